Context: an optimization exercise on an open-source flow, tuned for small area, a short achievable clock period and few clock cycles. The choices shown serve that exercise and are no tape-out recipe. At most, simulation tests tie the RTL to the original design; equivalence was not proved. Runs are listed by start time; runs that overlapped did not see each other's results, and the first one shown may already differ from the original design. Not every run is shown, and edits may drop behaviour that the tests do not exercise. No functional check of the RTL was part of runs 4, 17, 23 and 26. No activity file was given, so power comes from the tool's default toggle rates.

### flow/run.sh
#!/bin/bash
# synth_recipe.tcl (not shown) runs the flow's synth.tcl, then flattens the netlist and writes it again
# the make line also repeats each setting of config.mk as NAME=value (left out here)
make -C /OpenROAD-flow-scripts/flow DESIGN_CONFIG=/design/flow/config.mk WORK_HOME=/design/flow/orfs CLKGATE_MAP_FILE= SYNTH_SCRIPT=/design/flow/synth_recipe.tcl finish
### flow/constraint.sdc
create_clock -name core_clock -period 6.0 [get_ports {clock}]
set_input_delay 1.2000 -clock core_clock [delete_from_list [all_inputs] [get_ports {clock}]]
set_output_delay 1.2000 -clock core_clock [all_outputs]
set_load 0.01 [all_outputs]
### flow/config.mk
export PLATFORM = sky130hd
export DESIGN_NAME = mem_front_top
export DESIGN_NICKNAME = mem_front_top
export VERILOG_FILES = /design/flow/design.v
export SDC_FILE = /design/flow/constraint.sdc
export NUM_CORES = 4
export LEC_CHECK = 0
export CAP_MARGIN = 20
export CORE_MARGIN = 2
export CORE_UTILIZATION = 40
export SLEW_MARGIN = 20
### flow/design.v
`timescale 1ns/1ps
`default_nettype none
package mem_pkg;
  localparam int MEM_TAG_BITS     = 4;
  localparam int NUM_MEM_TAGS     = 1 << MEM_TAG_BITS;
  localparam int WORD_OFFSET_BITS = 3;   
  localparam int ICACHE_IDX_BITS  = 5;
  localparam int ICACHE_TAG_BITS  = 8;
  typedef enum logic [1:0] {
    BUS_NONE  = 2'h0,
    BUS_LOAD  = 2'h1,
    BUS_STORE = 2'h2
  } bus_command_e;
  typedef logic [MEM_TAG_BITS-1:0] mem_tag_t;   
  typedef logic [63:0]             addr_t;
  typedef logic [63:0]             word_t;
  typedef enum logic [0:0] {
    DATA_LOAD  = 1'b0,
    DATA_STORE = 1'b1
  } data_op_e;
  typedef struct packed {
    addr_t addr;
  } fetch_req_t;
  typedef struct packed {
    data_op_e op;
    addr_t    addr;
    word_t    data;
  } data_req_t;
  typedef struct packed {
    bus_command_e command;
    addr_t        addr;
    word_t        data;
  } bus_req_t;
  typedef struct packed {
    mem_tag_t response;   
    mem_tag_t tag;        
    word_t    data;
  } bus_rsp_t;
endpackage
`default_nettype wire
`timescale 1ns/1ps
`default_nettype none
module mem_front_top #(
  parameter int QUEUE_DEPTH = 4
) (
  input  logic         clock,
  input  logic         reset,
  input  logic         fetch_req,           
  input  logic [63:0]  fetch_addr,
  output logic         fetch_ack,
  output logic [63:0]  fetch_data,
  input  logic         data_req,            
  input  logic [128:0] data_cmd,            
  output logic         data_ack,
  output logic [63:0]  load_data,
  output logic [1:0]   proc2mem_command,
  output logic [63:0]  proc2mem_addr,
  output logic [63:0]  proc2mem_data,
  input  logic [3:0]   mem2proc_response,
  input  logic [3:0]   mem2proc_tag,
  input  logic [63:0]  mem2proc_data
);
  logic       f_pend;    
  logic [3:0] f_tag;
  logic       d_pend;    
  logic [3:0] d_tag;
  logic f_bid, d_bid, d_store, d_sel, accepted, f_ret, d_ret;
  assign d_store  = data_cmd[128];
  assign f_bid    = fetch_req && !f_pend;
  assign d_bid    = data_req && !d_pend;
  assign d_sel    = d_bid;                   
  assign accepted = (mem2proc_response != 4'd0);
  assign proc2mem_command = d_sel ? (d_store ? 2'd2 : 2'd1) : (f_bid ? 2'd1 : 2'd0);
  assign proc2mem_addr    = d_sel ? data_cmd[127:64] : fetch_addr;
  assign proc2mem_data    = data_cmd[63:0];
  assign f_ret = f_pend && (mem2proc_tag == f_tag);
  assign d_ret = d_pend && (mem2proc_tag == d_tag);
  assign fetch_ack  = f_ret;
  assign fetch_data = mem2proc_data;
  assign data_ack   = d_ret || (d_sel && d_store && accepted);
  assign load_data  = mem2proc_data;
  always_ff @(posedge clock) begin
    if (reset) begin
      f_pend <= 1'b0;
      d_pend <= 1'b0;
    end else begin
      if (f_ret) f_pend <= 1'b0;
      else if (!d_sel && f_bid && accepted) f_pend <= 1'b1;
      if (d_ret) d_pend <= 1'b0;
      else if (d_sel && !d_store && accepted) d_pend <= 1'b1;
    end
  end
  always_ff @(posedge clock) begin
    if (accepted) begin
      if (d_sel) d_tag <= mem2proc_response;
      else       f_tag <= mem2proc_response;
    end
  end
endmodule
`default_nettype wire
==> flow_metrics.py, run 1 <==
metrics = {
    "status": {
        "status": "did not finish",
        "lastStage": "I/O pin placement",
        "error": "[ERROR PPL-0024] Number of IO pins (529) exceeds maximum number of available positions (304). Increase the die perimeter from 345.70um to 719.44um.",
    },
    "yosys": {
        "synth_edf_count": 8,
        "synth_top_cell_by_area": "buf_4",
        "netlist_area_um2": 2718,
        "yosys-top-cells-count": "194 x buf_4, 192 x nand2_1, 12 x buf_2",
        "ys_types": 18,
        "syn_area_per_cell_um2": 6.276,
        "syn_inst": 433,
        "synth-seq-cells": 10,
        "async_reset_ff_frac": 0,
        "synth_most_common_cell": "buf_4",
        "synth_flop_cell": "edfxtp_1",
        "seq_area_frac_synth": 0.1031,
        "yosys_warnings": 1,
        "synth_top_cell_area_share": 0.5359,
        "synth.area.top_cells": "buf_4 54%, nand2_1 27%, edfxtp_1 8.8%, xor2_1 2.6%, buf_2 2.2%",
    },
    "floorplanning": {
        "start_util": 0.4067,
        "die_height_um": 86.43,
        "chipWidth_um": 86.43,
        "rows": 30,
    },
}
## cell families after synthesis
group                  Yosys count  share of synthesized area
AO/OA/AOI/OAI                    4                    0.01013
XOR/XNOR                         8                    0.02578
AND/OR/NAND/NOR                205                     0.3029
buffers and inverters          206                     0.5580
flip-flops                      10                     0.1031
Testbench counts, summed over its fixed seeds: cycles 24,903.
==> inputs of run 2 (changes only) <==
--- a/flow/config.mk
+++ b/flow/config.mk
@@ -6,6 +6,6 @@
 export NUM_CORES = 4
 export LEC_CHECK = 0
 export CAP_MARGIN = 20
-export CORE_MARGIN = 2
-export CORE_UTILIZATION = 40
+export CORE_AREA = 5 5 195 195
+export DIE_AREA = 0 0 200 200
 export SLEW_MARGIN = 20
==> run 2 against run 1 <==
Effect of this change: the run now finishes clean; synthesized cell count did not move; synthesized area did not move.
==> flow_metrics.py, run 2 <==
metrics = {
    "status": {
        "status": "timing/DRC/antenna clean",
    },
    "yosys": {
        "synth.area.top_cells": "buf_4 54%, nand2_1 27%, edfxtp_1 8.8%, xor2_1 2.6%, buf_2 2.2%",
        "netlist_area_um2": 2718,
        "syn_inst": 433,
        "synth_top_cell_by_area": "buf_4",
        "synth_most_common_cell": "buf_4",
        "synth-seq-cells": 10,
        "synth_top_cell_area_share": 0.5359,
        "ys_types": 18,
        "seq_area_frac_synth": 0.1031,
        "syn_area_per_cell_um2": 6.276,
        "synth_flop_cell": "edfxtp_1",
        "yosys_warnings": 1,
        "yosys-top-cells-count": "194 x buf_4, 192 x nand2_1, 12 x buf_2",
        "async_reset_ff_frac": 0,
        "synth_edf_count": 8,
    },
    "global_route": {
        "grt_overflow": 0,
        "grt_pass1_vias": 2656,
        "grt_max_degree": 37,
        "gr-usage-all-layers": 0.07395,
        "antenna_found_initial": 1,
        "grt_pass1_wl_mm": 20.23,
    },
    "setup_path": {
        "critPathRequiredTime_ns": 4.80,
        "crit_buf_inv": 3,
        "crit_arrival_ns": 3.45,
        "path_max_fanout": 33,
        "critPathKind": "in2out",
        "slowest_delay_ns": 0.55,
        "start_kind": "input pin",
        "critPathSlowestCell": "clkdlybuf4s50_1",
        "path_cells": "clkdlybuf4s50_1 > and2b_2 > buf_4 > nand2_1 > nand2_1 > clkdlybuf4s50_1",
        "cp-end-kind": "output pin",
        "critical_path.top_delay_family": "buffers and inverters",
    },
    "finish": {
        "multi_input_area_um2": 922.1,
        "nets": 712,
        "final_cell_mix": "208 x clkdlybuf4s50_1, 192 x nand2_1, 8 x xor2_1, 8 x edfxtp_1",
        "seqCellArea_um2": 280.3,
        "antennaDiodeCount": 0,
        "reg_top3": "d_tag (4), f_tag (4)",
        "area_growth_pct": 45.81,
        "fillers": 4171,
        "fin_cells": 903,
        "drive_gt1_frac": 0.02036,
        "mostFrequentLayoutCell": "clkdlybuf4s50_1",
    },
    "place": {
        "gp_congestion": 0.7503,
        "place.detailed.instances": 899,
        "dp_hpwl_mm": 14.85,
        "io_buffers": 208,
    },
    "floorplanning": {
        "start_util": 0.07640,
        "io_pins": 529,
        "rows": 69,
        "die-area_um2": 40000,
        "die_height_um": 200,
        "chipWidth_um": 200,
        "design.core.area_um2": 35570,
    },
    "sta": {
        "setup_viol": 0,
        "rsz0062_at_grt": "no",
        "hold_violations": 0,
        "drv_slew": 0,
        "min_period_over_period": 0.7744,
        "clock_skew_ns": 0.0005965,
        "clock.fmax_ghz": 0.2152,
        "tightest_slew_ns": 0.5805,
        "tns_ns": 0,
        "period_needed_ns": 4.646,
        "slew_headroom": 0.6130,
    },
    "drt": {
        "drt-initial-drc-count": 57,
        "postRouteWirelength_mm": 16.76,
        "firstDrtPassIters": 4,
        "ant_nets": 0,
        "wl_per_cell_um": 18.56,
        "drc": 0,
        "vias": 2506,
        "viasPerCell": 2.775,
    },
    "power": {
        "cellLeakagePower_nw": 1.588,
        "ir_drop_mv": 0.1266,
        "pwr-share-comb": 0.610,
        "power_density_nw_per_um2": 130.3,
        "internal_power_mw": 0.3530,
        "seq_power_share": 0.164,
        "pwr-share-clk": 0.227,
        "p_sw_frac": 0.3164,
        "p_sw_mw": 0.1634,
    },
    "clocking": {
        "clk_latency_ns": 0.24,
        "post_cts_buffers": 0,
        "cts_buffers": 3,
        "h-tree-depth": 1,
        "clk_pin_slew_ns": 0.04,
        "clock_path_buffers": 2,
        "hold_buffers": 0,
        "clock-sinks": 10,
        "cts_tree": "built",
        "cts.repair.resized": 0,
        "root_buffer": "clkbuf_16",
    },
    "min_path": {
        "hp-class": "reg2reg",
    },
    "flow_run": {
        "drv_cap": 0,
    },
}
run 2: cell counts after synthesis:
Identical to the previous run, type by type.
run 2: worst paths after layout:
path	startpoint	end	slack (ns)	cells after the start
hold / removal	f_pend$_SDFFE_PP0P_	f_pend$_SDFFE_PP0P_	0.50	2
setup reg to reg	d_pend$_SDFFE_PP0P_	f_tag[3]$_DFFE_PP_	4.50	2
hold reg to reg	f_pend$_SDFFE_PP0P_	f_pend$_SDFFE_PP0P_	0.50	2
setup / recovery	data_req	proc2mem_addr[45]	1.35	6
run 2: power groups by stage:
stage	registers (mW)	clock network [mW]	logic, mW
finish	0.0845	0.117	0.315
detailed placement	0.0855	0	0.322
floorplan	0.0849	0	0.233
global placement	0.0853	0	0.320
global route	0.0851	0.124	0.342
CTS	0.0844	0.120	0.324
run 2: logic make-up (layout without fill, tap and decap cells):
logic type,count (synthesis),in the layout,synth area share
AND/OR/NAND/NOR,205,205,0.3029
buffers and inverters,206,215,0.5580
XOR/XNOR,8,8,0.02578
flip-flops,10,10,0.1031
AO/OA/AOI/OAI,4,4,0.01013
run 2: final cells by class:
class,count,area share
clock buffers,3,0.01895
clock inverters,1,0.0009473
multi-input cells,217,0.2327
flip-flops and latches,10,0.07073
well taps,461,0.1456
repair buffers,211,0.5311
run 2: through the flow:
| step | worst slack [ns] | power [mW] | hold slack [ns] | util | instance area [um2] |
|---|---|---|---|---|---|
| 4_1_cts | 1.241 | 0.5284 | 0.4924 | 0.1114 | 3963 |
| 2_1_floorplan | 2.884 | 0.3178 | 0.4571 | - | 2718 |
| 3_5_place_dp | 1.249 | 0.4073 | 0.4770 | 0.1092 | 3884 |
| 6_report | 1.354 | 0.5164 | 0.4996 | 0.1114 | 3963 |
| 5_1_grt | 1.141 | 0.5510 | 0.5444 | 0.1114 | 3963 |
| 3_3_place_gp | 1.295 | 0.4050 | 0.4737 | 0.1092 | 3884 |
run 2: layer usage:
layer,GRT usage,up-vias,wire length (um)
met2,0.1246,272,7795
met4,0.05258,0,1303
met1,0.05114,998,3967
met5,0.002389,-,0
li1,-,1138,-
met3,0.06781,98,3697
run 2: worst register-to-register path, cell delays in order, from the launching register on:
cell	delay [ns]
dfxtp_1	0.37
and2b_2	0.44
nor2_1	0.36
==> inputs of run 3 (changes only) <==
==> flow/flow/run.sh (new file) <==
#!/bin/bash
# The standard layout, with the smallest buffer on every port.
set -euo pipefail
export BUFFER_PORTS_ARGS="-buffer_cell sky130_fd_sc_hd__buf_1"
bash standard.sh > standard.log 2>&1
==> flow/standard.sh (new file) <==
#!/bin/bash
# synth_recipe.tcl (not shown) runs the flow's synth.tcl, then flattens the netlist and writes it again
# the make line also repeats each setting of config.mk as NAME=value (left out here)
make -C /OpenROAD-flow-scripts/flow DESIGN_CONFIG=/design/flow/config.mk WORK_HOME=/design/flow/orfs CLKGATE_MAP_FILE= SYNTH_SCRIPT=/design/flow/synth_recipe.tcl "${@:-finish}"
removed: flow/run.sh
==> run 3 against run 2 <==
Effect of this change: first-iteration DRC count increased by 23%; non-clock buffer count unchanged; critical path depth unchanged; sequential power about the same; largest power group unchanged; critical path type unchanged; clock skew increased by 0.0010 ns; largest cell class is now multi-input gates; global-route usage decreased by 0.48 points; wire length decreased by 7.3%; cell count unchanged; design area decreased by 33%; setup slack improved by 0.82 ns; total power decreased by 24%.
==> flow_metrics.py, run 3 <==
metrics = {
    "clocking": {
        "clk_latency_ns": 0.23,
        "cts_tree": "built",
        "clock-sinks": 10,
        "post_cts_buffers": 0,
        "cts_buffers": 3,
        "clock_path_buffers": 2,
        "hold_buffers": 0,
        "root_buffer": "clkbuf_16",
        "cts.repair.resized": 0,
        "h-tree-depth": 1,
        "clk_pin_slew_ns": 0.04,
    },
    "setup_path": {
        "path_max_fanout": 34,
        "start_kind": "input pin",
        "cp-end-kind": "output pin",
        "critPathRequiredTime_ns": 4.80,
        "path_cells": "buf_1 > and2b_2 > buf_4 > nand2_1 > nand2_1 > buf_1",
        "critical_path.top_delay_family": "buffers and inverters",
        "critPathKind": "in2out",
        "critPathSlowestCell": "and2b_2",
        "slowest_delay_ns": 0.50,
        "crit_buf_inv": 3,
        "crit_arrival_ns": 2.63,
    },
    "drt": {
        "viasPerCell": 2.685,
        "drt-initial-drc-count": 70,
        "firstDrtPassIters": 4,
        "postRouteWirelength_mm": 15.54,
        "vias": 2425,
        "wl_per_cell_um": 17.21,
        "ant_nets": 0,
        "drc": 0,
    },
    "yosys": {
        "synth.area.top_cells": "buf_4 54%, nand2_1 27%, edfxtp_1 8.8%, xor2_1 2.6%, buf_2 2.2%",
        "seq_area_frac_synth": 0.1031,
        "synth_most_common_cell": "buf_4",
        "async_reset_ff_frac": 0,
        "yosys_warnings": 1,
        "syn_inst": 433,
        "synth_edf_count": 8,
        "synth_top_cell_area_share": 0.5359,
        "yosys-top-cells-count": "194 x buf_4, 192 x nand2_1, 12 x buf_2",
        "synth_flop_cell": "edfxtp_1",
        "ys_types": 18,
        "netlist_area_um2": 2718,
        "synth_top_cell_by_area": "buf_4",
        "synth-seq-cells": 10,
        "syn_area_per_cell_um2": 6.276,
    },
    "floorplanning": {
        "rows": 69,
        "io_pins": 529,
        "chipWidth_um": 200,
        "start_util": 0.07640,
        "die_height_um": 200,
        "die-area_um2": 40000,
        "design.core.area_um2": 35570,
    },
    "sta": {
        "hold_violations": 0,
        "clock_skew_ns": 0.001634,
        "min_period_over_period": 0.6376,
        "rsz0062_at_grt": "no",
        "setup_ws_ns": 2.175,
        "tns_ns": 0,
        "tightest_slew_ns": 0.5243,
        "drv_slew": 0,
        "period_needed_ns": 3.825,
        "slew_headroom": 0.6505,
        "clock.fmax_ghz": 0.2614,
        "holdWs_ns": 0.4943,
        "setup_viol": 0,
    },
    "finish": {
        "nets": 712,
        "mostFrequentLayoutCell": "buf_1",
        "reg_top3": "d_tag (4), f_tag (4)",
        "fin_cells": 903,
        "final_cell_mix": "208 x buf_1, 192 x nand2_1, 8 x xor2_1, 8 x edfxtp_1",
        "fillers": 4276,
        "drive_gt1_frac": 0.02036,
        "design_area_um2": 2661,
        "area_growth_pct": -2.072,
        "utilization": 0.07482,
        "antennaDiodeCount": 0,
    },
    "place": {
        "place.detailed.instances": 899,
        "pre_cts_ws_ns": 2.101,
        "io_buffers": 208,
        "placed_cell_area_um2": 2582,
        "gp_congestion": 0.7422,
        "dp_hpwl_mm": 14.02,
    },
    "power": {
        "cellLeakagePower_nw": 1.025,
        "power_density_nw_per_um2": 147.6,
        "total_power_mw": 0.3927,
        "ir_drop_mv": 0.1647,
    },
    "global_route": {
        "antenna_found_initial": 1,
        "grt_pass1_vias": 2566,
        "gr-usage-all-layers": 0.06919,
        "grt_pass1_wl_mm": 18.86,
        "grt_max_degree": 38,
        "grt_overflow": 0,
    },
    "min_path": {
        "hp-class": "reg2reg",
    },
    "status": {
        "status": "timing/DRC/antenna clean",
    },
    "flow_run": {
        "drv_cap": 0,
    },
}
-- run 3: cell counts after synthesis --
Identical to the previous run, type by type.
-- run 3: power breakdown --
part / switching [mW] / internal [mW] / total, mW / leakage (nW)
registers: 0.00256 / 0.0818 / 0.0844 / 0.0944
clock network: 0.0294 / 0.0872 / 0.117 / 0.0385
logic: 0.124 / 0.0676 / 0.192 / 0.893
-- run 3: worst register-to-register path: cells and delay by family (launching register included) --
family | cells | cell delay (ns)
AND/OR/NAND/NOR | 2 | 0.54
buffers and inverters | 1 | 0.44
AO/OA/AOI/OAI | 1 | 0.26
flip-flops | 1 | 0.35
-- run 3: metal layers --
layer / up-vias / global-route usage / wire length (um)
met4: 0 / 0.05484 / 1333
met3: 100 / 0.06026 / 3511
li1: 1135 / - / -
met2: 274 / 0.1141 / 7084
met1: 916 / 0.04950 / 3613
met5: - / 0.002389 / 0
-- run 3: layout make-up --
class | count | area, um2 | share of cell area
multi-input cells | 217 | 922.1 | 0.3465
repair buffers | 211 | 803.3 | 0.3018
well taps | 461 | 576.8 | 0.2167
flip-flops and latches | 10 | 280.3 | 0.1053
clock buffers | 3 | 75.07 | 0.02821
clock inverters | 1 | 3.754 | 0.001410
-- run 3: worst paths after layout --
kind	start	endpoint	slack, ns	depth (start not counted)
hold / removal	f_pend$_SDFFE_PP0P_	f_pend$_SDFFE_PP0P_	0.49	2
setup / recovery	data_req	proc2mem_addr[41]	2.17	6
hold reg to reg	f_pend$_SDFFE_PP0P_	f_pend$_SDFFE_PP0P_	0.49	2
setup reg to reg	d_pend$_SDFFE_PP0P_	f_pend$_SDFFE_PP0P_	4.30	4
-- run 3: kinds of logic (layout without fill, tap and decap cells) --
logic type             Yosys count  in the layout  share of synthesized area
buffers and inverters          206            215                     0.5580
AND/OR/NAND/NOR                205            205                     0.3029
flip-flops                      10             10                     0.1031
XOR/XNOR                         8              8                    0.02578
AO/OA/AOI/OAI                    4              4                    0.01013
==> inputs of run 4 (changes only) <==
--- a/flow/design.v
+++ b/flow/design.v
@@ -57,44 +57,77 @@
   output logic [63:0]  proc2mem_addr,
   output logic [63:0]  proc2mem_data,
   input  logic [3:0]   mem2proc_response,
-  input  logic [3:0]   mem2proc_tag,
-  input  logic [63:0]  mem2proc_data
+  input  logic [63:0]  mem2proc_data,
+  input  logic [3:0]   mem2proc_tag
 );
-  logic       f_pend;    
-  logic [3:0] f_tag;
-  logic       d_pend;    
-  logic [3:0] d_tag;
-  logic f_bid, d_bid, d_store, d_sel, accepted, f_ret, d_ret;
+  logic [12:0] tgt;
+  logic        tgt_v;
+  logic [15:1] mf0;       
+  logic [15:1] mf1;       
+  logic        d_pend;    
+  logic [3:0]  d_tag;
+  logic        f_seen;    
+  logic        tog;
+  logic [15:1] ret_1h, acc_1h;
+  logic        accepted, d_store, d_bid, f_bid, f_first, f_match, f_pick1;
+  logic [12:0] tgt1, f_addr;
+  always_comb begin
+    ret_1h = '0;
+    acc_1h = '0;
+    for (int t = 1; t < 16; t++) begin
+      ret_1h[t] = (mem2proc_tag == 4'(t));
+      acc_1h[t] = (mem2proc_response == 4'(t));
+    end
+  end
+  assign accepted = (mem2proc_response != 4'd0);
   assign d_store  = data_cmd[128];
-  assign f_bid    = fetch_req && !f_pend;
   assign d_bid    = data_req && !d_pend;
-  assign d_sel    = d_bid;                   
-  assign accepted = (mem2proc_response != 4'd0);
-  assign proc2mem_command = d_sel ? (d_store ? 2'd2 : 2'd1) : (f_bid ? 2'd1 : 2'd0);
-  assign proc2mem_addr    = d_sel ? data_cmd[127:64] : fetch_addr;
-  assign proc2mem_data    = data_cmd[63:0];
-  assign f_ret = f_pend && (mem2proc_tag == f_tag);
-  assign d_ret = d_pend && (mem2proc_tag == d_tag);
-  assign fetch_ack  = f_ret;
+  assign tgt1     = tgt + 13'd1;
+  assign f_first  = fetch_req && !f_seen;
+  assign f_match  = tgt_v && (fetch_addr[15:3] == tgt);
+  assign f_bid    = !d_bid && (f_first || tgt_v);
+  assign f_pick1  = (mf1 == '0) || (tog && mf0 != '0);
+  assign f_addr   = f_first ? fetch_addr[15:3] : (f_pick1 ? tgt1 : tgt);
+  assign proc2mem_command  = d_bid ? (d_store ? 2'd2 : 2'd1) : (f_bid ? 2'd1 : 2'd0);
+  assign proc2mem_addr     = {data_cmd[127:80] & {48{d_bid}}, d_bid ? data_cmd[79:67] : f_addr, data_cmd[66:64]};
+  assign proc2mem_data     = data_cmd[63:0];
+  assign fetch_ack  = fetch_req && f_match && ((ret_1h & mf0) != '0);
   assign fetch_data = mem2proc_data;
-  assign data_ack   = d_ret || (d_sel && d_store && accepted);
+  assign data_ack   = data_req && (d_store ? accepted : (d_pend && mem2proc_tag == d_tag));
   assign load_data  = mem2proc_data;
+  logic [15:1] f_acc0, f_acc1;
+  assign f_acc0 = (!d_bid && (f_first ? 1'b1 : !f_pick1)) ? acc_1h : '0;
+  assign f_acc1 = (!d_bid && !f_first && f_pick1) ? acc_1h : '0;
   always_ff @(posedge clock) begin
     if (reset) begin
-      f_pend <= 1'b0;
+      tgt_v  <= 1'b0;
+      f_seen <= 1'b0;
+      mf0    <= '0;
+      mf1    <= '0;
       d_pend <= 1'b0;
+      tog    <= 1'b0;
     end else begin
-      if (f_ret) f_pend <= 1'b0;
-      else if (!d_sel && f_bid && accepted) f_pend <= 1'b1;
-      if (d_ret) d_pend <= 1'b0;
-      else if (d_sel && !d_store && accepted) d_pend <= 1'b1;
+      f_seen <= fetch_req && !fetch_ack;
+      if (f_bid) tog <= !tog;
+      if (fetch_ack) begin
+        tgt <= tgt1;
+        mf0 <= (mf1 & ~ret_1h) | f_acc1;
+        mf1 <= '0;
+      end else if (f_first && !f_match) begin
+        tgt   <= fetch_addr[15:3];
+        tgt_v <= 1'b1;
+        mf0   <= f_acc0;
+        mf1   <= '0;
+      end else begin
+        mf0 <= (mf0 & ~ret_1h) | f_acc0;
+        mf1 <= (mf1 & ~ret_1h) | f_acc1;
+      end
+      if (data_ack) d_pend <= 1'b0;
+      else if (d_bid && !d_store && accepted) d_pend <= 1'b1;
     end
   end
   always_ff @(posedge clock) begin
-    if (accepted) begin
-      if (d_sel) d_tag <= mem2proc_response;
-      else       f_tag <= mem2proc_response;
-    end
+    if (d_bid && accepted) d_tag <= mem2proc_response;
   end
 endmodule
 `default_nettype wire
==> flow/run.sh (new file) <==
#!/bin/bash
# synth_recipe.tcl (not shown) runs the flow's synth.tcl, then flattens the netlist and writes it again
# the make line also repeats each setting of config.mk as NAME=value (left out here)
make -C /OpenROAD-flow-scripts/flow DESIGN_CONFIG=/design/flow/config.mk WORK_HOME=/design/flow/orfs CLKGATE_MAP_FILE= SYNTH_SCRIPT=/design/flow/synth_recipe.tcl finish
removed: flow/flow/run.sh
removed: flow/standard.sh
==> run 4 against run 3 <==
Effect of this change: still clean on timing, DRC and antenna; synthesized cell count is 48% higher; die area stayed put; combinational power is 53% higher; total power is 150% higher; largest cell class unchanged; largest power group is now sequential cells.
==> flow_metrics.py, run 4 <==
metrics = {
    "power": {
        "power_density_nw_per_um2": 164.2,
        "ir_drop_mv": 0.1122,
        "total_power_mw": 0.9713,
        "cellLeakagePower_nw": 1.832,
    },
    "setup_path": {
        "timing.rr.start": "tgt[4]$_DFFE_PP_",
        "crit_end": "fetch_ack",
        "worstReg2RegEnd": "tgt[1]$_DFFE_PP_",
        "cp-startpoint": "mem2proc_tag[2]",
        "ff2ff_path_depth": 6,
        "critPathKind": "in2out",
        "start_kind": "input pin",
        "path_max_fanout": 15,
        "crit_arrival_ns": 3.73,
        "r2r_slack_ns": 3.13,
        "cp-end-kind": "output pin",
        "critPathRequiredTime_ns": 4.80,
    },
    "yosys": {
        "synth_most_common_cell": "buf_4",
        "yosys_warnings": 1,
        "synth_edf_count": 17,
        "async_reset_ff_frac": 0,
        "synth_top_cell_by_area": "buf_4",
        "syn_area_per_cell_um2": 8.269,
        "synth.area.top_cells": "buf_4 28%, dfxtp_1 13%, edfxtp_1 9.7%, and2_1 6.2%, xnor2_1 3.1%",
        "syn_inst": 639,
        "seq_area_frac_synth": 0.2254,
        "synth_flop_cell": "dfxtp_1",
        "synth_top_cell_area_share": 0.2813,
        "yosys-top-cells-count": "198 x buf_4, 52 x and2_1, 43 x nor2_1",
        "netlist_area_um2": 5284,
        "ys_types": 53,
        "synth-seq-cells": 51,
    },
    "floorplanning": {
        "io_pins": 529,
        "chipWidth_um": 200,
        "die-area_um2": 40000,
        "rows": 69,
        "start_util": 0.1486,
        "die_height_um": 200,
        "design.core.area_um2": 35570,
    },
    "sta": {
        "tightest_slew_ns": 0.8479,
        "rsz0062_at_grt": "no",
        "clock.fmax_ghz": 0.2028,
        "setup_viol": 0,
        "slew_headroom": 0.4347,
        "min_period_over_period": 0.8218,
        "drv_slew": 0,
        "tns_ns": 0,
        "clock_skew_ns": 0.004157,
        "period_needed_ns": 4.931,
        "hold_violations": 0,
    },
    "finish": {
        "design_area_um2": 5914,
        "final_cell_mix": "151 x clkdlybuf4s50_1, 52 x and2_1, 43 x nor2_1",
        "area_growth_pct": 11.93,
        "reg_top3": "mf0 (15), mf1 (15), tgt (13)",
        "nets": 841,
        "mostFrequentLayoutCell": "clkdlybuf4s50_1",
        "drive_gt1_frac": 0.08566,
    },
    "clocking": {
        "post_cts_buffers": 0,
        "cts.repair.resized": 0,
        "clk_latency_ns": 0.30,
        "clock_path_buffers": 2,
        "clock-sinks": 51,
        "cts_buffers": 5,
        "root_buffer": "clkbuf_16",
        "clk_pin_slew_ns": 0.07,
        "h-tree-depth": 2,
        "cts_tree": "built",
        "hold_buffers": 0,
    },
    "flow_run": {
        "drv_cap": 0,
    },
    "drt": {
        "drt-initial-drc-count": 260,
        "wl_per_cell_um": 17.82,
        "postRouteWirelength_mm": 18.43,
        "firstDrtPassIters": 5,
        "vias": 4115,
        "drc": 0,
        "viasPerCell": 3.980,
        "ant_nets": 0,
    },
    "global_route": {
        "grt_pass1_vias": 4258,
        "grt_max_degree": 56,
        "grt_pass1_wl_mm": 26.26,
        "grt_overflow": 0,
        "gr-usage-all-layers": 0.08749,
        "antenna_found_initial": 6,
    },
    "status": {
        "status": "timing/DRC/antenna clean",
    },
    "place": {
        "placed_cell_area_um2": 5764,
        "dp_hpwl_mm": 14.93,
        "io_buffers": 151,
        "gp_congestion": 0.8570,
    },
    "min_path": {
        "hold_start": "tog$_SDFFE_PP0P_",
        "hp-class": "reg2reg",
    },
}
## run 4: cell count changes in the layout (fill, tap and decap cells not counted), moves of 13 or more
cell	change
a21oi_1	+33
a32oi_1	+16
and2_1	+50
buf_1	-208
clkdlybuf4s50_1	+151
dfxtp_1	+32
nand2_1	-161
nand3_1	+13
nor2_1	+41
xnor2_1	+19
## run 4: power breakdown
group          leakage (nW)  total (mW)  switching [mW]  internal, mW
clock network        0.0742       0.300           0.143         0.157
registers             0.434       0.378          0.0104         0.367
logic                  1.32       0.294           0.141         0.152
## run 4: worst min path at each step
stage                     cells past startpoint  slack (ns)          endpoint
after floorplan                               2        0.46  tog$_SDFFE_PP0P_
after global placement                        2        0.48  tog$_SDFFE_PP0P_
after detailed placement                      2        0.49  tog$_SDFFE_PP0P_
after CTS                                     2        0.50  tog$_SDFFE_PP0P_
after global routing                          2        0.54  tog$_SDFFE_PP0P_
final                                         2        0.50  tog$_SDFFE_PP0P_
## run 4: cell type report
class / instances / area (um2)
Antenna cell: 1 / 2.502
Clock buffer: 5 / 125.1
Clock inverter: 3 / 22.52
Fill cell: 4046 / 29650
Inverter: 4 / 15.01
Multi-Input combinational cell: 353 / 2429
Sequential cell: 51 / 1191
Tap cell: 461 / 576.8
Timing Repair Buffer: 156 / 1553
## run 4: per-stage QoR
stage               worst slack, ns  hold slack [ns]    util  std cells
finish                        1.069           0.5027  0.1663       1034
global route                 0.9462           0.5382  0.1662       1033
CTS                           1.080           0.5014  0.1662       1033
detailed placement            1.085           0.4868  0.1621       1025
global placement              1.091           0.4765  0.1617       1024
floorplan                     2.418           0.4581       -        639
## run 4: routing by layer
metal / share of wire / vias up / wire [um] / track usage
met1: 0.32 / 1842 / 5951 / 0.08451
met2: 0.45 / 276 / 8228 / 0.1376
met4: 0.10 / 8 / 1871 / 0.08503
met5: 0.0026 / - / 48 / 0
li1: - / 1868 / - / -
met3: 0.13 / 121 / 2324 / 0.03894
## run 4: logic make-up (layout without fill, tap and decap cells)
| logic type | after synthesis | count (layout) | share of synthesized area |
|---|---|---|---|
| adder cells (fa/ha/maj) | 1 | 1 | 0.002368 |
| other | 0 | 1 | 0 |
| AO/OA/AOI/OAI | 104 | 104 | 0.1584 |
| flip-flops | 51 | 51 | 0.2254 |
| XOR/XNOR | 40 | 40 | 0.07199 |
| buffers and inverters | 235 | 168 | 0.3194 |
| AND/OR/NAND/NOR | 201 | 201 | 0.2063 |
| multiplexers | 7 | 7 | 0.01610 |
## run 4: critical path, cell delays in order
cell             delay [ns]
clkdlybuf4s50_1        0.75
nand3b_1               0.33
a211oi_1               0.32
a311oi_2               0.13
a311oi_4               0.39
clkdlybuf4s50_1        0.61
==> inputs of run 5 (changes only) <==
==> flow/design.v (replaced) <==
`timescale 1ns/1ps
`default_nettype none
package mem_pkg;
  localparam int MEM_TAG_BITS     = 4;
  localparam int NUM_MEM_TAGS     = 1 << MEM_TAG_BITS;
  localparam int WORD_OFFSET_BITS = 3;   
  localparam int ICACHE_IDX_BITS  = 5;
  localparam int ICACHE_TAG_BITS  = 8;
  typedef enum logic [1:0] {
    BUS_NONE  = 2'h0,
    BUS_LOAD  = 2'h1,
    BUS_STORE = 2'h2
  } bus_command_e;
  typedef logic [MEM_TAG_BITS-1:0] mem_tag_t;   
  typedef logic [63:0]             addr_t;
  typedef logic [63:0]             word_t;
  typedef enum logic [0:0] {
    DATA_LOAD  = 1'b0,
    DATA_STORE = 1'b1
  } data_op_e;
  typedef struct packed {
    addr_t addr;
  } fetch_req_t;
  typedef struct packed {
    data_op_e op;
    addr_t    addr;
    word_t    data;
  } data_req_t;
  typedef struct packed {
    bus_command_e command;
    addr_t        addr;
    word_t        data;
  } bus_req_t;
  typedef struct packed {
    mem_tag_t response;   
    mem_tag_t tag;        
    word_t    data;
  } bus_rsp_t;
endpackage
`default_nettype wire
`timescale 1ns/1ps
`default_nettype none
module mem_front_top #(
  parameter int QUEUE_DEPTH = 4
) (
  input  logic         clock,
  input  logic         reset,
  input  logic         fetch_req,           
  input  logic [63:0]  fetch_addr,
  output logic         fetch_ack,
  output logic [63:0]  fetch_data,
  input  logic         data_req,            
  input  logic [128:0] data_cmd,            
  output logic         data_ack,
  output logic [63:0]  load_data,
  output logic [1:0]   proc2mem_command,
  output logic [63:0]  proc2mem_addr,
  output logic [63:0]  proc2mem_data,
  input  logic [3:0]   mem2proc_response,
  input  logic [63:0]  mem2proc_data,
  input  logic [3:0]   mem2proc_tag
);
  logic       own_f;     
  logic       f_acked;   
  logic       f_pend;    
  logic [3:0] f_tag;
  logic       d_pend;    
  logic f_bid, d_bid, d_store, accepted, f_ret, d_ret;
  assign d_store  = data_cmd[128];
  assign f_bid    = own_f && fetch_req && !f_pend;
  assign d_bid    = !own_f && data_req && !d_pend;
  assign accepted = (mem2proc_response != 4'd0);
  assign proc2mem_command = {d_bid && d_store, f_bid || (d_bid && !d_store)};
  assign proc2mem_addr    = {data_cmd[127:80] & {48{!own_f}},
                             own_f ? fetch_addr[15:3] : data_cmd[79:67],
                             data_cmd[66:64]};
  assign proc2mem_data    = data_cmd[63:0];
  assign f_ret = f_pend && (mem2proc_tag == f_tag);
  assign d_ret = d_pend && (mem2proc_tag != 4'd0) && !f_ret;
  assign fetch_ack  = f_ret;
  assign fetch_data = mem2proc_data;
  assign data_ack   = d_ret || (d_bid && d_store && accepted);
  assign load_data  = mem2proc_data;
  always_ff @(posedge clock) begin
    if (reset) begin
      own_f   <= 1'b0;
      f_acked <= 1'b0;
      f_pend  <= 1'b0;
      d_pend  <= 1'b0;
    end else begin
      own_f   <= f_acked || (fetch_req && !f_pend && !(f_bid && accepted) && !f_ret);
      f_acked <= f_ret;
      if (f_ret) f_pend <= 1'b0;
      else if (f_bid && accepted) f_pend <= 1'b1;
      if (d_ret) d_pend <= 1'b0;
      else if (d_bid && !d_store && accepted) d_pend <= 1'b1;
    end
  end
  always_ff @(posedge clock) begin
    if (f_bid && accepted) f_tag <= mem2proc_response;
  end
endmodule
`default_nettype wire
==> flow/flow/run.sh (new file) <==
#!/bin/bash
# The standard layout, with the smallest buffer on every port.
set -euo pipefail
export BUFFER_PORTS_ARGS="-buffer_cell sky130_fd_sc_hd__buf_1"
bash standard.sh > standard.log 2>&1
==> flow/standard.sh (new file) <==
#!/bin/bash
# synth_recipe.tcl (not shown) runs the flow's synth.tcl, then flattens the netlist and writes it again
# the make line also repeats each setting of config.mk as NAME=value (left out here)
make -C /OpenROAD-flow-scripts/flow DESIGN_CONFIG=/design/flow/config.mk WORK_HOME=/design/flow/orfs CLKGATE_MAP_FILE= SYNTH_SCRIPT=/design/flow/synth_recipe.tcl "${@:-finish}"
removed: flow/run.sh
==> run 5 against run 4 <==
Effect of this change: highest routed layer is now met4; sequential power decreased by 83%; design area decreased by 65%; sequential share of layout area decreased by 10 points.
==> flow_metrics.py, run 5 <==
metrics = {
    "drt": {
        "ant_nets": 0,
        "vias": 1620,
        "viasPerCell": 2.259,
        "drc": 0,
        "postRouteWirelength_mm": 9.431,
        "drt-initial-drc-count": 52,
        "wl_per_cell_um": 13.15,
        "firstDrtPassIters": 4,
    },
    "clocking": {
        "clk_latency_ns": 0.23,
        "clock-sinks": 8,
        "cts_tree": "built",
        "post_cts_buffers": 0,
        "cts_buffers": 3,
        "clk_pin_slew_ns": 0.04,
        "hold_buffers": 0,
        "h-tree-depth": 1,
        "cts.repair.resized": 0,
        "clock_path_buffers": 2,
        "root_buffer": "clkbuf_16",
    },
    "finish": {
        "multi_input_area_um2": 623.1,
        "area_growth_pct": -11.16,
        "mostFrequentLayoutCell": "buf_1",
        "fin_cells": 717,
        "top_register": "f_tag",
        "largest_reg_flops": 4,
        "seqCellArea_um2": 201.4,
        "nets": 526,
        "antennaDiodeCount": 0,
        "drive_gt1_frac": 0.08203,
        "fillers": 4234,
        "final_cell_mix": "151 x buf_1, 49 x nor2b_1, 13 x mux2_2",
    },
    "yosys": {
        "seq_area_frac_synth": 0.08547,
        "synth.area.top_cells": "buf_4 63%, nor2b_1 13%, mux2_2 6.3%, edfxtp_1 5.1%, dfxtp_1 3.4%",
        "synth_top_cell_by_area": "buf_4",
        "syn_inst": 302,
        "synth_most_common_cell": "buf_4",
        "ys_types": 27,
        "netlist_area_um2": 2342,
        "synth_flop_cell": "edfxtp_1",
        "synth_edf_count": 4,
        "yosys_warnings": 1,
        "syn_area_per_cell_um2": 7.756,
        "async_reset_ff_frac": 0,
        "yosys-top-cells-count": "195 x buf_4, 49 x nor2b_1, 13 x mux2_2",
        "synth-seq-cells": 8,
        "synth_top_cell_area_share": 0.6250,
    },
    "global_route": {
        "antenna_found_initial": 0,
        "grt_max_degree": 55,
        "grt_pass1_vias": 1721,
        "grt_pass1_wl_mm": 11.54,
        "grt_overflow": 0,
        "gr-usage-all-layers": 0.04090,
    },
    "status": {
        "status": "timing/DRC/antenna clean",
    },
    "min_path": {
        "hp-class": "reg2reg",
        "min_path_cells": 2,
    },
    "power": {
        "total_power_mw": 0.2877,
        "ir_drop_mv": 0.1565,
        "cellLeakagePower_nw": 0.5473,
        "power_density_nw_per_um2": 138.3,
    },
    "sta": {
        "rsz0062_at_grt": "no",
        "tightest_slew_ns": 0.5936,
        "period_needed_ns": 3.639,
        "drv_slew": 0,
        "clock_skew_ns": 0.001033,
        "slew_headroom": 0.6043,
        "tns_ns": 0,
        "clock.fmax_ghz": 0.2748,
        "setup_viol": 0,
        "hold_violations": 0,
        "min_period_over_period": 0.6066,
    },
    "floorplanning": {
        "die_height_um": 200,
        "die-area_um2": 40000,
        "start_util": 0.06585,
        "io_pins": 529,
        "chipWidth_um": 200,
        "design.core.area_um2": 35570,
        "rows": 69,
    },
    "setup_path": {
        "critPathKind": "in2out",
        "critPathRequiredTime_ns": 4.80,
        "crit_arrival_ns": 2.44,
        "cp-end-kind": "output pin",
        "path_max_fanout": 4,
        "ff2ff_path_depth": 4,
        "start_kind": "input pin",
    },
    "place": {
        "io_buffers": 151,
        "dp_hpwl_mm": 8.094,
        "gp_congestion": 0.7127,
        "place.detailed.instances": 713,
    },
    "flow_run": {
        "drv_cap": 0,
    },
}
## run 5: cell types whose count changed after synthesis, sizes merged, moves of 13 or more
cell,change
buf,-18
a21oi,-38
dfxtp,-30
nor2,-39
a32oi,-16
xor2,-16
a211oi,-15
edfxtp,-13
xnor2,-23
nor2b,+39
and2,-53
nand2,-30
## run 5: cells by family (layout without fill, tap and decap cells)
kind of cell,Yosys count,in the layout,synth area share
xor+xnor,1,1,0.003740
flops,8,8,0.08547
mux,13,13,0.06250
simple gates,64,64,0.1757
buf+inv,209,163,0.6485
compound gates,7,7,0.02404
## run 5: worst max-delay path, stage by stage
cell	delay, ns
buf_1	0.14
inv_1	0.05
a222oi_1	0.39
nor3b_2	0.36
o32ai_1	0.14
buf_1	0.15
## run 5: cell type report
cell class,count,area share
Inverter,7,0.01263
Clock buffer,4,0.03788
Timing Repair Buffer,152,0.2760
Multi-Input combinational cell,85,0.2995
Tap cell,461,0.2772
Sequential cell,8,0.09681
## run 5: through the flow
step	setup slack, ns	instance area [um2]	utilization	hold WS [ns]
global route	2.189	2081	0.05850	0.4519
CTS	2.363	2081	0.05850	0.4249
finish	2.361	2081	0.05850	0.4222
detailed placement	2.379	2002	0.05628	0.4201
global placement	2.478	2002	0.05628	0.4149
floorplan	2.726	2342	-	0.4048
## run 5: final timing paths
kind                                          from                to  slack, ns
worst max-delay path               mem2proc_tag[1]          data_ack       2.36
worst min register to register  f_acked$_SDFF_PP0_  own_f$_SDFF_PP0_       0.42
worst max register to register    own_f$_SDFF_PP0_  own_f$_SDFF_PP0_       4.59
worst min-delay path            f_acked$_SDFF_PP0_  own_f$_SDFF_PP0_       0.42
## run 5: layer usage
| metal | up-vias | global-route usage | share of wire |
|---|---|---|---|
| li1 | 650 | - | - |
| met5 | - | 0 | 0 |
| met1 | 637 | 0.03212 | 0.25 |
| met2 | 203 | 0.04928 | 0.34 |
| met4 | 0 | 0.05937 | 0.15 |
| met3 | 130 | 0.03760 | 0.25 |
## run 5: where the power goes
group	total (mW)	internal [mW]	switching, mW
clock network	0.113	0.0884	0.0248
registers	0.0640	0.0600	0.00394
logic	0.111	0.0459	0.0647
total	0.288	0.194	0.0934
Testbench counts for the RTL of run 5, summed over its fixed seeds: cycles 24,588.
==> inputs of run 6 (changes only) <==
--- a/flow/config.mk
+++ b/flow/config.mk
@@ -5,7 +5,10 @@
 export SDC_FILE = /design/flow/constraint.sdc
 export NUM_CORES = 4
 export LEC_CHECK = 0
+export ABC_CLOCK_PERIOD_IN_PS = 500
 export CAP_MARGIN = 20
 export CORE_AREA = 5 5 195 195
+export CTS_BUF_LIST = sky130_fd_sc_hd__clkbuf_2
 export DIE_AREA = 0 0 200 200
+export SETUP_SLACK_MARGIN = 3.0
 export SLEW_MARGIN = 20
==> run 6 against run 5 <==
Effect of this change: non-clock buffer count grew 2; synthesized area is the same; utilization is essentially flat; critical endpoint unchanged; largest power group is now combinational cells.
==> flow_metrics.py, run 6 <==
metrics = {
    "min_path": {
        "hp-class": "reg2reg",
        "min_to": "own_f$_SDFF_PP0_",
        "min_path_cells": 2,
        "hold_start": "f_acked$_SDFF_PP0_",
    },
    "drt": {
        "drt-initial-drc-count": 67,
        "drc": 0,
        "wl_per_cell_um": 10.99,
        "ant_nets": 0,
        "firstDrtPassIters": 4,
        "postRouteWirelength_mm": 7.915,
        "viasPerCell": 2.274,
        "vias": 1637,
    },
    "global_route": {
        "antenna_found_initial": 1,
        "grt_pass1_wl_mm": 10.06,
        "grt_max_degree": 64,
        "gr-usage-all-layers": 0.03395,
        "grt_pass1_vias": 1627,
        "grt_overflow": 0,
    },
    "sta": {
        "rsz0062_at_grt": "yes",
        "clock_skew_ns": 0.002463,
        "drv_slew": 0,
        "setup_viol": 0,
        "slew_headroom": 0.6631,
        "period_needed_ns": 3.460,
        "tns_ns": 0,
        "min_period_over_period": 0.5766,
        "clock.fmax_ghz": 0.2890,
        "hold_violations": 0,
        "tightest_slew_ns": 0.5054,
        "holdWs_ns": 0.4259,
    },
    "yosys": {
        "synth_edf_count": 4,
        "syn_inst": 302,
        "synth_top_cell_by_area": "buf_4",
        "netlist_area_um2": 2342,
        "seq_area_frac_synth": 0.08547,
        "ys_types": 27,
        "async_reset_ff_frac": 0,
        "yosys-top-cells-count": "195 x buf_4, 49 x nor2b_1, 13 x mux2_2",
        "synth_flop_cell": "edfxtp_1",
        "synth.area.top_cells": "buf_4 63%, nor2b_1 13%, mux2_2 6.3%, edfxtp_1 5.1%, dfxtp_1 3.4%",
        "synth_top_cell_area_share": 0.6250,
        "synth-seq-cells": 8,
        "syn_area_per_cell_um2": 7.756,
        "synth_most_common_cell": "buf_4",
        "yosys_warnings": 1,
    },
    "setup_path": {
        "critPathKind": "in2out",
        "crit_arrival_ns": 2.26,
        "critPathRequiredTime_ns": 4.80,
        "timing.rr.start": "f_tag[1]$_DFFE_PP_",
        "critPathSlowestCell": "a222oi_1",
        "crit_buf_inv": 2,
        "path_cells": "buf_6 > a222oi_1 > nor3b_4 > o32ai_2 > buf_2",
        "path_max_fanout": 3,
        "start_kind": "input pin",
        "critical_path.top_delay_family": "compound AO/OA/AOI/OAI gates",
        "r2r_slack_ns": 4.48,
        "slowest_delay_ns": 0.39,
        "ff2ff_path_depth": 5,
        "worstReg2RegEnd": "f_acked$_SDFF_PP0_",
        "cp-end-kind": "output pin",
    },
    "finish": {
        "final_cell_mix": "146 x buf_1, 49 x nor2b_1, 13 x mux2_2",
        "fillers": 4229,
        "utilization": 0.05874,
        "top_register": "f_tag",
        "largest_reg_flops": 4,
        "mostFrequentLayoutCell": "buf_1",
        "drive_gt1_frac": 0.1202,
        "nets": 528,
        "area_growth_pct": -10.79,
        "design_area_um2": 2090,
    },
    "power": {
        "ir_drop_mv": 0.1091,
        "cellLeakagePower_nw": 0.5675,
        "power_density_nw_per_um2": 100.7,
    },
    "floorplanning": {
        "design.core.area_um2": 35570,
        "die_height_um": 200,
        "rows": 69,
        "start_util": 0.06585,
        "chipWidth_um": 200,
        "io_pins": 529,
        "die-area_um2": 40000,
    },
    "clocking": {
        "h-tree-depth": 1,
        "clk_latency_ns": 0.24,
        "root_buffer": "clkbuf_2",
        "cts_tree": "built",
        "clk_pin_slew_ns": 0.07,
        "clock-sinks": 8,
        "clock_path_buffers": 2,
        "cts_buffers": 3,
        "hold_buffers": 0,
    },
    "place": {
        "gp_congestion": 0.7052,
        "placed_cell_area_um2": 2023,
        "dp_hpwl_mm": 6.705,
        "io_buffers": 151,
    },
    "status": {
        "status": "timing/DRC/antenna clean",
    },
    "flow_run": {
        "drv_cap": 0,
    },
}
## run 6: cell counts after synthesis
Identical to the previous run, type by type.
## run 6: through the flow
step           total power [mW]  setup WS (ns)  instances
2_1_floorplan            0.2541          2.761        302
3_3_place_gp             0.1720          2.361        713
3_5_place_dp             0.1735          2.342        713
4_1_cts                  0.2111          2.575        718
5_1_grt                  0.2237          2.495        720
6_report                 0.2104          2.540        720
## run 6: cells by family (layout without fill, tap and decap cells)
group,count (synthesis),after routing,share of synthesized area
xor+xnor,1,1,0.003740
other cells,0,1,0
buf+inv,209,165,0.6485
compound gates,7,7,0.02404
flops,8,8,0.08547
mux,13,13,0.06250
simple gates,64,64,0.1757
## run 6: worst max path at each step
stage                                from       end  slack (ns)  cells after the start
after floorplan           mem2proc_tag[1]  data_ack        2.76                      4
after global placement    mem2proc_tag[1]  data_ack        2.36                      6
after detailed placement  mem2proc_tag[1]  data_ack        2.34                      6
after CTS                 mem2proc_tag[0]  data_ack        2.57                      5
after global routing      mem2proc_tag[0]  data_ack        2.49                      5
final                     mem2proc_tag[0]  data_ack        2.54                      5
## run 6: timing repair
item / 4_1_cts / 5_1_grt
setup buffers: 1 / 1
resized for setup: 8 / 2
pin swaps: 2 / 2
setup endpoints to repair: 3 / 3
## run 6: area by class of cell
cell class | instances | area (um2) | area share
Clock buffer | 4 | 20.02 | 0.009581
Antenna cell | 1 | 2.502 | 0.001198
Timing Repair Buffer | 154 | 618.1 | 0.2958
Tap cell | 461 | 576.8 | 0.2760
Multi-Input combinational cell | 85 | 636.9 | 0.3048
Inverter | 7 | 33.78 | 0.01617
Sequential cell | 8 | 201.4 | 0.09641
## run 6: worst register-to-register path: stages (launching register included)
cell	delay, ns
edfxtp_1	0.40
a222oi_1	0.39
nor3b_4	0.29
buf_4	0.16
buf_4	0.10
nor2b_1	0.12
## run 6: metal layers
layer | GRT usage | vias up | part of all wire
met2 | 0.04304 | 182 | 0.37
met4 | 0.05560 | 0 | 0.16
li1 | - | 657 | -
met1 | 0.02705 | 695 | 0.26
met3 | 0.02350 | 103 | 0.21
met5 | 0 | - | 0
## run 6: where the power goes
group / switching (mW) / leakage [nW] / internal [mW]
logic: 0.0650 / 0.481 / 0.0485
registers: 0.00122 / 0.0695 / 0.0596
clock network: 0.0184 / 0.0166 / 0.0177
total: 0.0846 / 0.567 / 0.126
==> inputs of run 7 (changes only) <==
--- a/flow/config.mk
+++ b/flow/config.mk
@@ -5,10 +5,10 @@
 export SDC_FILE = /design/flow/constraint.sdc
 export NUM_CORES = 4
 export LEC_CHECK = 0
-export ABC_CLOCK_PERIOD_IN_PS = 500
+export ABC_CLOCK_PERIOD_IN_PS = 1500
 export CAP_MARGIN = 20
 export CORE_AREA = 5 5 195 195
 export CTS_BUF_LIST = sky130_fd_sc_hd__clkbuf_2
 export DIE_AREA = 0 0 200 200
-export SETUP_SLACK_MARGIN = 3.0
+export SETUP_SLACK_MARGIN = 2.8
 export SLEW_MARGIN = 20
==> run 7 against run 6 <==
Effect of this change: synthesized area unchanged; first-iteration DRC count shrank 46%; flip-flop and latch count unchanged; synthesized cell count is the same; clock skew is 0.00081 ns lower; sequential share of layout area is essentially flat; total power shrank 0.66%; fmax shrank 0.10%; die area unchanged; register-to-register slack worse by 0.15 ns; count of clock-buffer cells in the layout is the same.
==> flow_metrics.py, run 7 <==
metrics = {
    "status": {
        "status": "timing/DRC/antenna clean",
    },
    "setup_path": {
        "crit_buf_inv": 2,
        "critPathKind": "in2out",
        "path_cells": "buf_6 > a222oi_1 > nor3b_4 > o32ai_2 > buf_2",
        "crit_end": "data_ack",
        "critical_path.top_delay_family": "compound AO/OA/AOI/OAI gates",
        "r2r_slack_ns": 4.33,
        "slowest_delay_ns": 0.39,
        "ff2ff_path_depth": 5,
        "cp-startpoint": "mem2proc_tag[0]",
        "critPathRequiredTime_ns": 4.80,
        "cp.depth": 5,
        "start_kind": "input pin",
        "timing.rr.start": "own_f$_SDFF_PP0_",
        "critPathSlowestCell": "a222oi_1",
        "cp-end-kind": "output pin",
        "worstReg2RegEnd": "own_f$_SDFF_PP0_",
        "crit_arrival_ns": 2.26,
        "path_max_fanout": 3,
    },
    "floorplanning": {
        "io_pins": 529,
        "design.core.area_um2": 35570,
        "start_util": 0.06585,
        "rows": 69,
        "die-area_um2": 40000,
        "chipWidth_um": 200,
        "die_height_um": 200,
    },
    "sta": {
        "rsz0062_at_grt": "yes",
        "drv_slew": 0,
        "tightest_slew_ns": 0.6909,
        "min_period_over_period": 0.5772,
        "clock_skew_ns": 0.001652,
        "setup_ws_ns": 2.537,
        "clock.fmax_ghz": 0.2887,
        "tns_ns": 0,
        "slew_headroom": 0.5394,
        "setup_viol": 0,
        "hold_violations": 0,
        "period_needed_ns": 3.463,
    },
    "yosys": {
        "synth_edf_count": 4,
        "syn_inst": 302,
        "synth.area.top_cells": "buf_4 63%, nor2b_1 13%, mux2_2 6.3%, edfxtp_1 5.1%, dfxtp_1 3.4%",
        "syn_area_per_cell_um2": 7.756,
        "seq_area_frac_synth": 0.08547,
        "yosys-top-cells-count": "195 x buf_4, 49 x nor2b_1, 13 x mux2_2",
        "synth_flop_cell": "edfxtp_1",
        "synth-seq-cells": 8,
        "async_reset_ff_frac": 0,
        "synth_most_common_cell": "buf_4",
        "synth_top_cell_area_share": 0.6250,
        "netlist_area_um2": 2342,
        "yosys_warnings": 1,
        "ys_types": 27,
        "synth_top_cell_by_area": "buf_4",
    },
    "power": {
        "power_density_nw_per_um2": 100.3,
        "ir_drop_mv": 0.1085,
        "cellLeakagePower_nw": 0.5633,
    },
    "global_route": {
        "grt_pass1_wl_mm": 10.06,
        "grt_pass1_vias": 1627,
        "gr-usage-all-layers": 0.03395,
        "antenna_found_initial": 1,
        "grt_overflow": 0,
        "grt_max_degree": 64,
    },
    "place": {
        "io_buffers": 151,
        "pre_cts_ws_ns": 2.342,
        "dp_hpwl_mm": 6.705,
        "gp_congestion": 0.7052,
    },
    "finish": {
        "largest_reg_flops": 4,
        "top_register": "f_tag",
        "mostFrequentLayoutCell": "buf_1",
        "drive_gt1_frac": 0.1163,
        "nets": 528,
        "final_cell_mix": "147 x buf_1, 49 x nor2b_1, 13 x mux2_2",
        "area_growth_pct": -11.00,
    },
    "drt": {
        "vias": 1639,
        "viasPerCell": 2.276,
        "wl_per_cell_um": 11.01,
        "ant_nets": 0,
        "postRouteWirelength_mm": 7.924,
        "firstDrtPassIters": 4,
        "drt-initial-drc-count": 36,
        "drc": 0,
    },
    "clocking": {
        "cts_buffers": 3,
        "h-tree-depth": 1,
        "clock_path_buffers": 2,
        "cts_tree": "built",
        "clk_pin_slew_ns": 0.07,
        "clock-sinks": 8,
        "clk_latency_ns": 0.23,
        "root_buffer": "clkbuf_2",
    },
    "min_path": {
        "hp-class": "reg2reg",
    },
    "flow_run": {
        "drv_cap": 0,
    },
}
-- run 7: cell counts after synthesis --
Identical to the previous run, type by type.
-- run 7: how the worst min path moves through the flow --
stage | start | to | slack [ns] | depth (start not counted)
3_3_place_gp | f_acked$_SDFF_PP0_ | own_f$_SDFF_PP0_ | 0.41 | 2
5_1_grt | f_acked$_SDFF_PP0_ | own_f$_SDFF_PP0_ | 0.44 | 2
4_1_cts | f_acked$_SDFF_PP0_ | own_f$_SDFF_PP0_ | 0.43 | 2
3_5_place_dp | f_acked$_SDFF_PP0_ | own_f$_SDFF_PP0_ | 0.42 | 2
2_1_floorplan | f_acked$_SDFF_PP0_ | own_f$_SDFF_PP0_ | 0.40 | 2
6_report | f_acked$_SDFF_PP0_ | own_f$_SDFF_PP0_ | 0.43 | 2
-- run 7: final cells by class --
| type | instances | area [um2] |
|---|---|---|
| fillers | 4230 | 33480 |
| multi-input cells | 85 | 636.9 |
| repair buffers | 154 | 613.1 |
| well taps | 461 | 576.8 |
| flip-flops and latches | 8 | 201.4 |
| inverters | 7 | 33.78 |
| clock buffers | 4 | 20.02 |
| diodes | 1 | 2.502 |
-- run 7: metrics by stage --
stage	instance area [um2]	hold slack [ns]	cells	power [mW]	util
detailed placement	2023	0.4206	713	0.1735	0.05688
floorplan	2364	0.4048	302	0.2541	-
global placement	2023	0.4108	713	0.1720	0.05688
finish	2085	0.4261	720	0.2090	0.05860
global route	2085	0.4361	720	0.2233	0.05860
CTS	2068	0.4304	718	0.2107	0.05815
-- run 7: timing repair --
action	in CTS	in global routing
pin swaps	2	2
setup endpoints to repair	2	2
gates resized for setup	7	1
hold buffers	0	0
setup buffers	1	1
-- run 7: metal layers --
layer / vias up / track usage / wire, um
met2: 182 / 0.04304 / 2960
met4: 0 / 0.05560 / 1277
met1: 698 / 0.02705 / 2048
met3: 101 / 0.02350 / 1637
li1: 658 / - / -
met5: - / 0 / 0
-- run 7: worst reg2reg max path, stage by stage, from the launching register on --
cell      delay [ns]
dfxtp_2         0.31
buf_4           0.51
nand3b_1        0.22
nor2_2          0.29
or3b_1          0.16
a21oi_1         0.06
-- run 7: logic make-up (layout without fill, tap and decap cells) --
kind of cell / after synthesis / in the layout / share of synthesized area
AOI/OAI and AO/OA: 7 / 7 / 0.02404
muxes: 13 / 13 / 0.06250
DFF: 8 / 8 / 0.08547
and+or+nand+nor: 64 / 64 / 0.1757
xor gates and xnor gates: 1 / 1 / 0.003740
other: 0 / 1 / 0
buffers and inverters: 209 / 165 / 0.6485
-- run 7: power breakdown --
| part | internal (mW) | switching (mW) | leakage [nW] |
|---|---|---|---|
| Combinational | 0.0481 | 0.0652 | 0.477 |
| Sequential | 0.0596 | 0.00115 | 0.0695 |
| Clock | 0.0177 | 0.0174 | 0.0166 |
==> inputs of run 8 (changes only) <==
--- a/flow/config.mk
+++ b/flow/config.mk
@@ -5,7 +5,6 @@
 export SDC_FILE = /design/flow/constraint.sdc
 export NUM_CORES = 4
 export LEC_CHECK = 0
-export ABC_CLOCK_PERIOD_IN_PS = 1500
 export CAP_MARGIN = 20
 export CORE_AREA = 5 5 195 195
 export CTS_BUF_LIST = sky130_fd_sc_hd__clkbuf_2
==> run 8 against run 7 <==
Effect of this change: sequential share of layout area did not move; critical path depth did not move; still clean on timing, DRC and antenna; utilization did not move; synthesized cell count did not move; via count did not move; largest power group unchanged; die area did not move; design area did not move; cell count did not move; highest routed layer unchanged.
==> flow_metrics.py, run 8 <==
metrics = {
    "status": {
        "status": "timing/DRC/antenna clean",
    },
    "yosys": {
        "yosys_warnings": 1,
        "synth_top_cell_by_area": "buf_4",
        "netlist_area_um2": 2342,
        "async_reset_ff_frac": 0,
        "synth_edf_count": 4,
        "synth_flop_cell": "edfxtp_1",
        "synth_most_common_cell": "buf_4",
        "syn_inst": 302,
        "yosys-top-cells-count": "195 x buf_4, 49 x nor2b_1, 13 x mux2_2",
        "ys_types": 27,
        "synth.area.top_cells": "buf_4 63%, nor2b_1 13%, mux2_2 6.3%, edfxtp_1 5.1%, dfxtp_1 3.4%",
        "seq_area_frac_synth": 0.08547,
        "synth-seq-cells": 8,
        "synth_top_cell_area_share": 0.6250,
        "syn_area_per_cell_um2": 7.756,
    },
    "clocking": {
        "h-tree-depth": 1,
        "root_buffer": "clkbuf_2",
        "cts_buffers": 3,
        "clock_path_buffers": 2,
        "cts_tree": "built",
        "clk_pin_slew_ns": 0.07,
        "hold_buffers": 0,
        "clock-sinks": 8,
        "clk_latency_ns": 0.23,
    },
    "setup_path": {
        "critPathRequiredTime_ns": 4.80,
        "critPathKind": "in2out",
        "start_kind": "input pin",
        "crit_arrival_ns": 2.26,
        "path_max_fanout": 3,
        "cp-end-kind": "output pin",
    },
    "sta": {
        "holdWs_ns": 0.4261,
        "clock_skew_ns": 0.001652,
        "period_needed_ns": 3.463,
        "tns_ns": 0,
        "min_period_over_period": 0.5772,
        "tightest_slew_ns": 0.6909,
        "hold_violations": 0,
        "rsz0062_at_grt": "yes",
        "slew_headroom": 0.5394,
        "setup_viol": 0,
        "clock.fmax_ghz": 0.2887,
        "drv_slew": 0,
    },
    "place": {
        "dp_hpwl_mm": 6.705,
        "io_buffers": 151,
        "gp_congestion": 0.7052,
    },
    "global_route": {
        "grt_max_degree": 64,
        "gr-usage-all-layers": 0.03395,
        "grt_pass1_wl_mm": 10.06,
        "grt_pass1_vias": 1627,
        "antenna_found_initial": 1,
        "grt_overflow": 0,
    },
    "power": {
        "cellLeakagePower_nw": 0.5633,
        "ir_drop_mv": 0.1085,
        "power_density_nw_per_um2": 100.3,
    },
    "floorplanning": {
        "start_util": 0.06585,
        "die-area_um2": 40000,
        "rows": 69,
        "io_pins": 529,
        "die_height_um": 200,
        "design.core.area_um2": 35570,
        "chipWidth_um": 200,
    },
    "finish": {
        "top_register": "f_tag",
        "largest_reg_flops": 4,
        "fillers": 4230,
        "nets": 528,
        "mostFrequentLayoutCell": "buf_1",
        "final_cell_mix": "147 x buf_1, 49 x nor2b_1, 13 x mux2_2",
        "drive_gt1_frac": 0.1163,
        "area_growth_pct": -11.00,
    },
    "drt": {
        "drc": 0,
        "drt-initial-drc-count": 36,
        "wl_per_cell_um": 11.01,
        "viasPerCell": 2.276,
        "vias": 1639,
        "postRouteWirelength_mm": 7.924,
        "ant_nets": 0,
        "firstDrtPassIters": 4,
    },
    "min_path": {
        "hp-class": "reg2reg",
    },
    "flow_run": {
        "drv_cap": 0,
    },
}
==> run 8: cell counts after synthesis <==
No cell type changed its count.
==> run 8: cells by family after synthesis <==
group	after synthesis	share of synthesized area
multiplexers	13	0.06250
XOR/XNOR	1	0.003740
AND/OR/NAND/NOR	64	0.1757
flip-flops	8	0.08547
buffers and inverters	209	0.6485
AO/OA/AOI/OAI	7	0.02404
==> run 8: area by class of cell <==
| cell class | count | area [um2] | share of cell area |
|---|---|---|---|
| antenna | 1 | 2.502 | 0.001200 |
| clock buffer | 4 | 20.02 | 0.009604 |
| inverter | 7 | 33.78 | 0.01621 |
| multi-input combinational | 85 | 636.9 | 0.3055 |
| sequential | 8 | 201.4 | 0.09664 |
| tap | 461 | 576.8 | 0.2767 |
| timing repair buffer | 154 | 613.1 | 0.2941 |
==> run 8: critical path: stages <==
cell and delay (ns):
buf_6 0.10, a222oi_1 0.39, nor3b_4 0.29, o32ai_2 0.13, buf_2 0.16
==> run 8: report_power, final <==
part | leakage, nW | internal (mW) | switching, mW | total [mW]
Combinational | 0.477 | 0.0481 | 0.0652 | 0.113
Sequential | 0.0695 | 0.0596 | 0.00115 | 0.0607
Clock | 0.0166 | 0.0177 | 0.0174 | 0.0351
Total | 0.563 | 0.125 | 0.0837 | 0.209
==> run 8: worst paths after layout <==
kind                      endpoint  cells after the start               start  slack, ns
setup / recovery          data_ack                      5     mem2proc_tag[0]       2.54
hold / removal    own_f$_SDFF_PP0_                      2  f_acked$_SDFF_PP0_       0.43
setup reg to reg  own_f$_SDFF_PP0_                      5    own_f$_SDFF_PP0_       4.33
hold reg to reg   own_f$_SDFF_PP0_                      2  f_acked$_SDFF_PP0_       0.43
==> run 8: layer usage <==
metal  share of wire  GRT usage  up-vias
met5               0          0        -
met4            0.16    0.05560        0
met3            0.21    0.02350      101
met2            0.37    0.04304      182
met1            0.26    0.02705      698
li1                -          -      658
==> run 8: what timing repair did <==
action                                  CTS  global route
gates cloned                              0             0
endpoints found under the setup margin    2             2
pin swaps                                 2             2
resized for setup                         7             1
setup buffers                             1             1
==> run 8: stage by stage <==
stage | setup slack [ns] | instance area [um2] | util | cells | total power [mW]
2_1_floorplan | 2.761 | 2364 | - | 302 | 0.2541
3_3_place_gp | 2.361 | 2023 | 0.05688 | 713 | 0.1720
3_5_place_dp | 2.342 | 2023 | 0.05688 | 713 | 0.1735
4_1_cts | 2.575 | 2068 | 0.05815 | 718 | 0.2107
5_1_grt | 2.495 | 2085 | 0.05860 | 720 | 0.2233
6_report | 2.537 | 2085 | 0.05860 | 720 | 0.2090
==> inputs of run 9 (changes only) <==
--- a/flow/design.v
+++ b/flow/design.v
@@ -75,8 +75,13 @@
                              own_f ? fetch_addr[15:3] : data_cmd[79:67],
                              data_cmd[66:64]};
   assign proc2mem_data    = data_cmd[63:0];
-  assign f_ret = f_pend && (mem2proc_tag == f_tag);
-  assign d_ret = d_pend && (mem2proc_tag != 4'd0) && !f_ret;
+  logic [3:0] tag_x;
+  logic       tag_eq, tag_nz;
+  assign tag_x  = mem2proc_tag ^ f_tag;
+  assign tag_eq = !(tag_x[0] || tag_x[1] || tag_x[2] || tag_x[3]);
+  assign tag_nz = mem2proc_tag[0] || mem2proc_tag[1] || mem2proc_tag[2] || mem2proc_tag[3];
+  assign f_ret  = f_pend && tag_eq;
+  assign d_ret  = d_pend && tag_nz && !tag_eq;
   assign fetch_ack  = f_ret;
   assign fetch_data = mem2proc_data;
   assign data_ack   = d_ret || (d_bid && d_store && accepted);
@@ -97,7 +102,8 @@
     end
   end
   always_ff @(posedge clock) begin
-    if (f_bid && accepted) f_tag <= mem2proc_response;
+    if (reset || f_ret) f_tag <= 4'd0;
+    else if (f_bid && accepted) f_tag <= mem2proc_response;
   end
 endmodule
 `default_nettype wire
==> run 9 against run 8 <==
Effect of this change: still clean on timing, DRC and antenna; count of clock-buffer cells in the layout fell by 1; first-iteration DRC count rose by 22%; via count rose by 3.5%; non-clock buffer count rose by 1; combinational power rose by 9.7%; critical path depth did not move; fmax rose by 7.8%; register-to-register slack got worse by 0.06 ns; cell count rose by 1.1%; synthesized cell count rose by 2.3%; sequential power rose by 3.3%; largest cell class unchanged.
==> flow_metrics.py, run 9 <==
metrics = {
    "finish": {
        "design_area_um2": 2240,
        "area_growth_pct": -5.640,
        "fillers": 4192,
        "utilization": 0.06297,
        "drive_gt1_frac": 0.1629,
        "largest_reg_flops": 4,
        "final_cell_mix": "141 x buf_1, 48 x nor2b_1, 13 x mux2_2",
        "top_register": "f_tag",
        "nets": 535,
        "mostFrequentLayoutCell": "buf_1",
        "multi_input_area_um2": 804.5,
        "seqCellArea_um2": 163.9,
    },
    "floorplanning": {
        "start_util": 0.06673,
        "io_pins": 529,
        "die_height_um": 200,
        "chipWidth_um": 200,
        "rows": 69,
        "die-area_um2": 40000,
        "design.core.area_um2": 35570,
    },
    "drt": {
        "firstDrtPassIters": 4,
        "postRouteWirelength_mm": 10.93,
        "vias": 1697,
        "ant_nets": 0,
        "wl_per_cell_um": 15.02,
        "drt-initial-drc-count": 44,
        "viasPerCell": 2.331,
        "drc": 0,
    },
    "sta": {
        "slew_headroom": 0.7394,
        "setup_viol": 0,
        "rsz0062_at_grt": "yes",
        "tns_ns": 0,
        "period_needed_ns": 3.213,
        "hold_violations": 0,
        "drv_slew": 0,
        "min_period_over_period": 0.5355,
        "holdWs_ns": 0.4523,
        "clock_skew_ns": 0.002662,
        "tightest_slew_ns": 0.3866,
        "clock.fmax_ghz": 0.3112,
    },
    "power": {
        "cellLeakagePower_nw": 0.6067,
        "ir_drop_mv": 0.03739,
        "total_power_mw": 0.2190,
        "power_density_nw_per_um2": 97.78,
    },
    "setup_path": {
        "critPathRequiredTime_ns": 4.80,
        "cp-end-kind": "output pin",
        "critPathKind": "in2out",
        "timing.rr.start": "own_f$_SDFF_PP0_",
        "r2r_slack_ns": 4.27,
        "ff2ff_path_depth": 5,
        "crit_arrival_ns": 2.01,
        "start_kind": "input pin",
        "worstReg2RegEnd": "own_f$_SDFF_PP0_",
        "path_max_fanout": 2,
    },
    "clocking": {
        "h-tree-depth": 1,
        "clock-sinks": 8,
        "clk_latency_ns": 0.24,
        "clock_path_buffers": 2,
        "cts_tree": "built",
        "cts_buffers": 3,
        "hold_buffers": 0,
        "root_buffer": "clkbuf_2",
        "clk_pin_slew_ns": 0.07,
    },
    "yosys": {
        "synth_most_common_cell": "buf_4",
        "netlist_area_um2": 2374,
        "seq_area_frac_synth": 0.06747,
        "syn_inst": 309,
        "yosys-top-cells-count": "196 x buf_4, 48 x nor2b_1, 13 x mux2_2",
        "synth_xor_xnor_area_share": 0.01476,
        "synth_flop_cell": "dfxtp_1",
        "synth_top_cell_by_area": "buf_4",
        "synthMuxAreaShare": 0.06168,
        "ys_types": 27,
        "synth-simple-area-share": 0.1682,
        "synth_comb_area_leader": "buffers and inverters",
        "synth_compound_area_frac": 0.05113,
        "syn_area_per_cell_um2": 7.681,
        "synth_top_cell_area_share": 0.6199,
        "synthAdderAreaFrac": 0,
        "synth-seq-cells": 8,
        "synth_edf_count": 0,
        "synth.area.top_cells": "buf_4 62%, nor2b_1 13%, dfxtp_1 6.7%, mux2_2 6.2%, a221oi_1 1.5%",
        "yosys_warnings": 1,
        "async_reset_ff_frac": 0,
    },
    "status": {
        "status": "timing/DRC/antenna clean",
    },
    "global_route": {
        "use_met3": 0.05018,
        "grt_overflow": 0,
        "grt_pass1_wl_mm": 13.45,
        "grt.busiest_layer": "met2",
        "grtUsageMet2": 0.07710,
        "antenna_found_initial": 5,
        "grt_pass1_vias": 1782,
        "grt_max_degree": 35,
        "gr-usage-all-layers": 0.04847,
        "grtUsageMet1": 0.03009,
    },
    "flow_run": {
        "drv_cap": 0,
    },
    "place": {
        "placed_cell_area_um2": 2026,
        "gp_congestion": 0.5926,
        "io_buffers": 151,
        "dp_hpwl_mm": 9.573,
    },
    "min_path": {
        "hold_start": "f_acked$_SDFF_PP0_",
        "hp-class": "reg2reg",
        "min_path_cells": 1,
        "min_to": "own_f$_SDFF_PP0_",
    },
}
-- run 9: cell count changes after synthesis, moves of 2 or more --
cell,delta
xnor2_1,+4
nor2_1,-2
dfxtp_1,+4
edfxtp_1,-4
a221oi_1,+4
nand3_1,-2
nand2_1,+3
o21ai_1,+4
o211a_1,+2
inv_1,-4
-- run 9: cells by family (layout without fill, tap and decap cells) --
kind of cell	Yosys count	count (layout)
XOR/XNOR	4	4
AO/OA/AOI/OAI	16	16
other	0	3
multiplexers	13	13
AND/OR/NAND/NOR	62	62
flip-flops	8	8
buffers and inverters	206	161
-- run 9: final cells by class --
cell class,instances,share of cell area
Sequential cell,8,0.07318
Clock buffer,3,0.006704
Antenna cell,3,0.003352
Timing Repair Buffer,155,0.2950
Tap cell,461,0.2575
Inverter,3,0.005028
Multi-Input combinational cell,95,0.3592
-- run 9: worst max-delay path, stage by stage --
cell      delay [ns]
buf_6           0.10
nor4_4          0.32
nand2b_4        0.19
o21ai_2         0.05
buf_2           0.15
-- run 9: power by group --
group | internal [mW] | total, mW | switching (mW)
clock network | 0.0136 | 0.0320 | 0.0184
logic | 0.0585 | 0.124 | 0.0657
registers | 0.0553 | 0.0627 | 0.00745
total | 0.127 | 0.219 | 0.0915
-- run 9: worst max-delay path by stage --
stage | start | end | slack [ns] | cells past startpoint
3_5_place_dp | mem2proc_response[3] | data_ack | 2.55 | 5
6_report | mem2proc_response[2] | data_ack | 2.79 | 5
5_1_grt | mem2proc_response[2] | data_ack | 2.74 | 5
4_1_cts | mem2proc_tag[0] | fetch_ack | 2.76 | 5
3_3_place_gp | mem2proc_response[3] | data_ack | 2.56 | 5
2_1_floorplan | data_req | data_ack | 2.85 | 3
-- run 9: through the flow --
| stage | std cells | setup WS (ns) |
|---|---|---|
| 2_1_floorplan | 309 | 2.847 |
| 3_3_place_gp | 719 | 2.562 |
| 3_5_place_dp | 719 | 2.555 |
| 4_1_cts | 723 | 2.757 |
| 5_1_grt | 725 | 2.743 |
| 6_report | 728 | 2.787 |
-- run 9: repair_timing --
| action | CTS | global route |
|---|---|---|
| setup buffers | 1 | 2 |
| pin swaps | 6 | 7 |
| setup endpoints to repair | 14 | 3 |
| resized for setup | 38 | 4 |
-- run 9: metal layers --
metal  vias up  routed length (um)
li1        694                   -
met4         6                1070
met1       672                2318
met5         -                  41
met3       100                2667
met2       225                4836
Testbench counts for the RTL of run 9, summed over its fixed seeds: cycles 24,588.
==> inputs of run 10 (changes only) <==
--- a/flow/config.mk
+++ b/flow/config.mk
@@ -9,5 +9,5 @@
 export CORE_AREA = 5 5 195 195
 export CTS_BUF_LIST = sky130_fd_sc_hd__clkbuf_2
 export DIE_AREA = 0 0 200 200
-export SETUP_SLACK_MARGIN = 2.8
+export SETUP_SLACK_MARGIN = 2.5
 export SLEW_MARGIN = 20
==> run 10 against run 9 <==
Effect of this change: design area shrank 8.5%; wire length shrank 1.3%; register-to-register slack lost 0.12 ns; via count shrank 1.2%; sequential power shrank 2%; utilization shrank 0.53 points; cell count shrank 0.55%; critical path type unchanged; critical endpoint unchanged.
==> flow_metrics.py, run 10 <==
metrics = {
    "status": {
        "status": "timing/DRC/antenna clean",
    },
    "finish": {
        "multi_input_area_um2": 701.9,
        "seqCellArea_um2": 163.9,
        "area_growth_pct": -13.65,
        "top_register": "f_tag",
        "nets": 532,
        "drive_gt1_frac": 0.08046,
        "fillers": 4211,
        "final_cell_mix": "150 x buf_1, 48 x nor2b_1, 13 x mux2_2",
        "fin_cells": 724,
        "mostFrequentLayoutCell": "buf_1",
        "largest_reg_flops": 4,
    },
    "floorplanning": {
        "io_pins": 529,
        "rows": 69,
        "die-area_um2": 40000,
        "start_util": 0.06673,
        "design.core.area_um2": 35570,
        "die_height_um": 200,
        "chipWidth_um": 200,
    },
    "setup_path": {
        "path_max_fanout": 8,
        "critPathSlowestCell": "nor4_4",
        "r2r_slack_ns": 4.15,
        "crit_end": "data_ack",
        "critical_path.top_delay_family": "simple AND/OR/NAND/NOR gates",
        "start_kind": "input pin",
        "path_cells": "buf_1 > nor4_4 > nand2b_1 > o21ai_0 > buf_1",
        "worstReg2RegEnd": "own_f$_SDFF_PP0_",
        "cp.depth": 5,
        "slowest_delay_ns": 0.49,
        "cp_common_cell": "buf_1",
        "ff2ff_path_depth": 4,
        "critPathKind": "in2out",
        "cp-startpoint": "mem2proc_response[3]",
        "cp-end-kind": "output pin",
        "critPathRequiredTime_ns": 4.80,
        "crit_arrival_ns": 2.24,
        "crit_buf_inv": 2,
        "timing.rr.start": "own_f$_SDFF_PP0_",
    },
    "yosys": {
        "synth_most_common_cell": "buf_4",
        "seq_area_frac_synth": 0.06747,
        "async_reset_ff_frac": 0,
        "synth-seq-cells": 8,
        "yosys-top-cells-count": "196 x buf_4, 48 x nor2b_1, 13 x mux2_2",
        "netlist_area_um2": 2374,
        "syn_area_per_cell_um2": 7.681,
        "syn_inst": 309,
        "synth_top_cell_area_share": 0.6199,
        "synth.area.top_cells": "buf_4 62%, nor2b_1 13%, dfxtp_1 6.7%, mux2_2 6.2%, a221oi_1 1.5%",
        "ys_types": 27,
        "synth_flop_cell": "dfxtp_1",
        "synth_edf_count": 0,
        "yosys_warnings": 1,
        "synth_top_cell_by_area": "buf_4",
    },
    "clocking": {
        "clk_latency_ns": 0.24,
        "clock-sinks": 8,
        "clock_path_buffers": 2,
        "root_buffer": "clkbuf_2",
        "hold_buffers": 0,
        "cts_buffers": 3,
        "h-tree-depth": 1,
        "clk_pin_slew_ns": 0.07,
        "cts_tree": "built",
    },
    "drt": {
        "vias": 1676,
        "firstDrtPassIters": 4,
        "ant_nets": 0,
        "viasPerCell": 2.315,
        "drt-initial-drc-count": 42,
        "postRouteWirelength_mm": 10.79,
        "drc": 0,
        "wl_per_cell_um": 14.91,
    },
    "global_route": {
        "gr-usage-all-layers": 0.04784,
        "grt_pass1_wl_mm": 13.19,
        "grt_overflow": 0,
        "antenna_found_initial": 6,
        "grt_pass1_vias": 1753,
        "grt_max_degree": 35,
    },
    "power": {
        "cellLeakagePower_nw": 0.5146,
        "power_density_nw_per_um2": 99.49,
        "ir_drop_mv": 0.03567,
    },
    "place": {
        "io_buffers": 151,
        "place.detailed.instances": 719,
        "gp_congestion": 0.5926,
        "dp_hpwl_mm": 9.573,
    },
    "sta": {
        "slew_headroom": 0.6850,
        "min_period_over_period": 0.5740,
        "tns_ns": 0,
        "setup_viol": 0,
        "drv_slew": 0,
        "period_needed_ns": 3.444,
        "tightest_slew_ns": 0.4664,
        "clock.fmax_ghz": 0.2904,
        "rsz0062_at_grt": "no",
        "clock_skew_ns": 0.007015,
        "hold_violations": 0,
    },
    "flow_run": {
        "drv_cap": 0,
    },
    "min_path": {
        "hp-class": "reg2reg",
        "hold_start": "f_acked$_SDFF_PP0_",
    },
}
[run 10: logic make-up (layout without fill, tap and decap cells)]
logic type | after synthesis | after routing | share of synthesized area
AOI/OAI and AO/OA | 16 | 16 | 0.05113
xor gates and xnor gates | 4 | 4 | 0.01476
buffers and inverters | 206 | 158 | 0.6368
DFF | 8 | 8 | 0.06747
muxes | 13 | 13 | 0.06168
other | 0 | 2 | 0
and+or+nand+nor | 62 | 62 | 0.1682
[run 10: worst min path at each step]
| stage | endpoint | cells past startpoint |
|---|---|---|
| finish | own_f$_SDFF_PP0_ | 1 |
| global route | own_f$_SDFF_PP0_ | 1 |
| CTS | own_f$_SDFF_PP0_ | 1 |
| detailed placement | own_f$_SDFF_PP0_ | 1 |
| global placement | own_f$_SDFF_PP0_ | 1 |
| floorplan | own_f$_SDFF_PP0_ | 1 |
[run 10: area by class of cell]
cell class	count	share of cell area
inverters	3	0.005494
clock buffers	3	0.007326
repair buffers	152	0.2808
multi-input cells	95	0.3425
flip-flops and latches	8	0.07998
diodes	2	0.002442
well taps	461	0.2814
[run 10: timing repair]
action | in CTS | in global routing
gates resized for setup | 1 | 1
endpoints found under the hold margin | 0 | 0
setup buffers | 0 | 0
endpoints found under the setup margin | 1 | 1
[run 10: where the power goes]
group,leakage [nW],switching (mW),internal [mW]
sequential,0.0658,0.00632,0.0553
combinational,0.436,0.0625,0.0485
clock,0.0125,0.0177,0.0136
[run 10: worst reg2reg max path, stage by stage (launching register included)]
cell      delay [ns]
dfxtp_4         0.56
buf_4           0.42
nand3b_1        0.31
o211a_1         0.30
o21a_1          0.16
[run 10: metrics by stage]
stage	utilization	setup WS [ns]	area (um2)	hold WS, ns	total power [mW]
floorplan	-	2.847	2374	0.4177	0.2538
global placement	0.05695	2.562	2026	0.4287	0.1766
detailed placement	0.05695	2.555	2026	0.4296	0.1780
CTS	0.05744	2.554	2043	0.4527	0.2081
global route	0.05748	2.504	2044	0.4908	0.2271
finish	0.05762	2.556	2049	0.4600	0.2039
[run 10: per-layer routing]
metal,vias up,track usage,part of all wire
met5,-,0,0.0044
met4,8,0.04428,0.098
met3,102,0.05153,0.25
met2,203,0.07560,0.44
met1,676,0.02856,0.21
li1,687,-,-
==> inputs of run 11 (changes only) <==
--- a/flow/config.mk
+++ b/flow/config.mk
@@ -9,5 +9,5 @@
 export CORE_AREA = 5 5 195 195
 export CTS_BUF_LIST = sky130_fd_sc_hd__clkbuf_2
 export DIE_AREA = 0 0 200 200
-export SETUP_SLACK_MARGIN = 2.5
+export SETUP_SLACK_MARGIN = 2.65
 export SLEW_MARGIN = 20
==> run 11 against run 10 <==
Effect of this change: non-clock buffer count increased by 1; still clean on timing, DRC and antenna; clock power rose by 1%; global-route usage barely moved; register-to-register slack better by 0.13 ns; fmax grew 3.1%.
==> flow_metrics.py, run 11 <==
metrics = {
    "setup_path": {
        "crit_arrival_ns": 2.14,
        "cp-startpoint": "mem2proc_tag[1]",
        "path_max_fanout": 2,
        "cp-end-kind": "output pin",
        "ff2ff_path_depth": 4,
        "start_kind": "input pin",
        "critPathKind": "in2out",
        "critPathRequiredTime_ns": 4.80,
        "timing.rr.start": "own_f$_SDFF_PP0_",
    },
    "yosys": {
        "yosys_warnings": 1,
        "synth_flop_cell": "dfxtp_1",
        "syn_area_per_cell_um2": 7.681,
        "synth_most_common_cell": "buf_4",
        "async_reset_ff_frac": 0,
        "synth-seq-cells": 8,
        "synth_top_cell_by_area": "buf_4",
        "synth_edf_count": 0,
        "synth_top_cell_area_share": 0.6199,
        "syn_inst": 309,
        "yosys-top-cells-count": "196 x buf_4, 48 x nor2b_1, 13 x mux2_2",
        "seq_area_frac_synth": 0.06747,
        "netlist_area_um2": 2374,
        "synth.area.top_cells": "buf_4 62%, nor2b_1 13%, dfxtp_1 6.7%, mux2_2 6.2%, a221oi_1 1.5%",
        "ys_types": 27,
    },
    "clocking": {
        "hold_buffers": 0,
        "root_buffer": "clkbuf_2",
        "clk_latency_ns": 0.25,
        "cts_tree": "built",
        "h-tree-depth": 1,
        "clk_pin_slew_ns": 0.07,
        "clock_path_buffers": 2,
        "clock-sinks": 8,
        "cts_buffers": 3,
    },
    "power": {
        "p_sw_frac": 0.4252,
        "p_sw_mw": 0.08749,
        "seq_power_share": 0.300,
        "cellLeakagePower_nw": 0.5217,
        "power_density_nw_per_um2": 99.25,
        "pwr-share-comb": 0.546,
        "ir_drop_mv": 0.03646,
        "pwr-share-clk": 0.154,
        "internal_power_mw": 0.1183,
    },
    "finish": {
        "fillers": 4211,
        "mostFrequentLayoutCell": "buf_1",
        "fin_cells": 726,
        "area_growth_pct": -12.65,
        "seqCellArea_um2": 163.9,
        "multi_input_area_um2": 711.9,
        "nets": 533,
        "largest_reg_flops": 4,
        "final_cell_mix": "150 x buf_1, 48 x nor2b_1, 13 x mux2_2",
        "drive_gt1_frac": 0.09542,
        "top_register": "f_tag",
    },
    "floorplanning": {
        "design.core.area_um2": 35570,
        "io_pins": 529,
        "rows": 69,
        "start_util": 0.06673,
        "chipWidth_um": 200,
        "die_height_um": 200,
        "die-area_um2": 40000,
    },
    "place": {
        "pre_cts_ws_ns": 2.555,
        "dp_hpwl_mm": 9.573,
        "gp_congestion": 0.5926,
        "io_buffers": 151,
        "place.detailed.instances": 719,
    },
    "min_path": {
        "hp-class": "reg2reg",
        "hold_start": "f_acked$_SDFF_PP0_",
        "min_path_cells": 1,
    },
    "global_route": {
        "grt_pass1_wl_mm": 13.32,
        "antenna_found_initial": 5,
        "grt_max_degree": 35,
        "gr-usage-all-layers": 0.04805,
        "grt_overflow": 0,
        "grt_pass1_vias": 1779,
    },
    "sta": {
        "slew_headroom": 0.6779,
        "period_needed_ns": 3.341,
        "drv_slew": 0,
        "setup_viol": 0,
        "clock_skew_ns": 0.006010,
        "clock.fmax_ghz": 0.2993,
        "setup_ws_ns": 2.659,
        "min_period_over_period": 0.5568,
        "tns_ns": 0,
        "hold_violations": 0,
        "tightest_slew_ns": 0.4769,
        "rsz0062_at_grt": "yes",
    },
    "drt": {
        "vias": 1697,
        "firstDrtPassIters": 4,
        "drc": 0,
        "postRouteWirelength_mm": 10.81,
        "viasPerCell": 2.337,
        "wl_per_cell_um": 14.89,
        "drt-initial-drc-count": 42,
        "ant_nets": 0,
    },
    "status": {
        "status": "timing/DRC/antenna clean",
    },
    "flow_run": {
        "drv_cap": 0,
    },
}
-- run 11: cell types whose count changed in the layout (fill, tap and decap cells not counted) --
cell and change:
diode_2 +1, and4_2 +1, buf_6 +1, nor4bb_1 -1
nor4bb_2 +1, nor2_1 -1, nor2_2 +1, and4_1 -1
-- run 11: repair_timing --
action                                  in CTS  in global routing
endpoints found under the setup margin       3                  3
pin swaps                                    1                  0
gates resized for setup                      2                  4
setup buffers                                1                  0
-- run 11: final timing paths --
kind         slack [ns]          endpoint
max                2.66          data_ack
max reg2reg        4.28  own_f$_SDFF_PP0_
min                0.45  own_f$_SDFF_PP0_
min reg2reg        0.45  own_f$_SDFF_PP0_
-- run 11: critical path, cell delays in order --
cell     delay [ns]
buf_1          0.10
o41ai_1        0.51
o21ai_0        0.16
buf_1          0.16
-- run 11: power groups by stage --
stage	Sequential [mW]	Combinational (mW)	Clock (mW)
after detailed placement	0.0634	0.115	0
after CTS	0.0620	0.116	0.0309
after global routing	0.0627	0.127	0.0383
after floorplan	0.0581	0.196	0
after global placement	0.0629	0.114	0
final	0.0618	0.112	0.0317
-- run 11: per-layer routing --
metal | vias up | global-route usage | routed length [um]
met5 | - | 0 | 41
met4 | 6 | 0.04478 | 1052
met3 | 103 | 0.04985 | 2627
met2 | 210 | 0.07597 | 4815
met1 | 686 | 0.02968 | 2275
li1 | 692 | - | -
-- run 11: per-stage QoR --
stage	instance area [um2]	hold slack, ns	utilization	power [mW]
final	2073	0.4528	0.05829	0.2058
after global placement	2026	0.4287	0.05695	0.1766
after global routing	2066	0.4908	0.05808	0.2285
after CTS	2053	0.4527	0.05772	0.2085
after detailed placement	2026	0.4296	0.05695	0.1780
after floorplan	2374	0.4177	-	0.2538
-- run 11: final cells by class --
type	instances	area share
Clock buffer	3	0.007242
Multi-Input combinational cell	95	0.3434
Sequential cell	8	0.07906
Antenna cell	3	0.003621
Inverter	3	0.005431
Tap cell	461	0.2782
Timing Repair Buffer	153	0.2830
-- run 11: cell families (layout without fill, tap and decap cells) --
logic type	Yosys count	after routing	synth area share
xor+xnor	4	4	0.01476
simple gates	62	62	0.1682
flops	8	8	0.06747
compound gates	16	16	0.05113
mux	13	13	0.06168
other cells	0	3	0
buf+inv	206	159	0.6368
==> inputs of run 12 (changes only) <==
--- a/flow/config.mk
+++ b/flow/config.mk
@@ -8,6 +8,8 @@
 export CAP_MARGIN = 20
 export CORE_AREA = 5 5 195 195
 export CTS_BUF_LIST = sky130_fd_sc_hd__clkbuf_2
+export CTS_CLUSTER_DIAMETER = 300
+export CTS_CLUSTER_SIZE = 30
 export DIE_AREA = 0 0 200 200
 export SETUP_SLACK_MARGIN = 2.65
 export SLEW_MARGIN = 20
==> run 12 against run 11 <==
Effect of this change: still clean on timing, DRC and antenna; register-to-register slack about the same; setup slack unchanged; design area stayed put; largest cell class unchanged; highest routed layer unchanged.
==> flow_metrics.py, run 12 <==
metrics = {
    "status": {
        "status": "timing/DRC/antenna clean",
    },
    "sta": {
        "setup_ws_ns": 2.659,
        "clock.fmax_ghz": 0.2993,
        "rsz0062_at_grt": "yes",
        "period_needed_ns": 3.341,
        "holdWs_ns": 0.4528,
        "tns_ns": 0,
        "tightest_slew_ns": 0.4769,
        "drv_slew": 0,
        "setup_viol": 0,
        "min_period_over_period": 0.5568,
        "slew_headroom": 0.6779,
        "clock_skew_ns": 0.006010,
        "hold_violations": 0,
    },
    "yosys": {
        "synth.area.top_cells": "buf_4 62%, nor2b_1 13%, dfxtp_1 6.7%, mux2_2 6.2%, a221oi_1 1.5%",
        "synth_top_cell_by_area": "buf_4",
        "ys_types": 27,
        "async_reset_ff_frac": 0,
        "synth-seq-cells": 8,
        "synth_edf_count": 0,
        "yosys_warnings": 1,
        "seq_area_frac_synth": 0.06747,
        "netlist_area_um2": 2374,
        "synth_top_cell_area_share": 0.6199,
        "synth_flop_cell": "dfxtp_1",
        "syn_inst": 309,
        "synth_most_common_cell": "buf_4",
        "yosys-top-cells-count": "196 x buf_4, 48 x nor2b_1, 13 x mux2_2",
        "syn_area_per_cell_um2": 7.681,
    },
    "global_route": {
        "use_met3": 0.04985,
        "grt.busiest_layer": "met2",
        "grtUsageMet1": 0.02968,
        "grtUsageMet2": 0.07597,
        "antenna_found_initial": 5,
        "grt_pass1_vias": 1779,
        "grt_max_degree": 35,
        "gr-usage-all-layers": 0.04805,
        "grt_overflow": 0,
        "grt_pass1_wl_mm": 13.32,
    },
    "floorplanning": {
        "die_height_um": 200,
        "io_pins": 529,
        "design.core.area_um2": 35570,
        "rows": 69,
        "chipWidth_um": 200,
        "die-area_um2": 40000,
        "start_util": 0.06673,
    },
    "power": {
        "power_density_nw_per_um2": 99.25,
        "ir_drop_mv": 0.03646,
        "cellLeakagePower_nw": 0.5217,
        "total_power_mw": 0.2058,
    },
    "clocking": {
        "cts_tree": "built",
        "root_buffer": "clkbuf_2",
        "clock_path_buffers": 2,
        "hold_buffers": 0,
        "clk_pin_slew_ns": 0.07,
        "clk_latency_ns": 0.25,
        "clock-sinks": 8,
        "h-tree-depth": 1,
        "cts_buffers": 3,
    },
    "setup_path": {
        "path_cells": "buf_1 > o41ai_1 > o21ai_0 > buf_1",
        "cp_common_cell": "buf_1",
        "critPathRequiredTime_ns": 4.80,
        "critical_path.top_delay_family": "compound AO/OA/AOI/OAI gates",
        "crit_arrival_ns": 2.14,
        "slowest_delay_ns": 0.51,
        "ff2ff_path_depth": 4,
        "critPathKind": "in2out",
        "path_max_fanout": 2,
        "crit_buf_inv": 2,
        "cp.depth": 4,
        "critPathSlowestCell": "o41ai_1",
        "cp-end-kind": "output pin",
        "start_kind": "input pin",
    },
    "drt": {
        "postRouteWirelength_mm": 10.81,
        "firstDrtPassIters": 4,
        "ant_nets": 0,
        "drt-initial-drc-count": 42,
        "viasPerCell": 2.337,
        "drc": 0,
        "vias": 1697,
        "wl_per_cell_um": 14.89,
    },
    "min_path": {
        "min_path_cells": 1,
        "hp-class": "reg2reg",
    },
    "finish": {
        "nets": 533,
        "seqCellArea_um2": 163.9,
        "drive_gt1_frac": 0.09542,
        "top_register": "f_tag",
        "fillers": 4211,
        "largest_reg_flops": 4,
        "mostFrequentLayoutCell": "buf_1",
        "final_cell_mix": "150 x buf_1, 48 x nor2b_1, 13 x mux2_2",
        "area_growth_pct": -12.65,
        "multi_input_area_um2": 711.9,
    },
    "place": {
        "pre_cts_ws_ns": 2.555,
        "gp_congestion": 0.5926,
        "dp_hpwl_mm": 9.573,
        "io_buffers": 151,
    },
    "flow_run": {
        "drv_cap": 0,
    },
}
-- run 12: final timing paths --
check,startpoint,end,slack (ns)
worst min register to register,f_acked$_SDFF_PP0_,own_f$_SDFF_PP0_,0.45
worst max-delay path,mem2proc_tag[1],data_ack,2.66
worst min-delay path,f_acked$_SDFF_PP0_,own_f$_SDFF_PP0_,0.45
worst max register to register,own_f$_SDFF_PP0_,own_f$_SDFF_PP0_,4.28
-- run 12: final cells by class --
type,instances,share of cell area
timing repair buffer,153,0.2830
multi-input combinational,95,0.3434
inverter,3,0.005431
tap,461,0.2782
clock buffer,3,0.007242
sequential,8,0.07906
antenna,3,0.003621
-- run 12: cells by family (layout without fill, tap and decap cells) --
kind of cell	Yosys count	after routing	synth area share
simple gates	62	62	0.1682
mux	13	13	0.06168
buf+inv	206	159	0.6368
flops	8	8	0.06747
compound gates	16	16	0.05113
other cells	0	3	0
xor+xnor	4	4	0.01476
-- run 12: repair_timing --
item,in CTS,in global routing
setup endpoints to repair,3,3
resized for setup,2,4
setup buffers,1,0
pin swaps,1,0
-- run 12: through the flow --
step	cell area [um2]	utilization	std cells
2_1_floorplan	2374	-	309
3_3_place_gp	2026	0.05695	719
3_5_place_dp	2026	0.05695	719
4_1_cts	2053	0.05772	723
5_1_grt	2066	0.05808	723
6_report	2073	0.05829	726
-- run 12: report_power, final --
part | internal [mW] | switching (mW) | total, mW
combinational | 0.0494 | 0.0629 | 0.112
clock | 0.0136 | 0.0181 | 0.0317
sequential | 0.0553 | 0.00645 | 0.0618
-- run 12: metal layers --
metal	vias up	routed length [um]
met1	686	2275
met5	-	41
met4	6	1052
li1	692	-
met3	103	2627
met2	210	4815
==> inputs of run 13 (changes only) <==
==> flow/config.mk (replaced) <==
export PLATFORM = sky130hd
export DESIGN_NAME = mem_front_top
export DESIGN_NICKNAME = mem_front_top
export VERILOG_FILES = /design/flow/design.v
export SDC_FILE = /design/flow/constraint.sdc
export NUM_CORES = 4
export LEC_CHECK = 0
export ABC_AREA = 1
export CAP_MARGIN = 20
export CORE_AREA = 5 5 180 180
export CTS_BUF_LIST = sky130_fd_sc_hd__clkbuf_2
export DIE_AREA = 0 0 185 185
export SETUP_SLACK_MARGIN = 2.72
export SLEW_MARGIN = 20
==> run 13 against run 12 <==
Effect of this change: sequential share of layout area decreased by 0.11 points; synthesized area is 5.6% higher; die area down 14%; critical path depth increased by 5; first-iteration DRC count rose by 55%; sequential power grew 0.8%; non-clock buffer count down 1; fmax is 5.4% higher; combinational power grew 6%; utilization increased by 1.1 points; via count rose by 22%; largest power group unchanged.
==> flow_metrics.py, run 13 <==
metrics = {
    "sta": {
        "clock.fmax_ghz": 0.3154,
        "rsz0062_at_grt": "no",
        "tightest_slew_ns": 0.4775,
        "slew_headroom": 0.6813,
        "min_period_over_period": 0.5284,
        "drv_slew": 0,
        "tns_ns": 0,
        "holdWs_ns": 0.4343,
        "period_needed_ns": 3.170,
        "hold_violations": 0,
        "clock_skew_ns": 0.009678,
        "setup_viol": 0,
    },
    "yosys": {
        "synth_flop_cell": "dfxtp_1",
        "async_reset_ff_frac": 0,
        "syn_area_per_cell_um2": 5.939,
        "ys_types": 15,
        "syn_inst": 422,
        "synth_top_cell_area_share": 0.5841,
        "synth_most_common_cell": "buf_4",
        "seq_area_frac_synth": 0.06390,
        "synth.area.top_cells": "buf_4 58%, inv_1 10%, nand2_1 10%, nor2_1 9.0%, dfxtp_1 6.4%",
        "synth_top_cell_by_area": "buf_4",
        "netlist_area_um2": 2506,
        "synth-seq-cells": 8,
        "synth_edf_count": 0,
        "yosys-top-cells-count": "195 x buf_4, 68 x inv_1, 68 x nand2_1",
        "yosys_warnings": 1,
    },
    "finish": {
        "nets": 645,
        "largest_reg_flops": 4,
        "antennaDiodeCount": 0,
        "top_register": "f_tag",
        "mostFrequentLayoutCell": "buf_1",
        "final_cell_mix": "148 x buf_1, 68 x inv_1, 68 x nand2_1",
        "fillers": 3661,
        "area_growth_pct": -16.13,
        "drive_gt1_frac": 0.04011,
    },
    "floorplanning": {
        "chipWidth_um": 185,
        "die_height_um": 185,
        "die-area_um2": 34230,
        "io_pins": 529,
        "rows": 64,
        "start_util": 0.08236,
        "design.core.area_um2": 30430,
    },
    "clocking": {
        "clock_path_buffers": 2,
        "clock-sinks": 8,
        "cts_tree": "built",
        "cts_buffers": 3,
        "clk_pin_slew_ns": 0.07,
        "post_cts_buffers": 0,
        "root_buffer": "clkbuf_2",
        "clk_latency_ns": 0.25,
        "h-tree-depth": 1,
    },
    "drt": {
        "firstDrtPassIters": 4,
        "wl_per_cell_um": 13.70,
        "drc": 0,
        "vias": 2067,
        "postRouteWirelength_mm": 10.55,
        "viasPerCell": 2.684,
        "ant_nets": 0,
        "drt-initial-drc-count": 65,
    },
    "global_route": {
        "antenna_found_initial": 0,
        "grt_pass1_wl_mm": 12.74,
        "grt_overflow": 0,
        "gr-usage-all-layers": 0.05185,
        "grt_pass1_vias": 1807,
        "grt_max_degree": 37,
    },
    "setup_path": {
        "crit_arrival_ns": 1.97,
        "crit_buf_inv": 3,
        "critical_path.top_delay_family": "simple AND/OR/NAND/NOR gates",
        "critPathKind": "in2out",
        "cp-end-kind": "output pin",
        "path_cells": "buf_1 > inv_1 > nand2_1 > nand2_1 > nor2_2 > nand2_1 > nand2_1 > nand2_1 > clkbuf_2",
        "critPathSlowestCell": "nor2_2",
        "critPathRequiredTime_ns": 4.80,
        "path_max_fanout": 2,
        "cp_common_cell": "nand2_1",
        "start_kind": "input pin",
        "slowest_delay_ns": 0.14,
    },
    "flow_run": {
        "drv_cap": 0,
    },
    "power": {
        "ir_drop_mv": 0.09947,
        "cellLeakagePower_nw": 0.9536,
        "total_power_mw": 0.2147,
        "power_density_nw_per_um2": 102.1,
    },
    "min_path": {
        "hp-class": "reg2reg",
    },
    "status": {
        "status": "timing/DRC/antenna clean",
    },
    "place": {
        "io_buffers": 151,
        "gp_congestion": 0.6902,
        "dp_hpwl_mm": 9.155,
    },
}
[run 13: cell count changes after synthesis, sizes merged, moves of 6 or more]
cell,change
o21ai,-6
nor2,+59
mux2,-13
nor2b,-48
inv,+66
nand2,+65
nand3,+7
[run 13: final cells by class]
type	count	area [um2]	share of cell area
well taps	396	495.5	0.2357
multi-input cells	142	586.8	0.2792
clock buffers	3	15.01	0.007143
inverters	69	259.0	0.1232
repair buffers	152	581.8	0.2768
flip-flops and latches	8	163.9	0.07798
[run 13: path summary, 6_finish.rpt]
kind / from / end / slack, ns / depth (start not counted)
setup / recovery: mem2proc_tag[2] / data_ack / 2.83 / 9
hold / removal: f_acked$_SDFF_PP0_ / own_f$_SDFF_PP0_ / 0.43 / 2
setup reg to reg: own_f$_SDFF_PP0_ / f_tag[0]$_SDFFE_PP0P_ / 4.54 / 5
hold reg to reg: f_acked$_SDFF_PP0_ / own_f$_SDFF_PP0_ / 0.43 / 2
[run 13: power by group]
group / switching, mW / internal [mW] / total [mW]
clock: 0.0197 / 0.0136 / 0.0333
sequential: 0.00704 / 0.0553 / 0.0623
combinational: 0.0755 / 0.0436 / 0.119
[run 13: timing repair]
| action | CTS | global route |
|---|---|---|
| resized for setup | 1 | 7 |
| endpoints found under the setup margin | 13 | 9 |
| hold buffers | 0 | 0 |
| pin swaps | 0 | 1 |
[run 13: per-layer routing]
metal	up-vias	part of all wire	track usage	wire length (um)
li1	915	-	-	-
met1	816	0.29	0.04759	3093
met2	248	0.35	0.05694	3676
met3	84	0.25	0.05931	2670
met4	4	0.094	0.04668	997
met5	-	0.011	0.02429	115
[run 13: worst register-to-register path: cells and delay by family (launching register included)]
family	cells	cell delay (ns)
DFF	1	0.62
and+or+nand+nor	3	0.41
AOI/OAI and AO/OA	1	0.18
buffers and inverters	1	0.16
[run 13: cell families (layout without fill, tap and decap cells)]
kind of cell	count (synthesis)	after routing	synth area share
DFF	8	8	0.06390
buffers and inverters	272	224	0.7059
and+or+nand+nor	138	138	0.2207
AOI/OAI and AO/OA	4	4	0.009489
[run 13: metrics by stage]
step | instance area, um2 | cells | setup slack [ns] | util
after global routing | 2102 | 770 | 2.741 | 0.06908
final | 2102 | 770 | 2.830 | 0.06908
after CTS | 2085 | 770 | 2.745 | 0.06850
after detailed placement | 2067 | 767 | 2.759 | 0.06793
after floorplan | 2506 | 422 | 3.084 | -
after global placement | 2067 | 767 | 2.799 | 0.06793
==> inputs of run 14 (changes only) <==
--- a/flow/config.mk
+++ b/flow/config.mk
@@ -5,10 +5,9 @@
 export SDC_FILE = /design/flow/constraint.sdc
 export NUM_CORES = 4
 export LEC_CHECK = 0
-export ABC_AREA = 1
 export CAP_MARGIN = 20
 export CORE_AREA = 5 5 180 180
 export CTS_BUF_LIST = sky130_fd_sc_hd__clkbuf_2
 export DIE_AREA = 0 0 185 185
-export SETUP_SLACK_MARGIN = 2.72
+export SETUP_SLACK_MARGIN = 2.85
 export SLEW_MARGIN = 20
==> run 14 against run 13 <==
Effect of this change: clock power shrank 3%; clock skew is essentially flat; wire length grew 6.2%; synthesized area shrank 5.3%; global-route usage grew 0.42 points; flip-flop and latch count is the same; sequential share of layout area grew 0.089 points; hold slack gained 0.011 ns; highest routed layer unchanged; count of clock-buffer cells in the layout is the same; design area shrank 1.1%; synthesized cell count shrank 27%; via count shrank 15%.
==> flow_metrics.py, run 14 <==
metrics = {
    "finish": {
        "largest_reg_flops": 4,
        "top_register": "f_tag",
        "mostFrequentLayoutCell": "buf_1",
        "area_growth_pct": -12.44,
        "drive_gt1_frac": 0.1504,
        "design_area_um2": 2078,
        "final_cell_mix": "143 x buf_1, 48 x nor2b_1, 13 x mux2_2",
        "nets": 537,
        "antennaDiodeCount": 0,
    },
    "drt": {
        "postRouteWirelength_mm": 11.20,
        "viasPerCell": 2.654,
        "firstDrtPassIters": 4,
        "drc": 0,
        "drt-initial-drc-count": 29,
        "wl_per_cell_um": 16.92,
        "ant_nets": 0,
        "vias": 1757,
    },
    "sta": {
        "drv_slew": 0,
        "holdWs_ns": 0.4453,
        "setup_ws_ns": 2.824,
        "clock_skew_ns": 0.01010,
        "slew_headroom": 0.7459,
        "clock.fmax_ghz": 0.3149,
        "rsz0062_at_grt": "yes",
        "tightest_slew_ns": 0.3812,
        "tns_ns": 0,
        "setup_viol": 0,
        "period_needed_ns": 3.176,
        "hold_violations": 0,
        "min_period_over_period": 0.5293,
    },
    "yosys": {
        "synth_top_cell_area_share": 0.6199,
        "syn_inst": 309,
        "synth_flop_cell": "dfxtp_1",
        "netlist_area_um2": 2374,
        "synth.area.top_cells": "buf_4 62%, nor2b_1 13%, dfxtp_1 6.7%, mux2_2 6.2%, a221oi_1 1.5%",
        "async_reset_ff_frac": 0,
        "synth_most_common_cell": "buf_4",
        "synth_edf_count": 0,
        "yosys-top-cells-count": "196 x buf_4, 48 x nor2b_1, 13 x mux2_2",
        "synth_top_cell_by_area": "buf_4",
        "ys_types": 27,
        "yosys_warnings": 1,
        "synth-seq-cells": 8,
        "syn_area_per_cell_um2": 7.681,
        "seq_area_frac_synth": 0.06747,
    },
    "floorplanning": {
        "die-area_um2": 34230,
        "design.core.area_um2": 30430,
        "die_height_um": 185,
        "rows": 64,
        "io_pins": 529,
        "chipWidth_um": 185,
        "start_util": 0.07800,
    },
    "clocking": {
        "h-tree-depth": 1,
        "clk_pin_slew_ns": 0.07,
        "hold_buffers": 0,
        "cts_buffers": 3,
        "root_buffer": "clkbuf_2",
        "clock-sinks": 8,
        "clk_latency_ns": 0.24,
        "clock_path_buffers": 2,
        "cts_tree": "built",
    },
    "place": {
        "io_buffers": 151,
        "dp_hpwl_mm": 9.918,
        "gp_congestion": 0.6118,
        "placed_cell_area_um2": 1951,
        "pre_cts_ws_ns": 2.599,
    },
    "global_route": {
        "grt_pass1_wl_mm": 13.10,
        "grt_pass1_vias": 1675,
        "grt_max_degree": 50,
        "antenna_found_initial": 2,
        "grt_overflow": 0,
        "gr-usage-all-layers": 0.05601,
    },
    "setup_path": {
        "critPathKind": "in2out",
        "critPathRequiredTime_ns": 4.80,
        "start_kind": "input pin",
        "r2r_slack_ns": 4.23,
        "path_max_fanout": 2,
        "cp-end-kind": "output pin",
        "crit_arrival_ns": 1.98,
    },
    "power": {
        "power_density_nw_per_um2": 101.3,
        "total_power_mw": 0.2105,
        "cellLeakagePower_nw": 0.5914,
        "ir_drop_mv": 0.02969,
    },
    "flow_run": {
        "drv_cap": 0,
    },
    "min_path": {
        "hp-class": "reg2reg",
    },
    "status": {
        "status": "timing/DRC/antenna clean",
    },
}
==> run 14: changes by cell type after synthesis, sizes merged, moves of 6 or more <==
cell,before,now
inv,69,3
mux2,0,13
nand2,69,4
nand3,7,0
nor2,60,1
nor2b,0,48
o21ai,0,6
==> run 14: kinds of logic (layout without fill, tap and decap cells) <==
logic type,count (synthesis),count (layout),synth area share
AOI/OAI and AO/OA,16,16,0.05113
and+or+nand+nor,62,62,0.1682
muxes,13,13,0.06168
xor gates and xnor gates,4,4,0.01476
DFF,8,8,0.06747
buffers and inverters,206,163,0.6368
==> run 14: report_power, final <==
group          total [mW]  internal [mW]  switching (mW)
clock              0.0324         0.0136          0.0187
sequential         0.0607         0.0553         0.00543
combinational       0.117         0.0542          0.0632
==> run 14: cell type report <==
class,instances,area [um2]
repair buffers,157,644.4
multi-input cells,95,748.2
clock buffers,3,15.01
fillers,3593,28350
flip-flops and latches,8,163.9
inverters,3,11.26
well taps,396,495.5
==> run 14: what timing repair did <==
item	CTS	global route
pin swaps	3	2
setup buffers	3	2
endpoints found under the setup margin	9	3
resized for setup	9	17
==> run 14: metal layers <==
| layer | up-vias | share of wire | track usage |
|---|---|---|---|
| li1 | 702 | - | - |
| met4 | 6 | 0.077 | 0.04844 |
| met1 | 721 | 0.24 | 0.04039 |
| met3 | 88 | 0.25 | 0.05872 |
| met5 | - | 0.011 | 0.02286 |
| met2 | 240 | 0.42 | 0.08045 |
==> run 14: worst max-delay path, stage by stage <==
cell and delay, ns:
buf_8 0.10, nor4_4 0.32, nand2b_1 0.15, o21ai_1 0.06, buf_2 0.15
==> run 14: final timing paths <==
kind	end	from	cells past startpoint
worst max register to register	own_f$_SDFF_PP0_	own_f$_SDFF_PP0_	4
worst min-delay path	own_f$_SDFF_PP0_	f_acked$_SDFF_PP0_	1
worst max-delay path	data_ack	mem2proc_response[3]	5
worst min register to register	own_f$_SDFF_PP0_	f_acked$_SDFF_PP0_	1
==> run 14: through the flow <==
step,utilization,cells
after floorplan,-,309
after global placement,0.06410,654
after detailed placement,0.06410,654
after CTS,0.06608,660
after global routing,0.06830,662
final,0.06830,662
==> inputs of run 15 (changes only) <==
--- a/flow/config.mk
+++ b/flow/config.mk
@@ -8,6 +8,8 @@
 export CAP_MARGIN = 20
 export CORE_AREA = 5 5 180 180
 export CTS_BUF_LIST = sky130_fd_sc_hd__clkbuf_2
+export CTS_CLUSTER_DIAMETER = 300
+export CTS_CLUSTER_SIZE = 30
 export DIE_AREA = 0 0 185 185
-export SETUP_SLACK_MARGIN = 2.85
+export SETUP_SLACK_MARGIN = 2.72
 export SLEW_MARGIN = 20
==> run 15 against run 14 <==
Effect of this change: utilization decreased by 0.20 points; fmax down 2.1%; first-iteration DRC count is 76% higher; global-route usage fell by 1.1 points; die area is the same; clock power down 6%; critical path type unchanged; critical endpoint unchanged.
==> flow_metrics.py, run 15 <==
metrics = {
    "status": {
        "status": "timing/DRC/antenna clean",
    },
    "place": {
        "dp_hpwl_mm": 7.930,
        "io_buffers": 151,
        "gp_congestion": 0.6481,
        "placed_cell_area_um2": 1944,
    },
    "clocking": {
        "h-tree-depth": 1,
        "clock-sinks": 8,
        "clk_latency_ns": 0.23,
        "hold_buffers": 0,
        "root_buffer": "clkbuf_2",
        "clk_pin_slew_ns": 0.07,
        "cts_buffers": 3,
        "clock_path_buffers": 2,
        "cts_tree": "built",
    },
    "yosys": {
        "yosys-top-cells-count": "196 x buf_4, 48 x nor2b_1, 13 x mux2_2",
        "syn_area_per_cell_um2": 7.681,
        "synth_edf_count": 0,
        "seq_area_frac_synth": 0.06747,
        "synth.area.top_cells": "buf_4 62%, nor2b_1 13%, dfxtp_1 6.7%, mux2_2 6.2%, a221oi_1 1.5%",
        "netlist_area_um2": 2374,
        "yosys_warnings": 1,
        "synth-seq-cells": 8,
        "synth_top_cell_by_area": "buf_4",
        "synth_most_common_cell": "buf_4",
        "syn_inst": 309,
        "synth_top_cell_area_share": 0.6199,
        "synth_flop_cell": "dfxtp_1",
        "async_reset_ff_frac": 0,
        "ys_types": 27,
    },
    "setup_path": {
        "start_kind": "input pin",
        "cp-end-kind": "output pin",
        "path_cells": "buf_1 > xnor2_2 > and4_4 > o21ai_0 > buf_2",
        "ff2ff_path_depth": 3,
        "r2r_slack_ns": 4.34,
        "crit_arrival_ns": 2.04,
        "path_max_fanout": 6,
        "crit_end": "data_ack",
        "critPathKind": "in2out",
        "cp-startpoint": "mem2proc_tag[0]",
        "worstReg2RegEnd": "own_f$_SDFF_PP0_",
        "critPathSlowestCell": "and4_4",
        "critPathRequiredTime_ns": 4.80,
        "timing.rr.start": "own_f$_SDFF_PP0_",
        "slowest_delay_ns": 0.28,
    },
    "power": {
        "power_density_nw_per_um2": 102.8,
        "cellLeakagePower_nw": 0.5524,
        "ir_drop_mv": 0.03807,
        "total_power_mw": 0.2074,
    },
    "finish": {
        "final_cell_mix": "148 x buf_1, 48 x nor2b_1, 13 x mux2_2",
        "drive_gt1_frac": 0.1179,
        "top_register": "f_tag",
        "mostFrequentLayoutCell": "buf_1",
        "area_growth_pct": -14.97,
        "largest_reg_flops": 4,
        "design_area_um2": 2018,
        "antennaDiodeCount": 0,
        "nets": 534,
    },
    "sta": {
        "holdWs_ns": 0.4488,
        "min_period_over_period": 0.5405,
        "hold_violations": 0,
        "clock_skew_ns": 0.001186,
        "tightest_slew_ns": 0.6456,
        "rsz0062_at_grt": "no",
        "clock.fmax_ghz": 0.3084,
        "setup_viol": 0,
        "period_needed_ns": 3.243,
        "tns_ns": 0,
        "slew_headroom": 0.5696,
        "drv_slew": 0,
    },
    "min_path": {
        "hp-class": "reg2reg",
    },
    "floorplanning": {
        "chipWidth_um": 185,
        "start_util": 0.07800,
        "rows": 64,
        "io_pins": 529,
        "die-area_um2": 34230,
        "die_height_um": 185,
        "design.core.area_um2": 30430,
    },
    "flow_run": {
        "drv_cap": 0,
    },
    "drt": {
        "drt-initial-drc-count": 51,
        "postRouteWirelength_mm": 9.185,
        "viasPerCell": 2.552,
        "drc": 0,
        "ant_nets": 0,
        "wl_per_cell_um": 13.94,
        "vias": 1682,
        "firstDrtPassIters": 4,
    },
    "global_route": {
        "grt_overflow": 0,
        "grt_max_degree": 41,
        "grt_pass1_wl_mm": 10.92,
        "grt_pass1_vias": 1646,
        "gr-usage-all-layers": 0.04479,
        "antenna_found_initial": 0,
    },
}
run 15: worst min path at each step:
stage,from,end,slack (ns),depth (start not counted)
CTS,f_acked$_SDFF_PP0_,own_f$_SDFF_PP0_,0.45,1
finish,f_acked$_SDFF_PP0_,own_f$_SDFF_PP0_,0.45,1
floorplan,f_acked$_SDFF_PP0_,own_f$_SDFF_PP0_,0.42,1
global route,f_acked$_SDFF_PP0_,own_f$_SDFF_PP0_,0.49,1
detailed placement,f_acked$_SDFF_PP0_,own_f$_SDFF_PP0_,0.44,1
global placement,f_acked$_SDFF_PP0_,own_f$_SDFF_PP0_,0.43,1
run 15: final cells by class:
class | instances | area [um2]
well taps | 396 | 495.5
inverters | 3 | 11.26
flip-flops and latches | 8 | 161.4
repair buffers | 154 | 593.1
clock buffers | 3 | 15.01
multi-input cells | 95 | 742.0
fillers | 3613 | 28410
run 15: critical path, delay by kind of cell:
| kind | cells | cell delay, ns |
|---|---|---|
| AOI/OAI and AO/OA | 1 | 0.10 |
| buffers and inverters | 2 | 0.31 |
| and+or+nand+nor | 1 | 0.28 |
| xor gates and xnor gates | 1 | 0.14 |
run 15: cell families after synthesis:
family,count (synthesis),share of synthesized area
XOR/XNOR,4,0.01476
buffers and inverters,206,0.6368
multiplexers,13,0.06168
flip-flops,8,0.06747
AND/OR/NAND/NOR,62,0.1682
AO/OA/AOI/OAI,16,0.05113
run 15: what timing repair did:
| item | 4_1_cts | 5_1_grt |
|---|---|---|
| setup buffers | 1 | 1 |
| pin swaps | 1 | 1 |
| gates resized for setup | 2 | 8 |
| setup endpoints to repair | 1 | 2 |
run 15: where the power goes:
part	leakage [nW]	switching (mW)	total (mW)	internal, mW
logic	0.474	0.0637	0.115	0.0512
clock network	0.0125	0.0169	0.0305	0.0136
registers	0.0655	0.00657	0.0621	0.0555
total	0.552	0.0872	0.207	0.120
run 15: per-layer routing:
layer | GRT usage | vias up | wire length [um]
li1 | - | 692 | -
met1 | 0.03804 | 679 | 2482
met2 | 0.05563 | 193 | 3436
met3 | 0.04144 | 118 | 2140
met4 | 0.05402 | 0 | 1125
met5 | 0 | - | 0
run 15: through the flow:
stage / instances / setup slack, ns / utilization
after global routing: 659 / 2.724 / 0.06632
after detailed placement: 654 / 2.613 / 0.06390
after CTS: 658 / 2.722 / 0.06472
final: 659 / 2.757 / 0.06632
after floorplan: 309 / 2.847 / -
after global placement: 654 / 2.618 / 0.06390
==> inputs of run 16 (changes only) <==
==> flow/config.mk (replaced) <==
export PLATFORM = sky130hd
export DESIGN_NAME = mem_front_top
export DESIGN_NICKNAME = mem_front_top
export VERILOG_FILES = /design/flow/design.v
export SDC_FILE = /design/flow/constraint.sdc
export NUM_CORES = 4
export LEC_CHECK = 0
export CAP_MARGIN = 20
export CORE_AREA = 5 5 176 176
export CTS_BUF_LIST = sky130_fd_sc_hd__clkbuf_2
export DIE_AREA = 0 0 181 181
export SETUP_SLACK_MARGIN = 2.72
export SLEW_MARGIN = 20
==> run 16 against run 15 <==
Effect of this change: largest power group unchanged; flip-flop and latch count unchanged; critical path depth unchanged; total power up 5.1%; still clean; combinational power up 9%; synthesized cell count unchanged; fmax up 0.77%; highest routed layer unchanged; non-clock buffer count unchanged; count of clock-buffer cells in the layout unchanged.
==> flow_metrics.py, run 16 <==
metrics = {
    "finish": {
        "final_cell_mix": "142 x buf_1, 48 x nor2b_1, 13 x mux2_2",
        "area_growth_pct": -12.55,
        "seqCellArea_um2": 163.9,
        "multi_input_area_um2": 778.2,
        "utilization": 0.07212,
        "drive_gt1_frac": 0.1521,
        "mostFrequentLayoutCell": "buf_1",
        "nets": 534,
        "largest_reg_flops": 4,
        "top_register": "f_tag",
        "fillers": 3399,
    },
    "global_route": {
        "gr-usage-all-layers": 0.05739,
        "grtUsageMet2": 0.09290,
        "grt.busiest_layer": "met2",
        "grtUsageMet1": 0.04450,
        "grt_pass1_vias": 1698,
        "antenna_found_initial": 1,
        "grt_pass1_wl_mm": 13.22,
        "grt_max_degree": 38,
        "use_met3": 0.04705,
        "grt_overflow": 0,
    },
    "place": {
        "dp_hpwl_mm": 9.243,
        "gp_congestion": 0.7012,
        "io_buffers": 151,
    },
    "floorplanning": {
        "io_pins": 529,
        "design.core.area_um2": 28780,
        "start_util": 0.08247,
        "rows": 62,
        "die_height_um": 181,
        "chipWidth_um": 181,
        "die-area_um2": 32760,
    },
    "power": {
        "ir_drop_mv": 0.03229,
        "pwr-share-clk": 0.145,
        "p_sw_frac": 0.4280,
        "internal_power_mw": 0.1247,
        "power_density_nw_per_um2": 105.0,
        "seq_power_share": 0.283,
        "pwr-share-comb": 0.571,
        "total_power_mw": 0.2180,
        "cellLeakagePower_nw": 0.5861,
        "p_sw_mw": 0.09329,
    },
    "clocking": {
        "root_buffer": "clkbuf_2",
        "clock-sinks": 8,
        "clk_latency_ns": 0.24,
        "h-tree-depth": 1,
        "clock_path_buffers": 2,
        "clk_pin_slew_ns": 0.07,
        "cts_buffers": 3,
        "cts_tree": "built",
        "hold_buffers": 0,
    },
    "setup_path": {
        "cp-end-kind": "output pin",
        "cp_common_cell": "clkbuf_2",
        "crit_arrival_ns": 2.02,
        "critPathKind": "in2out",
        "critPathSlowestCell": "nand4_1",
        "critPathRequiredTime_ns": 4.80,
        "start_kind": "input pin",
        "path_max_fanout": 3,
        "slowest_delay_ns": 0.21,
        "path_cells": "clkbuf_2 > xnor2_2 > nand4_1 > nor2_1 > clkbuf_2",
    },
    "sta": {
        "clock_skew_ns": 0.0009929,
        "setup_viol": 0,
        "min_period_over_period": 0.5363,
        "rsz0062_at_grt": "no",
        "clock.fmax_ghz": 0.3107,
        "tns_ns": 0,
        "slew_headroom": 0.7212,
        "period_needed_ns": 3.218,
        "tightest_slew_ns": 0.4123,
        "drv_slew": 0,
        "hold_violations": 0,
    },
    "yosys": {
        "synth_compound_area_frac": 0.05113,
        "syn_inst": 309,
        "yosys_warnings": 1,
        "synth_edf_count": 0,
        "yosys-top-cells-count": "196 x buf_4, 48 x nor2b_1, 13 x mux2_2",
        "seq_area_frac_synth": 0.06747,
        "synth-seq-cells": 8,
        "ys_types": 27,
        "synthMuxAreaShare": 0.06168,
        "synth-simple-area-share": 0.1682,
        "synth_most_common_cell": "buf_4",
        "synth.area.top_cells": "buf_4 62%, nor2b_1 13%, dfxtp_1 6.7%, mux2_2 6.2%, a221oi_1 1.5%",
        "async_reset_ff_frac": 0,
        "synth_top_cell_by_area": "buf_4",
        "synthAdderAreaFrac": 0,
        "syn_area_per_cell_um2": 7.681,
        "synth_comb_area_leader": "buffers and inverters",
        "synth_xor_xnor_area_share": 0.01476,
        "synth_top_cell_area_share": 0.6199,
        "synth_flop_cell": "dfxtp_1",
        "netlist_area_um2": 2374,
    },
    "drt": {
        "vias": 1660,
        "postRouteWirelength_mm": 10.82,
        "firstDrtPassIters": 4,
        "ant_nets": 0,
        "viasPerCell": 2.562,
        "wl_per_cell_um": 16.70,
        "drt-initial-drc-count": 77,
        "drc": 0,
    },
    "flow_run": {
        "drv_cap": 0,
    },
    "min_path": {
        "hp-class": "reg2reg",
    },
    "status": {
        "status": "timing/DRC/antenna clean",
    },
}
-- run 16: cell counts after synthesis --
No cell type changed its count.
-- run 16: per-stage QoR --
stage | hold slack (ns) | cells | worst slack [ns] | area [um2]
finish | 0.4438 | 648 | 2.782 | 2076
global route | 0.4596 | 648 | 2.713 | 2076
CTS | 0.4454 | 646 | 2.727 | 1968
floorplan | 0.4177 | 309 | 2.847 | 2374
detailed placement | 0.4253 | 642 | 2.546 | 1929
global placement | 0.4291 | 642 | 2.559 | 1929
-- run 16: path summary, 6_finish.rpt --
| kind | endpoint | depth (start not counted) | from | slack [ns] |
|---|---|---|---|---|
| worst max-delay path | fetch_ack | 5 | mem2proc_tag[0] | 2.78 |
| worst min-delay path | own_f$_SDFF_PP0_ | 1 | f_acked$_SDFF_PP0_ | 0.44 |
| worst max register to register | own_f$_SDFF_PP0_ | 4 | own_f$_SDFF_PP0_ | 4.23 |
| worst min register to register | own_f$_SDFF_PP0_ | 1 | f_acked$_SDFF_PP0_ | 0.44 |
-- run 16: cell families (layout without fill, tap and decap cells) --
| logic type | count (synthesis) | count (layout) |
|---|---|---|
| other cells | 0 | 1 |
| buf+inv | 206 | 160 |
| compound gates | 16 | 16 |
| mux | 13 | 13 |
| flops | 8 | 8 |
| simple gates | 62 | 62 |
| xor+xnor | 4 | 4 |
-- run 16: layer usage --
metal / part of all wire / vias to the layer above
met3: 0.20 / 94
met1: 0.27 / 638
met2: 0.46 / 238
li1: - / 690
met4: 0.067 / 0
met5: 0 / -
-- run 16: critical path, delay by kind of cell --
family / cells / cell delay (ns)
xor gates and xnor gates: 1 / 0.16
buffers and inverters: 2 / 0.28
and+or+nand+nor: 2 / 0.37
-- run 16: power groups by stage --
stage          Combinational, mW  Clock, mW  Sequential, mW
6_report                   0.125     0.0317          0.0618
5_1_grt                    0.137     0.0354          0.0625
4_1_cts                    0.116     0.0322          0.0624
3_5_place_dp               0.114          0          0.0637
3_3_place_gp               0.113          0          0.0634
2_1_floorplan              0.196          0          0.0581
-- run 16: layout make-up --
class / instances / share of cell area
antenna: 1 / 0.001206
clock buffer: 3 / 0.007233
inverter: 3 / 0.005425
multi-input combinational: 95 / 0.3749
sequential: 8 / 0.07896
tap: 384 / 0.2315
timing repair buffer: 154 / 0.3008
-- run 16: timing repair --
item                       CTS  global route
pin swaps                    1             3
resized for setup            6            23
setup buffers                1             1
setup endpoints to repair    4             3
==> inputs of run 17 (changes only) <==
--- a/flow/design.v
+++ b/flow/design.v
@@ -62,11 +62,11 @@
 );
   logic       own_f;     
   logic       f_acked;   
-  logic       f_pend;    
-  logic [3:0] f_tag;
+  logic [3:0] f_tag;     
   logic       d_pend;    
-  logic f_bid, d_bid, d_store, accepted, f_ret, d_ret;
+  logic f_pend, f_bid, d_bid, d_store, accepted, f_ret, d_ret;
   assign d_store  = data_cmd[128];
+  assign f_pend   = (f_tag != 4'd0);
   assign f_bid    = own_f && fetch_req && !f_pend;
   assign d_bid    = !own_f && data_req && !d_pend;
   assign accepted = (mem2proc_response != 4'd0);
@@ -80,7 +80,7 @@
   assign tag_x  = mem2proc_tag ^ f_tag;
   assign tag_eq = !(tag_x[0] || tag_x[1] || tag_x[2] || tag_x[3]);
   assign tag_nz = mem2proc_tag[0] || mem2proc_tag[1] || mem2proc_tag[2] || mem2proc_tag[3];
-  assign f_ret  = f_pend && tag_eq;
+  assign f_ret  = tag_nz && tag_eq;
   assign d_ret  = d_pend && tag_nz && !tag_eq;
   assign fetch_ack  = f_ret;
   assign fetch_data = mem2proc_data;
@@ -90,13 +90,10 @@
     if (reset) begin
       own_f   <= 1'b0;
       f_acked <= 1'b0;
-      f_pend  <= 1'b0;
       d_pend  <= 1'b0;
     end else begin
-      own_f   <= f_acked || (fetch_req && !f_pend && !(f_bid && accepted) && !f_ret);
+      own_f   <= f_acked || (fetch_req && !f_pend && !(own_f && accepted));
       f_acked <= f_ret;
-      if (f_ret) f_pend <= 1'b0;
-      else if (f_bid && accepted) f_pend <= 1'b1;
       if (d_ret) d_pend <= 1'b0;
       else if (d_bid && !d_store && accepted) d_pend <= 1'b1;
     end
--- a/flow/config.mk
+++ b/flow/config.mk
@@ -6,8 +6,10 @@
 export NUM_CORES = 4
 export LEC_CHECK = 0
 export CAP_MARGIN = 20
-export CORE_AREA = 5 5 176 176
+export CORE_AREA = 5 5 180 180
 export CTS_BUF_LIST = sky130_fd_sc_hd__clkbuf_2
-export DIE_AREA = 0 0 181 181
+export CTS_CLUSTER_DIAMETER = 300
+export CTS_CLUSTER_SIZE = 30
+export DIE_AREA = 0 0 185 185
 export SETUP_SLACK_MARGIN = 2.72
 export SLEW_MARGIN = 20
==> run 17 against run 16 <==
Effect of this change: wire length down 4.6%; count of clock-buffer cells in the layout increased by 1; fmax decreased by 5.2%; die area up 4.5%; largest cell class is now buffers; largest power group unchanged.
==> flow_metrics.py, run 17 <==
metrics = {
    "status": {
        "status": "timing/DRC/antenna clean",
    },
    "place": {
        "dp_hpwl_mm": 8.572,
        "pre_cts_ws_ns": 2.504,
        "place.detailed.instances": 649,
        "gp_congestion": 0.6362,
        "io_buffers": 151,
    },
    "clocking": {
        "root_buffer": "clkbuf_2",
        "clock_path_buffers": 2,
        "hold_buffers": 0,
        "cts_tree": "built",
        "clk_latency_ns": 0.23,
        "cts_buffers": 3,
        "h-tree-depth": 1,
        "clk_pin_slew_ns": 0.07,
        "clock-sinks": 7,
    },
    "setup_path": {
        "crit_arrival_ns": 2.19,
        "cp-end-kind": "output pin",
        "path_max_fanout": 4,
        "critPathRequiredTime_ns": 4.80,
        "critical_path.top_delay_family": "simple AND/OR/NAND/NOR gates",
        "path_cells": "buf_6 > or4_4 > nand2_4 > o21ai_2 > buf_2",
        "start_kind": "input pin",
        "critPathKind": "in2out",
        "slowest_delay_ns": 0.57,
        "critPathSlowestCell": "or4_4",
        "crit_buf_inv": 2,
    },
    "drt": {
        "wl_per_cell_um": 15.45,
        "drt-initial-drc-count": 56,
        "top_layer_used": "met5",
        "drc": 0,
        "vias": 1756,
        "wl_met2_mm": 5.135,
        "firstDrtPassIters": 4,
        "postRouteWirelength_mm": 10.32,
        "ant_nets": 0,
        "m1WireLength_mm": 1.922,
        "viasPerCell": 2.629,
        "route.met3.wl_mm": 2.205,
    },
    "yosys": {
        "synth_top_cell_area_share": 0.6247,
        "yosys-top-cells-count": "195 x buf_4, 49 x nor2b_1, 13 x mux2_2",
        "synth_edf_count": 0,
        "syn_inst": 304,
        "async_reset_ff_frac": 0,
        "synth_flop_cell": "dfxtp_1",
        "synth_most_common_cell": "buf_4",
        "yosys_warnings": 1,
        "synth-seq-cells": 7,
        "ys_types": 26,
        "syn_area_per_cell_um2": 7.709,
        "netlist_area_um2": 2343,
        "synth_top_cell_by_area": "buf_4",
        "seq_area_frac_synth": 0.05980,
        "synth.area.top_cells": "buf_4 62%, nor2b_1 13%, mux2_2 6.2%, dfxtp_1 6.0%, xor2_1 1.5%",
    },
    "floorplanning": {
        "io_pins": 529,
        "die-area_um2": 34230,
        "rows": 64,
        "design.core.area_um2": 30430,
        "chipWidth_um": 185,
        "die_height_um": 185,
        "start_util": 0.07701,
    },
    "global_route": {
        "grt_max_degree": 43,
        "grt_overflow": 0,
        "grt_pass1_wl_mm": 12.03,
        "grt_pass1_vias": 1750,
        "antenna_found_initial": 1,
        "gr-usage-all-layers": 0.05075,
    },
    "finish": {
        "drive_gt1_frac": 0.1618,
        "area_growth_pct": -11.37,
        "antennaDiodeCount": 0,
        "fin_cells": 668,
        "utilization": 0.06826,
        "nets": 542,
        "mostFrequentLayoutCell": "buf_1",
        "top_register": "f_tag",
        "final_cell_mix": "147 x buf_1, 48 x nor2b_1, 15 x buf_4",
        "largest_reg_flops": 4,
    },
    "sta": {
        "period_needed_ns": 3.395,
        "tns_ns": 0,
        "min_period_over_period": 0.5658,
        "clock.fmax_ghz": 0.2946,
        "hold_violations": 0,
        "rsz0062_at_grt": "yes",
        "tightest_slew_ns": 0.4756,
        "setup_viol": 0,
        "slew_headroom": 0.6821,
        "setup_ws_ns": 2.605,
        "drv_slew": 0,
        "clock_skew_ns": 0.004723,
    },
    "flow_run": {
        "drv_cap": 0,
    },
    "power": {
        "ir_drop_mv": 0.04278,
        "total_power_mw": 0.2344,
        "cellLeakagePower_nw": 0.6000,
        "power_density_nw_per_um2": 112.9,
    },
    "min_path": {
        "hp-class": "reg2reg",
    },
}
## run 17: changes by cell type in the layout (fill, tap and decap cells not counted), sizes merged, moves of 4 or more
cell	before	now
buf	147	166
a31oi	0	5
xnor2	4	0
o21ai	6	1
clkbuf	10	5
a211oi	0	4
a221oi	4	0
xor2	0	4
## run 17: path summary, 6_finish.rpt
check | from | slack, ns | cells after the start | to
max reg2reg | d_pend$_SDFFE_PP0P_ | 3.81 | 13 | d_pend$_SDFFE_PP0P_
min reg2reg | f_acked$_SDFF_PP0_ | 0.46 | 2 | own_f$_SDFF_PP0_
min | f_acked$_SDFF_PP0_ | 0.46 | 2 | own_f$_SDFF_PP0_
max | mem2proc_tag[3] | 2.61 | 5 | data_ack
## run 17: kinds of logic (layout without fill, tap and decap cells)
group           after synthesis  count (layout)  synth area share
compound gates               13              13           0.04058
buf+inv                     205             173            0.6455
simple gates                 62              62            0.1767
flops                         7               7           0.05980
mux                          13              13           0.06247
xor+xnor                      4               4           0.01495
## run 17: power breakdown
group | internal (mW) | switching, mW | leakage (nW) | total, mW
clock network | 0.0177 | 0.0167 | 0.0166 | 0.0344
logic | 0.0635 | 0.0799 | 0.526 | 0.143
registers | 0.0489 | 0.00771 | 0.0576 | 0.0566
## run 17: worst reg2reg max path, stage by stage (launching register included)
cell	delay (ns)
dfxtp_1	0.44
nand2_4	0.09
buf_4	0.14
buf_4	0.12
buf_4	0.12
buf_4	0.12
buf_4	0.12
buf_4	0.12
buf_4	0.12
buf_4	0.12
buf_4	0.12
buf_4	0.12
buf_4	0.12
o221a_1	0.22
## run 17: cell type report
cell class                 count  area (um2)
sequential                     7       143.9
inverter                       2       7.507
timing repair buffer         167       708.2
multi-input combinational     92       701.9
clock buffer                   4       20.02
tap                          396       495.5
fill                        3594       28350
## run 17: what timing repair did
action	4_1_cts	5_1_grt
setup buffers	13	2
setup endpoints to repair	11	4
pin swaps	3	4
resized for setup	4	8
cloned	0	0
## run 17: layer usage
layer	track usage	up-vias
li1	-	701
met1	0.02516	686
met2	0.09534	260
met3	0.04144	107
met4	0.04903	2
met5	0	-
## run 17: per-stage QoR
step	hold WS, ns	instance area, um2
global route	0.5049	2077
detailed placement	0.4323	1909
floorplan	0.4130	2344
CTS	0.4611	2039
finish	0.4627	2077
global placement	0.4512	1909
==> inputs of run 18 (changes only) <==
--- a/flow/design.v
+++ b/flow/design.v
@@ -62,11 +62,11 @@
 );
   logic       own_f;     
   logic       f_acked;   
-  logic [3:0] f_tag;     
+  logic       f_pend;    
+  logic [3:0] f_tag;
   logic       d_pend;    
-  logic f_pend, f_bid, d_bid, d_store, accepted, f_ret, d_ret;
+  logic f_bid, d_bid, d_store, accepted, f_ret, d_ret;
   assign d_store  = data_cmd[128];
-  assign f_pend   = (f_tag != 4'd0);
   assign f_bid    = own_f && fetch_req && !f_pend;
   assign d_bid    = !own_f && data_req && !d_pend;
   assign accepted = (mem2proc_response != 4'd0);
@@ -80,7 +80,7 @@
   assign tag_x  = mem2proc_tag ^ f_tag;
   assign tag_eq = !(tag_x[0] || tag_x[1] || tag_x[2] || tag_x[3]);
   assign tag_nz = mem2proc_tag[0] || mem2proc_tag[1] || mem2proc_tag[2] || mem2proc_tag[3];
-  assign f_ret  = tag_nz && tag_eq;
+  assign f_ret  = f_pend && tag_eq;
   assign d_ret  = d_pend && tag_nz && !tag_eq;
   assign fetch_ack  = f_ret;
   assign fetch_data = mem2proc_data;
@@ -90,10 +90,13 @@
     if (reset) begin
       own_f   <= 1'b0;
       f_acked <= 1'b0;
+      f_pend  <= 1'b0;
       d_pend  <= 1'b0;
     end else begin
-      own_f   <= f_acked || (fetch_req && !f_pend && !(own_f && accepted));
+      own_f   <= f_acked || (fetch_req && !f_pend && !(f_bid && accepted) && !f_ret);
       f_acked <= f_ret;
+      if (f_ret) f_pend <= 1'b0;
+      else if (f_bid && accepted) f_pend <= 1'b1;
       if (d_ret) d_pend <= 1'b0;
       else if (d_bid && !d_store && accepted) d_pend <= 1'b1;
     end
--- a/flow/config.mk
+++ b/flow/config.mk
@@ -8,8 +8,6 @@
 export CAP_MARGIN = 20
 export CORE_AREA = 5 5 180 180
 export CTS_BUF_LIST = sky130_fd_sc_hd__clkbuf_2
-export CTS_CLUSTER_DIAMETER = 300
-export CTS_CLUSTER_SIZE = 30
 export DIE_AREA = 0 0 185 185
-export SETUP_SLACK_MARGIN = 2.72
+export SETUP_SLACK_MARGIN = 2.68
 export SLEW_MARGIN = 20
==> run 18 against run 17 <==
Effect of this change: cell count decreased by 1.5%; largest cell class is now multi-input gates; synthesized area grew 1.3%; total power down 12%; largest power group unchanged; global-route usage down 0.60 points; setup slack better by 0.13 ns; hold slack worse by 0.014 ns; flip-flop and latch count is 1 higher; non-clock buffer count decreased by 14; utilization down 0.32 points; still clean; clock power shrank 11%; die area stayed put; via count is 3.5% lower; highest routed layer is now met4.
==> flow_metrics.py, run 18 <==
metrics = {
    "clocking": {
        "cts_tree": "built",
        "h-tree-depth": 1,
        "root_buffer": "clkbuf_2",
        "clk_pin_slew_ns": 0.07,
        "cts_buffers": 3,
        "clock_path_buffers": 2,
        "clock-sinks": 8,
        "clk_latency_ns": 0.23,
    },
    "yosys": {
        "synth.area.top_cells": "buf_4 62%, nor2b_1 13%, dfxtp_1 6.7%, mux2_2 6.2%, a221oi_1 1.5%",
        "netlist_area_um2": 2374,
        "yosys_warnings": 1,
        "syn_inst": 309,
        "synth_most_common_cell": "buf_4",
        "synth-seq-cells": 8,
        "synth_top_cell_area_share": 0.6199,
        "syn_area_per_cell_um2": 7.681,
        "synth_edf_count": 0,
        "async_reset_ff_frac": 0,
        "synth_flop_cell": "dfxtp_1",
        "yosys-top-cells-count": "196 x buf_4, 48 x nor2b_1, 13 x mux2_2",
        "seq_area_frac_synth": 0.06747,
        "synth_top_cell_by_area": "buf_4",
        "ys_types": 27,
    },
    "global_route": {
        "antenna_found_initial": 0,
        "gr-usage-all-layers": 0.04479,
        "grt_overflow": 0,
        "grt_max_degree": 41,
        "grt_pass1_wl_mm": 10.92,
        "grt_pass1_vias": 1646,
    },
    "drt": {
        "postRouteWirelength_mm": 9.215,
        "firstDrtPassIters": 4,
        "vias": 1695,
        "drt-initial-drc-count": 52,
        "viasPerCell": 2.576,
        "wl_per_cell_um": 14.00,
        "drc": 0,
        "ant_nets": 0,
    },
    "sta": {
        "clock_skew_ns": 0.001185,
        "clock.fmax_ghz": 0.3065,
        "rsz0062_at_grt": "no",
        "tightest_slew_ns": 0.6461,
        "tns_ns": 0,
        "hold_violations": 0,
        "setup_viol": 0,
        "slew_headroom": 0.5693,
        "min_period_over_period": 0.5438,
        "setup_ws_ns": 2.737,
        "period_needed_ns": 3.263,
        "holdWs_ns": 0.4488,
        "drv_slew": 0,
    },
    "place": {
        "placed_cell_area_um2": 1944,
        "gp_congestion": 0.6481,
        "dp_hpwl_mm": 7.930,
        "place.detailed.instances": 654,
        "pre_cts_ws_ns": 2.613,
        "io_buffers": 151,
    },
    "power": {
        "power_density_nw_per_um2": 103.8,
        "total_power_mw": 0.2053,
        "cellLeakagePower_nw": 0.5218,
        "ir_drop_mv": 0.03819,
    },
    "setup_path": {
        "cp-end-kind": "output pin",
        "crit_arrival_ns": 2.06,
        "start_kind": "input pin",
        "critPathKind": "in2out",
        "path_max_fanout": 6,
        "critPathRequiredTime_ns": 4.80,
    },
    "min_path": {
        "hp-class": "reg2reg",
    },
    "finish": {
        "fin_cells": 658,
        "design_area_um2": 1978,
        "utilization": 0.06501,
        "nets": 533,
        "area_growth_pct": -16.66,
        "top_register": "f_tag",
        "mostFrequentLayoutCell": "buf_1",
        "antennaDiodeCount": 0,
        "final_cell_mix": "150 x buf_1, 48 x nor2b_1, 13 x mux2_2",
        "drive_gt1_frac": 0.09160,
        "largest_reg_flops": 4,
    },
    "floorplanning": {
        "chipWidth_um": 185,
        "die-area_um2": 34230,
        "die_height_um": 185,
        "start_util": 0.07800,
        "io_pins": 529,
        "rows": 64,
        "design.core.area_um2": 30430,
    },
    "status": {
        "status": "timing/DRC/antenna clean",
    },
    "flow_run": {
        "drv_cap": 0,
    },
}
[run 18: cell types whose count changed after synthesis, sizes merged, moves of 4 or more]
cell,previous run,this run
a211oi,4,0
a221oi,0,4
a31oi,5,0
o21ai,1,6
xnor2,0,4
xor2,4,0
[run 18: routing by layer]
metal,vias up,GRT usage,share of wire
met4,0,0.05402,0.12
met3,123,0.04144,0.24
met5,-,0,0
met1,685,0.03804,0.27
li1,690,-,-
met2,197,0.05563,0.38
[run 18: path summary, 6_finish.rpt]
kind	endpoint	depth (start not counted)	start	slack (ns)
worst max register to register	own_f$_SDFF_PP0_	3	own_f$_SDFF_PP0_	4.34
worst min register to register	own_f$_SDFF_PP0_	1	f_acked$_SDFF_PP0_	0.45
worst min-delay path	own_f$_SDFF_PP0_	1	f_acked$_SDFF_PP0_	0.45
worst max-delay path	data_ack	5	mem2proc_tag[3]	2.74
[run 18: critical path: stages]
cell and delay, ns:
buf_1 0.15, xnor2_1 0.17, and4_4 0.29, o21ai_0 0.10
clkbuf_2 0.15
[run 18: cells by family (layout without fill, tap and decap cells)]
logic type                after synthesis  count (layout)  share of synthesized area
xor gates and xnor gates                4               4                    0.01476
muxes                                  13              13                    0.06168
DFF                                     8               8                    0.06747
buffers and inverters                 206             159                     0.6368
AOI/OAI and AO/OA                      16              16                    0.05113
and+or+nand+nor                        62              62                     0.1682
[run 18: repair_timing]
item,4_1_cts,5_1_grt
pin swaps,1,0
gates resized for setup,0,4
hold buffers,0,0
setup endpoints to repair,1,1
setup buffers,1,0
[run 18: area by class of cell]
cell class                 instances  area [um2]
clock buffer                       3       15.01
tap                              396       495.5
multi-input combinational         95       711.9
sequential                         8       161.4
timing repair buffer             153       583.1
inverter                           3       11.26
fill                            3619       28450
[run 18: power by group]
part / switching, mW / total (mW) / internal, mW
Sequential: 0.00637 / 0.0619 / 0.0555
Combinational: 0.0636 / 0.113 / 0.0493
Clock: 0.0170 / 0.0306 / 0.0136
Total: 0.0869 / 0.205 / 0.118
Testbench counts for the RTL of run 18, summed over its fixed seeds: cycles 24,588.
==> inputs of run 19 (changes only) <==
--- a/flow/design.v
+++ b/flow/design.v
@@ -73,7 +73,7 @@
   assign proc2mem_command = {d_bid && d_store, f_bid || (d_bid && !d_store)};
   assign proc2mem_addr    = {data_cmd[127:80] & {48{!own_f}},
                              own_f ? fetch_addr[15:3] : data_cmd[79:67],
-                             data_cmd[66:64]};
+                             3'b000};
   assign proc2mem_data    = data_cmd[63:0];
   logic [3:0] tag_x;
   logic       tag_eq, tag_nz;
==> run 19 against run 18 <==
Effect of this change: global-route usage rose by 0.22 points; design area up 0.25%; cell count up 0.46%; count of clock-buffer cells in the layout unchanged; die area is the same; synthesized area grew 0.16%; critical endpoint unchanged; non-clock buffer count unchanged; combinational power is essentially flat.
==> flow_metrics.py, run 19 <==
metrics = {
    "status": {
        "status": "timing/DRC/antenna clean",
    },
    "clocking": {
        "clock_path_buffers": 2,
        "root_buffer": "clkbuf_2",
        "cts_buffers": 3,
        "h-tree-depth": 1,
        "clk_latency_ns": 0.23,
        "hold_buffers": 0,
        "clk_pin_slew_ns": 0.07,
        "clock-sinks": 8,
        "cts_tree": "built",
    },
    "place": {
        "place.detailed.instances": 657,
        "dp_hpwl_mm": 8.079,
        "gp_congestion": 0.6322,
        "io_buffers": 151,
    },
    "sta": {
        "rsz0062_at_grt": "yes",
        "tightest_slew_ns": 0.5926,
        "holdWs_ns": 0.4557,
        "min_period_over_period": 0.5435,
        "period_needed_ns": 3.261,
        "clock.fmax_ghz": 0.3066,
        "hold_violations": 0,
        "slew_headroom": 0.6049,
        "clock_skew_ns": 0.003538,
        "tns_ns": 0,
        "drv_slew": 0,
        "setup_viol": 0,
    },
    "power": {
        "ir_drop_mv": 0.04380,
        "total_power_mw": 0.2046,
        "cellLeakagePower_nw": 0.5269,
        "power_density_nw_per_um2": 103.2,
    },
    "yosys": {
        "synthMuxAreaShare": 0.06158,
        "synth-simple-area-share": 0.1679,
        "ys_types": 28,
        "synth_top_cell_area_share": 0.6189,
        "synth_flop_cell": "dfxtp_1",
        "seq_area_frac_synth": 0.06737,
        "synthAdderAreaFrac": 0,
        "synth_edf_count": 0,
        "yosys_warnings": 1,
        "yosys-top-cells-count": "196 x buf_4, 48 x nor2b_1, 13 x mux2_2",
        "syn_inst": 310,
        "synth_comb_area_leader": "buffers and inverters",
        "synth-seq-cells": 8,
        "netlist_area_um2": 2377,
        "synth_most_common_cell": "buf_4",
        "async_reset_ff_frac": 0,
        "syn_area_per_cell_um2": 7.669,
        "synth_compound_area_frac": 0.05105,
        "synth.area.top_cells": "buf_4 62%, nor2b_1 13%, dfxtp_1 6.7%, mux2_2 6.2%, a221oi_1 1.5%",
        "synth_top_cell_by_area": "buf_4",
        "synth_xor_xnor_area_share": 0.01474,
    },
    "floorplanning": {
        "chipWidth_um": 185,
        "design.core.area_um2": 30430,
        "rows": 64,
        "die-area_um2": 34230,
        "die_height_um": 185,
        "start_util": 0.07813,
        "io_pins": 529,
    },
    "finish": {
        "antennaDiodeCount": 0,
        "final_cell_mix": "151 x buf_1, 48 x nor2b_1, 13 x mux2_2",
        "top_register": "f_tag",
        "area_growth_pct": -16.58,
        "multi_input_area_um2": 714.4,
        "largest_reg_flops": 4,
        "nets": 536,
        "drive_gt1_frac": 0.08302,
        "fin_cells": 661,
        "seqCellArea_um2": 161.4,
        "mostFrequentLayoutCell": "buf_1",
        "fillers": 3623,
    },
    "global_route": {
        "grt_overflow": 0,
        "grt_pass1_wl_mm": 11.42,
        "grt_max_degree": 44,
        "gr-usage-all-layers": 0.04704,
        "antenna_found_initial": 0,
        "grt_pass1_vias": 1707,
    },
    "drt": {
        "drc": 0,
        "vias": 1671,
        "ant_nets": 0,
        "postRouteWirelength_mm": 9.380,
        "wl_per_cell_um": 14.19,
        "firstDrtPassIters": 3,
        "viasPerCell": 2.528,
        "drt-initial-drc-count": 56,
    },
    "setup_path": {
        "critical_path.top_delay_family": "simple AND/OR/NAND/NOR gates",
        "path_max_fanout": 6,
        "start_kind": "input pin",
        "cp-end-kind": "output pin",
        "critPathSlowestCell": "and4_2",
        "crit_buf_inv": 2,
        "crit_arrival_ns": 2.06,
        "critPathKind": "in2out",
        "path_cells": "buf_1 > xnor2_1 > and4_2 > o21ai_0 > buf_1",
        "cp_common_cell": "buf_1",
        "slowest_delay_ns": 0.28,
        "critPathRequiredTime_ns": 4.80,
    },
    "min_path": {
        "hp-class": "reg2reg",
    },
    "flow_run": {
        "drv_cap": 0,
    },
}
-- run 19: final cells by class --
type	instances	share of cell area
repair buffers	153	0.2953
clock buffers	3	0.007571
flip-flops and latches	8	0.08139
inverters	3	0.005678
well taps	396	0.2498
multi-input cells	98	0.3603
-- run 19: final timing paths --
check,start,endpoint,slack [ns],depth (start not counted)
hold reg to reg,f_acked$_SDFF_PP0_,own_f$_SDFF_PP0_,0.46,1
setup reg to reg,own_f$_SDFF_PP0_,own_f$_SDFF_PP0_,4.38,3
hold / removal,f_acked$_SDFF_PP0_,own_f$_SDFF_PP0_,0.46,1
setup / recovery,mem2proc_tag[0],data_ack,2.74,5
-- run 19: per-stage QoR --
stage | util | worst slack (ns) | area, um2
floorplan | - | 2.847 | 2385
global placement | 0.06427 | 2.635 | 1956
detailed placement | 0.06427 | 2.601 | 1956
CTS | 0.06501 | 2.691 | 1978
global route | 0.06517 | 2.608 | 1983
finish | 0.06517 | 2.739 | 1983
-- run 19: timing repair --
| item | 4_1_cts | 5_1_grt |
|---|---|---|
| setup buffers | 1 | 0 |
| endpoints found under the setup margin | 1 | 4 |
| pin swaps | 1 | 0 |
| gates resized for setup | 0 | 2 |
-- run 19: logic make-up after synthesis --
| group | count (synthesis) |
|---|---|
| other cells | 1 |
| buf+inv | 206 |
| flops | 8 |
| compound gates | 16 |
| mux | 13 |
| simple gates | 62 |
| xor+xnor | 4 |
-- run 19: worst register-to-register path, cell delays in order, from the launching register on --
cell,delay [ns]
dfxtp_2,0.70
nand3b_1,0.36
o211a_1,0.30
o21a_1,0.16
-- run 19: power by group --
group | internal (mW) | total (mW) | leakage [nW] | switching [mW]
Combinational | 0.0491 | 0.113 | 0.449 | 0.0639
Sequential | 0.0555 | 0.0613 | 0.0655 | 0.00584
Clock | 0.0136 | 0.0304 | 0.0125 | 0.0167
Total | 0.118 | 0.205 | 0.527 | 0.0865
-- run 19: metal layers --
metal | up-vias | share of wire | global-route usage
li1 | 690 | - | -
met1 | 644 | 0.26 | 0.03852
met2 | 213 | 0.39 | 0.06220
met3 | 120 | 0.19 | 0.03319
met4 | 4 | 0.14 | 0.06312
met5 | - | 0.012 | 0.02429
Testbench counts for the RTL of run 19, summed over its fixed seeds: cycles 24,588.
==> inputs of run 20 (changes only) <==
--- a/flow/config.mk
+++ b/flow/config.mk
@@ -9,5 +9,6 @@
 export CORE_AREA = 5 5 180 180
 export CTS_BUF_LIST = sky130_fd_sc_hd__clkbuf_2
 export DIE_AREA = 0 0 185 185
-export SETUP_SLACK_MARGIN = 2.68
+export PLACE_DENSITY = 0.9
+export SETUP_SLACK_MARGIN = 2.72
 export SLEW_MARGIN = 20
==> run 20 against run 19 <==
Effect of this change: global-route usage up 0.35 points; die area unchanged; largest power group unchanged; design area grew 2.3%; critical path type unchanged; sequential share of layout area fell by 0.18 points; via count down 0.84%.
==> flow_metrics.py, run 20 <==
metrics = {
    "status": {
        "status": "timing/DRC/antenna clean",
    },
    "sta": {
        "rsz0062_at_grt": "no",
        "drv_slew": 0,
        "setup_viol": 0,
        "tns_ns": 0,
        "min_period_over_period": 0.5359,
        "clock.fmax_ghz": 0.3110,
        "clock_skew_ns": 0.003698,
        "holdWs_ns": 0.4464,
        "hold_violations": 0,
        "period_needed_ns": 3.215,
    },
    "yosys": {
        "seq_area_frac_synth": 0.06737,
        "syn_area_per_cell_um2": 7.669,
        "synth_compound_area_frac": 0.05105,
        "synth_top_cell_by_area": "buf_4",
        "syn_inst": 310,
        "synth_top_cell_area_share": 0.6189,
        "synth-simple-area-share": 0.1679,
        "synthAdderAreaFrac": 0,
        "synth.area.top_cells": "buf_4 62%, nor2b_1 13%, dfxtp_1 6.7%, mux2_2 6.2%, a221oi_1 1.5%",
        "synthMuxAreaShare": 0.06158,
        "yosys_warnings": 1,
        "netlist_area_um2": 2377,
        "synth-seq-cells": 8,
        "ys_types": 28,
        "async_reset_ff_frac": 0,
        "synth_edf_count": 0,
        "synth_most_common_cell": "buf_4",
        "synth_xor_xnor_area_share": 0.01474,
        "synth_comb_area_leader": "buffers and inverters",
        "synth_flop_cell": "dfxtp_1",
        "yosys-top-cells-count": "196 x buf_4, 48 x nor2b_1, 13 x mux2_2",
    },
    "clocking": {
        "clk_pin_slew_ns": 0.07,
        "clock-sinks": 8,
        "hold_buffers": 0,
        "h-tree-depth": 1,
        "clk_latency_ns": 0.23,
        "cts_buffers": 3,
        "root_buffer": "clkbuf_2",
        "clock_path_buffers": 2,
        "cts_tree": "built",
    },
    "floorplanning": {
        "chipWidth_um": 185,
        "die_height_um": 185,
        "die-area_um2": 34230,
        "rows": 64,
        "io_pins": 529,
        "design.core.area_um2": 30430,
        "start_util": 0.07813,
    },
    "setup_path": {
        "path_max_fanout": 6,
        "critPathKind": "in2out",
        "start_kind": "input pin",
        "cp-end-kind": "output pin",
        "crit_arrival_ns": 2.02,
        "critPathRequiredTime_ns": 4.80,
        "r2r_slack_ns": 4.57,
    },
    "global_route": {
        "gr-usage-all-layers": 0.05058,
        "grt_pass1_vias": 1660,
        "grt_max_degree": 50,
        "grt_pass1_wl_mm": 12.29,
        "grt_overflow": 0,
        "antenna_found_initial": 0,
    },
    "power": {
        "cellLeakagePower_nw": 0.5610,
        "power_density_nw_per_um2": 103.7,
        "ir_drop_mv": 0.09309,
    },
    "drt": {
        "drt-initial-drc-count": 65,
        "vias": 1657,
        "viasPerCell": 2.507,
        "wl_per_cell_um": 15.23,
        "postRouteWirelength_mm": 10.07,
        "ant_nets": 0,
        "firstDrtPassIters": 4,
        "drc": 0,
    },
    "min_path": {
        "hp-class": "reg2reg",
    },
    "finish": {
        "largest_reg_flops": 4,
        "area_growth_pct": -14.68,
        "drive_gt1_frac": 0.1170,
        "antennaDiodeCount": 0,
        "nets": 536,
        "final_cell_mix": "146 x buf_1, 48 x nor2b_1, 13 x mux2_2",
        "mostFrequentLayoutCell": "buf_1",
        "top_register": "f_tag",
    },
    "place": {
        "gp_congestion": 0.7506,
        "io_buffers": 151,
        "dp_hpwl_mm": 8.781,
    },
    "flow_run": {
        "drv_cap": 0,
    },
}
-- run 20: cell counts after synthesis --
Identical to the previous run, type by type.
-- run 20: where the power goes --
group          internal [mW]  switching, mW
Combinational         0.0512         0.0683
Clock                 0.0136         0.0168
Sequential            0.0555        0.00498
-- run 20: final timing paths --
check                startpoint          endpoint  depth (start not counted)
max             mem2proc_tag[1]          data_ack                          5
min reg2reg  f_acked$_SDFF_PP0_  own_f$_SDFF_PP0_                          1
max reg2reg    own_f$_SDFF_PP0_  own_f$_SDFF_PP0_                          3
min          f_acked$_SDFF_PP0_  own_f$_SDFF_PP0_                          1
-- run 20: through the flow --
step / worst slack (ns) / total power, mW / cell area, um2 / util / std cells
finish: 2.785 / 0.2104 / 2028 / 0.06665 / 661
global placement: 2.643 / 0.1740 / 1956 / 0.06427 / 657
detailed placement: 2.653 / 0.1759 / 1956 / 0.06427 / 657
global route: 2.727 / 0.2256 / 2028 / 0.06665 / 661
floorplan: 2.847 / 0.2540 / 2385 / - / 312
CTS: 2.723 / 0.2088 / 1987 / 0.06530 / 661
-- run 20: layer usage --
metal / share of wire / up-vias / global-route usage
met4: 0.12 / 0 / 0.06019
met3: 0.22 / 110 / 0.04419
met2: 0.42 / 186 / 0.07271
met1: 0.24 / 669 / 0.03684
li1: - / 692 / -
met5: 0 / - / 0
-- run 20: logic make-up after synthesis --
kind of cell,Yosys count
muxes,13
xor gates and xnor gates,4
other,1
DFF,8
AOI/OAI and AO/OA,16
and+or+nand+nor,62
buffers and inverters,206
-- run 20: cell type report --
type | count | area [um2]
multi-input cells | 98 | 757.0
fillers | 3597 | 28400
clock buffers | 3 | 15.01
repair buffers | 153 | 588.1
well taps | 396 | 495.5
inverters | 3 | 11.26
flip-flops and latches | 8 | 161.4
-- run 20: worst max-delay path, cell delays in order --
cell      delay [ns]
clkbuf_2        0.12
xnor2_1         0.19
and4_4          0.29
o21ai_1         0.08
clkbuf_2        0.13
-- run 20: timing repair --
action / in CTS / in global routing
pin swaps: 1 / 0
setup endpoints to repair: 1 / 2
setup buffers: 1 / 0
gates resized for setup: 2 / 11
==> inputs of run 21 (changes only) <==
--- a/flow/config.mk
+++ b/flow/config.mk
@@ -9,6 +9,5 @@
 export CORE_AREA = 5 5 180 180
 export CTS_BUF_LIST = sky130_fd_sc_hd__clkbuf_2
 export DIE_AREA = 0 0 185 185
-export PLACE_DENSITY = 0.9
-export SETUP_SLACK_MARGIN = 2.72
+export SETUP_SLACK_MARGIN = 2.76
 export SLEW_MARGIN = 20
==> run 21 against run 20 <==
Effect of this change: sequential share of layout area up 0.079 points; setup slack better by 0.0099 ns; via count up 1.8%; register-to-register slack better by 0.04 ns; clock skew down 0.0035 ns; synthesized cell count unchanged; first-iteration DRC count up 9.2%; non-clock buffer count up 1; critical endpoint is now fetch_ack; largest power group unchanged.
==> flow_metrics.py, run 21 <==
metrics = {
    "status": {
        "status": "timing/DRC/antenna clean",
    },
    "yosys": {
        "synth-seq-cells": 8,
        "synth_xor_xnor_area_share": 0.01474,
        "synth-simple-area-share": 0.1679,
        "syn_area_per_cell_um2": 7.669,
        "synth_most_common_cell": "buf_4",
        "synth_edf_count": 0,
        "synth.area.top_cells": "buf_4 62%, nor2b_1 13%, dfxtp_1 6.7%, mux2_2 6.2%, a221oi_1 1.5%",
        "synth_flop_cell": "dfxtp_1",
        "netlist_area_um2": 2377,
        "synthMuxAreaShare": 0.06158,
        "synth_compound_area_frac": 0.05105,
        "ys_types": 28,
        "synth_top_cell_by_area": "buf_4",
        "yosys-top-cells-count": "196 x buf_4, 48 x nor2b_1, 13 x mux2_2",
        "synth_top_cell_area_share": 0.6189,
        "syn_inst": 310,
        "async_reset_ff_frac": 0,
        "synthAdderAreaFrac": 0,
        "seq_area_frac_synth": 0.06737,
        "yosys_warnings": 1,
        "synth_comb_area_leader": "buffers and inverters",
    },
    "floorplanning": {
        "die_height_um": 185,
        "design.core.area_um2": 30430,
        "chipWidth_um": 185,
        "rows": 64,
        "io_pins": 529,
        "die-area_um2": 34230,
        "start_util": 0.07813,
    },
    "clocking": {
        "h-tree-depth": 1,
        "root_buffer": "clkbuf_2",
        "clock_path_buffers": 2,
        "clock-sinks": 8,
        "cts_tree": "built",
        "cts_buffers": 3,
        "hold_buffers": 0,
        "clk_latency_ns": 0.23,
        "clk_pin_slew_ns": 0.07,
    },
    "finish": {
        "largest_reg_flops": 4,
        "area_growth_pct": -14.21,
        "fin_cells": 662,
        "nets": 537,
        "utilization": 0.06702,
        "final_cell_mix": "147 x buf_1, 48 x nor2b_1, 13 x mux2_2",
        "drive_gt1_frac": 0.1241,
        "mostFrequentLayoutCell": "buf_1",
        "antennaDiodeCount": 0,
        "top_register": "f_tag",
        "fillers": 3615,
    },
    "drt": {
        "wl_met2_mm": 3.777,
        "route.met3.wl_mm": 1.843,
        "top_layer_used": "met5",
        "postRouteWirelength_mm": 9.517,
        "drc": 0,
        "vias": 1686,
        "wl_per_cell_um": 14.38,
        "drt-initial-drc-count": 71,
        "firstDrtPassIters": 4,
        "ant_nets": 0,
        "viasPerCell": 2.547,
        "m1WireLength_mm": 2.414,
    },
    "global_route": {
        "grt_overflow": 0,
        "grt_pass1_vias": 1707,
        "gr-usage-all-layers": 0.04704,
        "grt_max_degree": 44,
        "antenna_found_initial": 0,
        "grt_pass1_wl_mm": 11.42,
    },
    "sta": {
        "rsz0062_at_grt": "yes",
        "setup_ws_ns": 2.795,
        "clock.fmax_ghz": 0.3120,
        "drv_slew": 0,
        "setup_viol": 0,
        "clock_skew_ns": 0.0002204,
        "holdWs_ns": 0.4551,
        "tns_ns": 0,
        "period_needed_ns": 3.205,
        "min_period_over_period": 0.5342,
        "hold_violations": 0,
    },
    "setup_path": {
        "critPathRequiredTime_ns": 4.80,
        "critPathKind": "in2out",
        "start_kind": "input pin",
        "path_max_fanout": 3,
        "crit_arrival_ns": 2.01,
        "cp-end-kind": "output pin",
    },
    "flow_run": {
        "drv_cap": 0,
    },
    "place": {
        "gp_congestion": 0.6322,
        "dp_hpwl_mm": 8.079,
        "place.detailed.instances": 657,
        "pre_cts_ws_ns": 2.601,
        "io_buffers": 151,
    },
    "min_path": {
        "hp-class": "reg2reg",
    },
    "power": {
        "cellLeakagePower_nw": 0.5662,
        "power_density_nw_per_um2": 102.6,
        "ir_drop_mv": 0.04519,
    },
}
-- run 21: kinds of logic after synthesis --
logic type,after synthesis
buf+inv,206
mux,13
compound gates,16
simple gates,62
xor+xnor,4
flops,8
other cells,1
-- run 21: cell type report --
cell class	count	area, um2	area share
multi-input combinational	98	759.5	0.3724
timing repair buffer	154	594.3	0.2914
inverter	3	11.26	0.005521
tap	396	495.5	0.2429
clock buffer	3	15.01	0.007362
sequential	8	163.9	0.08037
-- run 21: worst max-delay path, cell delays in order --
cell and delay [ns]:
buf_1 0.17, xnor2_2 0.14, nand4_1 0.20, nor2_1 0.13
buf_1 0.16
-- run 21: power breakdown --
part,switching (mW),internal [mW]
registers,0.00642,0.0553
logic,0.0652,0.0516
clock network,0.0170,0.0136
total,0.0887,0.121
-- run 21: metal layers --
layer,global-route usage,up-vias
met3,0.03319,121
met1,0.03852,654
met2,0.06220,214
met4,0.06312,4
met5,0.02429,-
li1,-,693
-- run 21: timing repair --
item,4_1_cts,5_1_grt
setup endpoints to repair,4,2
pin swaps,1,1
gates resized for setup,1,13
setup buffers,1,1
endpoints found under the hold margin,0,0
cloned,0,0
-- run 21: stage by stage --
stage                     instance area, um2  power [mW]
after floorplan                         2385      0.2540
after global placement                  1956      0.1760
after detailed placement                1956      0.1772
after CTS                               1981      0.2090
after global routing                    2039      0.2300
final                                   2039      0.2092
-- run 21: path summary, 6_finish.rpt --
kind | startpoint | end | slack, ns | cells past startpoint
max | mem2proc_tag[3] | fetch_ack | 2.79 | 5
min | f_acked$_SDFF_PP0_ | own_f$_SDFF_PP0_ | 0.46 | 1
max reg2reg | own_f$_SDFF_PP0_ | own_f$_SDFF_PP0_ | 4.61 | 3
min reg2reg | f_acked$_SDFF_PP0_ | own_f$_SDFF_PP0_ | 0.46 | 1
==> inputs of run 22 (changes only) <==
==> flow/run.sh (new file) <==
#!/bin/bash
# synth_recipe.tcl (not shown) runs the flow's synth.tcl, then flattens the netlist and writes it again
# the make line also repeats each setting of config.mk as NAME=value (left out here)
make -C /OpenROAD-flow-scripts/flow DESIGN_CONFIG=/design/flow/config.mk WORK_HOME=/design/flow/orfs CLKGATE_MAP_FILE= SYNTH_SCRIPT=/design/flow/synth_recipe.tcl finish
--- a/flow/config.mk
+++ b/flow/config.mk
@@ -9,5 +9,5 @@
 export CORE_AREA = 5 5 180 180
 export CTS_BUF_LIST = sky130_fd_sc_hd__clkbuf_2
 export DIE_AREA = 0 0 185 185
-export SETUP_SLACK_MARGIN = 2.76
+export SETUP_SLACK_MARGIN = 2.68
 export SLEW_MARGIN = 20
removed: flow/flow/run.sh
removed: flow/standard.sh
==> run 22 against run 21 <==
Effect of this change: die area did not move; highest routed layer unchanged; register-to-register slack got worse by 0.05 ns; wire length rose by 3.8%; still clean; largest power group unchanged; clock skew rose by 0.0023 ns.
==> flow_metrics.py, run 22 <==
metrics = {
    "status": {
        "status": "timing/DRC/antenna clean",
    },
    "yosys": {
        "synth_flop_cell": "dfxtp_1",
        "ys_types": 28,
        "synth_edf_count": 0,
        "synthAdderAreaFrac": 0,
        "synth_top_cell_area_share": 0.6189,
        "synth_most_common_cell": "buf_4",
        "syn_inst": 310,
        "synth_top_cell_by_area": "buf_4",
        "synth_xor_xnor_area_share": 0.01474,
        "synth_compound_area_frac": 0.05105,
        "async_reset_ff_frac": 0,
        "syn_area_per_cell_um2": 7.669,
        "synth.area.top_cells": "buf_4 62%, nor2b_1 13%, dfxtp_1 6.7%, mux2_2 6.2%, a221oi_1 1.5%",
        "yosys-top-cells-count": "196 x buf_4, 48 x nor2b_1, 13 x mux2_2",
        "seq_area_frac_synth": 0.06737,
        "synth-simple-area-share": 0.1679,
        "synth_comb_area_leader": "buffers and inverters",
        "netlist_area_um2": 2377,
        "synthMuxAreaShare": 0.06158,
        "yosys_warnings": 1,
        "synth-seq-cells": 8,
    },
    "sta": {
        "period_needed_ns": 3.289,
        "tns_ns": 0,
        "clock.fmax_ghz": 0.3040,
        "drv_slew": 0,
        "rsz0062_at_grt": "yes",
        "min_period_over_period": 0.5482,
        "setup_viol": 0,
        "clock_skew_ns": 0.002502,
        "hold_violations": 0,
        "holdWs_ns": 0.4489,
    },
    "flow_run": {
        "drv_cap": 0,
    },
    "setup_path": {
        "cp-startpoint": "fetch_addr[4]",
        "worstReg2RegEnd": "own_f$_SDFF_PP0_",
        "crit_arrival_ns": 2.09,
        "critPathKind": "in2out",
        "path_max_fanout": 1,
        "critPathRequiredTime_ns": 4.80,
        "critical_path.top_delay_family": "buffers and inverters",
        "cp-end-kind": "output pin",
        "path_cells": "clkdlybuf4s50_1 > mux2_2 > clkdlybuf4s15_1",
        "r2r_slack_ns": 4.56,
        "start_kind": "input pin",
        "crit_buf_inv": 2,
        "timing.rr.start": "own_f$_SDFF_PP0_",
        "critPathSlowestCell": "clkdlybuf4s50_1",
        "ff2ff_path_depth": 4,
        "slowest_delay_ns": 0.40,
        "crit_end": "proc2mem_addr[4]",
        "cp.depth": 3,
    },
    "power": {
        "total_power_mw": 0.2623,
        "p_sw_frac": 0.3414,
        "cellLeakagePower_nw": 1.086,
        "internal_power_mw": 0.1728,
        "pwr-share-clk": 0.116,
        "ir_drop_mv": 0.02842,
        "p_sw_mw": 0.08955,
        "power_density_nw_per_um2": 91.16,
        "seq_power_share": 0.237,
        "pwr-share-comb": 0.647,
    },
    "drt": {
        "ant_nets": 0,
        "drt-initial-drc-count": 46,
        "wl_per_cell_um": 14.87,
        "viasPerCell": 2.562,
        "drc": 0,
        "vias": 1701,
        "firstDrtPassIters": 4,
        "postRouteWirelength_mm": 9.875,
    },
    "clocking": {
        "root_buffer": "clkbuf_2",
        "clock-sinks": 8,
        "h-tree-depth": 1,
        "clk_pin_slew_ns": 0.07,
        "clock_path_buffers": 2,
        "cts_tree": "built",
        "cts_buffers": 3,
        "clk_latency_ns": 0.23,
    },
    "floorplanning": {
        "die-area_um2": 34230,
        "die_height_um": 185,
        "io_pins": 529,
        "start_util": 0.07813,
        "chipWidth_um": 185,
        "design.core.area_um2": 30430,
        "rows": 64,
    },
    "finish": {
        "seqCellArea_um2": 163.9,
        "fillers": 3555,
        "final_cell_mix": "76 x clkdlybuf4s50_1, 46 x nor2b_1, 32 x dlygate4sd2_1",
        "mostFrequentLayoutCell": "clkdlybuf4s50_1",
        "area_growth_pct": 21.05,
        "multi_input_area_um2": 780.7,
        "largest_reg_flops": 4,
        "antennaDiodeCount": 0,
        "top_register": "f_tag",
        "nets": 539,
        "drive_gt1_frac": 0.2201,
    },
    "place": {
        "io_buffers": 151,
        "dp_hpwl_mm": 8.380,
        "gp_congestion": 0.6564,
    },
    "global_route": {
        "grt_max_degree": 44,
        "grt_pass1_wl_mm": 11.97,
        "grt_overflow": 0,
        "grt_pass1_vias": 1728,
        "antenna_found_initial": 0,
        "gr-usage-all-layers": 0.04887,
    },
    "min_path": {
        "hp-class": "reg2reg",
    },
}
[run 22: cell type report]
class                      instances  area share
clock buffer                       3    0.005217
inverter                           3    0.003913
multi-input combinational         98      0.2713
sequential                         8     0.05696
tap                              396      0.1722
timing repair buffer             156      0.4904
[run 22: routing by layer]
layer | wire, um | GRT usage | vias to the layer above
met3 | 1889 | 0.03535 | 125
met2 | 3952 | 0.06629 | 206
met5 | 116 | 0.02429 | -
met1 | 2537 | 0.03886 | 669
met4 | 1379 | 0.06400 | 4
li1 | - | - | 697
[run 22: power by group through the flow]
stage / clock network (mW) / logic (mW) / registers (mW)
final: 0.0305 / 0.170 / 0.0621
after global routing: 0.0388 / 0.183 / 0.0634
after CTS: 0.0328 / 0.175 / 0.0625
after detailed placement: 0 / 0.193 / 0.0631
after global placement: 0 / 0.192 / 0.0631
after floorplan: 0 / 0.196 / 0.0581
[run 22: kinds of logic after synthesis]
family / Yosys count
compound gates: 16
xor+xnor: 4
buf+inv: 206
flops: 8
mux: 13
other cells: 1
simple gates: 62
[run 22: worst min-delay path by stage]
stage / from / to / slack [ns] / cells past startpoint
final: f_acked$_SDFF_PP0_ / own_f$_SDFF_PP0_ / 0.45 / 1
after global routing: f_acked$_SDFF_PP0_ / own_f$_SDFF_PP0_ / 0.49 / 1
after CTS: f_acked$_SDFF_PP0_ / own_f$_SDFF_PP0_ / 0.45 / 1
after detailed placement: f_acked$_SDFF_PP0_ / own_f$_SDFF_PP0_ / 0.43 / 1
after global placement: f_acked$_SDFF_PP0_ / own_f$_SDFF_PP0_ / 0.43 / 1
after floorplan: f_acked$_SDFF_PP0_ / own_f$_SDFF_PP0_ / 0.42 / 1
[run 22: what timing repair did]
| item | in CTS | in global routing |
|---|---|---|
| hold buffers | 0 | 0 |
| hold endpoints to repair | 0 | 0 |
| setup endpoints to repair | 65 | 21 |
| setup buffers | 4 | 0 |
| pin swaps | 7 | 7 |
| gates resized for setup | 133 | 37 |
[run 22: worst reg2reg max path: stages (launching register included)]
cell	delay (ns)
dfxtp_4	0.57
nand3b_1	0.20
buf_4	0.20
o211a_1	0.22
o21a_1	0.16
[run 22: metrics by stage]
stage                     area (um2)  setup slack, ns  utilization  cells
final                           2878            2.711      0.09457    664
after global routing            2878            2.669      0.09457    664
after CTS                       2912            2.541      0.09568    664
after detailed placement        2900            1.908      0.09531    657
after global placement          2900            1.902      0.09531    657
after floorplan                 2385            2.847            -    312
==> inputs of run 23 (changes only) <==
--- a/flow/design.v
+++ b/flow/design.v
@@ -75,13 +75,8 @@
                              own_f ? fetch_addr[15:3] : data_cmd[79:67],
                              3'b000};
   assign proc2mem_data    = data_cmd[63:0];
-  logic [3:0] tag_x;
-  logic       tag_eq, tag_nz;
-  assign tag_x  = mem2proc_tag ^ f_tag;
-  assign tag_eq = !(tag_x[0] || tag_x[1] || tag_x[2] || tag_x[3]);
-  assign tag_nz = mem2proc_tag[0] || mem2proc_tag[1] || mem2proc_tag[2] || mem2proc_tag[3];
-  assign f_ret  = f_pend && tag_eq;
-  assign d_ret  = d_pend && tag_nz && !tag_eq;
+  assign f_ret = f_pend && (mem2proc_tag == f_tag);
+  assign d_ret = d_pend && (mem2proc_tag != 4'd0) && !f_ret;
   assign fetch_ack  = f_ret;
   assign fetch_data = mem2proc_data;
   assign data_ack   = d_ret || (d_bid && d_store && accepted);
@@ -102,8 +97,7 @@
     end
   end
   always_ff @(posedge clock) begin
-    if (reset || f_ret) f_tag <= 4'd0;
-    else if (f_bid && accepted) f_tag <= mem2proc_response;
+    if (f_bid && accepted) f_tag <= mem2proc_response;
   end
 endmodule
 `default_nettype wire
==> flow/flow/run.sh (new file) <==
#!/bin/bash
# The standard layout, with the smallest buffer on every port.
set -euo pipefail
export BUFFER_PORTS_ARGS="-buffer_cell sky130_fd_sc_hd__buf_1"
bash standard.sh > standard.log 2>&1
==> flow/standard.sh (new file) <==
#!/bin/bash
# synth_recipe.tcl (not shown) runs the flow's synth.tcl, then flattens the netlist and writes it again
# the make line also repeats each setting of config.mk as NAME=value (left out here)
make -C /OpenROAD-flow-scripts/flow DESIGN_CONFIG=/design/flow/config.mk WORK_HOME=/design/flow/orfs CLKGATE_MAP_FILE= SYNTH_SCRIPT=/design/flow/synth_recipe.tcl "${@:-finish}"
removed: flow/run.sh
==> run 23 against run 22 <==
Effect of this change: highest routed layer is now met4; die area unchanged; total power decreased by 18%; first-iteration DRC count decreased by 37%; global-route usage decreased by 0.68 points; critical path type unchanged; non-clock buffer count increased by 9; via count decreased by 2.9%; clock skew decreased by 0.0011 ns; synthesized area decreased by 1.3%; setup slack got worse by 0.21 ns.
==> flow_metrics.py, run 23 <==
metrics = {
    "status": {
        "status": "timing/DRC/antenna clean",
    },
    "yosys": {
        "ys_types": 28,
        "netlist_area_um2": 2346,
        "syn_area_per_cell_um2": 7.743,
        "synth_most_common_cell": "buf_4",
        "synth_top_cell_by_area": "buf_4",
        "synth.area.top_cells": "buf_4 62%, nor2b_1 13%, mux2_2 6.2%, edfxtp_1 5.1%, dfxtp_1 3.4%",
        "synth-seq-cells": 8,
        "yosys-top-cells-count": "195 x buf_4, 49 x nor2b_1, 13 x mux2_2",
        "yosys_warnings": 1,
        "seq_area_frac_synth": 0.08533,
        "synth_edf_count": 4,
        "async_reset_ff_frac": 0,
        "synth_flop_cell": "edfxtp_1",
        "synth_top_cell_area_share": 0.6240,
        "syn_inst": 303,
    },
    "floorplanning": {
        "design.core.area_um2": 30430,
        "rows": 64,
        "chipWidth_um": 185,
        "io_pins": 529,
        "die-area_um2": 34230,
        "die_height_um": 185,
        "start_util": 0.07710,
    },
    "setup_path": {
        "path_max_fanout": 3,
        "r2r_slack_ns": 3.89,
        "start_kind": "input pin",
        "critical_path.top_delay_family": "compound AO/OA/AOI/OAI gates",
        "timing.rr.start": "f_tag[0]$_DFFE_PP_",
        "slowest_delay_ns": 0.32,
        "critPathRequiredTime_ns": 4.80,
        "crit_buf_inv": 3,
        "critPathKind": "in2out",
        "worstReg2RegEnd": "d_pend$_SDFFE_PP0P_",
        "critPathSlowestCell": "a222oi_1",
        "ff2ff_path_depth": 13,
        "path_cells": "buf_6 > a222oi_1 > buf_4 > nor3b_4 > o32ai_2 > buf_2",
        "cp.depth": 6,
        "crit_arrival_ns": 2.30,
        "cp-startpoint": "mem2proc_tag[0]",
        "crit_end": "data_ack",
        "cp-end-kind": "output pin",
    },
    "sta": {
        "hold_violations": 0,
        "min_period_over_period": 0.5829,
        "tightest_slew_ns": 0.6767,
        "tns_ns": 0,
        "slew_headroom": 0.5489,
        "setup_viol": 0,
        "clock.fmax_ghz": 0.2859,
        "clock_skew_ns": 0.001419,
        "drv_slew": 0,
        "holdWs_ns": 0.4410,
        "period_needed_ns": 3.498,
        "rsz0062_at_grt": "yes",
    },
    "clocking": {
        "cts_buffers": 3,
        "clk_pin_slew_ns": 0.08,
        "clk_latency_ns": 0.23,
        "cts_tree": "built",
        "h-tree-depth": 1,
        "clock-sinks": 8,
        "clock_path_buffers": 2,
        "root_buffer": "clkbuf_2",
    },
    "place": {
        "gp_congestion": 0.6739,
        "dp_hpwl_mm": 7.209,
        "place.detailed.instances": 651,
        "placed_cell_area_um2": 1932,
        "io_buffers": 151,
    },
    "drt": {
        "viasPerCell": 2.472,
        "wl_per_cell_um": 12.86,
        "drc": 0,
        "drt-initial-drc-count": 29,
        "vias": 1651,
        "ant_nets": 0,
        "firstDrtPassIters": 6,
        "postRouteWirelength_mm": 8.593,
    },
    "power": {
        "power_density_nw_per_um2": 102.9,
        "ir_drop_mv": 0.07855,
        "cellLeakagePower_nw": 0.6272,
    },
    "finish": {
        "antennaDiodeCount": 0,
        "fillers": 3626,
        "seqCellArea_um2": 201.4,
        "top_register": "f_tag",
        "final_cell_mix": "147 x buf_1, 49 x nor2b_1, 14 x buf_4",
        "mostFrequentLayoutCell": "buf_1",
        "area_growth_pct": -10.77,
        "fin_cells": 668,
        "largest_reg_flops": 4,
        "drive_gt1_frac": 0.1544,
        "nets": 542,
        "design_area_um2": 2093,
        "multi_input_area_um2": 654.4,
    },
    "global_route": {
        "grt_overflow": 0,
        "grt_pass1_vias": 1676,
        "grt_max_degree": 64,
        "antenna_found_initial": 0,
        "grt_pass1_wl_mm": 10.72,
        "gr-usage-all-layers": 0.04207,
    },
    "min_path": {
        "hp-class": "reg2reg",
    },
    "flow_run": {
        "drv_cap": 0,
    },
}
==> run 23: changes by cell type in the layout (fill, tap and decap cells not counted), moves of 5 or more <==
cell / previous run / this run
o21ai_1: 5 / 0
dlygate4sd2_1: 32 / 0
clkdlybuf4s15_1: 16 / 0
buf_2: 11 / 1
clkbuf_2: 14 / 4
buf_1: 0 / 147
clkdlybuf4s50_1: 76 / 0
buf_4: 4 / 14
==> run 23: worst reg2reg max path, cell delays in order, from the launching register on <==
cell      delay [ns]
edfxtp_1        0.40
inv_1           0.07
a222oi_1        0.08
buf_4           0.15
buf_4           0.12
buf_4           0.12
buf_4           0.12
buf_4           0.12
buf_4           0.12
buf_4           0.12
buf_4           0.12
buf_4           0.12
buf_4           0.12
a41o_1          0.21
==> run 23: worst min-delay path by stage <==
stage                       startpoint                to  cells after the start
floorplan           f_acked$_SDFF_PP0_  own_f$_SDFF_PP0_                      2
global placement    f_acked$_SDFF_PP0_  own_f$_SDFF_PP0_                      2
detailed placement  f_acked$_SDFF_PP0_  own_f$_SDFF_PP0_                      2
CTS                 f_acked$_SDFF_PP0_  own_f$_SDFF_PP0_                      2
global route        f_acked$_SDFF_PP0_  own_f$_SDFF_PP0_                      2
finish              f_acked$_SDFF_PP0_  own_f$_SDFF_PP0_                      2
==> run 23: layout make-up <==
type,count,area share
repair buffers,165,0.3323
clock buffers,4,0.009564
well taps,396,0.2367
multi-input cells,88,0.3126
inverters,7,0.01255
flip-flops and latches,8,0.09623
==> run 23: per-layer routing <==
metal / GRT usage / part of all wire / wire length (um) / vias up
li1: - / - / - / 681
met1: 0.03061 / 0.24 / 2040 / 665
met2: 0.05986 / 0.43 / 3716 / 213
met3: 0.03928 / 0.23 / 1947 / 92
met4: 0.04756 / 0.10 / 889 / 0
met5: 0 / 0 / 0 / -
==> run 23: repair_timing <==
item / in CTS / in global routing
endpoints found under the setup margin: 2 / 2
setup buffers: 12 / 1
resized for setup: 7 / 4
pin swaps: 2 / 2
hold buffers: 0 / 0
==> run 23: kinds of logic (layout without fill, tap and decap cells) <==
logic type | after synthesis | in the layout | share of synthesized area
simple gates | 64 | 64 | 0.1755
other cells | 1 | 3 | 0.001598
compound gates | 7 | 7 | 0.02400
mux | 13 | 13 | 0.06240
flops | 8 | 8 | 0.08534
buf+inv | 209 | 176 | 0.6475
xor+xnor | 1 | 1 | 0.003734
==> run 23: power by group <==
part | switching [mW] | internal [mW] | leakage, nW
clock network | 0.0181 | 0.0177 | 0.0166
registers | 0.00106 | 0.0595 | 0.0695
logic | 0.0654 | 0.0534 | 0.541
total | 0.0847 | 0.131 | 0.627
==> run 23: metrics by stage <==
step | worst slack (ns) | power, mW | util
floorplan | 2.726 | 0.2530 | -
global placement | 2.374 | 0.1708 | 0.06349
detailed placement | 2.351 | 0.1723 | 0.06349
CTS | 2.460 | 0.2163 | 0.06793
global route | 2.444 | 0.2331 | 0.06879
finish | 2.502 | 0.2153 | 0.06879
==> inputs of run 24 (changes only) <==
--- a/flow/design.v
+++ b/flow/design.v
@@ -75,8 +75,13 @@
                              own_f ? fetch_addr[15:3] : data_cmd[79:67],
                              3'b000};
   assign proc2mem_data    = data_cmd[63:0];
-  assign f_ret = f_pend && (mem2proc_tag == f_tag);
-  assign d_ret = d_pend && (mem2proc_tag != 4'd0) && !f_ret;
+  logic [3:0] tag_x;
+  logic       tag_eq, tag_nz;
+  assign tag_x  = mem2proc_tag ^ f_tag;
+  assign tag_eq = !(tag_x[0] || tag_x[1] || tag_x[2] || tag_x[3]);
+  assign tag_nz = mem2proc_tag[0] || mem2proc_tag[1] || mem2proc_tag[2] || mem2proc_tag[3];
+  assign f_ret  = f_pend && tag_eq;
+  assign d_ret  = d_pend && tag_nz && !tag_eq;
   assign fetch_ack  = f_ret;
   assign fetch_data = mem2proc_data;
   assign data_ack   = d_ret || (d_bid && d_store && accepted);
@@ -97,7 +102,8 @@
     end
   end
   always_ff @(posedge clock) begin
-    if (f_bid && accepted) f_tag <= mem2proc_response;
+    if (reset || f_ret) f_tag <= 4'd0;
+    else if (f_bid && accepted) f_tag <= mem2proc_response;
   end
 endmodule
 `default_nettype wire
--- a/flow/config.mk
+++ b/flow/config.mk
@@ -9,5 +9,5 @@
 export CORE_AREA = 5 5 180 180
 export CTS_BUF_LIST = sky130_fd_sc_hd__clkbuf_2
 export DIE_AREA = 0 0 185 185
-export SETUP_SLACK_MARGIN = 2.68
+export SETUP_SLACK_MARGIN = 2.95
 export SLEW_MARGIN = 20
==> run 24 against run 23 <==
Effect of this change: combinational power grew about 10%; total power grew 3.5%; design area grew 4.3%; synthesized area grew 1.3%; critical path depth shrank 1; via count grew 2.7%; cell count is the same; register-to-register slack gained 0.86 ns; synthesized cell count grew 2.3%; sequential share of layout area shrank 2.2 points; utilization grew 0.30 points; critical path type unchanged; largest cell class is now multi-input gates.
==> flow_metrics.py, run 24 <==
metrics = {
    "yosys": {
        "synth.area.top_cells": "buf_4 62%, nor2b_1 13%, dfxtp_1 6.7%, mux2_2 6.2%, a221oi_1 1.5%",
        "synth_most_common_cell": "buf_4",
        "synth_edf_count": 0,
        "yosys_warnings": 1,
        "synth_top_cell_by_area": "buf_4",
        "synth_flop_cell": "dfxtp_1",
        "netlist_area_um2": 2377,
        "yosys-top-cells-count": "196 x buf_4, 48 x nor2b_1, 13 x mux2_2",
        "synth-seq-cells": 8,
        "async_reset_ff_frac": 0,
        "seq_area_frac_synth": 0.06737,
        "syn_area_per_cell_um2": 7.669,
        "syn_inst": 310,
        "synth_top_cell_area_share": 0.6189,
        "ys_types": 28,
    },
    "setup_path": {
        "critical_path.top_delay_family": "simple AND/OR/NAND/NOR gates",
        "path_cells": "buf_8 > nor4_4 > nand2b_4 > o21ai_2 > buf_2",
        "critPathSlowestCell": "nor4_4",
        "path_max_fanout": 2,
        "slowest_delay_ns": 0.32,
        "crit_arrival_ns": 2.00,
        "cp-end-kind": "output pin",
        "critPathRequiredTime_ns": 4.80,
        "timing.rr.start": "f_pend$_SDFFE_PP0P_",
        "crit_buf_inv": 2,
        "critPathKind": "in2out",
        "start_kind": "input pin",
        "r2r_slack_ns": 4.75,
        "cp-startpoint": "mem2proc_response[2]",
    },
    "global_route": {
        "antenna_found_initial": 1,
        "grt_pass1_vias": 1653,
        "grt_max_degree": 62,
        "grt_overflow": 0,
        "gr-usage-all-layers": 0.05230,
        "grt_pass1_wl_mm": 12.34,
    },
    "floorplanning": {
        "design.core.area_um2": 30430,
        "rows": 64,
        "io_pins": 529,
        "chipWidth_um": 185,
        "die-area_um2": 34230,
        "start_util": 0.07813,
        "die_height_um": 185,
    },
    "finish": {
        "drive_gt1_frac": 0.1661,
        "fillers": 3619,
        "utilization": 0.07175,
        "top_register": "f_tag",
        "largest_reg_flops": 4,
        "mostFrequentLayoutCell": "buf_1",
        "fin_cells": 668,
        "area_growth_pct": -8.158,
        "nets": 542,
        "final_cell_mix": "142 x buf_1, 48 x nor2b_1, 13 x mux2_2",
    },
    "place": {
        "gp_congestion": 0.6350,
        "dp_hpwl_mm": 9.153,
        "pre_cts_ws_ns": 2.658,
        "io_buffers": 151,
        "place.detailed.instances": 657,
    },
    "clocking": {
        "h-tree-depth": 1,
        "clock_path_buffers": 2,
        "root_buffer": "clkbuf_2",
        "clk_pin_slew_ns": 0.07,
        "clk_latency_ns": 0.24,
        "cts_tree": "built",
        "cts_buffers": 3,
        "clock-sinks": 8,
    },
    "sta": {
        "drv_slew": 0,
        "period_needed_ns": 3.200,
        "setup_viol": 0,
        "clock_skew_ns": 0.0008296,
        "slew_headroom": 0.6521,
        "tns_ns": 0,
        "clock.fmax_ghz": 0.3125,
        "tightest_slew_ns": 0.5219,
        "min_period_over_period": 0.5333,
        "hold_violations": 0,
        "rsz0062_at_grt": "yes",
        "setup_ws_ns": 2.800,
    },
    "power": {
        "power_density_nw_per_um2": 102.1,
        "cellLeakagePower_nw": 0.6318,
        "ir_drop_mv": 0.07930,
    },
    "drt": {
        "wl_per_cell_um": 15.74,
        "firstDrtPassIters": 7,
        "drt-initial-drc-count": 30,
        "drc": 0,
        "postRouteWirelength_mm": 10.51,
        "viasPerCell": 2.539,
        "vias": 1696,
        "ant_nets": 0,
    },
    "min_path": {
        "hold_start": "f_acked$_SDFF_PP0_",
        "hp-class": "reg2reg",
    },
    "status": {
        "status": "timing/DRC/antenna clean",
    },
    "flow_run": {
        "drv_cap": 0,
    },
}
==> run 24: cell families after synthesis <==
| group | share of synthesized area |
|---|---|
| XOR/XNOR | 0.01474 |
| other | 0.001577 |
| buffers and inverters | 0.6358 |
| AND/OR/NAND/NOR | 0.1679 |
| AO/OA/AOI/OAI | 0.05105 |
| flip-flops | 0.06737 |
| multiplexers | 0.06158 |
==> run 24: worst register-to-register path: stages, from the launching register on <==
cell and delay [ns]:
dfxtp_1 0.38, nand3b_1 0.21, buf_4 0.17, o211a_1 0.22, o21a_1 0.16
==> run 24: layer usage <==
layer	part of all wire	track usage	up-vias	wire length, um
li1	-	-	705	-
met1	0.23	0.03590	680	2439
met4	0.083	0.04756	2	877
met5	0.0049	0.01143	-	52
met3	0.24	0.04772	87	2523
met2	0.44	0.08249	222	4620
==> run 24: where the power goes <==
| part | switching [mW] | leakage, nW | internal, mW |
|---|---|---|---|
| clock network | 0.0185 | 0.0125 | 0.0136 |
| logic | 0.0717 | 0.554 | 0.0596 |
| registers | 0.00402 | 0.0655 | 0.0555 |
| total | 0.0942 | 0.632 | 0.129 |
==> run 24: repair_timing <==
| item | in CTS | in global routing |
|---|---|---|
| endpoints found under the setup margin | 7 | 3 |
| hold buffers | 0 | 0 |
| pin swaps | 8 | 1 |
| hold endpoints to repair | 0 | 0 |
| resized for setup | 28 | 9 |
| setup buffers | 5 | 2 |
==> run 24: worst paths after layout <==
check,endpoint,depth (start not counted)
hold reg to reg,own_f$_SDFF_PP0_,1
hold / removal,own_f$_SDFF_PP0_,1
setup / recovery,data_ack,5
setup reg to reg,own_f$_SDFF_PP0_,4
==> run 24: area by class of cell <==
cell class / instances / area (um2) / area share
diodes: 1 / 2.502 / 0.001146
flip-flops and latches: 8 / 161.4 / 0.07393
well taps: 396 / 495.5 / 0.2269
repair buffers: 159 / 684.4 / 0.3135
clock buffers: 3 / 15.01 / 0.006877
multi-input cells: 98 / 813.3 / 0.3725
inverters: 3 / 11.26 / 0.005158
==> run 24: stage by stage <==
| stage | cell area [um2] | hold WS, ns | total power [mW] |
|---|---|---|---|
| after global routing | 2183 | 0.4756 | 0.2393 |
| after floorplan | 2391 | 0.4177 | 0.2546 |
| after CTS | 2133 | 0.4547 | 0.2224 |
| after detailed placement | 1962 | 0.4391 | 0.1789 |
| after global placement | 1962 | 0.4260 | 0.1776 |
| final | 2183 | 0.4505 | 0.2229 |
Testbench counts for the RTL of run 24, summed over its fixed seeds: cycles 24,588.
==> inputs of run 25 (changes only) <==
--- a/flow/config.mk
+++ b/flow/config.mk
@@ -9,5 +9,5 @@
 export CORE_AREA = 5 5 180 180
 export CTS_BUF_LIST = sky130_fd_sc_hd__clkbuf_2
 export DIE_AREA = 0 0 185 185
-export SETUP_SLACK_MARGIN = 2.95
+export SETUP_SLACK_MARGIN = 2.85
 export SLEW_MARGIN = 20
==> run 25 against run 24 <==
Effect of this change: still clean; synthesized area did not move; first-iteration DRC count increased by 3.3%; hold slack better by 0.033 ns; highest routed layer is now met4.
==> flow_metrics.py, run 25 <==
metrics = {
    "status": {
        "status": "timing/DRC/antenna clean",
    },
    "floorplanning": {
        "chipWidth_um": 185,
        "start_util": 0.07813,
        "die-area_um2": 34230,
        "io_pins": 529,
        "die_height_um": 185,
        "design.core.area_um2": 30430,
        "rows": 64,
    },
    "setup_path": {
        "path_max_fanout": 2,
        "cp-end-kind": "output pin",
        "crit_arrival_ns": 1.98,
        "critPathRequiredTime_ns": 4.80,
        "r2r_slack_ns": 4.55,
        "critPathKind": "in2out",
        "start_kind": "input pin",
    },
    "finish": {
        "nets": 542,
        "top_register": "f_tag",
        "design_area_um2": 2147,
        "area_growth_pct": -9.684,
        "drive_gt1_frac": 0.1624,
        "final_cell_mix": "142 x buf_1, 48 x nor2b_1, 13 x mux2_2",
        "largest_reg_flops": 4,
        "fin_cells": 668,
        "mostFrequentLayoutCell": "buf_1",
    },
    "place": {
        "gp_congestion": 0.6138,
        "place.detailed.instances": 657,
        "io_buffers": 151,
        "placed_cell_area_um2": 1962,
        "dp_hpwl_mm": 8.800,
    },
    "clocking": {
        "h-tree-depth": 1,
        "clock-sinks": 8,
        "hold_buffers": 0,
        "clk_latency_ns": 0.24,
        "cts_buffers": 3,
        "clock_path_buffers": 2,
        "root_buffer": "clkbuf_2",
        "cts_tree": "built",
        "clk_pin_slew_ns": 0.08,
    },
    "yosys": {
        "syn_inst": 310,
        "synth_top_cell_by_area": "buf_4",
        "yosys_warnings": 1,
        "syn_area_per_cell_um2": 7.669,
        "synth-seq-cells": 8,
        "netlist_area_um2": 2377,
        "yosys-top-cells-count": "196 x buf_4, 48 x nor2b_1, 13 x mux2_2",
        "ys_types": 28,
        "synth_flop_cell": "dfxtp_1",
        "synth.area.top_cells": "buf_4 62%, nor2b_1 13%, dfxtp_1 6.7%, mux2_2 6.2%, a221oi_1 1.5%",
        "seq_area_frac_synth": 0.06737,
        "synth_top_cell_area_share": 0.6189,
        "synth_most_common_cell": "buf_4",
        "async_reset_ff_frac": 0,
        "synth_edf_count": 0,
    },
    "global_route": {
        "grt_pass1_wl_mm": 11.92,
        "grt.busiest_layer": "met2",
        "antenna_found_initial": 1,
        "use_met3": 0.04615,
        "grt_max_degree": 43,
        "grt_overflow": 0,
        "grtUsageMet2": 0.08001,
        "grtUsageMet1": 0.03389,
        "gr-usage-all-layers": 0.05009,
        "grt_pass1_vias": 1596,
    },
    "sta": {
        "tns_ns": 0,
        "drv_slew": 0,
        "clock_skew_ns": 0.01182,
        "rsz0062_at_grt": "yes",
        "period_needed_ns": 3.180,
        "hold_violations": 0,
        "setup_viol": 0,
        "min_period_over_period": 0.5299,
        "clock.fmax_ghz": 0.3145,
    },
    "power": {
        "pwr-share-clk": 0.154,
        "ir_drop_mv": 0.08997,
        "cellLeakagePower_nw": 0.6199,
        "seq_power_share": 0.284,
        "power_density_nw_per_um2": 102.0,
        "pwr-share-comb": 0.562,
        "p_sw_mw": 0.09286,
        "internal_power_mw": 0.1262,
        "total_power_mw": 0.2191,
        "p_sw_frac": 0.4239,
    },
    "drt": {
        "firstDrtPassIters": 4,
        "viasPerCell": 2.533,
        "postRouteWirelength_mm": 10.13,
        "drt-initial-drc-count": 31,
        "ant_nets": 0,
        "wl_per_cell_um": 15.16,
        "drc": 0,
        "vias": 1692,
    },
    "flow_run": {
        "drv_cap": 0,
    },
    "min_path": {
        "hp-class": "reg2reg",
    },
}
run 25: path summary, 6_finish.rpt:
kind / start / depth (start not counted) / to
setup reg to reg: own_f$_SDFF_PP0_ / 4 / own_f$_SDFF_PP0_
setup / recovery: mem2proc_response[3] / 5 / data_ack
hold reg to reg: f_acked$_SDFF_PP0_ / 1 / own_f$_SDFF_PP0_
hold / removal: f_acked$_SDFF_PP0_ / 1 / own_f$_SDFF_PP0_
run 25: logic make-up (layout without fill, tap and decap cells):
kind of cell | count (synthesis) | count (layout) | share of synthesized area
AOI/OAI and AO/OA | 16 | 16 | 0.05105
other | 1 | 4 | 0.001577
buffers and inverters | 206 | 165 | 0.6358
muxes | 13 | 13 | 0.06158
DFF | 8 | 8 | 0.06737
xor gates and xnor gates | 4 | 4 | 0.01474
and+or+nand+nor | 62 | 62 | 0.1679
run 25: what timing repair did:
| item | 4_1_cts | 5_1_grt |
|---|---|---|
| gates resized for setup | 9 | 23 |
| pin swaps | 5 | 5 |
| endpoints found under the setup margin | 13 | 3 |
| setup buffers | 4 | 3 |
run 25: power by group through the flow:
stage	combinational, mW	clock (mW)	sequential [mW]
finish	0.123	0.0337	0.0622
global route	0.136	0.0369	0.0633
CTS	0.118	0.0326	0.0618
detailed placement	0.113	0	0.0630
global placement	0.112	0	0.0627
floorplan	0.196	0	0.0583
run 25: area by class of cell:
cell class              instances  area [um2]
fillers                      3614       28280
multi-input cells              98       798.3
repair buffers                159       660.6
well taps                     396       495.5
flip-flops and latches          8       163.9
clock buffers                   3       15.01
inverters                       3       11.26
diodes                          1       2.502
run 25: stage by stage:
stage          setup slack (ns)  hold WS [ns]     util
2_1_floorplan             2.871        0.4177        -
3_3_place_gp              2.642        0.4248  0.06447
3_5_place_dp              2.629        0.4271  0.06447
4_1_cts                   2.802        0.4525  0.06682
5_1_grt                   2.785        0.5252  0.07056
6_report                  2.820        0.4833  0.07056
run 25: critical path, cell delays in order:
cell	delay (ns)
buf_8	0.10
nor4_4	0.31
nand2b_4	0.17
o21ai_1	0.06
buf_2	0.14
run 25: layer usage:
| metal | vias to the layer above | part of all wire |
|---|---|---|
| li1 | 705 | - |
| met1 | 682 | 0.23 |
| met2 | 214 | 0.45 |
| met3 | 91 | 0.24 |
| met4 | 0 | 0.082 |
| met5 | - | 0 |
==> inputs of run 26 (changes only) <==
--- a/flow/design.v
+++ b/flow/design.v
@@ -95,15 +95,16 @@
     end else begin
       own_f   <= f_acked || (fetch_req && !f_pend && !(f_bid && accepted) && !f_ret);
       f_acked <= f_ret;
-      if (f_ret) f_pend <= 1'b0;
-      else if (f_bid && accepted) f_pend <= 1'b1;
+      if (f_bid && accepted) f_pend <= 1'b1;
+      else if (f_acked) f_pend <= 1'b0;
       if (d_ret) d_pend <= 1'b0;
       else if (d_bid && !d_store && accepted) d_pend <= 1'b1;
     end
   end
   always_ff @(posedge clock) begin
-    if (reset || f_ret) f_tag <= 4'd0;
+    if (reset) f_tag <= 4'd0;
     else if (f_bid && accepted) f_tag <= mem2proc_response;
+    else if (f_acked) f_tag <= 4'd0;
   end
 endmodule
 `default_nettype wire
--- a/flow/config.mk
+++ b/flow/config.mk
@@ -9,5 +9,5 @@
 export CORE_AREA = 5 5 180 180
 export CTS_BUF_LIST = sky130_fd_sc_hd__clkbuf_2
 export DIE_AREA = 0 0 185 185
-export SETUP_SLACK_MARGIN = 2.85
+export SETUP_SLACK_MARGIN = 2.68
 export SLEW_MARGIN = 20
==> run 26 against run 25 <==
Effect of this change: total power down 6.8%; global-route usage down 0.27 points; wire length down 11%; synthesized cell count up 0.32%; non-clock buffer count down 6; hold slack better by 0.041 ns; count of clock-buffer cells in the layout unchanged; fmax down 2.5%; design area down 7.2%; cell count down 0.75%.
==> flow_metrics.py, run 26 <==
metrics = {
    "min_path": {
        "hp-class": "reg2reg",
        "min_path_cells": 2,
    },
    "power": {
        "ir_drop_mv": 0.03908,
        "cellLeakagePower_nw": 0.5308,
        "power_density_nw_per_um2": 102.5,
    },
    "yosys": {
        "seq_area_frac_synth": 0.06751,
        "synth_most_common_cell": "buf_4",
        "synth_edf_count": 0,
        "synth_top_cell_by_area": "buf_4",
        "synth-seq-cells": 8,
        "yosys-top-cells-count": "196 x buf_4, 48 x nor2b_1, 13 x mux2_2",
        "netlist_area_um2": 2372,
        "synth.area.top_cells": "buf_4 62%, nor2b_1 13%, dfxtp_1 6.8%, mux2_2 6.2%, o211ai_1 1.6%",
        "synth_flop_cell": "dfxtp_1",
        "syn_inst": 311,
        "yosys_warnings": 1,
        "synth_top_cell_area_share": 0.6203,
        "async_reset_ff_frac": 0,
        "syn_area_per_cell_um2": 7.628,
        "ys_types": 25,
    },
    "setup_path": {
        "slowest_delay_ns": 0.36,
        "crit_arrival_ns": 2.06,
        "path_max_fanout": 2,
        "critPathSlowestCell": "o41ai_1",
        "path_cells": "buf_1 > o41ai_1 > a41o_1 > nand2_1 > buf_1",
        "critPathRequiredTime_ns": 4.80,
        "ff2ff_path_depth": 3,
        "cp-end-kind": "output pin",
        "start_kind": "input pin",
        "cp_common_cell": "buf_1",
        "r2r_slack_ns": 4.44,
        "critPathKind": "in2out",
    },
    "sta": {
        "tns_ns": 0,
        "period_needed_ns": 3.262,
        "setup_viol": 0,
        "tightest_slew_ns": 0.5725,
        "drv_slew": 0,
        "hold_violations": 0,
        "rsz0062_at_grt": "yes",
        "min_period_over_period": 0.5436,
        "slew_headroom": 0.6183,
        "clock.fmax_ghz": 0.3066,
        "clock_skew_ns": 0.003320,
    },
    "finish": {
        "top_register": "f_tag",
        "nets": 537,
        "mostFrequentLayoutCell": "buf_1",
        "drive_gt1_frac": 0.09398,
        "largest_reg_flops": 4,
        "design_area_um2": 1993,
        "utilization": 0.06550,
        "area_growth_pct": -15.98,
        "final_cell_mix": "150 x buf_1, 48 x nor2b_1, 13 x mux2_2",
        "fin_cells": 663,
    },
    "status": {
        "status": "timing/DRC/antenna clean",
    },
    "drt": {
        "ant_nets": 0,
        "wl_per_cell_um": 13.67,
        "drc": 0,
        "top_layer_used": "met5",
        "viasPerCell": 2.490,
        "postRouteWirelength_mm": 9.063,
        "m1WireLength_mm": 2.597,
        "drt-initial-drc-count": 49,
        "vias": 1651,
        "wl_met2_mm": 3.208,
        "firstDrtPassIters": 4,
        "route.met3.wl_mm": 1.927,
    },
    "floorplanning": {
        "io_pins": 529,
        "chipWidth_um": 185,
        "start_util": 0.07796,
        "die-area_um2": 34230,
        "rows": 64,
        "die_height_um": 185,
        "design.core.area_um2": 30430,
    },
    "clocking": {
        "clk_latency_ns": 0.24,
        "clock-sinks": 8,
        "h-tree-depth": 1,
        "cts_tree": "built",
        "cts_buffers": 3,
        "hold_buffers": 0,
        "clk_pin_slew_ns": 0.07,
        "clock_path_buffers": 2,
        "root_buffer": "clkbuf_2",
    },
    "flow_run": {
        "drv_cap": 0,
    },
    "place": {
        "io_buffers": 151,
        "dp_hpwl_mm": 7.740,
        "place.detailed.instances": 658,
        "placed_cell_area_um2": 1951,
        "gp_congestion": 0.6426,
    },
    "global_route": {
        "gr-usage-all-layers": 0.04740,
        "antenna_found_initial": 4,
        "grt_max_degree": 55,
        "grt_overflow": 0,
        "grt_pass1_wl_mm": 11.36,
        "grt_pass1_vias": 1632,
    },
}
run 26: changes by cell type in the layout (fill, tap and decap cells not counted), sizes merged, moves of 2 or more:
| cell | previous run | this run |
|---|---|---|
| o21ai | 6 | 0 |
| a21oi | 0 | 5 |
| clkbuf | 7 | 3 |
| o211a | 2 | 0 |
| buf | 155 | 153 |
| a221oi | 4 | 0 |
| o211ai | 0 | 5 |
run 26: cells by family after synthesis:
group	synth area share
AOI/OAI and AO/OA	0.04536
xor gates and xnor gates	0.01477
buffers and inverters	0.6387
DFF	0.06751
muxes	0.06171
other	0.001581
and+or+nand+nor	0.1704
run 26: per-layer routing:
metal	global-route usage	vias to the layer above
met2	0.05139	185
met4	0.06166	10
met3	0.04713	121
met5	0.02143	-
met1	0.04075	649
li1	-	686
run 26: per-stage QoR:
stage	setup slack [ns]	total power, mW	hold WS (ns)
floorplan	2.868	0.2542	0.4755
global placement	2.605	0.1723	0.4979
detailed placement	2.593	0.1737	0.5014
CTS	2.705	0.2071	0.5236
global route	2.660	0.2238	0.5463
finish	2.738	0.2043	0.5247
run 26: timing repair:
item,CTS,global route
gates resized for setup,2,2
setup endpoints to repair,2,2
setup buffers,1,0
pin swaps,1,0
run 26: power by group:
group | internal [mW] | switching, mW | total [mW]
Sequential | 0.0554 | 0.00402 | 0.0595
Clock | 0.0136 | 0.0183 | 0.0319
Combinational | 0.0493 | 0.0636 | 0.113
run 26: layout make-up:
type | count | area [um2]
clock buffers | 3 | 15.01
flip-flops and latches | 8 | 161.4
inverters | 4 | 15.01
multi-input cells | 98 | 720.7
fillers | 3609 | 28440
repair buffers | 153 | 583.1
well taps | 396 | 495.5
diodes | 1 | 2.502
run 26: critical path: cells and delay by family:
kind | cells | cell delay (ns)
and+or+nand+nor | 1 | 0.07
AOI/OAI and AO/OA | 2 | 0.52
buffers and inverters | 2 | 0.27
run 26: worst paths after layout:
kind | from | to
worst min register to register | f_tag[2]$_SDFFE_PP0P_ | f_tag[2]$_SDFFE_PP0P_
worst max register to register | own_f$_SDFF_PP0_ | d_pend$_SDFFE_PP0P_
worst min-delay path | f_tag[2]$_SDFFE_PP0P_ | f_tag[2]$_SDFFE_PP0P_
worst max-delay path | mem2proc_tag[0] | data_ack
==> inputs of run 27 (changes only) <==
--- a/flow/design.v
+++ b/flow/design.v
@@ -95,16 +95,15 @@
     end else begin
       own_f   <= f_acked || (fetch_req && !f_pend && !(f_bid && accepted) && !f_ret);
       f_acked <= f_ret;
-      if (f_bid && accepted) f_pend <= 1'b1;
-      else if (f_acked) f_pend <= 1'b0;
+      if (f_ret) f_pend <= 1'b0;
+      else if (f_bid && accepted) f_pend <= 1'b1;
       if (d_ret) d_pend <= 1'b0;
       else if (d_bid && !d_store && accepted) d_pend <= 1'b1;
     end
   end
   always_ff @(posedge clock) begin
-    if (reset) f_tag <= 4'd0;
+    if (reset || f_ret) f_tag <= 4'd0;
     else if (f_bid && accepted) f_tag <= mem2proc_response;
-    else if (f_acked) f_tag <= 4'd0;
   end
 endmodule
 `default_nettype wire
==> flow/flow/run.sh (replaced) <==
#!/bin/bash
# The standard layout, with the smallest buffer on every port, and timing
# repair that only resizes cells.
set -euo pipefail
export BUFFER_PORTS_ARGS="-buffer_cell sky130_fd_sc_hd__buf_1"
export SETUP_REPAIR_SEQUENCE="sizeup,swap"
bash standard.sh > standard.log 2>&1
--- a/flow/config.mk
+++ b/flow/config.mk
@@ -9,5 +9,5 @@
 export CORE_AREA = 5 5 180 180
 export CTS_BUF_LIST = sky130_fd_sc_hd__clkbuf_2
 export DIE_AREA = 0 0 185 185
-export SETUP_SLACK_MARGIN = 2.68
+export SETUP_SLACK_MARGIN = 3.1
 export SLEW_MARGIN = 20
==> run 27 against run 26 <==
Effect of this change: clock power increased by 5%; first-iteration DRC count did not move; wire length grew 6.6%; flip-flop and latch count stayed put; sequential share of layout area down 0.56 points; combinational power rose by 13%; still clean on timing, DRC and antenna; critical path depth did not move; global-route usage hardly changed; synthesized cell count is 0.32% lower; die area unchanged; clock skew is 0.0010 ns higher; critical endpoint unchanged; largest power group unchanged; hold slack got worse by 0.078 ns.
==> flow_metrics.py, run 27 <==
metrics = {
    "yosys": {
        "yosys_warnings": 1,
        "synth-seq-cells": 8,
        "yosys-top-cells-count": "196 x buf_4, 48 x nor2b_1, 13 x mux2_2",
        "synth.area.top_cells": "buf_4 62%, nor2b_1 13%, dfxtp_1 6.7%, mux2_2 6.2%, a221oi_1 1.5%",
        "synth_most_common_cell": "buf_4",
        "syn_inst": 310,
        "synth_edf_count": 0,
        "seq_area_frac_synth": 0.06737,
        "synth_flop_cell": "dfxtp_1",
        "netlist_area_um2": 2377,
        "synth_top_cell_by_area": "buf_4",
        "syn_area_per_cell_um2": 7.669,
        "ys_types": 28,
        "synth_top_cell_area_share": 0.6189,
        "async_reset_ff_frac": 0,
    },
    "sta": {
        "clock_skew_ns": 0.004365,
        "rsz0062_at_grt": "yes",
        "holdWs_ns": 0.4471,
        "setup_viol": 0,
        "tns_ns": 0,
        "drv_slew": 0,
        "clock.fmax_ghz": 0.3104,
        "hold_violations": 0,
        "period_needed_ns": 3.221,
        "min_period_over_period": 0.5369,
    },
    "place": {
        "io_buffers": 151,
        "placed_cell_area_um2": 1973,
        "gp_congestion": 0.6637,
        "dp_hpwl_mm": 8.354,
    },
    "global_route": {
        "grt_pass1_wl_mm": 11.67,
        "grt_max_degree": 45,
        "grt_overflow": 0,
        "antenna_found_initial": 1,
        "gr-usage-all-layers": 0.04777,
        "grt_pass1_vias": 1762,
    },
    "finish": {
        "mostFrequentLayoutCell": "buf_1",
        "area_growth_pct": -8.474,
        "nets": 539,
        "drive_gt1_frac": 0.1828,
        "design_area_um2": 2176,
        "largest_reg_flops": 4,
        "final_cell_mix": "135 x buf_1, 48 x nor2b_1, 11 x mux2_2",
        "top_register": "f_tag",
    },
    "setup_path": {
        "critPathRequiredTime_ns": 4.80,
        "start_kind": "input pin",
        "crit_arrival_ns": 2.02,
        "path_max_fanout": 2,
        "cp-end-kind": "output pin",
        "critPathKind": "in2out",
    },
    "clocking": {
        "cts_tree": "built",
        "h-tree-depth": 1,
        "clk_pin_slew_ns": 0.08,
        "hold_buffers": 0,
        "root_buffer": "clkbuf_2",
        "clock_path_buffers": 2,
        "clock-sinks": 8,
        "cts_buffers": 3,
        "clk_latency_ns": 0.25,
    },
    "status": {
        "status": "timing/DRC/antenna clean",
    },
    "drt": {
        "vias": 1706,
        "drt-initial-drc-count": 49,
        "ant_nets": 0,
        "firstDrtPassIters": 4,
        "wl_per_cell_um": 14.52,
        "drc": 0,
        "postRouteWirelength_mm": 9.658,
        "viasPerCell": 2.565,
    },
    "floorplanning": {
        "rows": 64,
        "die_height_um": 185,
        "die-area_um2": 34230,
        "design.core.area_um2": 30430,
        "io_pins": 529,
        "start_util": 0.07813,
        "chipWidth_um": 185,
    },
    "power": {
        "power_density_nw_per_um2": 102.4,
        "total_power_mw": 0.2228,
        "cellLeakagePower_nw": 0.6469,
        "ir_drop_mv": 0.07976,
    },
    "min_path": {
        "hp-class": "reg2reg",
    },
    "flow_run": {
        "drv_cap": 0,
    },
}
run 27: final cells by class:
cell class | instances | area [um2]
Fill cell | 3613 | 28250
Multi-Input combinational cell | 98 | 790.8
Timing Repair Buffer | 156 | 694.4
Tap cell | 396 | 495.5
Sequential cell | 8 | 163.9
Clock buffer | 3 | 15.01
Inverter | 3 | 13.76
Antenna cell | 1 | 2.502
run 27: cells by family after synthesis:
| family | synth area share |
|---|---|
| buffers and inverters | 0.6358 |
| AND/OR/NAND/NOR | 0.1679 |
| AO/OA/AOI/OAI | 0.05105 |
| multiplexers | 0.06158 |
| flip-flops | 0.06737 |
| XOR/XNOR | 0.01474 |
| other | 0.001577 |
run 27: path summary, 6_finish.rpt:
check,startpoint,end,slack [ns],depth (start not counted)
hold / removal,f_acked$_SDFF_PP0_,own_f$_SDFF_PP0_,0.45,1
hold reg to reg,f_acked$_SDFF_PP0_,own_f$_SDFF_PP0_,0.45,1
setup / recovery,mem2proc_response[2],data_ack,2.78,5
setup reg to reg,own_f$_SDFF_PP0_,own_f$_SDFF_PP0_,4.60,4
run 27: repair_timing:
| item | 4_1_cts | 5_1_grt |
|---|---|---|
| setup buffers | 4 | 0 |
| pin swaps | 4 | 2 |
| gates resized for setup | 21 | 29 |
| setup endpoints to repair | 20 | 16 |
run 27: where the power goes:
| part | internal, mW | total [mW] | switching, mW |
|---|---|---|---|
| sequential | 0.0553 | 0.0615 | 0.00621 |
| combinational | 0.0613 | 0.128 | 0.0664 |
| clock | 0.0136 | 0.0336 | 0.0200 |
run 27: critical path, cell delays in order:
cell and delay (ns):
buf_6 0.10, nor4_4 0.34, nand2b_4 0.19, o21ai_2 0.05, buf_2 0.14
run 27: per-stage QoR:
step / setup slack (ns) / cells / utilization
floorplan: 2.985 / 312 / -
global placement: 2.633 / 657 / 0.06484
detailed placement: 2.615 / 657 / 0.06484
CTS: 2.795 / 664 / 0.06871
global route: 2.731 / 665 / 0.07150
finish: 2.779 / 665 / 0.07150
run 27: per-layer routing:
metal,up-vias,wire length [um],GRT usage
met1,681,2021,0.02929
met4,2,793,0.04492
met3,77,2429,0.04615
met5,-,55,0.01000
met2,248,4359,0.07709
li1,698,-,-
Testbench counts for the RTL of run 27, summed over its fixed seeds: cycles 24,588.
==> inputs of run 28 (changes only) <==
--- a/flow/config.mk
+++ b/flow/config.mk
@@ -9,5 +9,5 @@
 export CORE_AREA = 5 5 180 180
 export CTS_BUF_LIST = sky130_fd_sc_hd__clkbuf_2
 export DIE_AREA = 0 0 185 185
-export SETUP_SLACK_MARGIN = 3.1
+export SETUP_SLACK_MARGIN = 2.9
 export SLEW_MARGIN = 20
==> run 28 against run 27 <==
Effect of this change: global-route usage increased by 0.43 points; critical path depth did not move; cell count up 0.45%; highest routed layer unchanged; critical endpoint unchanged; first-iteration DRC count is 22% lower; largest power group unchanged; clock skew hardly changed; largest cell class unchanged; still clean on timing, DRC and antenna; hold slack gained 0.0034 ns; die area unchanged.
==> flow_metrics.py, run 28 <==
metrics = {
    "status": {
        "status": "timing/DRC/antenna clean",
    },
    "place": {
        "gp_congestion": 0.6350,
        "dp_hpwl_mm": 9.153,
        "place.detailed.instances": 657,
        "io_buffers": 151,
        "pre_cts_ws_ns": 2.658,
        "placed_cell_area_um2": 1962,
    },
    "setup_path": {
        "path_cells": "buf_8 > nor4_4 > nand2b_4 > o21ai_2 > buf_2",
        "critPathSlowestCell": "nor4_4",
        "crit_buf_inv": 2,
        "ff2ff_path_depth": 4,
        "path_max_fanout": 2,
        "critical_path.top_delay_family": "simple AND/OR/NAND/NOR gates",
        "crit_arrival_ns": 1.99,
        "cp.depth": 5,
        "timing.rr.start": "f_tag[1]$_SDFFE_PP0P_",
        "slowest_delay_ns": 0.32,
        "worstReg2RegEnd": "d_pend$_SDFFE_PP0P_",
        "critPathKind": "in2out",
        "critPathRequiredTime_ns": 4.80,
        "r2r_slack_ns": 4.75,
        "start_kind": "input pin",
        "cp-end-kind": "output pin",
    },
    "power": {
        "total_power_mw": 0.2245,
        "power_density_nw_per_um2": 102.8,
        "pwr-share-comb": 0.584,
        "pwr-share-clk": 0.150,
        "ir_drop_mv": 0.08328,
        "p_sw_frac": 0.4269,
        "internal_power_mw": 0.1286,
        "cellLeakagePower_nw": 0.6318,
        "seq_power_share": 0.265,
        "p_sw_mw": 0.09581,
    },
    "sta": {
        "rsz0062_at_grt": "yes",
        "slew_headroom": 0.6521,
        "clock_skew_ns": 0.004544,
        "drv_slew": 0,
        "setup_ws_ns": 2.808,
        "setup_viol": 0,
        "hold_violations": 0,
        "holdWs_ns": 0.4505,
        "clock.fmax_ghz": 0.3133,
        "tightest_slew_ns": 0.5219,
        "period_needed_ns": 3.192,
        "min_period_over_period": 0.5320,
        "tns_ns": 0,
    },
    "finish": {
        "fin_cells": 668,
        "utilization": 0.07175,
        "drive_gt1_frac": 0.1661,
        "top_register": "f_tag",
        "area_growth_pct": -8.158,
        "mostFrequentLayoutCell": "buf_1",
        "largest_reg_flops": 4,
        "design_area_um2": 2183,
        "final_cell_mix": "142 x buf_1, 48 x nor2b_1, 13 x mux2_2",
        "nets": 542,
    },
    "yosys": {
        "synth_top_cell_area_share": 0.6189,
        "synth_edf_count": 0,
        "async_reset_ff_frac": 0,
        "synth-seq-cells": 8,
        "netlist_area_um2": 2377,
        "syn_area_per_cell_um2": 7.669,
        "seq_area_frac_synth": 0.06737,
        "synth_top_cell_by_area": "buf_4",
        "yosys-top-cells-count": "196 x buf_4, 48 x nor2b_1, 13 x mux2_2",
        "syn_inst": 310,
        "synth_flop_cell": "dfxtp_1",
        "ys_types": 28,
        "synth_most_common_cell": "buf_4",
        "synth.area.top_cells": "buf_4 62%, nor2b_1 13%, dfxtp_1 6.7%, mux2_2 6.2%, a221oi_1 1.5%",
        "yosys_warnings": 1,
    },
    "clocking": {
        "hold_buffers": 0,
        "clock_path_buffers": 2,
        "h-tree-depth": 1,
        "cts_buffers": 3,
        "clock-sinks": 8,
        "cts_tree": "built",
        "clk_pin_slew_ns": 0.07,
        "clk_latency_ns": 0.25,
        "root_buffer": "clkbuf_2",
    },
    "drt": {
        "route.met3.wl_mm": 2.553,
        "viasPerCell": 2.545,
        "m1WireLength_mm": 2.403,
        "wl_per_cell_um": 15.69,
        "drc": 0,
        "vias": 1700,
        "top_layer_used": "met5",
        "ant_nets": 0,
        "firstDrtPassIters": 7,
        "wl_met2_mm": 4.587,
        "postRouteWirelength_mm": 10.48,
        "drt-initial-drc-count": 38,
    },
    "floorplanning": {
        "io_pins": 529,
        "rows": 64,
        "start_util": 0.07813,
        "die-area_um2": 34230,
        "design.core.area_um2": 30430,
        "chipWidth_um": 185,
        "die_height_um": 185,
    },
    "min_path": {
        "min_to": "own_f$_SDFF_PP0_",
        "hold_start": "f_acked$_SDFF_PP0_",
        "hp-class": "reg2reg",
        "min_path_cells": 1,
    },
    "flow_run": {
        "drv_cap": 0,
    },
    "global_route": {
        "grt_max_degree": 62,
        "grt_pass1_vias": 1634,
        "gr-usage-all-layers": 0.05209,
        "antenna_found_initial": 1,
        "grt_pass1_wl_mm": 12.28,
        "grt_overflow": 0,
    },
}
==> run 28: kinds of logic (layout without fill, tap and decap cells) <==
kind of cell / count (synthesis) / in the layout / synth area share
compound gates: 16 / 16 / 0.05105
xor+xnor: 4 / 4 / 0.01474
buf+inv: 206 / 165 / 0.6358
flops: 8 / 8 / 0.06737
mux: 13 / 13 / 0.06158
other cells: 1 / 4 / 0.001577
simple gates: 62 / 62 / 0.1679
==> run 28: how the worst max path moves through the flow <==
stage	start	to	slack, ns
finish	mem2proc_response[2]	data_ack	2.81
global route	mem2proc_response[2]	data_ack	2.77
CTS	mem2proc_tag[0]	data_ack	2.83
detailed placement	mem2proc_response[3]	data_ack	2.66
global placement	mem2proc_response[3]	data_ack	2.67
floorplan	mem2proc_tag[0]	data_ack	2.95
==> run 28: metal layers <==
| layer | GRT usage | up-vias |
|---|---|---|
| li1 | - | 706 |
| met1 | 0.03590 | 672 |
| met2 | 0.08176 | 231 |
| met3 | 0.04772 | 89 |
| met4 | 0.04756 | 2 |
| met5 | 0.01143 | - |
==> run 28: power by group through the flow <==
stage	Combinational (mW)	Sequential (mW)	Clock, mW
floorplan	0.196	0.0583	0
global placement	0.118	0.0593	0
detailed placement	0.119	0.0595	0
CTS	0.130	0.0591	0.0326
global route	0.143	0.0599	0.0364
finish	0.131	0.0595	0.0338
==> run 28: layout make-up <==
cell class / count / area (um2)
fillers: 3617 / 28250
multi-input cells: 98 / 813.3
repair buffers: 159 / 684.4
well taps: 396 / 495.5
flip-flops and latches: 8 / 161.4
clock buffers: 3 / 15.01
inverters: 3 / 11.26
diodes: 1 / 2.502
==> run 28: worst register-to-register path, stage by stage (launching register included) <==
cell	delay, ns
dfxtp_1	0.44
xnor2_4	0.08
and4_4	0.20
buf_4	0.15
o221a_2	0.27
==> run 28: repair_timing <==
| item | 4_1_cts | 5_1_grt |
|---|---|---|
| pin swaps | 7 | 2 |
| gates cloned | 0 | 0 |
| endpoints found under the hold margin | 0 | 0 |
| setup buffers | 4 | 3 |
| resized for setup | 28 | 9 |
| setup endpoints to repair | 4 | 3 |

-- what the ideal ports hide --
How much do the figures lean on ideal ports? The routed layouts below were timed once more, with nothing changed but the port constraints. Step 1, drivers: a clkbuf_16 drives clock and a buf_2 each remaining input, both assumed. Step 2 also shifts input and output timing later by t, the mid clock arrival at the registers, as if the neighbouring blocks saw the same clock. Three values: no drivers, after step 1, after step 2; two values: the first two.
| run | t, ns | setup WS [ns] | hold slack, ns | worst setup path at the end |
|---|---|---|---|---|
| run 2 | 0.262 | 1.354 / 1.330 / 1.330 | 0.500 / 0.500 / 0.500 | input to output |
| run 3 | 0.262 | 2.175 / 2.144 / 2.144 | 0.494 / 0.494 / 0.494 | input to output |
| run 4 | 0.343 | 1.069 / 1.018 / 1.018 | 0.503 / 0.503 / 0.503 | input to output |
| run 5 | 0.260 | 2.361 / 2.337 / 2.337 | 0.422 / 0.422 / 0.422 | input to output |
| run 6 | 0.268 | 2.540 / 2.507 / 2.507 | 0.426 / 0.426 / 0.426 | input to output |
| run 7 | 0.260 | 2.537 / 2.504 / 2.504 | 0.426 / 0.426 / 0.426 | input to output |
| run 8 | 0.260 | 2.537 / 2.504 / 2.504 | 0.426 / 0.426 / 0.426 | input to output |
| run 9 | 0.269 | 2.787 / 2.753 / 2.753 | 0.452 / 0.452 / 0.452 | input to output |
| run 10 | 0.266 | 2.556 / 2.535 / 2.535 | 0.460 / 0.460 / 0.460 | input to output |
| run 11 | 0.270 | 2.659 / 2.632 / 2.632 | 0.453 / 0.453 / 0.453 | input to output |
| run 12 | 0.270 | 2.659 / 2.632 / 2.632 | 0.453 / 0.453 / 0.453 | input to output |
| run 13 | 0.263 | 2.830 / 2.754 / 2.754 | 0.434 / 0.434 / 0.434 | input to output |
| run 14 | 0.259 | 2.824 / 2.753 / 2.753 | 0.445 / 0.445 / 0.445 | input to output |
| run 15 | 0.252 | 2.757 / 2.729 / 2.729 | 0.449 / 0.449 / 0.449 | input to output |
| run 16 | 0.269 | 2.782 / 2.695 / 2.695 | 0.444 / 0.444 / 0.444 | input to output |
| run 17 | 0.250 | 2.605 / 2.572 / 2.572 | 0.463 / 0.463 / 0.463 | input to output |
| run 18 | 0.252 | 2.737 / 2.706 / 2.706 | 0.449 / 0.449 / 0.449 | input to output |
| run 19 | 0.247 | 2.739 / 2.716 / 2.716 | 0.456 / 0.456 / 0.456 | input to output |
| run 20 | 0.243 | 2.785 / 2.682 / 2.682 | 0.446 / 0.446 / 0.446 | input to output |
| run 21 | 0.248 | 2.795 / 2.767 / 2.767 | 0.455 / 0.455 / 0.455 | input to output |
| run 22 | 0.248 | 2.711 / 2.665 / 2.665 | 0.449 / 0.449 / 0.449 | input to output |
| run 23 | 0.246 | 2.502 / 2.450 / 2.450 | 0.441 / 0.441 / 0.441 | input to output |
| run 24 | 0.265 | 2.800 / 2.750 / 2.750 | 0.451 / 0.451 / 0.451 | input to output |
| run 25 | 0.266 | 2.820 / 2.768 / 2.768 | 0.483 / 0.483 / 0.483 | input to output |
| run 26 | 0.271 | 2.738 / 2.684 / 2.684 | 0.525 / 0.525 / 0.525 | input to output |
| run 27 | 0.274 | 2.779 / 2.745 / 2.745 | 0.447 / 0.447 / 0.447 | input to output |
| run 28 | 0.279 | 2.808 / 2.758 / 2.758 | 0.451 / 0.451 / 0.451 | input to output |
After both steps setup and hold are still met in every run listed. The setup slack of run 20, which loses most, moves by -0.103 ns with the drivers and by -0.103 ns with both steps.
